From an optimization exercise on the open Yosys and OpenROAD flow, aimed at small area, a short achievable clock period and few clock cycles; shortcuts taken in it are not production practice.
RTL that was checked went through simulation tests only; none was proved equivalent to the original.
Runs are listed by start time; runs that overlapped did not see each other's results, and the first one shown may already differ from the original design.
Not every run is shown, and edits may drop behaviour that the tests do not exercise.
No functional check of the RTL was part of runs 2 to 4, 6, 10 and 11.
Power and IR drop assume default switching activity.

<file path="flow/design.v">
package cpu_pkg;
    typedef logic [15:0] word_t;
    typedef logic [7:0]  bank_t;
    typedef logic [23:0] addr_t;    
    typedef logic [2:0]  reg_idx_t;
    typedef enum logic [3:0] {
        OP_NOP     = 4'h0,
        OP_MOV     = 4'h1,
        OP_ADD     = 4'h2,
        OP_SUB     = 4'h3,
        OP_AND     = 4'h4,
        OP_OR      = 4'h5,
        OP_XOR     = 4'h6,
        OP_CMP     = 4'h7,
        OP_MOVI    = 4'h8,
        OP_MUL     = 4'h9,
        OP_JMPI    = 4'hA,
        OP_JMP     = 4'hB,
        OP_BRANCH  = 4'hC,
        OP_LOAD    = 4'hD,
        OP_STORE   = 4'hE,
        OP_SPECIAL = 4'hF
    } opcode_t;
    typedef struct packed {
        opcode_t    opcode;
        reg_idx_t   rd;
        reg_idx_t   rs;
        reg_idx_t   rt;
        logic [2:0] func;    
    } instr_r_t;
    typedef struct packed {
        opcode_t    opcode;
        logic [2:0] sel;     
        logic [8:0] imm;
    } instr_i_t;
    typedef union packed {
        instr_r_t r;
        instr_i_t i;
    } instr_u;
    typedef enum logic [2:0] {
        ALU_ADD, ALU_SUB, ALU_AND, ALU_OR, ALU_XOR, ALU_MUL, ALU_PASS
    } alu_op_t;
    localparam int FLAG_Z = 0;
    localparam int FLAG_N = 1;
    localparam int FLAG_C = 2;
    localparam int FLAG_V = 3;
    localparam logic [2:0] COND_EQ = 3'd0;
    localparam logic [2:0] COND_NE = 3'd1;
    localparam logic [2:0] COND_CS = 3'd2;
    localparam logic [2:0] COND_CC = 3'd3;
    localparam logic [2:0] COND_MI = 3'd4;
    localparam logic [2:0] COND_PL = 3'd5;
    localparam logic [2:0] COND_VS = 3'd6;
    localparam logic [2:0] COND_VC = 3'd7;
    localparam logic [2:0] FUNC_MOV_RR       = 3'd0;    
    localparam logic [2:0] FUNC_MOV_TO_DBR   = 3'd2;    
    localparam logic [2:0] FUNC_MOV_FROM_DBR = 3'd3;    
    localparam logic [2:0] FUNC_HALT         = 3'd6;
endpackage
`timescale 1ns/1ps
module nc_cpu_top #(
    parameter logic [7:0]  RESET_BANK      = 8'h01,
    parameter logic [15:0] RESET_OFFSET    = 16'h8000,
    parameter logic [7:0]  RESET_DATA_BANK = 8'h00
) (
    input  logic        clk,
    input  logic        reset_n,
    output logic        mem_valid,
    output logic        mem_we,
    output logic [23:0] mem_addr,
    output logic [15:0] mem_wdata,
    input  logic        mem_ready,
    input  logic [15:0] mem_rdata,
    output logic        halted
);
    logic [15:0] regs [8];
    logic        fz, fn, fc, fv;
    logic [7:0]  dbr;
    logic [15:0] ir;        
    logic        iv;        
    logic        run;       
    logic [15:0] fa;        
    logic [3:0]  op;
    logic [2:0]  rd, rs, rt, fnc;
    logic [15:0] simm;
    assign op   = ir[15:12];
    assign rd   = ir[11:9];
    assign rs   = ir[8:6];
    assign rt   = ir[5:3];
    assign fnc  = ir[2:0];
    assign simm = {{7{ir[8]}}, ir[8:0]};
    logic is_ld, is_st, is_mem, is_halt, is_jmpi, is_jmp, is_br;
    assign is_ld   = (op == 4'hD);
    assign is_st   = (op == 4'hE);
    assign is_mem  = is_ld || is_st;
    assign is_halt = (op == 4'hF) && (fnc == 3'd6);
    assign is_jmpi = (op == 4'hA);
    assign is_jmp  = (op == 4'hB);
    assign is_br   = (op == 4'hC);
    logic [2:0]  pb_idx;
    logic [15:0] a_val, b_val;
    assign pb_idx = is_st ? rd : rt;
    assign a_val  = regs[rs];
    assign b_val  = regs[pb_idx];
    logic cond;
    always_comb begin
        case (rd)
            3'd0: cond =  fz;
            3'd1: cond = !fz;
            3'd2: cond =  fc;
            3'd3: cond = !fc;
            3'd4: cond =  fn;
            3'd5: cond = !fn;
            3'd6: cond =  fv;
            default: cond = !fv;
        endcase
    end
    logic        redir, dacc, hlt, fetching;
    logic [6:0]  page;
    logic [15:0] target, cur;
    assign page   = (fa[8:1] == 8'd0) ? fa[15:9] - 7'd1 : fa[15:9];
    assign redir  = iv && (is_jmpi || is_jmp || (is_br && cond));
    assign target = is_jmpi ? {page, ir[8:0]} : is_jmp ? a_val : fa + simm;
    assign cur    = redir ? target : fa;
    assign dacc     = iv && is_mem;
    assign hlt      = iv && is_halt;
    assign fetching = run && !dacc && !hlt;
    assign halted    = hlt;
    assign mem_valid = run && !hlt;
    assign mem_we    = dacc && is_st;
    assign mem_addr  = dacc ? {dbr, a_val} : {RESET_BANK, cur};
    assign mem_wdata = b_val;
    logic        sub;
    logic [16:0] sum;
    logic [15:0] bx, prod, res;
    logic        carry, ovf;
    assign sub   = (op == 4'h3) || (op == 4'h7);
    assign bx    = sub ? ~b_val : b_val;
    assign sum   = {1'b0, a_val} + {1'b0, bx} + {16'd0, sub};
    assign carry = sum[16] ^ sub;
    assign ovf   = (a_val[15] == bx[15]) && (sum[15] != a_val[15]);
    assign prod  = a_val * b_val;
    logic wr, set_zn, set_cv, dbr_wr;
    always_comb begin
        res    = sum[15:0];
        wr     = 1'b0;
        set_cv = 1'b0;
        dbr_wr = 1'b0;
        case (op)
            4'h1: begin
                res = (fnc == 3'd3) ? {8'h00, dbr} : a_val;
                wr  = (fnc == 3'd0) || (fnc == 3'd3);
                dbr_wr = (fnc == 3'd2);
            end
            4'h2, 4'h3: begin wr = 1'b1; set_cv = 1'b1; end
            4'h7:       set_cv = 1'b1;
            4'h4: begin res = a_val & b_val; wr = 1'b1; end
            4'h5: begin res = a_val | b_val; wr = 1'b1; end
            4'h6: begin res = a_val ^ b_val; wr = 1'b1; end
            4'h8: begin res = simm; wr = 1'b1; end
            4'h9: begin res = prod; wr = 1'b1; end
            4'hD: res = mem_rdata;
            default: ;
        endcase
        set_zn = wr || (op == 4'h7) || is_ld;
    end
    logic ex_alu, ex_ld, wen;
    assign ex_alu = iv && !is_mem;
    assign ex_ld  = iv && is_ld && mem_ready;
    assign wen    = (ex_alu && wr) || ex_ld;
    always_ff @(posedge clk or negedge reset_n) begin
        if (!reset_n) begin
            for (int i = 0; i < 8; i++)
                regs[i] <= '0;
            {fz, fn, fc, fv} <= 4'h0;
            dbr <= RESET_DATA_BANK;
        end else begin
            if (wen)
                regs[rd] <= res;
            if ((ex_alu && set_zn) || ex_ld) begin
                fz <= (res == 16'd0);
                fn <= res[15];
            end
            if (ex_alu && set_cv) begin
                fc <= carry;
                fv <= ovf;
            end
            if (ex_alu && dbr_wr)
                dbr <= a_val[7:0];
        end
    end
    always_ff @(posedge clk or negedge reset_n) begin
        if (!reset_n) begin
            run <= 1'b0;
            iv  <= 1'b0;
            fa  <= RESET_OFFSET;
        end else begin
            run <= 1'b1;
            if (fetching) begin
                iv <= mem_ready;
                fa <= mem_ready ? cur + 16'd2 : cur;
            end else if (dacc && mem_ready) begin
                iv <= 1'b0;
            end
        end
    end
    always_ff @(posedge clk) begin
        if (fetching && mem_ready)
            ir <= mem_rdata;
    end
endmodule
</file>
<file path="flow/run.sh">
#!/bin/bash
# synth_recipe.tcl (not shown) runs the flow's synth.tcl, then flattens the netlist and writes it again
# the make line also repeats each setting of config.mk as NAME=value (left out here)
make -C /OpenROAD-flow-scripts/flow DESIGN_CONFIG=/design/flow/config.mk WORK_HOME=/design/flow/orfs CLKGATE_MAP_FILE= SYNTH_SCRIPT=/design/flow/synth_recipe.tcl finish
</file>
<file path="flow/config.mk">
export PLATFORM = sky130hd
export DESIGN_NAME = nc_cpu_top
export DESIGN_NICKNAME = nc_cpu_top
export VERILOG_FILES = /design/flow/design.v
export SDC_FILE = /design/flow/constraint.sdc
export NUM_CORES = 4
export LEC_CHECK = 0
export CAP_MARGIN = 20
export CORE_MARGIN = 2
export CORE_UTILIZATION = 40
export PLACE_DENSITY = 0.6
export SLEW_MARGIN = 20
</file>
<file path="flow/constraint.sdc">
create_clock -name core_clock -period 11.0 [get_ports {clk}]
set_input_delay 2.2000 -clock core_clock [delete_from_list [all_inputs] [get_ports {clk}]]
set_output_delay 2.2000 -clock core_clock [all_outputs]
set_load 0.01 [all_outputs]
</file>
==> results of run 1 <==
[metal layers]
layer	wire, um	part of all wire (%)	GRT usage [%]
met2	27900	44	45.3
met5	27	0.043	0
met3	6070	9.7	5.66
met4	2680	4.3	11.3
met1	26200	42	39.6
[worst register-to-register path, delay by kind of cell, from the launching register on]
family,cells,cell delay [ps]
AO/OA/AOI/OAI,4,940
multiplexers,2,1090
flip-flops,1,820
AND/OR/NAND/NOR,2,1060
XOR/XNOR,9,1850
adder cells (fa/ha/maj),7,3260
buffers and inverters,4,510
[kinds of logic (layout without fill, tap and decap cells)]
kind of cell	Yosys count	after routing	synth area share [%]
other cells	1	1	0.0222
buf+inv	273	321	6.87
mux	173	173	11.9
xor+xnor	97	97	5.35
flops	174	174	26.2
fa+ha+maj	195	195	18.1
simple gates	522	522	14.3
compound gates	416	416	17.2
[cells in the mapped netlist, drive strengths merged (5+ instances only)]
cell,instances,area (um^2)
a211oi,9,72.6
a21o,18,135
a21oi,91,470
a221o,5,50.1
a221oi,20,199
a222oi,16,160
a22o,9,78.8
a22oi,41,308
a2bb2oi,6,52.6
a31o,5,43.8
a31oi,18,134
and2,14,87.6
and3,10,62.6
buf,46,307
clkbuf,55,206
clkinv,6,22.5
dfrtp,157,3930
edfxtp,16,480
fa,82,1640
ha,113,1410
inv,166,626
mux2,134,1510
mux2i,33,374
mux4,6,135
nand2,184,691
nand2b,17,106
nand3,20,100
nand3b,15,113
nor2,176,663
nor2b,20,128
nor3,18,90.1
nor3b,21,158
o2111ai,7,61.3
o211ai,11,87.6
o21ai,85,425
o21bai,9,67.6
o221ai,7,61.3
o22a,6,52.6
o22ai,15,100
xnor2,68,596
xor2,25,219
[where the power goes]
| group | total (uW) | switching, uW | internal (uW) |
|---|---|---|---|
| registers | 1150 | 259 | 893 |
| logic | 5210 | 3020 | 2190 |
| clock network | 634 | 309 | 324 |
[through the flow]
stage / hold WS, ps / power, uW / cell area (um^2) / std cells / setup slack [ps]
after floorplan: 449 / 4710 / 16900 / 1851 / 3500
after global placement: 469 / 6200 / 18100 / 2406 / 1770
after detailed placement: 486 / 6280 / 18100 / 2406 / 1590
after CTS: 503 / 6950 / 18700 / 2437 / 1590
after global routing: 539 / 7580 / 18800 / 2438 / 1080
final: 501 / 7000 / 18800 / 2438 / 1440
[layout make-up]
class / instances / area (um^2)
tap: 539 / 674
clock inverter: 14 / 173
fill: 4066 / 23100
inverter: 172 / 648
sequential: 174 / 4440
clock buffer: 17 / 425
timing repair buffer: 118 / 1040
multi-input combinational: 1404 / 11400
[final timing paths]
kind	startpoint	endpoint	slack, ps	cells after the start
worst min-delay path	fv	fv	500	2
worst max-delay path	ir[13]	regs[1][15]	1440	28
max in group asynchronous	reset_n	regs[5][13]	7970	2
worst max register to register	ir[13]	regs[1][15]	1440	28
worst min register to register	fv	fv	500	2
min in group asynchronous	reset_n	fa[13]	1790	1
[state kept, by name (all words and copies together), names as in the netlist, 8 cells and up]
| register | count |
|---|---|
| ir | 16 |
| fa | 16 |
| dbr | 8 |
| regs | 128 |
==> impl_results.md, run 1 <==
- Status: complete, no violations
- Final antenna-violating net count: 0
- First-pass iteration count of the detailed router: 8
- DR DRC count: 0
- Seq cells post-synth: 174
- Routed vias: 14980
- Die Span X: around 210 um
- Setup violators final: 0
- Number of diodes: 0
- Setup crit end kind: register
- Num rows: 75
- CTS tree: built
- TritonCTS sink count: 174
- Ports: slightly above 60
- Initial DRC Count: ~2100
- Register clock-pin slew on the reported worst setup and hold paths: approximately 80 ps
- Total Wirelength: around 63000 um
- Worst Tran Pin Value: between 1000 and 1500 ps
- Routability Congestion: between 0.9 and 1
- RSZ-0062 raised after global routing: false
- Yosys warns: 2
- Average size of a mapped cell: slightly above 9 um^2
- Vias per cell: approximately 6.1
- Static Leak: just over 0.008 uW
- # hold bufs at CTS: 0
- Max Transition Viols Final: 0
- Worst-Skew Late Latency: approximately 470 ps
- Final min period: 9560 ps
- WS Path Type: reg -> reg
- Syn-to-layout area delta: 10.9%
- Register area share after synthesis: around a quarter
- Final #Nets: between 2000 and 2500
- Class of the worst hold path: reg -> reg
- Vias in the first global route: ~15000
- Synth Instances: ~1900
- Synth unique cells: ~100
- Post-CTS sizing: 0
- Initial antenna violation count: 2
- Core area: between 40000 and 50000 um^2
- Pwr/cell area: 373 nW/um^2
- VDD IR max: ~0.34 mV
- WP data arrival: approximately 10000 ps
- Slew headroom: 23.1%
- Total GRT Usage: just under 30%
- Avg WL per Cell: approximately 26 um
- Worst Path Buf+Inv: 4
- Main synth FF type: dfrtp_1
- Final hold violations: 0
- First-pass GRT wire length: between 90000 and 100000 um
- Total gr overflow: 0
- Syn nets: a little over 2000
- Largest stage delay, worst path: 820 ps
- Post-synth EDFFs: 16
- Initial core utilization: roughly two fifths
- Share of cells above drive strength 1: approximately 14%
- Buffers on Ports: 61
- TNS Setup: 0 ps
- H-tree Lvls: 4
- Worst-case clock buffer depth: 2
- Fmax: approximately 100 MHz
- Final Util: around 45%
- Max-Cap Viols: 0
- Async S/R FF share, synth: 90.8%
- Clock Tree Root: clkbuf_16
- CP Launch Type: register
- DP HPWL: ~46000 um
- Most frequent cells in the layout: 184 x nand2_1, 172 x nor2_1, 164 x inv_1
- Final period utilization: slightly below 90%
- Die Area: between 40000 and 50000 um^2
- Maximum fanout along the worst path: 22
- Commonest non-fill, non-tap cell in the layout: nand2_1
- Slowest cell on the critical path: edfxtp_1
- Total CTS buffers: 17
- Die H: ~210 um
- Setup bufs post-CTS: 0
- Critical Path RT: roughly 11000 ps
- Layout Skew: 14.8 ps
- Synthesized cell area: around 17000 um^2
- Pin count of the biggest net entering global routing: 84
- Critical path's top delay family: adder cells
Testbench counts, summed over its fixed seeds: cycles 79,559.
==> inputs of run 2 (changes only) <==
--- a/flow/design.v
+++ b/flow/design.v
@@ -58,6 +58,227 @@
     localparam logic [2:0] FUNC_HALT         = 3'd6;
 endpackage
 `timescale 1ns/1ps
+module mul_cs (
+    input  logic [15:0] a,
+    input  logic [15:0] b,
+    output logic [15:0] x,
+    output logic [15:0] y
+);
+    logic s1, c2, s3, c4, s5, c6, s7, c8, s9, c10, s11, c12, s13, c14, s15, c16, s17, c18, s19, c20, s21, c22, s23, c24, s25, c26, s27, c28, s29, c30, s31, c32, s33, c34, s35, c36, s37, c38, s39, c40, s41, c42, s43, c44, s45, c46, s47, c48, s49, c50, s51, c52, s53, c54, s55, c56, s57, c58, s59, c60, s61, c62, s63, c64, s65, c66, s67, c68, s69, c70, s71, c72, s73, c74, s75, c76, s77, c78, s79, c80, s81, c82, s83, c84, s85, c86, s87, c88, s89, c90, s91, c92, s93, c94, s95, c96, s97, c98, s99, c100, s101, c102, s103, c104, s105, c106, s107, c108, s109, c110, s111, c112, s113, c114, s115, c116, s117, c118, s119, c120, s121, c122, s123, c124, s125, c126, s127, c128, s129, c130, s131, c132, s133, c134, s135, c136, s137, c138, s139, c140, s141, c142, s143, c144, s145, c146, s147, c148, s149, c150, s151, c152, s153, c154, s155, c156, s157, c158, s159, c160, s161, c162, s163, c164, s165, c166, s167, c168, s169, c170, s171, c172, s173, c174, s175, c176, s177, c178, s179, c180, s181, c182, s183, c184, s185, c186, s187, c188, s189, c190, s191, c192, s193, c194, s195, c196, s197, c198, s199, c200, s201, c202, s203, c204, s205, c206, s207, c208, s209, c210;
+    assign s1 = (a[0] & b[13]) ^ (a[1] & b[12]);
+    assign c2 = (a[0] & b[13]) & (a[1] & b[12]);
+    assign s3 = (a[0] & b[14]) ^ (a[1] & b[13]) ^ (a[2] & b[12]);
+    assign c4 = ((a[0] & b[14]) & (a[1] & b[13])) | ((a[0] & b[14]) & (a[2] & b[12])) | ((a[1] & b[13]) & (a[2] & b[12]));
+    assign s5 = (a[3] & b[11]) ^ (a[4] & b[10]);
+    assign c6 = (a[3] & b[11]) & (a[4] & b[10]);
+    assign s7 = (a[0] & b[15]) ^ (a[1] & b[14]) ^ (a[2] & b[13]);
+    assign c8 = ((a[0] & b[15]) & (a[1] & b[14])) | ((a[0] & b[15]) & (a[2] & b[13])) | ((a[1] & b[14]) & (a[2] & b[13]));
+    assign s9 = (a[3] & b[12]) ^ (a[4] & b[11]) ^ (a[5] & b[10]);
+    assign c10 = ((a[3] & b[12]) & (a[4] & b[11])) | ((a[3] & b[12]) & (a[5] & b[10])) | ((a[4] & b[11]) & (a[5] & b[10]));
+    assign s11 = (a[6] & b[9]) ^ (a[7] & b[8]);
+    assign c12 = (a[6] & b[9]) & (a[7] & b[8]);
+    assign s13 = (a[0] & b[9]) ^ (a[1] & b[8]);
+    assign c14 = (a[0] & b[9]) & (a[1] & b[8]);
+    assign s15 = (a[0] & b[10]) ^ (a[1] & b[9]) ^ (a[2] & b[8]);
+    assign c16 = ((a[0] & b[10]) & (a[1] & b[9])) | ((a[0] & b[10]) & (a[2] & b[8])) | ((a[1] & b[9]) & (a[2] & b[8]));
+    assign s17 = (a[3] & b[7]) ^ (a[4] & b[6]);
+    assign c18 = (a[3] & b[7]) & (a[4] & b[6]);
+    assign s19 = (a[0] & b[11]) ^ (a[1] & b[10]) ^ (a[2] & b[9]);
+    assign c20 = ((a[0] & b[11]) & (a[1] & b[10])) | ((a[0] & b[11]) & (a[2] & b[9])) | ((a[1] & b[10]) & (a[2] & b[9]));
+    assign s21 = (a[3] & b[8]) ^ (a[4] & b[7]) ^ (a[5] & b[6]);
+    assign c22 = ((a[3] & b[8]) & (a[4] & b[7])) | ((a[3] & b[8]) & (a[5] & b[6])) | ((a[4] & b[7]) & (a[5] & b[6]));
+    assign s23 = (a[6] & b[5]) ^ (a[7] & b[4]);
+    assign c24 = (a[6] & b[5]) & (a[7] & b[4]);
+    assign s25 = (a[0] & b[12]) ^ (a[1] & b[11]) ^ (a[2] & b[10]);
+    assign c26 = ((a[0] & b[12]) & (a[1] & b[11])) | ((a[0] & b[12]) & (a[2] & b[10])) | ((a[1] & b[11]) & (a[2] & b[10]));
+    assign s27 = (a[3] & b[9]) ^ (a[4] & b[8]) ^ (a[5] & b[7]);
+    assign c28 = ((a[3] & b[9]) & (a[4] & b[8])) | ((a[3] & b[9]) & (a[5] & b[7])) | ((a[4] & b[8]) & (a[5] & b[7]));
+    assign s29 = (a[6] & b[6]) ^ (a[7] & b[5]) ^ (a[8] & b[4]);
+    assign c30 = ((a[6] & b[6]) & (a[7] & b[5])) | ((a[6] & b[6]) & (a[8] & b[4])) | ((a[7] & b[5]) & (a[8] & b[4]));
+    assign s31 = (a[9] & b[3]) ^ (a[10] & b[2]);
+    assign c32 = (a[9] & b[3]) & (a[10] & b[2]);
+    assign s33 = (a[2] & b[11]) ^ (a[3] & b[10]) ^ (a[4] & b[9]);
+    assign c34 = ((a[2] & b[11]) & (a[3] & b[10])) | ((a[2] & b[11]) & (a[4] & b[9])) | ((a[3] & b[10]) & (a[4] & b[9]));
+    assign s35 = (a[5] & b[8]) ^ (a[6] & b[7]) ^ (a[7] & b[6]);
+    assign c36 = ((a[5] & b[8]) & (a[6] & b[7])) | ((a[5] & b[8]) & (a[7] & b[6])) | ((a[6] & b[7]) & (a[7] & b[6]));
+    assign s37 = (a[8] & b[5]) ^ (a[9] & b[4]) ^ (a[10] & b[3]);
+    assign c38 = ((a[8] & b[5]) & (a[9] & b[4])) | ((a[8] & b[5]) & (a[10] & b[3])) | ((a[9] & b[4]) & (a[10] & b[3]));
+    assign s39 = (a[11] & b[2]) ^ (a[12] & b[1]) ^ (a[13] & b[0]);
+    assign c40 = ((a[11] & b[2]) & (a[12] & b[1])) | ((a[11] & b[2]) & (a[13] & b[0])) | ((a[12] & b[1]) & (a[13] & b[0]));
+    assign s41 = (a[5] & b[9]) ^ (a[6] & b[8]) ^ (a[7] & b[7]);
+    assign c42 = ((a[5] & b[9]) & (a[6] & b[8])) | ((a[5] & b[9]) & (a[7] & b[7])) | ((a[6] & b[8]) & (a[7] & b[7]));
+    assign s43 = (a[8] & b[6]) ^ (a[9] & b[5]) ^ (a[10] & b[4]);
+    assign c44 = ((a[8] & b[6]) & (a[9] & b[5])) | ((a[8] & b[6]) & (a[10] & b[4])) | ((a[9] & b[5]) & (a[10] & b[4]));
+    assign s45 = (a[11] & b[3]) ^ (a[12] & b[2]) ^ (a[13] & b[1]);
+    assign c46 = ((a[11] & b[3]) & (a[12] & b[2])) | ((a[11] & b[3]) & (a[13] & b[1])) | ((a[12] & b[2]) & (a[13] & b[1]));
+    assign s47 = (a[14] & b[0]) ^ c2 ^ s3;
+    assign c48 = ((a[14] & b[0]) & c2) | ((a[14] & b[0]) & s3) | (c2 & s3);
+    assign s49 = (a[8] & b[7]) ^ (a[9] & b[6]) ^ (a[10] & b[5]);
+    assign c50 = ((a[8] & b[7]) & (a[9] & b[6])) | ((a[8] & b[7]) & (a[10] & b[5])) | ((a[9] & b[6]) & (a[10] & b[5]));
+    assign s51 = (a[11] & b[4]) ^ (a[12] & b[3]) ^ (a[13] & b[2]);
+    assign c52 = ((a[11] & b[4]) & (a[12] & b[3])) | ((a[11] & b[4]) & (a[13] & b[2])) | ((a[12] & b[3]) & (a[13] & b[2]));
+    assign s53 = (a[14] & b[1]) ^ (a[15] & b[0]) ^ c4;
+    assign c54 = ((a[14] & b[1]) & (a[15] & b[0])) | ((a[14] & b[1]) & c4) | ((a[15] & b[0]) & c4);
+    assign s55 = c6 ^ s7 ^ s9;
+    assign c56 = (c6 & s7) | (c6 & s9) | (s7 & s9);
+    assign s57 = (a[0] & b[6]) ^ (a[1] & b[5]);
+    assign c58 = (a[0] & b[6]) & (a[1] & b[5]);
+    assign s59 = (a[0] & b[7]) ^ (a[1] & b[6]) ^ (a[2] & b[5]);
+    assign c60 = ((a[0] & b[7]) & (a[1] & b[6])) | ((a[0] & b[7]) & (a[2] & b[5])) | ((a[1] & b[6]) & (a[2] & b[5]));
+    assign s61 = (a[3] & b[4]) ^ (a[4] & b[3]);
+    assign c62 = (a[3] & b[4]) & (a[4] & b[3]);
+    assign s63 = (a[0] & b[8]) ^ (a[1] & b[7]) ^ (a[2] & b[6]);
+    assign c64 = ((a[0] & b[8]) & (a[1] & b[7])) | ((a[0] & b[8]) & (a[2] & b[6])) | ((a[1] & b[7]) & (a[2] & b[6]));
+    assign s65 = (a[3] & b[5]) ^ (a[4] & b[4]) ^ (a[5] & b[3]);
+    assign c66 = ((a[3] & b[5]) & (a[4] & b[4])) | ((a[3] & b[5]) & (a[5] & b[3])) | ((a[4] & b[4]) & (a[5] & b[3]));
+    assign s67 = (a[6] & b[2]) ^ (a[7] & b[1]);
+    assign c68 = (a[6] & b[2]) & (a[7] & b[1]);
+    assign s69 = (a[2] & b[7]) ^ (a[3] & b[6]) ^ (a[4] & b[5]);
+    assign c70 = ((a[2] & b[7]) & (a[3] & b[6])) | ((a[2] & b[7]) & (a[4] & b[5])) | ((a[3] & b[6]) & (a[4] & b[5]));
+    assign s71 = (a[5] & b[4]) ^ (a[6] & b[3]) ^ (a[7] & b[2]);
+    assign c72 = ((a[5] & b[4]) & (a[6] & b[3])) | ((a[5] & b[4]) & (a[7] & b[2])) | ((a[6] & b[3]) & (a[7] & b[2]));
+    assign s73 = (a[8] & b[1]) ^ (a[9] & b[0]) ^ s13;
+    assign c74 = ((a[8] & b[1]) & (a[9] & b[0])) | ((a[8] & b[1]) & s13) | ((a[9] & b[0]) & s13);
+    assign s75 = (a[5] & b[5]) ^ (a[6] & b[4]) ^ (a[7] & b[3]);
+    assign c76 = ((a[5] & b[5]) & (a[6] & b[4])) | ((a[5] & b[5]) & (a[7] & b[3])) | ((a[6] & b[4]) & (a[7] & b[3]));
+    assign s77 = (a[8] & b[2]) ^ (a[9] & b[1]) ^ (a[10] & b[0]);
+    assign c78 = ((a[8] & b[2]) & (a[9] & b[1])) | ((a[8] & b[2]) & (a[10] & b[0])) | ((a[9] & b[1]) & (a[10] & b[0]));
+    assign s79 = c14 ^ s15 ^ s17;
+    assign c80 = (c14 & s15) | (c14 & s17) | (s15 & s17);
+    assign s81 = (a[8] & b[3]) ^ (a[9] & b[2]) ^ (a[10] & b[1]);
+    assign c82 = ((a[8] & b[3]) & (a[9] & b[2])) | ((a[8] & b[3]) & (a[10] & b[1])) | ((a[9] & b[2]) & (a[10] & b[1]));
+    assign s83 = (a[11] & b[0]) ^ c16 ^ c18;
+    assign c84 = ((a[11] & b[0]) & c16) | ((a[11] & b[0]) & c18) | (c16 & c18);
+    assign s85 = s19 ^ s21 ^ s23;
+    assign c86 = (s19 & s21) | (s19 & s23) | (s21 & s23);
+    assign s87 = (a[11] & b[1]) ^ (a[12] & b[0]) ^ c20;
+    assign c88 = ((a[11] & b[1]) & (a[12] & b[0])) | ((a[11] & b[1]) & c20) | ((a[12] & b[0]) & c20);
+    assign s89 = c22 ^ c24 ^ s25;
+    assign c90 = (c22 & c24) | (c22 & s25) | (c24 & s25);
+    assign s91 = s27 ^ s29 ^ s31;
+    assign c92 = (s27 & s29) | (s27 & s31) | (s29 & s31);
+    assign s93 = s1 ^ c26 ^ c28;
+    assign c94 = (s1 & c26) | (s1 & c28) | (c26 & c28);
+    assign s95 = c30 ^ c32 ^ s33;
+    assign c96 = (c30 & c32) | (c30 & s33) | (c32 & s33);
+    assign s97 = s35 ^ s37 ^ s39;
+    assign c98 = (s35 & s37) | (s35 & s39) | (s37 & s39);
+    assign s99 = s5 ^ c34 ^ c36;
+    assign c100 = (s5 & c34) | (s5 & c36) | (c34 & c36);
+    assign s101 = c38 ^ c40 ^ s41;
+    assign c102 = (c38 & c40) | (c38 & s41) | (c40 & s41);
+    assign s103 = s43 ^ s45 ^ s47;
+    assign c104 = (s43 & s45) | (s43 & s47) | (s45 & s47);
+    assign s105 = s11 ^ c42 ^ c44;
+    assign c106 = (s11 & c42) | (s11 & c44) | (c42 & c44);
+    assign s107 = c46 ^ c48 ^ s49;
+    assign c108 = (c46 & c48) | (c46 & s49) | (c48 & s49);
+    assign s109 = s51 ^ s53 ^ s55;
+    assign c110 = (s51 & s53) | (s51 & s55) | (s53 & s55);
+    assign s111 = (a[0] & b[4]) ^ (a[1] & b[3]);
+    assign c112 = (a[0] & b[4]) & (a[1] & b[3]);
+    assign s113 = (a[0] & b[5]) ^ (a[1] & b[4]) ^ (a[2] & b[3]);
+    assign c114 = ((a[0] & b[5]) & (a[1] & b[4])) | ((a[0] & b[5]) & (a[2] & b[3])) | ((a[1] & b[4]) & (a[2] & b[3]));
+    assign s115 = (a[3] & b[2]) ^ (a[4] & b[1]);
+    assign c116 = (a[3] & b[2]) & (a[4] & b[1]);
+    assign s117 = (a[2] & b[4]) ^ (a[3] & b[3]) ^ (a[4] & b[2]);
+    assign c118 = ((a[2] & b[4]) & (a[3] & b[3])) | ((a[2] & b[4]) & (a[4] & b[2])) | ((a[3] & b[3]) & (a[4] & b[2]));
+    assign s119 = (a[5] & b[1]) ^ (a[6] & b[0]) ^ s57;
+    assign c120 = ((a[5] & b[1]) & (a[6] & b[0])) | ((a[5] & b[1]) & s57) | ((a[6] & b[0]) & s57);
+    assign s121 = (a[5] & b[2]) ^ (a[6] & b[1]) ^ (a[7] & b[0]);
+    assign c122 = ((a[5] & b[2]) & (a[6] & b[1])) | ((a[5] & b[2]) & (a[7] & b[0])) | ((a[6] & b[1]) & (a[7] & b[0]));
+    assign s123 = c58 ^ s59 ^ s61;
+    assign c124 = (c58 & s59) | (c58 & s61) | (s59 & s61);
+    assign s125 = (a[8] & b[0]) ^ c60 ^ c62;
+    assign c126 = ((a[8] & b[0]) & c60) | ((a[8] & b[0]) & c62) | (c60 & c62);
+    assign s127 = s63 ^ s65 ^ s67;
+    assign c128 = (s63 & s65) | (s63 & s67) | (s65 & s67);
+    assign s129 = c64 ^ c66 ^ c68;
+    assign c130 = (c64 & c66) | (c64 & c68) | (c66 & c68);
+    assign s131 = s69 ^ s71 ^ s73;
+    assign c132 = (s69 & s71) | (s69 & s73) | (s71 & s73);
+    assign s133 = c70 ^ c72 ^ c74;
+    assign c134 = (c70 & c72) | (c70 & c74) | (c72 & c74);
+    assign s135 = s75 ^ s77 ^ s79;
+    assign c136 = (s75 & s77) | (s75 & s79) | (s77 & s79);
+    assign s137 = c76 ^ c78 ^ c80;
+    assign c138 = (c76 & c78) | (c76 & c80) | (c78 & c80);
+    assign s139 = s81 ^ s83 ^ s85;
+    assign c140 = (s81 & s83) | (s81 & s85) | (s83 & s85);
+    assign s141 = c82 ^ c84 ^ c86;
+    assign c142 = (c82 & c84) | (c82 & c86) | (c84 & c86);
+    assign s143 = s87 ^ s89 ^ s91;
+    assign c144 = (s87 & s89) | (s87 & s91) | (s89 & s91);
+    assign s145 = c88 ^ c90 ^ c92;
+    assign c146 = (c88 & c90) | (c88 & c92) | (c90 & c92);
+    assign s147 = s93 ^ s95 ^ s97;
+    assign c148 = (s93 & s95) | (s93 & s97) | (s95 & s97);
+    assign s149 = c94 ^ c96 ^ c98;
+    assign c150 = (c94 & c96) | (c94 & c98) | (c96 & c98);
+    assign s151 = s99 ^ s101 ^ s103;
+    assign c152 = (s99 & s101) | (s99 & s103) | (s101 & s103);
+    assign s153 = c100 ^ c102 ^ c104;
+    assign c154 = (c100 & c102) | (c100 & c104) | (c102 & c104);
+    assign s155 = s105 ^ s107 ^ s109;
+    assign c156 = (s105 & s107) | (s105 & s109) | (s107 & s109);
+    assign s157 = (a[0] & b[3]) ^ (a[1] & b[2]);
+    assign c158 = (a[0] & b[3]) & (a[1] & b[2]);
+    assign s159 = (a[2] & b[2]) ^ (a[3] & b[1]) ^ (a[4] & b[0]);
+    assign c160 = ((a[2] & b[2]) & (a[3] & b[1])) | ((a[2] & b[2]) & (a[4] & b[0])) | ((a[3] & b[1]) & (a[4] & b[0]));
+    assign s161 = (a[5] & b[0]) ^ c112 ^ s113;
+    assign c162 = ((a[5] & b[0]) & c112) | ((a[5] & b[0]) & s113) | (c112 & s113);
+    assign s163 = c114 ^ c116 ^ s117;
+    assign c164 = (c114 & c116) | (c114 & s117) | (c116 & s117);
+    assign s165 = c118 ^ c120 ^ s121;
+    assign c166 = (c118 & c120) | (c118 & s121) | (c120 & s121);
+    assign s167 = c122 ^ c124 ^ s125;
+    assign c168 = (c122 & c124) | (c122 & s125) | (c124 & s125);
+    assign s169 = c126 ^ c128 ^ s129;
+    assign c170 = (c126 & c128) | (c126 & s129) | (c128 & s129);
+    assign s171 = c130 ^ c132 ^ s133;
+    assign c172 = (c130 & c132) | (c130 & s133) | (c132 & s133);
+    assign s173 = c134 ^ c136 ^ s137;
+    assign c174 = (c134 & c136) | (c134 & s137) | (c136 & s137);
+    assign s175 = c138 ^ c140 ^ s141;
+    assign c176 = (c138 & c140) | (c138 & s141) | (c140 & s141);
+    assign s177 = c142 ^ c144 ^ s145;
+    assign c178 = (c142 & c144) | (c142 & s145) | (c144 & s145);
+    assign s179 = c146 ^ c148 ^ s149;
+    assign c180 = (c146 & c148) | (c146 & s149) | (c148 & s149);
+    assign s181 = c150 ^ c152 ^ s153;
+    assign c182 = (c150 & c152) | (c150 & s153) | (c152 & s153);
+    assign s183 = (a[0] & b[2]) ^ (a[1] & b[1]);
+    assign c184 = (a[0] & b[2]) & (a[1] & b[1]);
+    assign s185 = (a[2] & b[1]) ^ (a[3] & b[0]) ^ s157;
+    assign c186 = ((a[2] & b[1]) & (a[3] & b[0])) | ((a[2] & b[1]) & s157) | ((a[3] & b[0]) & s157);
+    assign s187 = s111 ^ c158 ^ s159;
+    assign c188 = (s111 & c158) | (s111 & s159) | (c158 & s159);
+    assign s189 = s115 ^ c160 ^ s161;
+    assign c190 = (s115 & c160) | (s115 & s161) | (c160 & s161);
+    assign s191 = s119 ^ c162 ^ s163;
+    assign c192 = (s119 & c162) | (s119 & s163) | (c162 & s163);
+    assign s193 = s123 ^ c164 ^ s165;
+    assign c194 = (s123 & c164) | (s123 & s165) | (c164 & s165);
+    assign s195 = s127 ^ c166 ^ s167;
+    assign c196 = (s127 & c166) | (s127 & s167) | (c166 & s167);
+    assign s197 = s131 ^ c168 ^ s169;
+    assign c198 = (s131 & c168) | (s131 & s169) | (c168 & s169);
+    assign s199 = s135 ^ c170 ^ s171;
+    assign c200 = (s135 & c170) | (s135 & s171) | (c170 & s171);
+    assign s201 = s139 ^ c172 ^ s173;
+    assign c202 = (s139 & c172) | (s139 & s173) | (c172 & s173);
+    assign s203 = s143 ^ c174 ^ s175;
+    assign c204 = (s143 & c174) | (s143 & s175) | (c174 & s175);
+    assign s205 = s147 ^ c176 ^ s177;
+    assign c206 = (s147 & c176) | (s147 & s177) | (c176 & s177);
+    assign s207 = s151 ^ c178 ^ s179;
+    assign c208 = (s151 & c178) | (s151 & s179) | (c178 & s179);
+    assign s209 = s155 ^ c180 ^ s181;
+    assign c210 = (s155 & c180) | (s155 & s181) | (c180 & s181);
+    assign x = {c208, c206, c204, c202, c200, c198, c196, c194, c192, c190, c188, c186, c184, (a[2] & b[0]), (a[0] & b[1]), (a[0] & b[0])};
+    assign y = {s209, s207, s205, s203, s201, s199, s197, s195, s193, s191, s189, s187, s185, s183, (a[1] & b[0]), 1'b0};
+endmodule
+`timescale 1ns/1ps
 module nc_cpu_top #(
     parameter logic [7:0]  RESET_BANK      = 8'h01,
     parameter logic [15:0] RESET_OFFSET    = 16'h8000,
@@ -80,28 +301,26 @@
     logic        iv;        
     logic        run;       
     logic [15:0] fa;        
-    logic [3:0]  op;
-    logic [2:0]  rd, rs, rt, fnc;
+    logic        mph;       
+    logic [15:0] mx, my;    
+    logic        sv;
+    logic [2:0]  sa, sd;
+    logic        d_mem, d_st, d_halt, d_mul, d_fwd;
+    logic [3:0]  op, nop;
+    assign nop  = mem_rdata[15:12];
+    logic [2:0]  rd, rs, fnc;
     logic [15:0] simm;
     assign op   = ir[15:12];
     assign rd   = ir[11:9];
     assign rs   = ir[8:6];
-    assign rt   = ir[5:3];
     assign fnc  = ir[2:0];
     assign simm = {{7{ir[8]}}, ir[8:0]};
-    logic is_ld, is_st, is_mem, is_halt, is_jmpi, is_jmp, is_br;
-    assign is_ld   = (op == 4'hD);
-    assign is_st   = (op == 4'hE);
-    assign is_mem  = is_ld || is_st;
-    assign is_halt = (op == 4'hF) && (fnc == 3'd6);
+    logic is_jmpi, is_jmp, is_br, is_ld;
     assign is_jmpi = (op == 4'hA);
     assign is_jmp  = (op == 4'hB);
     assign is_br   = (op == 4'hC);
-    logic [2:0]  pb_idx;
+    assign is_ld   = d_mem && !d_st;
     logic [15:0] a_val, b_val;
-    assign pb_idx = is_st ? rd : rt;
-    assign a_val  = regs[rs];
-    assign b_val  = regs[pb_idx];
     logic cond;
     always_comb begin
         case (rd)
@@ -115,70 +334,90 @@
             default: cond = !fv;
         endcase
     end
-    logic        redir, dacc, hlt, fetching;
+    logic        redir, dacc, hlt, mul0, fetching;
     logic [6:0]  page;
     logic [15:0] target, cur;
     assign page   = (fa[8:1] == 8'd0) ? fa[15:9] - 7'd1 : fa[15:9];
     assign redir  = iv && (is_jmpi || is_jmp || (is_br && cond));
     assign target = is_jmpi ? {page, ir[8:0]} : is_jmp ? a_val : fa + simm;
     assign cur    = redir ? target : fa;
-    assign dacc     = iv && is_mem;
-    assign hlt      = iv && is_halt;
-    assign fetching = run && !dacc && !hlt;
+    assign dacc     = iv && d_mem;
+    assign hlt      = iv && d_halt;
+    assign mul0     = iv && d_mul && !mph;
+    assign fetching = run && !dacc && !hlt && !mul0;
     assign halted    = hlt;
-    assign mem_valid = run && !hlt;
-    assign mem_we    = dacc && is_st;
+    assign mem_valid = run && !hlt && !mul0;
+    assign mem_we    = dacc && d_st;
     assign mem_addr  = dacc ? {dbr, a_val} : {RESET_BANK, cur};
     assign mem_wdata = b_val;
-    logic        sub;
+    logic        sub, cin;
     logic [16:0] sum;
-    logic [15:0] bx, prod, res;
-    logic        carry, ovf;
+    logic [15:0] bx, mhi, res;
+    logic        carry, ovf, z_sum;
     assign sub   = (op == 4'h3) || (op == 4'h7);
+    assign cin   = sub;
     assign bx    = sub ? ~b_val : b_val;
-    assign sum   = {1'b0, a_val} + {1'b0, bx} + {16'd0, sub};
+    assign sum   = {1'b0, a_val} + {1'b0, bx} + {16'd0, cin};
     assign carry = sum[16] ^ sub;
     assign ovf   = (a_val[15] == bx[15]) && (sum[15] != a_val[15]);
-    assign prod  = a_val * b_val;
-    logic wr, set_zn, set_cv, dbr_wr;
+    assign z_sum = &(~((a_val ^ bx) ^ {a_val[14:0] | bx[14:0], cin}));
+    logic [15:0] mx_d, my_d;
+    logic        mz;
+    mul_cs i_mul (.a(a_val), .b(b_val), .x(mx_d), .y(my_d));
+    assign mhi = mx + my;
+    assign mz  = &(~(mx ^ my ^ {mx[14:0] | my[14:0], 1'b0}));
+    logic wr, set_zn, set_cv, dbr_wr, zr;
     always_comb begin
         res    = sum[15:0];
+        zr     = z_sum;
         wr     = 1'b0;
         set_cv = 1'b0;
         dbr_wr = 1'b0;
         case (op)
             4'h1: begin
                 res = (fnc == 3'd3) ? {8'h00, dbr} : a_val;
+                zr  = (fnc == 3'd3) ? (dbr == 8'd0) : (a_val == 16'd0);
                 wr  = (fnc == 3'd0) || (fnc == 3'd3);
                 dbr_wr = (fnc == 3'd2);
             end
             4'h2, 4'h3: begin wr = 1'b1; set_cv = 1'b1; end
             4'h7:       set_cv = 1'b1;
-            4'h4: begin res = a_val & b_val; wr = 1'b1; end
-            4'h5: begin res = a_val | b_val; wr = 1'b1; end
-            4'h6: begin res = a_val ^ b_val; wr = 1'b1; end
-            4'h8: begin res = simm; wr = 1'b1; end
-            4'h9: begin res = prod; wr = 1'b1; end
-            4'hD: res = mem_rdata;
+            4'h4: begin res = a_val & b_val; zr = (res == 16'd0); wr = 1'b1; end
+            4'h5: begin res = a_val | b_val; zr = (res == 16'd0); wr = 1'b1; end
+            4'h6: begin res = a_val ^ b_val; zr = (res == 16'd0); wr = 1'b1; end
+            4'h8: begin res = simm; zr = (ir[8:0] == 9'd0); wr = 1'b1; end
+            4'h9: begin res = mhi; zr = mz; wr = 1'b1; end
+            4'hD: begin
+                res = d_fwd ? b_val : mem_rdata;
+                zr  = d_fwd ? (b_val == 16'd0) : (mem_rdata == 16'd0);
+                wr  = 1'b1;
+            end
             default: ;
         endcase
         set_zn = wr || (op == 4'h7) || is_ld;
     end
     logic ex_alu, ex_ld, wen;
-    assign ex_alu = iv && !is_mem;
+    assign ex_alu = iv && !d_mem && !mul0;
     assign ex_ld  = iv && is_ld && mem_ready;
     assign wen    = (ex_alu && wr) || ex_ld;
+    logic st_kill, alu_kill, fwd_hit;
+    assign alu_kill = ex_alu && ((wr && (rd == sa || rd == sd)) || dbr_wr);
+    assign st_kill  = alu_kill || (ex_ld && (rd == sa || rd == sd));
+    assign fwd_hit  = (nop == 4'hD) && sv && !alu_kill && (mem_rdata[8:6] == sa);
     always_ff @(posedge clk or negedge reset_n) begin
         if (!reset_n) begin
             for (int i = 0; i < 8; i++)
                 regs[i] <= '0;
             {fz, fn, fc, fv} <= 4'h0;
             dbr <= RESET_DATA_BANK;
+            sv  <= 1'b0;
+            sa  <= 3'd0;
+            sd  <= 3'd0;
         end else begin
             if (wen)
                 regs[rd] <= res;
             if ((ex_alu && set_zn) || ex_ld) begin
-                fz <= (res == 16'd0);
+                fz <= zr;
                 fn <= res[15];
             end
             if (ex_alu && set_cv) begin
@@ -187,15 +426,24 @@
             end
             if (ex_alu && dbr_wr)
                 dbr <= a_val[7:0];
+            if (iv && d_st) begin
+                sv <= 1'b1;
+                sa <= rs;
+                sd <= rd;
+            end else if (st_kill) begin
+                sv <= 1'b0;
+            end
         end
     end
     always_ff @(posedge clk or negedge reset_n) begin
         if (!reset_n) begin
             run <= 1'b0;
             iv  <= 1'b0;
+            mph <= 1'b0;
             fa  <= RESET_OFFSET;
         end else begin
             run <= 1'b1;
+            mph <= mul0;
             if (fetching) begin
                 iv <= mem_ready;
                 fa <= mem_ready ? cur + 16'd2 : cur;
@@ -204,8 +452,28 @@
             end
         end
     end
+    logic [2:0]  na, nb;
+    logic        haz_a, haz_b;
+    assign na    = mem_rdata[8:6];
+    assign nb    = (nop == 4'hE) ? mem_rdata[11:9] : (nop == 4'hD) ? sd : mem_rdata[5:3];
+    assign haz_a = ex_alu && wr && (rd == na);
+    assign haz_b = ex_alu && wr && (rd == nb);
     always_ff @(posedge clk) begin
-        if (fetching && mem_ready)
-            ir <= mem_rdata;
+        if (fetching && mem_ready) begin
+            a_val <= haz_a ? res : regs[na];
+            b_val <= haz_b ? res : regs[nb];
+        end
+    end
+    always_ff @(posedge clk) begin
+        mx <= mx_d;
+        my <= my_d;
+        if (fetching && mem_ready) begin
+            ir     <= mem_rdata;
+            d_mem  <= (nop == 4'hE) || ((nop == 4'hD) && !fwd_hit);
+            d_fwd  <= fwd_hit;
+            d_st   <= (nop == 4'hE);
+            d_halt <= (nop == 4'hF) && (mem_rdata[2:0] == 3'd6);
+            d_mul  <= (nop == 4'h9);
+        end
     end
 endmodule
==> flow/flow/run.sh (new file) <==
#!/bin/bash
set -euo pipefail
MARGIN=$(cat flow/margin.txt)
bash standard.sh SETUP_SLACK_MARGIN=$MARGIN finish > flow_make.log 2>&1
==> flow/flow/margin.txt (new file) <==
6.3
==> flow/standard.sh (new file) <==
#!/bin/bash
# synth_recipe.tcl (not shown) runs the flow's synth.tcl, then flattens the netlist and writes it again
# the make line also repeats each setting of config.mk as NAME=value (left out here)
make -C /OpenROAD-flow-scripts/flow DESIGN_CONFIG=/design/flow/config.mk WORK_HOME=/design/flow/orfs CLKGATE_MAP_FILE= SYNTH_SCRIPT=/design/flow/synth_recipe.tcl "${@:-finish}"
removed: flow/run.sh
==> run 2 against run 1 <==
Largest cell class unchanged. Register-to-register slack gained 5100 ps. Clock power grew about 50%. Synthesized area grew 20%. Fmax grew 71%. Largest power group unchanged. Final area grew 28%. Non-clock buffer count grew 91. Hold slack lost 42 ps. Wire length grew 20%. First-iteration DRC count shrank 16%. Synthesized cell count grew 17%. Still clean. Global-route usage shrank 0.67 points.
==> impl_results.md, run 2 <==
- H-tree Lvls: 1 (-3)
- Slowest cell on the critical path: edfxtp_1
- Ports: 62 (unchanged)
- WS Path Type: reg -> out
- CP Launch Type: register
- Static Leak: 0.0101 uW (+22%)
- Filler cells: 4787 (+18%)
- Avg WL per Cell: 25.4 um (-1.2%)
- Final min period: 5590 ps (-3970 ps)
- First-pass GRT wire length: 113000 um (+18%)
- Worst-Skew Late Latency: 610 ps (+140 ps)
- Most common cell in the netlist: nor2_1
- Total CTS buffers: 28 (+11)
- Register clock-pin slew on the reported worst setup and hold paths: 60 ps (-20 ps)
- Pin count of the biggest net entering global routing: 100 (+19%)
- Worst Path Buf+Inv: 1 (-3)
- Die H: 229 um (+9.4%)
- Main synth FF type: dfrtp_1
- Max-Cap Viols: 0 (unchanged)
- Total GRT Usage: 28.3% (-0.67 points)
- Max reg flops: 128 (unchanged)
- Most flop-heavy register: regs
- Routability Congestion: 0.955 (+2.6%)
- Max Transition Viols Final: 0 (unchanged)
- Largest stage delay, worst path: 440 ps (-380 ps)
- Fmax: 179 MHz (+71%)
- Layout Skew: 50.7 ps (+35.9 ps)
- Final worst setup slack: 5410 ps (+3970 ps)
- Async S/R FF share, synth: 66.4% (-24 points)
- Worst-case clock buffer depth: 3 (+1)
- Synth Instances: 2157 (+17%)
- # hold bufs at CTS: 0 (unchanged)
- Slew headroom: 22.5% (-0.67 points)
- DP HPWL: 50700 um (+11%)
- Total gr overflow: 0 (unchanged)
- TritonCTS sink count: 250 (+44%)
- Status: complete, no violations
- TNS Setup: 0 ps (unchanged)
- Leading area contributor after synthesis: dfrtp_1
- DP Worst Slack: 4890 ps (+3300 ps)
- Initial antenna violation count: 1 (-1)
- Routed vias: 17637 (+18%)
- WP data arrival: 3390 ps (-6580 ps)
- Most frequent cells in the layout: 217 x nor2_1, 181 x inv_1, 166 x nand2_1
- Maximum fanout along the worst path: 2 (-91%)
- Share of cells above drive strength 1: 19.9% (+5.4 points)
- Average size of a mapped cell: 9.41 um^2 (+3.0%)
- Total Wirelength: 75500 um (+20%)
- Die Area: 52500 um^2 (+20%)
- Number of diodes: 0 (unchanged)
- Register area share after synthesis: 31.4% (+5.1 points)
- Syn nets: 2376 (+15%)
- Critical Path RT: 8800 ps (-2610 ps)
- Pwr/cell area: 210 nW/um^2 (-44%)
- Num rows: 82 (+9.3%)
- Initial core utilization: 40.5% (+0.14 points)
- Vias per cell: 5.95 (-3.2%)
- Synth top area cells: dfrtp_1 20%, fa_1 8.0%, edfxtp_1 7.8%
- Buffers on Ports: 61 (unchanged)
- DP Cell Count: 2816 (+17%)
- Setup violators final: 0 (unchanged)
- First-pass iteration count of the detailed router: 8 (unchanged)
- Vias in the first global route: 17658 (+20%)
- VDD IR max: 0.153 mV (-56%)
- Critical path's top delay family: compound AO/OA/AOI/OAI gates
- Final antenna-violating net count: 0 (unchanged)
- Final period utilization: 50.9% (-36 points)
- Post-synth EDFFs: 53 (+37)
- Syn-to-layout area delta: 17.9%
- Synth unique cells: 96 (-2.0%)
- Crit path cell chain: ha_4 -> fa_2 -> a211o_4 -> a2111oi_4 -> o211ai_1 -> nand3_1 -> mux2_4 -> o211ai_1 -> o21ai_1 -> buf_2
- Setup crit end kind: output pin
- Clock Tree Root: clkbuf_16
- Layout Cells excl Fill: 2966 (+22%)
- Hold slack: 460 ps (-41.9 ps)
- Synthesized cell area: 20300 um^2 (+20%)
- Final #Nets: 2491 (+19%)
- Commonest non-fill, non-tap cell in the layout: nor2_1
- Post-synth top area share: 20.3% (-2.9 points)
- Initial DRC Count: 1777 (-16%)
- Worst Tran Pin Value: 1160 ps (+10.1 ps)
- Seq cells post-synth: 250 (+44%)
- Die Span X: 229 um (+9.4%)
- Class of the worst hold path: reg -> reg
- Yosys warns: 2 (unchanged)
- Most frequent CP cell: o211ai_1
- Final hold violations: 0 (unchanged)
- Most frequent cells after synthesis: 218 x nor2_1, 181 x inv_1, 169 x nand2_1
- DR DRC count: 0 (unchanged)
- Core area: 50100 um^2 (+20%)
- CTS tree: built
- RSZ-0062 raised after global routing: true
[run 2: cell types whose count changed in the layout (fill, tap and decap cells not counted), moves of 20 or more]
cell,delta
a22oi_1,-27
buf_4,+74
dfxtp_1,+31
edfxtp_1,+37
mux2i_1,+31
mux4_2,+22
nor2_1,+45
nor4_1,+24
o21ai_1,+34
o22ai_1,+20
[run 2: layout make-up]
class                   instances  area, um^2  share of cell area, %
clock buffers                  35         757                   3.17
clock inverters                17         156                  0.654
inverters                     186         702                   2.94
multi-input cells            1597       13300                   55.5
flip-flops and latches        250        6370                   26.6
well taps                     672         841                   3.52
repair buffers                209        1820                   7.61
[run 2: stage by stage]
stage / power (uW) / util [%] / cell area, um^2
3_5_place_dp: 3780 / 43.3 / 21700
4_1_cts: 4910 / 47.0 / 23500
5_1_grt: 5350 / 47.8 / 23900
2_1_floorplan: 3080 / - / 20300
6_report: 5020 / 47.8 / 23900
3_3_place_gp: 3720 / 43.3 / 21700
[run 2: worst register-to-register path, cell delays in order, from the launching register on]
cell,delay [ps]
edfxtp_1,890
clkinvlp_4,630
nor2_1,250
fa_1,440
inv_1,110
fa_1,420
fa_1,400
fa_1,430
xnor2_1,230
xnor2_1,170
xnor2_1,160
xnor2_1,150
xnor2_1,130
[run 2: cells by family (layout without fill, tap and decap cells)]
family          Yosys count  after routing  synth area share [%]
flops                   250            250                  31.4
xor+xnor                121            121                  5.22
fa+ha+maj               200            200                  15.3
mux                     220            220                  13.5
other cells               1              1                0.0185
compound gates          452            452                  14.4
simple gates            602            603                  14.2
buf+inv                 311            447                  5.99
[run 2: metal layers]
| layer | vias up | global-route usage [%] | wire length, um |
|---|---|---|---|
| met2 | 843 | 45.0 | 34200 |
| met1 | 8736 | 37.9 | 31500 |
| li1 | 7850 | - | - |
| met5 | - | 0 | 0 |
| met3 | 208 | 4.10 | 5760 |
| met4 | 0 | 13.4 | 4010 |
[run 2: path summary, 6_finish.rpt]
path | startpoint | end | slack, ps | cells after the start
max in group asynchronous | reset_n | regs[6][3] | 7880 | 2
max reg2reg | a_val[7] | my[15] | 6520 | 12
min | mph | mph | 460 | 1
min in group asynchronous | reset_n | regs[4][1] | 1660 | 1
max | ir[0] | mem_addr[14] | 5410 | 10
min reg2reg | mph | mph | 460 | 1
[run 2: power breakdown]
part	leakage (uW)	internal (uW)	switching (uW)
Clock	0.000444	535	417
Combinational	0.00688	1150	1310
Sequential	0.00282	1290	316
Total	0.0101	2980	2040
[run 2: repair_timing]
action,CTS,global route
resized for setup,114,59
gates cloned,2,3
endpoints found under the hold margin,0,0
setup endpoints to repair,60,62
pin swaps,30,25
setup buffers,75,17
==> inputs of run 3 (changes only) <==
--- a/flow/design.v
+++ b/flow/design.v
@@ -294,7 +294,8 @@
     input  logic [15:0] mem_rdata,
     output logic        halted
 );
-    logic [15:0] regs [8];
+    logic [15:0] regs [8];   
+    logic [7:0]  rv;         
     logic        fz, fn, fc, fv;
     logic [7:0]  dbr;
     logic [15:0] ir;        
@@ -314,7 +315,7 @@
     assign rd   = ir[11:9];
     assign rs   = ir[8:6];
     assign fnc  = ir[2:0];
-    assign simm = {{7{ir[8]}}, ir[8:0]};
+    assign simm = {{7{ir[8]}}, ir[8:0]};    
     logic is_jmpi, is_jmp, is_br, is_ld;
     assign is_jmpi = (op == 4'hA);
     assign is_jmp  = (op == 4'hB);
@@ -335,12 +336,12 @@
         endcase
     end
     logic        redir, dacc, hlt, mul0, fetching;
-    logic [6:0]  page;
-    logic [15:0] target, cur;
-    assign page   = (fa[8:1] == 8'd0) ? fa[15:9] - 7'd1 : fa[15:9];
+    logic [15:0] target, cur, fa_next;
+    logic [15:0] tgt;       
     assign redir  = iv && (is_jmpi || is_jmp || (is_br && cond));
-    assign target = is_jmpi ? {page, ir[8:0]} : is_jmp ? a_val : fa + simm;
-    assign cur    = redir ? target : fa;
+    assign target  = is_jmp ? a_val : tgt;
+    assign cur     = redir ? target : fa;
+    assign fa_next = cur + 16'd2;
     assign dacc     = iv && d_mem;
     assign hlt      = iv && d_halt;
     assign mul0     = iv && d_mul && !mph;
@@ -406,8 +407,7 @@
     assign fwd_hit  = (nop == 4'hD) && sv && !alu_kill && (mem_rdata[8:6] == sa);
     always_ff @(posedge clk or negedge reset_n) begin
         if (!reset_n) begin
-            for (int i = 0; i < 8; i++)
-                regs[i] <= '0;
+            rv <= 8'h00;
             {fz, fn, fc, fv} <= 4'h0;
             dbr <= RESET_DATA_BANK;
             sv  <= 1'b0;
@@ -415,7 +415,7 @@
             sd  <= 3'd0;
         end else begin
             if (wen)
-                regs[rd] <= res;
+                rv[rd] <= 1'b1;
             if ((ex_alu && set_zn) || ex_ld) begin
                 fz <= zr;
                 fn <= res[15];
@@ -446,7 +446,7 @@
             mph <= mul0;
             if (fetching) begin
                 iv <= mem_ready;
-                fa <= mem_ready ? cur + 16'd2 : cur;
+                fa <= mem_ready ? fa_next : cur;
             end else if (dacc && mem_ready) begin
                 iv <= 1'b0;
             end
@@ -459,9 +459,13 @@
     assign haz_a = ex_alu && wr && (rd == na);
     assign haz_b = ex_alu && wr && (rd == nb);
     always_ff @(posedge clk) begin
+        if (wen)
+            regs[rd] <= res;
         if (fetching && mem_ready) begin
-            a_val <= haz_a ? res : regs[na];
-            b_val <= haz_b ? res : regs[nb];
+            a_val <= haz_a ? res : (regs[na] & {16{rv[na]}});
+            tgt   <= (nop == 4'hA) ? {cur[15:9], mem_rdata[8:0]}
+                                   : fa_next + {{7{mem_rdata[8]}}, mem_rdata[8:0]};
+            b_val <= haz_b ? res : (regs[nb] & {16{rv[nb]}});
         end
     end
     always_ff @(posedge clk) begin
==> run 3 against run 2 <==
Worst setup slack gained 86 ps. Sequential cell count grew 24. Critical path type unchanged. Largest power group unchanged. Register-to-register slack got worse by 820 ps. Die area is 0.17% higher. Still clean on timing, DRC and antenna. Combinational power fell by 17%. Sequential share of layout area up 4.8 points. Highest routed layer is now met5. Sequential power fell by 9%. Global-route usage decreased by 1.9 points. Clock skew shrank 3.7 ps.
==> impl_results.md, run 3 <==
- Status: complete, no violations
- R2R depth: 26 (+14)
- Seq cells post-synth: 274 (+9.6%)
- Total CTS buffers: 30 (+7.1%)
- Metal1 wirelength: 30000 um (-4.7%)
- WP data arrival: 3310 ps (-80 ps)
- Maximum fanout along the worst path: 5 (+3)
- Final hold violations: 0 (unchanged)
- Flop2flop setup slack: 5700 ps (-820 ps)
- Register area share after synthesis: 37.8% (+6.4 points)
- Filler cells: 4511 (-5.8%)
- DP HPWL: 49100 um (-3.3%)
- Initial core utilization: 40.5% (about the same)
- CTS tree: built
- Num rows: 82 (unchanged)
- Core area: 50200 um^2 (+0.20%)
- CP Launch Type: register
- Share of cells above drive strength 1: 19.8% (-0.048 points)
- Clock Tree Root: clkbuf_16
- Most flop-heavy register: regs
- Final Util: 48.8% (+1.0 points)
- Main synth FF type: edfxtp_1
- Critical Path RT: 8800 ps (about the same)
- Worst-case clock buffer depth: 3 (unchanged)
- Yosys warns: 1 (-1)
- Buffers on Ports: 61 (unchanged)
- Most frequent CP cell: ha_4
- Most frequent cells in the layout: 208 x nand2_1, 197 x edfxtp_1, 177 x nor2_1
- Max Transition Viols Final: 0 (unchanged)
- RSZ-0062 raised after global routing: true
- H-tree Lvls: 1 (unchanged)
- Slew headroom: 22.5% (about the same)
- Static Leak: 0.00968 uW (-4.5%)
- WS Path Type: reg -> out
- Worst Tran Pin Value: 1160 ps (+0.0449 ps)
- Total gr overflow: 0 (unchanged)
- Avg WL per Cell: 25.5 um (+0.30%)
- Initial DRC Count: 1942 (+9.3%)
- Crit path from: ir[10]
- Commonest non-fill, non-tap cell in the layout: nand2_1
- WHS Endpoint: mph
- Setup violators final: 0 (unchanged)
- Most frequent cells after synthesis: 214 x nand2_1, 197 x edfxtp_1, 186 x nor2_1
- Most common cell in the netlist: nand2_1
- Number of diodes: 0 (unchanged)
- R2r endpoint: tgt[15]
- First-pass GRT wire length: 104000 um (-7.4%)
- Crit path cell chain: buf_6 -> clkinv_4 -> ha_4 -> ha_4 -> a22o_1 -> a221o_1 -> a211o_1 -> a32o_2 -> buf_12 -> buf_16 -> mux2i_4 -> o21ai_2 -> buf_2
- Routed vias: 16679 (-5.4%)
- Setup crit end kind: output pin
- Die Span X: 229 um (about the same)
- Slowest cell on the critical path: edfxtp_1
- Pwr/cell area: 186 nW/um^2 (-11%)
- TritonCTS sink count: 274 (+9.6%)
- Hold depth: 1 (unchanged)
- Synth unique cells: 86 (-10%)
- Class of the worst hold path: reg -> reg
- Fmax: 182 MHz (+1.6%)
- DR DRC count: 0 (unchanged)
- Total GRT Usage: 26.4% (-1.9 points)
- Metal3 WL: 6020 um (+4.5%)
- Final min period: 5510 ps (-86.0 ps)
- Top Metal Used: met5
- HP Start: mph
- VDD IR max: 0.136 mV (-11%)
- Die Area: 52600 um^2 (+0.17%)
- # hold bufs at CTS: 0 (unchanged)
- Synth top area cells: edfxtp_1 29%, fa_1 8.0%, ha_1 7.9%
- Register clock-pin slew on the reported worst setup and hold paths: 60 ps (about the same)
- Pin count of the biggest net entering global routing: 70 (-30%)
- Reg2reg start: ir[10]
- Average size of a mapped cell: 10.4 um^2 (+11%)
- Async S/R FF share, synth: 16.8% (-50 points)
- Leading area contributor after synthesis: edfxtp_1
- Initial antenna violation count: 1 (unchanged)
- Worst-Skew Late Latency: 610 ps (about the same)
- Area after DPL: 22000 um^2 (+1.5%)
- Final period utilization: 50.1% (-0.78 points)
- Largest stage delay, worst path: 370 ps (-70 ps)
- Die H: 229 um (about the same)
- Vias per cell: 5.97 (+0.35%)
- Syn nets: 2183 (-8.1%)
- Power Total: 4560 uW (-9.3%)
- Final antenna-violating net count: 0 (unchanged)
- Layout Skew: 46.9 ps (-3.73 ps)
- Design area: 24500 um^2 (+2.3%)
- Vias in the first global route: 16573 (-6.1%)
- Synth Instances: 1955 (-9.4%)
- Total Wirelength: 71300 um (-5.5%)
- Post-synth EDFFs: 197 (+270%)
- Syn-to-layout area delta: 20.4%
- Final #Nets: 2327 (-6.6%)
- Max-Cap Viols: 0 (unchanged)
- TNS Setup: 0 ps (unchanged)
- Synthesized cell area: 20300 um^2 (+0.17%)
- Met2 WL post-DR: 32000 um (-6.4%)
- First-pass iteration count of the detailed router: 6 (-2)
- Max reg flops: 128 (unchanged)
- Post-synth top area share: 29.1% (+8.8 points)
- Ports: 62 (unchanged)
- Routability Congestion: 0.971 (+1.7%)
==> run 3: cells by family (layout without fill, tap and decap cells) <==
| group | count (synthesis) | in the layout | share of synthesized area, % |
|---|---|---|---|
| AOI/OAI and AO/OA | 325 | 325 | 10.5 |
| xor gates and xnor gates | 139 | 139 | 5.99 |
| other | 1 | 1 | 0.0184 |
| adders and majority gates | 209 | 209 | 15.9 |
| DFF | 274 | 274 | 37.8 |
| and+or+nand+nor | 583 | 583 | 12.9 |
| buffers and inverters | 274 | 442 | 5.16 |
| muxes | 150 | 150 | 11.7 |
==> run 3: final cells by class <==
cell class | count | area [um^2] | area share, %
Clock inverter | 12 | 120 | 0.491
Multi-Input combinational cell | 1407 | 12300 | 50.4
Tap cell | 672 | 841 | 3.44
Sequential cell | 274 | 7690 | 31.4
Clock buffer | 44 | 906 | 3.70
Inverter | 185 | 707 | 2.89
Timing Repair Buffer | 201 | 1870 | 7.66
==> run 3: layer usage <==
| metal | vias to the layer above | track usage (%) |
|---|---|---|
| met5 | - | 0 |
| li1 | 7233 | - |
| met3 | 208 | 4.05 |
| met4 | 2 | 10.6 |
| met1 | 8363 | 36.8 |
| met2 | 873 | 41.2 |
==> run 3: worst max-delay path: cells and delay by family (launching register included) <==
kind	cells	cell delay [ps]
AOI/OAI and AO/OA	5	1200
buffers and inverters	5	600
DFF	1	370
adders and majority gates	2	350
muxes	1	210
==> run 3: how the worst max path moves through the flow <==
stage                        to  slack, ps  depth (start not counted)
global placement       b_val[8]       4670                         10
global route        mem_addr[0]       5380                         15
finish              mem_addr[5]       5490                         13
detailed placement    b_val[10]       4590                         10
floorplan               tgt[15]       6010                         22
CTS                 mem_addr[5]       5470                         12
==> run 3: report_power, final <==
part | total, uW | leakage (uW) | internal, uW | switching [uW]
combinational | 2060 | 0.00656 | 903 | 1160
sequential | 1460 | 0.00263 | 1320 | 146
clock | 1030 | 0.000497 | 596 | 438
==> run 3: timing repair <==
item                       4_1_cts  5_1_grt
pin swaps                       32       42
hold endpoints to repair         0        0
setup endpoints to repair       46       52
gates resized for setup        145       54
gates cloned                     3        2
setup buffers                   56       34
==> run 3: through the flow <==
stage	std cells	setup WS, ps	hold slack (ps)
4_1_cts	2758	5470	462
3_5_place_dp	2643	4590	454
2_1_floorplan	1955	6010	418
6_report	2795	5490	459
5_1_grt	2795	5380	486
3_3_place_gp	2643	4670	441
==> inputs of run 4 (changes only) <==
--- a/flow/design.v
+++ b/flow/design.v
@@ -307,6 +307,7 @@
     logic        sv;
     logic [2:0]  sa, sd;
     logic        d_mem, d_st, d_halt, d_mul, d_fwd;
+    logic        d_uj, d_br;    
     logic [3:0]  op, nop;
     assign nop  = mem_rdata[15:12];
     logic [2:0]  rd, rs, fnc;
@@ -316,29 +317,24 @@
     assign rs   = ir[8:6];
     assign fnc  = ir[2:0];
     assign simm = {{7{ir[8]}}, ir[8:0]};    
-    logic is_jmpi, is_jmp, is_br, is_ld;
-    assign is_jmpi = (op == 4'hA);
+    logic is_jmp, is_ld;
     assign is_jmp  = (op == 4'hB);
-    assign is_br   = (op == 4'hC);
     assign is_ld   = d_mem && !d_st;
     logic [15:0] a_val, b_val;
-    logic cond;
+    logic cond, cflag;
     always_comb begin
-        case (rd)
-            3'd0: cond =  fz;
-            3'd1: cond = !fz;
-            3'd2: cond =  fc;
-            3'd3: cond = !fc;
-            3'd4: cond =  fn;
-            3'd5: cond = !fn;
-            3'd6: cond =  fv;
-            default: cond = !fv;
+        case (rd[2:1])
+            2'd0: cflag = fz;
+            2'd1: cflag = fc;
+            2'd2: cflag = fn;
+            default: cflag = fv;
         endcase
     end
+    assign cond = cflag ^ rd[0];
     logic        redir, dacc, hlt, mul0, fetching;
     logic [15:0] target, cur, fa_next;
     logic [15:0] tgt;       
-    assign redir  = iv && (is_jmpi || is_jmp || (is_br && cond));
+    assign redir  = iv && (d_uj || (d_br && cond));
     assign target  = is_jmp ? a_val : tgt;
     assign cur     = redir ? target : fa;
     assign fa_next = cur + 16'd2;
@@ -478,6 +474,8 @@
             d_st   <= (nop == 4'hE);
             d_halt <= (nop == 4'hF) && (mem_rdata[2:0] == 3'd6);
             d_mul  <= (nop == 4'h9);
+            d_uj   <= (nop == 4'hA) || (nop == 4'hB);
+            d_br   <= (nop == 4'hC);
         end
     end
 endmodule
==> run 4 against run 3 <==
Die area fell by 0.47%. Non-clock buffer count fell by 28. Critical endpoint is now mem_addr[1]. Critical path depth fell by 3. Clock power rose by 9.7%.
==> impl_results.md, run 4 <==
- Synth Instances: 1979 (+1.2%)
- Async S/R FF share, synth: 16.7% (-0.12 points)
- Most frequent cells in the layout: 199 x edfxtp_1, 193 x inv_1, 174 x nor2_1
- Final period utilization: 46.3% (-3.8 points)
- First-pass GRT wire length: 103000 um (-1.6%)
- DP HPWL: 48000 um (-2.1%)
- Syn-to-layout area delta: 17.6%
- Share of cells above drive strength 1: 16.8% (-3.0 points)
- Storage cell area: 7750 um^2 (+0.78%)
- Seq cells post-synth: 276 (+0.73%)
- Final min period: 5090 ps (-417 ps)
- Maximum fanout along the worst path: 5 (unchanged)
- First-pass iteration count of the detailed router: 6 (unchanged)
- Final hold violations: 0 (unchanged)
- DR DRC count: 0 (unchanged)
- Critical Path RT: 8800 ps (about the same)
- Class of the worst hold path: reg -> reg
- Register clock-pin slew on the reported worst setup and hold paths: 70 ps (about the same)
- Routability Congestion: 0.974 (+0.39%)
- Initial DRC Count: 1754 (-9.7%)
- Die H: 229 um (-0.24%)
- Most frequent cells after synthesis: 199 x edfxtp_1, 195 x inv_1, 180 x nor2_1
- VDD IR max: 0.154 mV (+13%)
- Total CTS buffers: 31 (+3.3%)
- Worst Tran Pin Value: 1110 ps (-55.1 ps)
- Largest stage delay, worst path: 490 ps (+120 ps)
- Die Area: 52400 um^2 (-0.47%)
- Most flop-heavy register: regs
- TritonCTS sink count: 276 (+0.73%)
- Main synth FF type: edfxtp_1
- Num rows: 82 (unchanged)
- Die Span X: 229 um (-0.24%)
- Setup violators final: 0 (unchanged)
- Max reg flops: 128 (unchanged)
- Vias in the first global route: 16024 (-3.3%)
- Max Transition Viols Final: 0 (unchanged)
- Syn nets: 2203 (+0.92%)
- Ports: 62 (unchanged)
- Design area: 23800 um^2 (-2.8%)
- Synthesized cell area: 20200 um^2 (-0.49%)
- Initial antenna violation count: 3 (+2)
- Final #Nets: 2308 (-0.82%)
- Setup crit end kind: output pin
- Register area share after synthesis: 38.3% (+0.48 points)
- Routed vias: 16124 (-3.3%)
- Final antenna-violating net count: 0 (unchanged)
- TNS Setup: 0 ps (unchanged)
- Yosys warns: 1 (unchanged)
- Crit path cell chain: mux2i_2 -> and4_4 -> o41ai_4 -> buf_6 -> buf_12 -> buf_16 -> mux2i_4 -> inv_2 -> o21ai_2 -> buf_2
- Max-Cap Viols: 0 (unchanged)
- Total GRT Usage: 26.0% (-0.35 points)
- Commonest non-fill, non-tap cell in the layout: edfxtp_1
- Area after DPL: 21600 um^2 (-1.5%)
- Post-synth EDFFs: 199 (+1.0%)
- H-tree Lvls: 1 (unchanged)
- Worst-case clock buffer depth: 3 (unchanged)
- RSZ-0062 raised after global routing: true
- Pwr/cell area: 195 nW/um^2 (+4.9%)
- Slew headroom: 25.9% (+3.4 points)
- Buffers on Ports: 61 (unchanged)
- Core area: 50100 um^2 (-0.20%)
- Slowest cell on the critical path: edfxtp_1
- CP Launch Type: register
- WS Path Type: reg -> out
- # hold bufs at CTS: 0 (unchanged)
- Synth top area cells: edfxtp_1 30%, fa_1 8.0%, ha_1 7.7%
- Layout Skew: 17.8 ps (-29.1 ps)
- Initial core utilization: 40.4% (-0.11 points)
- Most common cell in the netlist: edfxtp_1
- Area of the multi-input gates: 11700 um^2 (-4.8%)
- Total Wirelength: 69400 um (-2.7%)
- Post-synth top area share: 29.5% (+0.44 points)
- Static Leak: 0.00967 uW (-0.19%)
- Avg WL per Cell: 24.9 um (-2.2%)
- Synth unique cells: 74 (-14%)
- WP data arrival: 2890 ps (-420 ps)
- Vias per cell: 5.80 (-2.9%)
- Critical path's top delay family: buffers and inverters
- Fmax: 196 MHz (+8.2%)
- Pin count of the biggest net entering global routing: 70 (unchanged)
- Average size of a mapped cell: 10.2 um^2 (-1.7%)
- Clock Tree Root: clkbuf_16
- Leading area contributor after synthesis: edfxtp_1
- Total gr overflow: 0 (unchanged)
- Worst Path Buf+Inv: 5 (unchanged)
- CTS tree: built
- Status: complete, no violations
- Filler cells: 4724 (+4.7%)
- Worst-Skew Late Latency: 600 ps (about the same)
[run 4: cell types whose count changed in the layout (fill, tap and decap cells not counted), moves of 20 or more]
| cell | before | now |
|---|---|---|
| o22ai_1 | 10 | 36 |
| nand2_1 | 208 | 152 |
| mux2_2 | 23 | 46 |
| inv_1 | 173 | 193 |
| mux2i_1 | 48 | 81 |
| o21ai_0 | 67 | 89 |
| mux4_2 | 68 | 34 |
[run 4: per-layer routing]
metal  vias to the layer above  track usage [%]  wire length, um
met5                         -                0               16
met4                         2             8.30             2790
met3                       182             5.09             5960
met2                       731             41.8            31900
met1                      8057             35.4            28800
li1                       7152                -                -
[run 4: stage by stage]
step / util (%) / worst slack (ps) / power, uW / cells / hold slack [ps]
2_1_floorplan: - / 6320 / 2630 / 1979 / 438
3_3_place_gp: 43.2 / 5200 / 3210 / 2656 / 465
3_5_place_dp: 43.2 / 5130 / 3250 / 2656 / 471
4_1_cts: 46.9 / 5930 / 4550 / 2760 / 485
5_1_grt: 47.5 / 5790 / 4890 / 2781 / 501
6_report: 47.5 / 5910 / 4650 / 2782 / 481
[run 4: timing repair]
item,4_1_cts,5_1_grt
cloned,4,1
gates resized for setup,152,42
setup buffers,42,20
setup endpoints to repair,68,67
pin swaps,17,15
[run 4: layout make-up]
type,instances,area share [%]
clock inverters,20,1.10
diodes,1,0.0105
repair buffers,173,6.59
flip-flops and latches,276,32.6
inverters,203,3.24
well taps,672,3.53
clock buffers,38,3.60
multi-input cells,1399,49.4
[run 4: worst register-to-register path: cells and delay by family (launching register included)]
family / cells / cell delay (ps)
fa+ha+maj: 2 / 490
compound gates: 6 / 1260
buf+inv: 7 / 930
flops: 1 / 490
simple gates: 4 / 950
mux: 3 / 620
xor+xnor: 1 / 70
[run 4: cell families after synthesis]
| group | synth area share (%) |
|---|---|
| other | 0.0185 |
| muxes | 11.2 |
| xor gates and xnor gates | 6.49 |
| adders and majority gates | 15.7 |
| and+or+nand+nor | 11.5 |
| AOI/OAI and AO/OA | 11.0 |
| buffers and inverters | 5.79 |
| DFF | 38.3 |
[run 4: power by group]
group          internal [uW]  switching, uW
clock network            675            454
registers               1320            119
logic                    856           1220
total                   2850           1800
[run 4: final timing paths]
check	start	end	slack, ps	cells past startpoint
min	rv[6]	rv[6]	480	1
max	ir[11]	mem_addr[1]	5910	10
max in group asynchronous	reset_n	iv	8760	2
min in group asynchronous	reset_n	fa[8]	1690	2
max reg2reg	ir[11]	tgt[14]	5940	23
min reg2reg	rv[6]	rv[6]	480	1
==> inputs of run 5 (changes only) <==
==> flow/design.v (replaced) <==
package cpu_pkg;
    typedef logic [15:0] word_t;
    typedef logic [7:0]  bank_t;
    typedef logic [23:0] addr_t;    
    typedef logic [2:0]  reg_idx_t;
    typedef enum logic [3:0] {
        OP_NOP     = 4'h0,
        OP_MOV     = 4'h1,
        OP_ADD     = 4'h2,
        OP_SUB     = 4'h3,
        OP_AND     = 4'h4,
        OP_OR      = 4'h5,
        OP_XOR     = 4'h6,
        OP_CMP     = 4'h7,
        OP_MOVI    = 4'h8,
        OP_MUL     = 4'h9,
        OP_JMPI    = 4'hA,
        OP_JMP     = 4'hB,
        OP_BRANCH  = 4'hC,
        OP_LOAD    = 4'hD,
        OP_STORE   = 4'hE,
        OP_SPECIAL = 4'hF
    } opcode_t;
    typedef struct packed {
        opcode_t    opcode;
        reg_idx_t   rd;
        reg_idx_t   rs;
        reg_idx_t   rt;
        logic [2:0] func;    
    } instr_r_t;
    typedef struct packed {
        opcode_t    opcode;
        logic [2:0] sel;     
        logic [8:0] imm;
    } instr_i_t;
    typedef union packed {
        instr_r_t r;
        instr_i_t i;
    } instr_u;
    typedef enum logic [2:0] {
        ALU_ADD, ALU_SUB, ALU_AND, ALU_OR, ALU_XOR, ALU_MUL, ALU_PASS
    } alu_op_t;
    localparam int FLAG_Z = 0;
    localparam int FLAG_N = 1;
    localparam int FLAG_C = 2;
    localparam int FLAG_V = 3;
    localparam logic [2:0] COND_EQ = 3'd0;
    localparam logic [2:0] COND_NE = 3'd1;
    localparam logic [2:0] COND_CS = 3'd2;
    localparam logic [2:0] COND_CC = 3'd3;
    localparam logic [2:0] COND_MI = 3'd4;
    localparam logic [2:0] COND_PL = 3'd5;
    localparam logic [2:0] COND_VS = 3'd6;
    localparam logic [2:0] COND_VC = 3'd7;
    localparam logic [2:0] FUNC_MOV_RR       = 3'd0;    
    localparam logic [2:0] FUNC_MOV_TO_DBR   = 3'd2;    
    localparam logic [2:0] FUNC_MOV_FROM_DBR = 3'd3;    
    localparam logic [2:0] FUNC_HALT         = 3'd6;
endpackage
`timescale 1ns/1ps
module mul_lo (
    input  logic [15:0] a,
    input  logic [7:0]  b,
    output logic [15:0] p
);
    logic s1, c2, s3, c4, s5, c6, s7, c8, s9, c10, s11, c12, s13, c14, s15, c16, s17, c18, s19, c20, s21, c22, s23, c24, s25, c26, s27, c28, s29, c30, s31, c32, s33, c34, s35, c36, s37, c38, s39, c40, s41, c42, s43, c44, s45, c46, s47, c48, s49, c50, s51, c52, s53, c54, s55, c56, s57, c58, s59, c60, s61, c62, s63, c64, s65, c66, s67, c68, s69, c70, s71, c72, s73, c74, s75, c76, s77, c78, s79, c80, s81, c82, s83, c84, s85, c86, s87, c88, s89, c90, s91, c92, s93, c94, s95, c96, s97, c98, s99, c100, s101, c102, s103, c104, s105, c106, s107, c108, s109, c110, s111, c112, s113, c114, s115, c116, s117, c118, s119, c120, s121, c122, s123, c124, s125, c126, s127, c128, s129, c130, s131, c132, s133, c134, s135, c136, s137, c138;
    assign s1 = (a[0] & b[6]) ^ (a[1] & b[5]);
    assign c2 = (a[0] & b[6]) & (a[1] & b[5]);
    assign s3 = (a[0] & b[7]) ^ (a[1] & b[6]) ^ (a[2] & b[5]);
    assign c4 = ((a[0] & b[7]) & (a[1] & b[6])) | ((a[0] & b[7]) & (a[2] & b[5])) | ((a[1] & b[6]) & (a[2] & b[5]));
    assign s5 = (a[3] & b[4]) ^ (a[4] & b[3]);
    assign c6 = (a[3] & b[4]) & (a[4] & b[3]);
    assign s7 = (a[1] & b[7]) ^ (a[2] & b[6]) ^ (a[3] & b[5]);
    assign c8 = ((a[1] & b[7]) & (a[2] & b[6])) | ((a[1] & b[7]) & (a[3] & b[5])) | ((a[2] & b[6]) & (a[3] & b[5]));
    assign s9 = (a[4] & b[4]) ^ (a[5] & b[3]) ^ (a[6] & b[2]);
    assign c10 = ((a[4] & b[4]) & (a[5] & b[3])) | ((a[4] & b[4]) & (a[6] & b[2])) | ((a[5] & b[3]) & (a[6] & b[2]));
    assign s11 = (a[2] & b[7]) ^ (a[3] & b[6]) ^ (a[4] & b[5]);
    assign c12 = ((a[2] & b[7]) & (a[3] & b[6])) | ((a[2] & b[7]) & (a[4] & b[5])) | ((a[3] & b[6]) & (a[4] & b[5]));
    assign s13 = (a[5] & b[4]) ^ (a[6] & b[3]) ^ (a[7] & b[2]);
    assign c14 = ((a[5] & b[4]) & (a[6] & b[3])) | ((a[5] & b[4]) & (a[7] & b[2])) | ((a[6] & b[3]) & (a[7] & b[2]));
    assign s15 = (a[3] & b[7]) ^ (a[4] & b[6]) ^ (a[5] & b[5]);
    assign c16 = ((a[3] & b[7]) & (a[4] & b[6])) | ((a[3] & b[7]) & (a[5] & b[5])) | ((a[4] & b[6]) & (a[5] & b[5]));
    assign s17 = (a[6] & b[4]) ^ (a[7] & b[3]) ^ (a[8] & b[2]);
    assign c18 = ((a[6] & b[4]) & (a[7] & b[3])) | ((a[6] & b[4]) & (a[8] & b[2])) | ((a[7] & b[3]) & (a[8] & b[2]));
    assign s19 = (a[4] & b[7]) ^ (a[5] & b[6]) ^ (a[6] & b[5]);
    assign c20 = ((a[4] & b[7]) & (a[5] & b[6])) | ((a[4] & b[7]) & (a[6] & b[5])) | ((a[5] & b[6]) & (a[6] & b[5]));
    assign s21 = (a[7] & b[4]) ^ (a[8] & b[3]) ^ (a[9] & b[2]);
    assign c22 = ((a[7] & b[4]) & (a[8] & b[3])) | ((a[7] & b[4]) & (a[9] & b[2])) | ((a[8] & b[3]) & (a[9] & b[2]));
    assign s23 = (a[5] & b[7]) ^ (a[6] & b[6]) ^ (a[7] & b[5]);
    assign c24 = ((a[5] & b[7]) & (a[6] & b[6])) | ((a[5] & b[7]) & (a[7] & b[5])) | ((a[6] & b[6]) & (a[7] & b[5]));
    assign s25 = (a[8] & b[4]) ^ (a[9] & b[3]) ^ (a[10] & b[2]);
    assign c26 = ((a[8] & b[4]) & (a[9] & b[3])) | ((a[8] & b[4]) & (a[10] & b[2])) | ((a[9] & b[3]) & (a[10] & b[2]));
    assign s27 = (a[6] & b[7]) ^ (a[7] & b[6]) ^ (a[8] & b[5]);
    assign c28 = ((a[6] & b[7]) & (a[7] & b[6])) | ((a[6] & b[7]) & (a[8] & b[5])) | ((a[7] & b[6]) & (a[8] & b[5]));
    assign s29 = (a[9] & b[4]) ^ (a[10] & b[3]) ^ (a[11] & b[2]);
    assign c30 = ((a[9] & b[4]) & (a[10] & b[3])) | ((a[9] & b[4]) & (a[11] & b[2])) | ((a[10] & b[3]) & (a[11] & b[2]));
    assign s31 = (a[7] & b[7]) ^ (a[8] & b[6]) ^ (a[9] & b[5]);
    assign c32 = ((a[7] & b[7]) & (a[8] & b[6])) | ((a[7] & b[7]) & (a[9] & b[5])) | ((a[8] & b[6]) & (a[9] & b[5]));
    assign s33 = (a[10] & b[4]) ^ (a[11] & b[3]) ^ (a[12] & b[2]);
    assign c34 = ((a[10] & b[4]) & (a[11] & b[3])) | ((a[10] & b[4]) & (a[12] & b[2])) | ((a[11] & b[3]) & (a[12] & b[2]));
    assign s35 = (a[8] & b[7]) ^ (a[9] & b[6]) ^ (a[10] & b[5]);
    assign c36 = ((a[8] & b[7]) & (a[9] & b[6])) | ((a[8] & b[7]) & (a[10] & b[5])) | ((a[9] & b[6]) & (a[10] & b[5]));
    assign s37 = (a[11] & b[4]) ^ (a[12] & b[3]) ^ (a[13] & b[2]);
    assign c38 = ((a[11] & b[4]) & (a[12] & b[3])) | ((a[11] & b[4]) & (a[13] & b[2])) | ((a[12] & b[3]) & (a[13] & b[2]));
    assign s39 = (a[0] & b[4]) ^ (a[1] & b[3]);
    assign c40 = (a[0] & b[4]) & (a[1] & b[3]);
    assign s41 = (a[0] & b[5]) ^ (a[1] & b[4]) ^ (a[2] & b[3]);
    assign c42 = ((a[0] & b[5]) & (a[1] & b[4])) | ((a[0] & b[5]) & (a[2] & b[3])) | ((a[1] & b[4]) & (a[2] & b[3]));
    assign s43 = (a[3] & b[2]) ^ (a[4] & b[1]);
    assign c44 = (a[3] & b[2]) & (a[4] & b[1]);
    assign s45 = (a[2] & b[4]) ^ (a[3] & b[3]) ^ (a[4] & b[2]);
    assign c46 = ((a[2] & b[4]) & (a[3] & b[3])) | ((a[2] & b[4]) & (a[4] & b[2])) | ((a[3] & b[3]) & (a[4] & b[2]));
    assign s47 = (a[5] & b[1]) ^ (a[6] & b[0]) ^ s1;
    assign c48 = ((a[5] & b[1]) & (a[6] & b[0])) | ((a[5] & b[1]) & s1) | ((a[6] & b[0]) & s1);
    assign s49 = (a[5] & b[2]) ^ (a[6] & b[1]) ^ (a[7] & b[0]);
    assign c50 = ((a[5] & b[2]) & (a[6] & b[1])) | ((a[5] & b[2]) & (a[7] & b[0])) | ((a[6] & b[1]) & (a[7] & b[0]));
    assign s51 = c2 ^ s3 ^ s5;
    assign c52 = (c2 & s3) | (c2 & s5) | (s3 & s5);
    assign s53 = (a[7] & b[1]) ^ (a[8] & b[0]) ^ c4;
    assign c54 = ((a[7] & b[1]) & (a[8] & b[0])) | ((a[7] & b[1]) & c4) | ((a[8] & b[0]) & c4);
    assign s55 = c6 ^ s7 ^ s9;
    assign c56 = (c6 & s7) | (c6 & s9) | (s7 & s9);
    assign s57 = (a[8] & b[1]) ^ (a[9] & b[0]) ^ c8;
    assign c58 = ((a[8] & b[1]) & (a[9] & b[0])) | ((a[8] & b[1]) & c8) | ((a[9] & b[0]) & c8);
    assign s59 = c10 ^ s11 ^ s13;
    assign c60 = (c10 & s11) | (c10 & s13) | (s11 & s13);
    assign s61 = (a[9] & b[1]) ^ (a[10] & b[0]) ^ c12;
    assign c62 = ((a[9] & b[1]) & (a[10] & b[0])) | ((a[9] & b[1]) & c12) | ((a[10] & b[0]) & c12);
    assign s63 = c14 ^ s15 ^ s17;
    assign c64 = (c14 & s15) | (c14 & s17) | (s15 & s17);
    assign s65 = (a[10] & b[1]) ^ (a[11] & b[0]) ^ c16;
    assign c66 = ((a[10] & b[1]) & (a[11] & b[0])) | ((a[10] & b[1]) & c16) | ((a[11] & b[0]) & c16);
    assign s67 = c18 ^ s19 ^ s21;
    assign c68 = (c18 & s19) | (c18 & s21) | (s19 & s21);
    assign s69 = (a[11] & b[1]) ^ (a[12] & b[0]) ^ c20;
    assign c70 = ((a[11] & b[1]) & (a[12] & b[0])) | ((a[11] & b[1]) & c20) | ((a[12] & b[0]) & c20);
    assign s71 = c22 ^ s23 ^ s25;
    assign c72 = (c22 & s23) | (c22 & s25) | (s23 & s25);
    assign s73 = (a[12] & b[1]) ^ (a[13] & b[0]) ^ c24;
    assign c74 = ((a[12] & b[1]) & (a[13] & b[0])) | ((a[12] & b[1]) & c24) | ((a[13] & b[0]) & c24);
    assign s75 = c26 ^ s27 ^ s29;
    assign c76 = (c26 & s27) | (c26 & s29) | (s27 & s29);
    assign s77 = (a[13] & b[1]) ^ (a[14] & b[0]) ^ c28;
    assign c78 = ((a[13] & b[1]) & (a[14] & b[0])) | ((a[13] & b[1]) & c28) | ((a[14] & b[0]) & c28);
    assign s79 = c30 ^ s31 ^ s33;
    assign c80 = (c30 & s31) | (c30 & s33) | (s31 & s33);
    assign s81 = (a[14] & b[1]) ^ (a[15] & b[0]) ^ c32;
    assign c82 = ((a[14] & b[1]) & (a[15] & b[0])) | ((a[14] & b[1]) & c32) | ((a[15] & b[0]) & c32);
    assign s83 = c34 ^ s35 ^ s37;
    assign c84 = (c34 & s35) | (c34 & s37) | (s35 & s37);
    assign s85 = (a[0] & b[3]) ^ (a[1] & b[2]);
    assign c86 = (a[0] & b[3]) & (a[1] & b[2]);
    assign s87 = (a[2] & b[2]) ^ (a[3] & b[1]) ^ (a[4] & b[0]);
    assign c88 = ((a[2] & b[2]) & (a[3] & b[1])) | ((a[2] & b[2]) & (a[4] & b[0])) | ((a[3] & b[1]) & (a[4] & b[0]));
    assign s89 = (a[5] & b[0]) ^ c40 ^ s41;
    assign c90 = ((a[5] & b[0]) & c40) | ((a[5] & b[0]) & s41) | (c40 & s41);
    assign s91 = c42 ^ c44 ^ s45;
    assign c92 = (c42 & c44) | (c42 & s45) | (c44 & s45);
    assign s93 = c46 ^ c48 ^ s49;
    assign c94 = (c46 & c48) | (c46 & s49) | (c48 & s49);
    assign s95 = c50 ^ c52 ^ s53;
    assign c96 = (c50 & c52) | (c50 & s53) | (c52 & s53);
    assign s97 = c54 ^ c56 ^ s57;
    assign c98 = (c54 & c56) | (c54 & s57) | (c56 & s57);
    assign s99 = c58 ^ c60 ^ s61;
    assign c100 = (c58 & c60) | (c58 & s61) | (c60 & s61);
    assign s101 = c62 ^ c64 ^ s65;
    assign c102 = (c62 & c64) | (c62 & s65) | (c64 & s65);
    assign s103 = c66 ^ c68 ^ s69;
    assign c104 = (c66 & c68) | (c66 & s69) | (c68 & s69);
    assign s105 = c70 ^ c72 ^ s73;
    assign c106 = (c70 & c72) | (c70 & s73) | (c72 & s73);
    assign s107 = c74 ^ c76 ^ s77;
    assign c108 = (c74 & c76) | (c74 & s77) | (c76 & s77);
    assign s109 = c78 ^ c80 ^ s81;
    assign c110 = (c78 & c80) | (c78 & s81) | (c80 & s81);
    assign s111 = (a[0] & b[2]) ^ (a[1] & b[1]);
    assign c112 = (a[0] & b[2]) & (a[1] & b[1]);
    assign s113 = (a[2] & b[1]) ^ (a[3] & b[0]) ^ s85;
    assign c114 = ((a[2] & b[1]) & (a[3] & b[0])) | ((a[2] & b[1]) & s85) | ((a[3] & b[0]) & s85);
    assign s115 = s39 ^ c86 ^ s87;
    assign c116 = (s39 & c86) | (s39 & s87) | (c86 & s87);
    assign s117 = s43 ^ c88 ^ s89;
    assign c118 = (s43 & c88) | (s43 & s89) | (c88 & s89);
    assign s119 = s47 ^ c90 ^ s91;
    assign c120 = (s47 & c90) | (s47 & s91) | (c90 & s91);
    assign s121 = s51 ^ c92 ^ s93;
    assign c122 = (s51 & c92) | (s51 & s93) | (c92 & s93);
    assign s123 = s55 ^ c94 ^ s95;
    assign c124 = (s55 & c94) | (s55 & s95) | (c94 & s95);
    assign s125 = s59 ^ c96 ^ s97;
    assign c126 = (s59 & c96) | (s59 & s97) | (c96 & s97);
    assign s127 = s63 ^ c98 ^ s99;
    assign c128 = (s63 & c98) | (s63 & s99) | (c98 & s99);
    assign s129 = s67 ^ c100 ^ s101;
    assign c130 = (s67 & c100) | (s67 & s101) | (c100 & s101);
    assign s131 = s71 ^ c102 ^ s103;
    assign c132 = (s71 & c102) | (s71 & s103) | (c102 & s103);
    assign s133 = s75 ^ c104 ^ s105;
    assign c134 = (s75 & c104) | (s75 & s105) | (c104 & s105);
    assign s135 = s79 ^ c106 ^ s107;
    assign c136 = (s79 & c106) | (s79 & s107) | (c106 & s107);
    assign s137 = s83 ^ c108 ^ s109;
    assign c138 = (s83 & c108) | (s83 & s109) | (c108 & s109);
    assign p = {c136, c134, c132, c130, c128, c126, c124, c122, c120, c118, c116, c114, c112, (a[2] & b[0]), (a[0] & b[1]), (a[0] & b[0])} + {s137, s135, s133, s131, s129, s127, s125, s123, s121, s119, s117, s115, s113, s111, (a[1] & b[0]), 1'b0};
endmodule
module mul_hi (
    input  logic [7:0] a,
    input  logic [7:0] b,
    input  logic [7:0] m,
    output logic [7:0] p,
    output logic       z
);
    logic [7:0] x, y;
    logic s1, c2, s3, c4, s5, c6, s7, c8, s9, c10, s11, c12, s13, c14, s15, c16, s17, c18, s19, c20, s21, c22, s23, c24, s25, c26, s27, c28, s29, c30, s31, c32, s33, c34, s35, c36, s37, c38, s39, c40, s41, c42, s43, c44, s45, c46, s47, c48, s49, c50, s51, c52, s53, c54, s55, c56;
    assign s1 = m[5] ^ (a[0] & b[5]);
    assign c2 = m[5] & (a[0] & b[5]);
    assign s3 = m[6] ^ (a[0] & b[6]) ^ (a[1] & b[5]);
    assign c4 = (m[6] & (a[0] & b[6])) | (m[6] & (a[1] & b[5])) | ((a[0] & b[6]) & (a[1] & b[5]));
    assign s5 = (a[2] & b[4]) ^ (a[3] & b[3]);
    assign c6 = (a[2] & b[4]) & (a[3] & b[3]);
    assign s7 = m[7] ^ (a[0] & b[7]) ^ (a[1] & b[6]);
    assign c8 = (m[7] & (a[0] & b[7])) | (m[7] & (a[1] & b[6])) | ((a[0] & b[7]) & (a[1] & b[6]));
    assign s9 = (a[2] & b[5]) ^ (a[3] & b[4]) ^ (a[4] & b[3]);
    assign c10 = ((a[2] & b[5]) & (a[3] & b[4])) | ((a[2] & b[5]) & (a[4] & b[3])) | ((a[3] & b[4]) & (a[4] & b[3]));
    assign s11 = (a[5] & b[2]) ^ (a[6] & b[1]);
    assign c12 = (a[5] & b[2]) & (a[6] & b[1]);
    assign s13 = m[3] ^ (a[0] & b[3]);
    assign c14 = m[3] & (a[0] & b[3]);
    assign s15 = m[4] ^ (a[0] & b[4]) ^ (a[1] & b[3]);
    assign c16 = (m[4] & (a[0] & b[4])) | (m[4] & (a[1] & b[3])) | ((a[0] & b[4]) & (a[1] & b[3]));
    assign s17 = (a[2] & b[2]) ^ (a[3] & b[1]);
    assign c18 = (a[2] & b[2]) & (a[3] & b[1]);
    assign s19 = (a[1] & b[4]) ^ (a[2] & b[3]) ^ (a[3] & b[2]);
    assign c20 = ((a[1] & b[4]) & (a[2] & b[3])) | ((a[1] & b[4]) & (a[3] & b[2])) | ((a[2] & b[3]) & (a[3] & b[2]));
    assign s21 = (a[4] & b[1]) ^ (a[5] & b[0]) ^ s1;
    assign c22 = ((a[4] & b[1]) & (a[5] & b[0])) | ((a[4] & b[1]) & s1) | ((a[5] & b[0]) & s1);
    assign s23 = (a[4] & b[2]) ^ (a[5] & b[1]) ^ (a[6] & b[0]);
    assign c24 = ((a[4] & b[2]) & (a[5] & b[1])) | ((a[4] & b[2]) & (a[6] & b[0])) | ((a[5] & b[1]) & (a[6] & b[0]));
    assign s25 = c2 ^ s3 ^ s5;
    assign c26 = (c2 & s3) | (c2 & s5) | (s3 & s5);
    assign s27 = (a[7] & b[0]) ^ c4 ^ c6;
    assign c28 = ((a[7] & b[0]) & c4) | ((a[7] & b[0]) & c6) | (c4 & c6);
    assign s29 = s7 ^ s9 ^ s11;
    assign c30 = (s7 & s9) | (s7 & s11) | (s9 & s11);
    assign s31 = m[2] ^ (a[0] & b[2]);
    assign c32 = m[2] & (a[0] & b[2]);
    assign s33 = (a[1] & b[2]) ^ (a[2] & b[1]) ^ (a[3] & b[0]);
    assign c34 = ((a[1] & b[2]) & (a[2] & b[1])) | ((a[1] & b[2]) & (a[3] & b[0])) | ((a[2] & b[1]) & (a[3] & b[0]));
    assign s35 = (a[4] & b[0]) ^ c14 ^ s15;
    assign c36 = ((a[4] & b[0]) & c14) | ((a[4] & b[0]) & s15) | (c14 & s15);
    assign s37 = c16 ^ c18 ^ s19;
    assign c38 = (c16 & c18) | (c16 & s19) | (c18 & s19);
    assign s39 = c20 ^ c22 ^ s23;
    assign c40 = (c20 & c22) | (c20 & s23) | (c22 & s23);
    assign s41 = c24 ^ c26 ^ s27;
    assign c42 = (c24 & c26) | (c24 & s27) | (c26 & s27);
    assign s43 = m[1] ^ (a[0] & b[1]);
    assign c44 = m[1] & (a[0] & b[1]);
    assign s45 = (a[1] & b[1]) ^ (a[2] & b[0]) ^ s31;
    assign c46 = ((a[1] & b[1]) & (a[2] & b[0])) | ((a[1] & b[1]) & s31) | ((a[2] & b[0]) & s31);
    assign s47 = s13 ^ c32 ^ s33;
    assign c48 = (s13 & c32) | (s13 & s33) | (c32 & s33);
    assign s49 = s17 ^ c34 ^ s35;
    assign c50 = (s17 & c34) | (s17 & s35) | (c34 & s35);
    assign s51 = s21 ^ c36 ^ s37;
    assign c52 = (s21 & c36) | (s21 & s37) | (c36 & s37);
    assign s53 = s25 ^ c38 ^ s39;
    assign c54 = (s25 & c38) | (s25 & s39) | (c38 & s39);
    assign s55 = s29 ^ c40 ^ s41;
    assign c56 = (s29 & c40) | (s29 & s41) | (c40 & s41);
    assign x = {c54, c52, c50, c48, c46, c44, (a[1] & b[0]), m[0]};
    assign y = {s55, s53, s51, s49, s47, s45, s43, (a[0] & b[0])};
    assign p = x + y;
    assign z = &(~(x ^ y ^ {x[6:0] | y[6:0], 1'b0}));
endmodule
`timescale 1ns/1ps
module nc_cpu_top #(
    parameter logic [7:0]  RESET_BANK      = 8'h01,
    parameter logic [15:0] RESET_OFFSET    = 16'h8000,
    parameter logic [7:0]  RESET_DATA_BANK = 8'h00
) (
    input  logic        clk,
    input  logic        reset_n,
    output logic        mem_valid,
    output logic        mem_we,
    output logic [23:0] mem_addr,
    output logic [15:0] mem_wdata,
    input  logic        mem_ready,
    input  logic [15:0] mem_rdata,
    output logic        halted
);
    logic [15:0] regs [8];
    logic        fz, fn, fc, fv;
    logic [7:0]  dbr;
    logic [15:0] ir;        
    logic        iv;        
    logic        run;       
    logic [15:0] fa;        
    logic        mph;       
    logic [15:0] mlo;       
    logic [2:0]  d_pb;      
    logic        d_mem, d_st, d_halt, d_mul;
    logic [3:0]  op;
    logic [2:0]  rd, rs, fnc;
    logic [15:0] simm;
    assign op   = ir[15:12];
    assign rd   = ir[11:9];
    assign rs   = ir[8:6];
    assign fnc  = ir[2:0];
    assign simm = {{7{ir[8]}}, ir[8:0]};
    logic is_jmpi, is_jmp, is_br, is_ld;
    assign is_jmpi = (op == 4'hA);
    assign is_jmp  = (op == 4'hB);
    assign is_br   = (op == 4'hC);
    assign is_ld   = d_mem && !d_st;
    logic [15:0] a_val, b_val;
    assign a_val = regs[rs];
    assign b_val = regs[d_pb];
    logic cond;
    always_comb begin
        case (rd)
            3'd0: cond =  fz;
            3'd1: cond = !fz;
            3'd2: cond =  fc;
            3'd3: cond = !fc;
            3'd4: cond =  fn;
            3'd5: cond = !fn;
            3'd6: cond =  fv;
            default: cond = !fv;
        endcase
    end
    logic        redir, dacc, hlt, mul0, fetching;
    logic [6:0]  page;
    logic [15:0] target, cur;
    assign page   = (fa[8:1] == 8'd0) ? fa[15:9] - 7'd1 : fa[15:9];
    assign redir  = iv && (is_jmpi || is_jmp || (is_br && cond));
    assign target = is_jmpi ? {page, ir[8:0]} : is_jmp ? a_val : fa + simm;
    assign cur    = redir ? target : fa;
    assign dacc     = iv && d_mem;
    assign hlt      = iv && d_halt;
    assign mul0     = iv && d_mul && !mph;
    assign fetching = run && !dacc && !hlt && !mul0;
    assign halted    = hlt;
    assign mem_valid = run && !hlt && !mul0;
    assign mem_we    = dacc && d_st;
    assign mem_addr  = dacc ? {dbr, a_val} : {RESET_BANK, cur};
    assign mem_wdata = b_val;
    logic        sub, cin;
    logic [16:0] sum;
    logic [15:0] bx, mhi, res;
    logic        carry, ovf, z_sum;
    assign sub   = (op == 4'h3) || (op == 4'h7);
    assign cin   = sub;
    assign bx    = sub ? ~b_val : b_val;
    assign sum   = {1'b0, a_val} + {1'b0, bx} + {16'd0, cin};
    assign carry = sum[16] ^ sub;
    assign ovf   = (a_val[15] == bx[15]) && (sum[15] != a_val[15]);
    assign z_sum = &(~((a_val ^ bx) ^ {a_val[14:0] | bx[14:0], cin}));
    logic [15:0] mlo_d;
    logic [7:0]  mup;
    logic        mz;
    mul_lo i_mul_lo (.a(a_val), .b(b_val[7:0]), .p(mlo_d));
    mul_hi i_mul_hi (.a(a_val[7:0]), .b(b_val[15:8]), .m(mlo[15:8]), .p(mup), .z(mz));
    assign mhi = {mup, mlo[7:0]};
    logic wr, set_zn, set_cv, dbr_wr, zr;
    always_comb begin
        res    = sum[15:0];
        zr     = z_sum;
        wr     = 1'b0;
        set_cv = 1'b0;
        dbr_wr = 1'b0;
        case (op)
            4'h1: begin
                res = (fnc == 3'd3) ? {8'h00, dbr} : a_val;
                zr  = (fnc == 3'd3) ? (dbr == 8'd0) : (a_val == 16'd0);
                wr  = (fnc == 3'd0) || (fnc == 3'd3);
                dbr_wr = (fnc == 3'd2);
            end
            4'h2, 4'h3: begin wr = 1'b1; set_cv = 1'b1; end
            4'h7:       set_cv = 1'b1;
            4'h4: begin res = a_val & b_val; zr = (res == 16'd0); wr = 1'b1; end
            4'h5: begin res = a_val | b_val; zr = (res == 16'd0); wr = 1'b1; end
            4'h6: begin res = a_val ^ b_val; zr = (res == 16'd0); wr = 1'b1; end
            4'h8: begin res = simm; zr = (ir[8:0] == 9'd0); wr = 1'b1; end
            4'h9: begin res = mhi; zr = mz && (mlo[7:0] == 8'd0); wr = 1'b1; end
            4'hD: begin res = mem_rdata; zr = (mem_rdata == 16'd0); end
            default: ;
        endcase
        set_zn = wr || (op == 4'h7) || is_ld;
    end
    logic ex_alu, ex_ld, wen;
    assign ex_alu = iv && !d_mem && !mul0;
    assign ex_ld  = iv && is_ld && mem_ready;
    assign wen    = (ex_alu && wr) || ex_ld;
    always_ff @(posedge clk or negedge reset_n) begin
        if (!reset_n) begin
            for (int i = 0; i < 8; i++)
                regs[i] <= '0;
            {fz, fn, fc, fv} <= 4'h0;
            dbr <= RESET_DATA_BANK;
        end else begin
            if (wen)
                regs[rd] <= res;
            if ((ex_alu && set_zn) || ex_ld) begin
                fz <= zr;
                fn <= res[15];
            end
            if (ex_alu && set_cv) begin
                fc <= carry;
                fv <= ovf;
            end
            if (ex_alu && dbr_wr)
                dbr <= a_val[7:0];
        end
    end
    always_ff @(posedge clk or negedge reset_n) begin
        if (!reset_n) begin
            run <= 1'b0;
            iv  <= 1'b0;
            mph <= 1'b0;
            fa  <= RESET_OFFSET;
        end else begin
            run <= 1'b1;
            mph <= mul0;
            if (fetching) begin
                iv <= mem_ready;
                fa <= mem_ready ? cur + 16'd2 : cur;
            end else if (dacc && mem_ready) begin
                iv <= 1'b0;
            end
        end
    end
    logic [3:0] nop;
    assign nop = mem_rdata[15:12];
    always_ff @(posedge clk) begin
        mlo <= mlo_d;
        if (fetching && mem_ready) begin
            ir     <= mem_rdata;
            d_pb   <= (nop == 4'hE) ? mem_rdata[11:9] : mem_rdata[5:3];
            d_mem  <= (nop == 4'hD) || (nop == 4'hE);
            d_st   <= (nop == 4'hE);
            d_halt <= (nop == 4'hF) && (mem_rdata[2:0] == 3'd6);
            d_mul  <= (nop == 4'h9);
        end
    end
endmodule
==> flow/run.sh (new file) <==
#!/bin/bash
# synth_recipe.tcl (not shown) runs the flow's synth.tcl, then flattens the netlist and writes it again
# the make line also repeats each setting of config.mk as NAME=value (left out here)
make -C /OpenROAD-flow-scripts/flow DESIGN_CONFIG=/design/flow/config.mk WORK_HOME=/design/flow/orfs CLKGATE_MAP_FILE= SYNTH_SCRIPT=/design/flow/synth_recipe.tcl finish
--- a/flow/config.mk
+++ b/flow/config.mk
@@ -9,4 +9,5 @@
 export CORE_MARGIN = 2
 export CORE_UTILIZATION = 40
 export PLACE_DENSITY = 0.6
+export SETUP_SLACK_MARGIN = 5
 export SLEW_MARGIN = 20
removed: flow/flow/run.sh
removed: flow/flow/margin.txt
removed: flow/standard.sh
==> run 5 against run 4 <==
Critical path depth rose by 1. Final cell count fell by 3.3%. Clock skew fell by 3.8 ps. Worst setup slack got worse by 820 ps. Synthesized cell count rose by 1.5%. Sequential cell count fell by 78. Register-to-register slack got worse by 800 ps.
==> impl_results.md, run 5 <==
- Status: complete, no violations
- Initial antenna violation count: 2 (-1)
- WS Path Type: reg -> out
- Most common cell in the netlist: nand2_1
- Syn nets: 2223 (+0.91%)
- Final Util: 46.0% (-1.5 points)
- Vias per cell: 6.05 (+4.4%)
- DP HPWL: 49500 um (+3.0%)
- # hold bufs at CTS: 0 (unchanged)
- Yosys warns: 2 (+1)
- Final antenna-violating net count: 0 (unchanged)
- Synth top area cells: dfrtp_1 22%, fa_1 8.3%, ha_1 8.3%
- Worst-Skew Late Latency: 510 ps (-90 ps)
- Power Total: 7600 uW (+64%)
- CP Launch Type: register
- Sw Share: 49.4% (+11 points)
- Register area share after synthesis: 27.5% (-11 points)
- Max-Cap Viols: 0 (unchanged)
- Clock power share: 9.3% (-15 points)
- Setup crit end kind: output pin
- Share of cells above drive strength 1: 16.4% (-0.46 points)
- Async S/R FF share, synth: 80.3% (+64 points)
- Total Wirelength: 68300 um (-1.7%)
- Met2 WL post-DR: 31100 um (-2.2%)
- Static Leak: 0.00900 uW (-6.9%)
- CTS tree: built
- Synthesized cell area: 18100 um^2 (-10%)
- Final #Nets: 2290 (-0.78%)
- Area after DPL: 19400 um^2 (-10%)
- Layout Skew: 14.0 ps (-3.85 ps)
- Gate power share: 73.1% (+28 points)
- Avg WL per Cell: 25.4 um (+1.7%)
- First-pass iteration count of the detailed router: 8 (+2)
- Vias in the first global route: 15827 (-1.2%)
- Average size of a mapped cell: 9.03 um^2 (-12%)
- Die H: 217 um (-5.2%)
- Slew headroom: 33.1% (+7.3 points)
- Critical Path RT: 8800 ps (about the same)
- Total GRT Usage: 28.6% (+2.6 points)
- Final period utilization: 53.7% (+7.5 points)
- Final hold violations: 0 (unchanged)
- Switch Pwr: 3750 uW (+110%)
- Worst-case clock buffer depth: 2 (-1)
- Syn-to-layout area delta: 14.3%
- Total CTS buffers: 17 (-45%)
- TNS Setup: 0 ps (unchanged)
- Routed vias: 16274 (+0.93%)
- Metal3 WL: 5550 um (-6.9%)
- Initial DRC Count: 1745 (-0.51%)
- Core area: 45100 um^2 (-9.9%)
- Post-synth top area share: 21.8% (-7.8 points)
- Hold slack: 491 ps (+9.21 ps)
- TritonCTS sink count: 198 (-28%)
- Fmax: 169 MHz (-14%)
- Reg power frac: 17.6% (-13 points)
- Seq cells post-synth: 198 (-28%)
- Routability Congestion: 0.973 (-0.15%)
- Post-synth EDFFs: 23 (-88%)
- Setup violators final: 0 (unchanged)
- Max reg flops: 128 (unchanged)
- H-tree Lvls: 4 (+3)
- Total gr overflow: 0 (unchanged)
- Die Span X: 217 um (-5.2%)
- Synth unique cells: 98 (+32%)
- Most flop-heavy register: regs
- Maximum fanout along the worst path: 35 (+30)
- Most frequent cells after synthesis: 185 x nand2_1, 181 x inv_1, 175 x nor2_1
- Metal1 wirelength: 28900 um (+0.51%)
- Number of diodes: 0 (-1)
- First-pass GRT wire length: 101000 um (-1.8%)
- Commonest non-fill, non-tap cell in the layout: nand2_1
- Ports: 62 (unchanged)
- Num rows: 78 (-4.9%)
- Die Area: 47100 um^2 (-10%)
- Max Transition Viols Final: 0 (unchanged)
- Clock Tree Root: clkbuf_16
- Worst Tran Pin Value: 1000 ps (-107 ps)
- Pwr/cell area: 366 nW/um^2 (+88%)
- Int Power: 3850 uW (+35%)
- Leading area contributor after synthesis: dfrtp_1
- Pin count of the biggest net entering global routing: 81 (+16%)
- Initial core utilization: 40.3% (-0.15 points)
- DR DRC count: 0 (unchanged)
- Design area: 20700 um^2 (-13%)
- Synth Instances: 2009 (+1.5%)
- Most frequent cells in the layout: 182 x nand2_1, 178 x inv_1, 169 x nor2_1
- Buffers on Ports: 61 (unchanged)
- Final min period: 5910 ps (+820 ps)
- Main synth FF type: dfrtp_1
- WP data arrival: 3710 ps (+820 ps)
- Top Metal Used: met5
- Class of the worst hold path: reg -> reg
- VDD IR max: 0.637 mV (+310%)
- RSZ-0062 raised after global routing: true
- Register clock-pin slew on the reported worst setup and hold paths: 80 ps (about the same)
run 5: kinds of logic (layout without fill, tap and decap cells):
| kind of cell | after synthesis | after routing | synth area share [%] |
|---|---|---|---|
| simple gates | 575 | 575 | 14.8 |
| compound gates | 466 | 467 | 18.1 |
| buf+inv | 292 | 371 | 6.67 |
| flops | 198 | 198 | 27.5 |
| fa+ha+maj | 195 | 195 | 16.5 |
| mux | 165 | 165 | 10.7 |
| xor+xnor | 117 | 117 | 5.72 |
| other cells | 1 | 1 | 0.0207 |
run 5: cell type report:
class                      count  area, um^2
clock buffer                  17         425
tap                          600         751
multi-input combinational   1520       12200
sequential                   198        4990
clock inverter                15         210
inverter                     189         722
fill                        4320       24300
timing repair buffer         150        1440
run 5: what timing repair did:
| item | 4_1_cts | 5_1_grt |
|---|---|---|
| setup buffers | 10 | 26 |
| gates resized for setup | 55 | 45 |
| setup endpoints to repair | 57 | 26 |
| pin swaps | 2 | 10 |
| cloned | 0 | 7 |
run 5: metrics by stage:
stage	cells	setup slack, ps
floorplan	2009	5290
CTS	2655	5010
finish	2689	5090
detailed placement	2613	4110
global placement	2613	4290
global route	2689	4940
run 5: power by group through the flow:
stage	clock network, uW	registers, uW	logic (uW)
6_report	705	1340	5550
5_1_grt	744	1370	6160
4_1_cts	712	1330	5400
3_5_place_dp	0	1340	5330
3_3_place_gp	0	1340	5260
2_1_floorplan	0	1220	3990
run 5: path summary, 6_finish.rpt:
| kind | slack, ps | start | to | cells past startpoint |
|---|---|---|---|---|
| worst max-delay path | 5090 | ir[7] | mem_addr[7] | 11 |
| worst min-delay path | 490 | fa[15] | fa[15] | 2 |
| worst max register to register | 5140 | ir[6] | regs[2][15] | 22 |
| worst min register to register | 490 | fa[15] | fa[15] | 2 |
| max in group asynchronous | 8050 | reset_n | regs[3][3] | 2 |
| min in group asynchronous | 1770 | reset_n | regs[3][13] | 1 |
run 5: critical path: stages (launching register included):
cell and delay [ps]:
edfxtp_1 400, buf_12 230, nor2b_4 250, buf_12 130, a221oi_1 70, o21a_1 250, o31ai_1 490, mux2i_1 170
o21ai_2 300, nand2_1 90, o21ai_0 210, clkdlybuf4s50_1 620
run 5: per-layer routing:
metal  track usage (%)  vias to the layer above
li1                  -                     7241
met1              38.2                     8106
met2              45.1                      757
met3              6.50                      162
met4              11.1                        8
met5                 0                        -
Testbench counts for the RTL of run 5, summed over its fixed seeds: cycles 81,683.
==> inputs of run 6 (changes only) <==
==> flow/design.v (replaced) <==
package cpu_pkg;
    typedef logic [15:0] word_t;
    typedef logic [7:0]  bank_t;
    typedef logic [23:0] addr_t;    
    typedef logic [2:0]  reg_idx_t;
    typedef enum logic [3:0] {
        OP_NOP     = 4'h0,
        OP_MOV     = 4'h1,
        OP_ADD     = 4'h2,
        OP_SUB     = 4'h3,
        OP_AND     = 4'h4,
        OP_OR      = 4'h5,
        OP_XOR     = 4'h6,
        OP_CMP     = 4'h7,
        OP_MOVI    = 4'h8,
        OP_MUL     = 4'h9,
        OP_JMPI    = 4'hA,
        OP_JMP     = 4'hB,
        OP_BRANCH  = 4'hC,
        OP_LOAD    = 4'hD,
        OP_STORE   = 4'hE,
        OP_SPECIAL = 4'hF
    } opcode_t;
    typedef struct packed {
        opcode_t    opcode;
        reg_idx_t   rd;
        reg_idx_t   rs;
        reg_idx_t   rt;
        logic [2:0] func;    
    } instr_r_t;
    typedef struct packed {
        opcode_t    opcode;
        logic [2:0] sel;     
        logic [8:0] imm;
    } instr_i_t;
    typedef union packed {
        instr_r_t r;
        instr_i_t i;
    } instr_u;
    typedef enum logic [2:0] {
        ALU_ADD, ALU_SUB, ALU_AND, ALU_OR, ALU_XOR, ALU_MUL, ALU_PASS
    } alu_op_t;
    localparam int FLAG_Z = 0;
    localparam int FLAG_N = 1;
    localparam int FLAG_C = 2;
    localparam int FLAG_V = 3;
    localparam logic [2:0] COND_EQ = 3'd0;
    localparam logic [2:0] COND_NE = 3'd1;
    localparam logic [2:0] COND_CS = 3'd2;
    localparam logic [2:0] COND_CC = 3'd3;
    localparam logic [2:0] COND_MI = 3'd4;
    localparam logic [2:0] COND_PL = 3'd5;
    localparam logic [2:0] COND_VS = 3'd6;
    localparam logic [2:0] COND_VC = 3'd7;
    localparam logic [2:0] FUNC_MOV_RR       = 3'd0;    
    localparam logic [2:0] FUNC_MOV_TO_DBR   = 3'd2;    
    localparam logic [2:0] FUNC_MOV_FROM_DBR = 3'd3;    
    localparam logic [2:0] FUNC_HALT         = 3'd6;
endpackage
`timescale 1ns/1ps
module mul_cs (
    input  logic [15:0] a,
    input  logic [15:0] b,
    output logic [15:0] x,
    output logic [15:0] y
);
    logic s1, c2, s3, c4, s5, c6, s7, c8, s9, c10, s11, c12, s13, c14, s15, c16, s17, c18, s19, c20, s21, c22, s23, c24, s25, c26, s27, c28, s29, c30, s31, c32, s33, c34, s35, c36, s37, c38, s39, c40, s41, c42, s43, c44, s45, c46, s47, c48, s49, c50, s51, c52, s53, c54, s55, c56, s57, c58, s59, c60, s61, c62, s63, c64, s65, c66, s67, c68, s69, c70, s71, c72, s73, c74, s75, c76, s77, c78, s79, c80, s81, c82, s83, c84, s85, c86, s87, c88, s89, c90, s91, c92, s93, c94, s95, c96, s97, c98, s99, c100, s101, c102, s103, c104, s105, c106, s107, c108, s109, c110, s111, c112, s113, c114, s115, c116, s117, c118, s119, c120, s121, c122, s123, c124, s125, c126, s127, c128, s129, c130, s131, c132, s133, c134, s135, c136, s137, c138, s139, c140, s141, c142, s143, c144, s145, c146, s147, c148, s149, c150, s151, c152, s153, c154, s155, c156, s157, c158, s159, c160, s161, c162, s163, c164, s165, c166, s167, c168, s169, c170, s171, c172, s173, c174, s175, c176, s177, c178, s179, c180, s181, c182, s183, c184, s185, c186, s187, c188, s189, c190, s191, c192, s193, c194, s195, c196, s197, c198, s199, c200, s201, c202, s203, c204, s205, c206, s207, c208, s209, c210;
    assign s1 = (a[0] & b[13]) ^ (a[1] & b[12]);
    assign c2 = (a[0] & b[13]) & (a[1] & b[12]);
    assign s3 = (a[0] & b[14]) ^ (a[1] & b[13]) ^ (a[2] & b[12]);
    assign c4 = ((a[0] & b[14]) & (a[1] & b[13])) | ((a[0] & b[14]) & (a[2] & b[12])) | ((a[1] & b[13]) & (a[2] & b[12]));
    assign s5 = (a[3] & b[11]) ^ (a[4] & b[10]);
    assign c6 = (a[3] & b[11]) & (a[4] & b[10]);
    assign s7 = (a[0] & b[15]) ^ (a[1] & b[14]) ^ (a[2] & b[13]);
    assign c8 = ((a[0] & b[15]) & (a[1] & b[14])) | ((a[0] & b[15]) & (a[2] & b[13])) | ((a[1] & b[14]) & (a[2] & b[13]));
    assign s9 = (a[3] & b[12]) ^ (a[4] & b[11]) ^ (a[5] & b[10]);
    assign c10 = ((a[3] & b[12]) & (a[4] & b[11])) | ((a[3] & b[12]) & (a[5] & b[10])) | ((a[4] & b[11]) & (a[5] & b[10]));
    assign s11 = (a[6] & b[9]) ^ (a[7] & b[8]);
    assign c12 = (a[6] & b[9]) & (a[7] & b[8]);
    assign s13 = (a[0] & b[9]) ^ (a[1] & b[8]);
    assign c14 = (a[0] & b[9]) & (a[1] & b[8]);
    assign s15 = (a[0] & b[10]) ^ (a[1] & b[9]) ^ (a[2] & b[8]);
    assign c16 = ((a[0] & b[10]) & (a[1] & b[9])) | ((a[0] & b[10]) & (a[2] & b[8])) | ((a[1] & b[9]) & (a[2] & b[8]));
    assign s17 = (a[3] & b[7]) ^ (a[4] & b[6]);
    assign c18 = (a[3] & b[7]) & (a[4] & b[6]);
    assign s19 = (a[0] & b[11]) ^ (a[1] & b[10]) ^ (a[2] & b[9]);
    assign c20 = ((a[0] & b[11]) & (a[1] & b[10])) | ((a[0] & b[11]) & (a[2] & b[9])) | ((a[1] & b[10]) & (a[2] & b[9]));
    assign s21 = (a[3] & b[8]) ^ (a[4] & b[7]) ^ (a[5] & b[6]);
    assign c22 = ((a[3] & b[8]) & (a[4] & b[7])) | ((a[3] & b[8]) & (a[5] & b[6])) | ((a[4] & b[7]) & (a[5] & b[6]));
    assign s23 = (a[6] & b[5]) ^ (a[7] & b[4]);
    assign c24 = (a[6] & b[5]) & (a[7] & b[4]);
    assign s25 = (a[0] & b[12]) ^ (a[1] & b[11]) ^ (a[2] & b[10]);
    assign c26 = ((a[0] & b[12]) & (a[1] & b[11])) | ((a[0] & b[12]) & (a[2] & b[10])) | ((a[1] & b[11]) & (a[2] & b[10]));
    assign s27 = (a[3] & b[9]) ^ (a[4] & b[8]) ^ (a[5] & b[7]);
    assign c28 = ((a[3] & b[9]) & (a[4] & b[8])) | ((a[3] & b[9]) & (a[5] & b[7])) | ((a[4] & b[8]) & (a[5] & b[7]));
    assign s29 = (a[6] & b[6]) ^ (a[7] & b[5]) ^ (a[8] & b[4]);
    assign c30 = ((a[6] & b[6]) & (a[7] & b[5])) | ((a[6] & b[6]) & (a[8] & b[4])) | ((a[7] & b[5]) & (a[8] & b[4]));
    assign s31 = (a[9] & b[3]) ^ (a[10] & b[2]);
    assign c32 = (a[9] & b[3]) & (a[10] & b[2]);
    assign s33 = (a[2] & b[11]) ^ (a[3] & b[10]) ^ (a[4] & b[9]);
    assign c34 = ((a[2] & b[11]) & (a[3] & b[10])) | ((a[2] & b[11]) & (a[4] & b[9])) | ((a[3] & b[10]) & (a[4] & b[9]));
    assign s35 = (a[5] & b[8]) ^ (a[6] & b[7]) ^ (a[7] & b[6]);
    assign c36 = ((a[5] & b[8]) & (a[6] & b[7])) | ((a[5] & b[8]) & (a[7] & b[6])) | ((a[6] & b[7]) & (a[7] & b[6]));
    assign s37 = (a[8] & b[5]) ^ (a[9] & b[4]) ^ (a[10] & b[3]);
    assign c38 = ((a[8] & b[5]) & (a[9] & b[4])) | ((a[8] & b[5]) & (a[10] & b[3])) | ((a[9] & b[4]) & (a[10] & b[3]));
    assign s39 = (a[11] & b[2]) ^ (a[12] & b[1]) ^ (a[13] & b[0]);
    assign c40 = ((a[11] & b[2]) & (a[12] & b[1])) | ((a[11] & b[2]) & (a[13] & b[0])) | ((a[12] & b[1]) & (a[13] & b[0]));
    assign s41 = (a[5] & b[9]) ^ (a[6] & b[8]) ^ (a[7] & b[7]);
    assign c42 = ((a[5] & b[9]) & (a[6] & b[8])) | ((a[5] & b[9]) & (a[7] & b[7])) | ((a[6] & b[8]) & (a[7] & b[7]));
    assign s43 = (a[8] & b[6]) ^ (a[9] & b[5]) ^ (a[10] & b[4]);
    assign c44 = ((a[8] & b[6]) & (a[9] & b[5])) | ((a[8] & b[6]) & (a[10] & b[4])) | ((a[9] & b[5]) & (a[10] & b[4]));
    assign s45 = (a[11] & b[3]) ^ (a[12] & b[2]) ^ (a[13] & b[1]);
    assign c46 = ((a[11] & b[3]) & (a[12] & b[2])) | ((a[11] & b[3]) & (a[13] & b[1])) | ((a[12] & b[2]) & (a[13] & b[1]));
    assign s47 = (a[14] & b[0]) ^ c2 ^ s3;
    assign c48 = ((a[14] & b[0]) & c2) | ((a[14] & b[0]) & s3) | (c2 & s3);
    assign s49 = (a[8] & b[7]) ^ (a[9] & b[6]) ^ (a[10] & b[5]);
    assign c50 = ((a[8] & b[7]) & (a[9] & b[6])) | ((a[8] & b[7]) & (a[10] & b[5])) | ((a[9] & b[6]) & (a[10] & b[5]));
    assign s51 = (a[11] & b[4]) ^ (a[12] & b[3]) ^ (a[13] & b[2]);
    assign c52 = ((a[11] & b[4]) & (a[12] & b[3])) | ((a[11] & b[4]) & (a[13] & b[2])) | ((a[12] & b[3]) & (a[13] & b[2]));
    assign s53 = (a[14] & b[1]) ^ (a[15] & b[0]) ^ c4;
    assign c54 = ((a[14] & b[1]) & (a[15] & b[0])) | ((a[14] & b[1]) & c4) | ((a[15] & b[0]) & c4);
    assign s55 = c6 ^ s7 ^ s9;
    assign c56 = (c6 & s7) | (c6 & s9) | (s7 & s9);
    assign s57 = (a[0] & b[6]) ^ (a[1] & b[5]);
    assign c58 = (a[0] & b[6]) & (a[1] & b[5]);
    assign s59 = (a[0] & b[7]) ^ (a[1] & b[6]) ^ (a[2] & b[5]);
    assign c60 = ((a[0] & b[7]) & (a[1] & b[6])) | ((a[0] & b[7]) & (a[2] & b[5])) | ((a[1] & b[6]) & (a[2] & b[5]));
    assign s61 = (a[3] & b[4]) ^ (a[4] & b[3]);
    assign c62 = (a[3] & b[4]) & (a[4] & b[3]);
    assign s63 = (a[0] & b[8]) ^ (a[1] & b[7]) ^ (a[2] & b[6]);
    assign c64 = ((a[0] & b[8]) & (a[1] & b[7])) | ((a[0] & b[8]) & (a[2] & b[6])) | ((a[1] & b[7]) & (a[2] & b[6]));
    assign s65 = (a[3] & b[5]) ^ (a[4] & b[4]) ^ (a[5] & b[3]);
    assign c66 = ((a[3] & b[5]) & (a[4] & b[4])) | ((a[3] & b[5]) & (a[5] & b[3])) | ((a[4] & b[4]) & (a[5] & b[3]));
    assign s67 = (a[6] & b[2]) ^ (a[7] & b[1]);
    assign c68 = (a[6] & b[2]) & (a[7] & b[1]);
    assign s69 = (a[2] & b[7]) ^ (a[3] & b[6]) ^ (a[4] & b[5]);
    assign c70 = ((a[2] & b[7]) & (a[3] & b[6])) | ((a[2] & b[7]) & (a[4] & b[5])) | ((a[3] & b[6]) & (a[4] & b[5]));
    assign s71 = (a[5] & b[4]) ^ (a[6] & b[3]) ^ (a[7] & b[2]);
    assign c72 = ((a[5] & b[4]) & (a[6] & b[3])) | ((a[5] & b[4]) & (a[7] & b[2])) | ((a[6] & b[3]) & (a[7] & b[2]));
    assign s73 = (a[8] & b[1]) ^ (a[9] & b[0]) ^ s13;
    assign c74 = ((a[8] & b[1]) & (a[9] & b[0])) | ((a[8] & b[1]) & s13) | ((a[9] & b[0]) & s13);
    assign s75 = (a[5] & b[5]) ^ (a[6] & b[4]) ^ (a[7] & b[3]);
    assign c76 = ((a[5] & b[5]) & (a[6] & b[4])) | ((a[5] & b[5]) & (a[7] & b[3])) | ((a[6] & b[4]) & (a[7] & b[3]));
    assign s77 = (a[8] & b[2]) ^ (a[9] & b[1]) ^ (a[10] & b[0]);
    assign c78 = ((a[8] & b[2]) & (a[9] & b[1])) | ((a[8] & b[2]) & (a[10] & b[0])) | ((a[9] & b[1]) & (a[10] & b[0]));
    assign s79 = c14 ^ s15 ^ s17;
    assign c80 = (c14 & s15) | (c14 & s17) | (s15 & s17);
    assign s81 = (a[8] & b[3]) ^ (a[9] & b[2]) ^ (a[10] & b[1]);
    assign c82 = ((a[8] & b[3]) & (a[9] & b[2])) | ((a[8] & b[3]) & (a[10] & b[1])) | ((a[9] & b[2]) & (a[10] & b[1]));
    assign s83 = (a[11] & b[0]) ^ c16 ^ c18;
    assign c84 = ((a[11] & b[0]) & c16) | ((a[11] & b[0]) & c18) | (c16 & c18);
    assign s85 = s19 ^ s21 ^ s23;
    assign c86 = (s19 & s21) | (s19 & s23) | (s21 & s23);
    assign s87 = (a[11] & b[1]) ^ (a[12] & b[0]) ^ c20;
    assign c88 = ((a[11] & b[1]) & (a[12] & b[0])) | ((a[11] & b[1]) & c20) | ((a[12] & b[0]) & c20);
    assign s89 = c22 ^ c24 ^ s25;
    assign c90 = (c22 & c24) | (c22 & s25) | (c24 & s25);
    assign s91 = s27 ^ s29 ^ s31;
    assign c92 = (s27 & s29) | (s27 & s31) | (s29 & s31);
    assign s93 = s1 ^ c26 ^ c28;
    assign c94 = (s1 & c26) | (s1 & c28) | (c26 & c28);
    assign s95 = c30 ^ c32 ^ s33;
    assign c96 = (c30 & c32) | (c30 & s33) | (c32 & s33);
    assign s97 = s35 ^ s37 ^ s39;
    assign c98 = (s35 & s37) | (s35 & s39) | (s37 & s39);
    assign s99 = s5 ^ c34 ^ c36;
    assign c100 = (s5 & c34) | (s5 & c36) | (c34 & c36);
    assign s101 = c38 ^ c40 ^ s41;
    assign c102 = (c38 & c40) | (c38 & s41) | (c40 & s41);
    assign s103 = s43 ^ s45 ^ s47;
    assign c104 = (s43 & s45) | (s43 & s47) | (s45 & s47);
    assign s105 = s11 ^ c42 ^ c44;
    assign c106 = (s11 & c42) | (s11 & c44) | (c42 & c44);
    assign s107 = c46 ^ c48 ^ s49;
    assign c108 = (c46 & c48) | (c46 & s49) | (c48 & s49);
    assign s109 = s51 ^ s53 ^ s55;
    assign c110 = (s51 & s53) | (s51 & s55) | (s53 & s55);
    assign s111 = (a[0] & b[4]) ^ (a[1] & b[3]);
    assign c112 = (a[0] & b[4]) & (a[1] & b[3]);
    assign s113 = (a[0] & b[5]) ^ (a[1] & b[4]) ^ (a[2] & b[3]);
    assign c114 = ((a[0] & b[5]) & (a[1] & b[4])) | ((a[0] & b[5]) & (a[2] & b[3])) | ((a[1] & b[4]) & (a[2] & b[3]));
    assign s115 = (a[3] & b[2]) ^ (a[4] & b[1]);
    assign c116 = (a[3] & b[2]) & (a[4] & b[1]);
    assign s117 = (a[2] & b[4]) ^ (a[3] & b[3]) ^ (a[4] & b[2]);
    assign c118 = ((a[2] & b[4]) & (a[3] & b[3])) | ((a[2] & b[4]) & (a[4] & b[2])) | ((a[3] & b[3]) & (a[4] & b[2]));
    assign s119 = (a[5] & b[1]) ^ (a[6] & b[0]) ^ s57;
    assign c120 = ((a[5] & b[1]) & (a[6] & b[0])) | ((a[5] & b[1]) & s57) | ((a[6] & b[0]) & s57);
    assign s121 = (a[5] & b[2]) ^ (a[6] & b[1]) ^ (a[7] & b[0]);
    assign c122 = ((a[5] & b[2]) & (a[6] & b[1])) | ((a[5] & b[2]) & (a[7] & b[0])) | ((a[6] & b[1]) & (a[7] & b[0]));
    assign s123 = c58 ^ s59 ^ s61;
    assign c124 = (c58 & s59) | (c58 & s61) | (s59 & s61);
    assign s125 = (a[8] & b[0]) ^ c60 ^ c62;
    assign c126 = ((a[8] & b[0]) & c60) | ((a[8] & b[0]) & c62) | (c60 & c62);
    assign s127 = s63 ^ s65 ^ s67;
    assign c128 = (s63 & s65) | (s63 & s67) | (s65 & s67);
    assign s129 = c64 ^ c66 ^ c68;
    assign c130 = (c64 & c66) | (c64 & c68) | (c66 & c68);
    assign s131 = s69 ^ s71 ^ s73;
    assign c132 = (s69 & s71) | (s69 & s73) | (s71 & s73);
    assign s133 = c70 ^ c72 ^ c74;
    assign c134 = (c70 & c72) | (c70 & c74) | (c72 & c74);
    assign s135 = s75 ^ s77 ^ s79;
    assign c136 = (s75 & s77) | (s75 & s79) | (s77 & s79);
    assign s137 = c76 ^ c78 ^ c80;
    assign c138 = (c76 & c78) | (c76 & c80) | (c78 & c80);
    assign s139 = s81 ^ s83 ^ s85;
    assign c140 = (s81 & s83) | (s81 & s85) | (s83 & s85);
    assign s141 = c82 ^ c84 ^ c86;
    assign c142 = (c82 & c84) | (c82 & c86) | (c84 & c86);
    assign s143 = s87 ^ s89 ^ s91;
    assign c144 = (s87 & s89) | (s87 & s91) | (s89 & s91);
    assign s145 = c88 ^ c90 ^ c92;
    assign c146 = (c88 & c90) | (c88 & c92) | (c90 & c92);
    assign s147 = s93 ^ s95 ^ s97;
    assign c148 = (s93 & s95) | (s93 & s97) | (s95 & s97);
    assign s149 = c94 ^ c96 ^ c98;
    assign c150 = (c94 & c96) | (c94 & c98) | (c96 & c98);
    assign s151 = s99 ^ s101 ^ s103;
    assign c152 = (s99 & s101) | (s99 & s103) | (s101 & s103);
    assign s153 = c100 ^ c102 ^ c104;
    assign c154 = (c100 & c102) | (c100 & c104) | (c102 & c104);
    assign s155 = s105 ^ s107 ^ s109;
    assign c156 = (s105 & s107) | (s105 & s109) | (s107 & s109);
    assign s157 = (a[0] & b[3]) ^ (a[1] & b[2]);
    assign c158 = (a[0] & b[3]) & (a[1] & b[2]);
    assign s159 = (a[2] & b[2]) ^ (a[3] & b[1]) ^ (a[4] & b[0]);
    assign c160 = ((a[2] & b[2]) & (a[3] & b[1])) | ((a[2] & b[2]) & (a[4] & b[0])) | ((a[3] & b[1]) & (a[4] & b[0]));
    assign s161 = (a[5] & b[0]) ^ c112 ^ s113;
    assign c162 = ((a[5] & b[0]) & c112) | ((a[5] & b[0]) & s113) | (c112 & s113);
    assign s163 = c114 ^ c116 ^ s117;
    assign c164 = (c114 & c116) | (c114 & s117) | (c116 & s117);
    assign s165 = c118 ^ c120 ^ s121;
    assign c166 = (c118 & c120) | (c118 & s121) | (c120 & s121);
    assign s167 = c122 ^ c124 ^ s125;
    assign c168 = (c122 & c124) | (c122 & s125) | (c124 & s125);
    assign s169 = c126 ^ c128 ^ s129;
    assign c170 = (c126 & c128) | (c126 & s129) | (c128 & s129);
    assign s171 = c130 ^ c132 ^ s133;
    assign c172 = (c130 & c132) | (c130 & s133) | (c132 & s133);
    assign s173 = c134 ^ c136 ^ s137;
    assign c174 = (c134 & c136) | (c134 & s137) | (c136 & s137);
    assign s175 = c138 ^ c140 ^ s141;
    assign c176 = (c138 & c140) | (c138 & s141) | (c140 & s141);
    assign s177 = c142 ^ c144 ^ s145;
    assign c178 = (c142 & c144) | (c142 & s145) | (c144 & s145);
    assign s179 = c146 ^ c148 ^ s149;
    assign c180 = (c146 & c148) | (c146 & s149) | (c148 & s149);
    assign s181 = c150 ^ c152 ^ s153;
    assign c182 = (c150 & c152) | (c150 & s153) | (c152 & s153);
    assign s183 = (a[0] & b[2]) ^ (a[1] & b[1]);
    assign c184 = (a[0] & b[2]) & (a[1] & b[1]);
    assign s185 = (a[2] & b[1]) ^ (a[3] & b[0]) ^ s157;
    assign c186 = ((a[2] & b[1]) & (a[3] & b[0])) | ((a[2] & b[1]) & s157) | ((a[3] & b[0]) & s157);
    assign s187 = s111 ^ c158 ^ s159;
    assign c188 = (s111 & c158) | (s111 & s159) | (c158 & s159);
    assign s189 = s115 ^ c160 ^ s161;
    assign c190 = (s115 & c160) | (s115 & s161) | (c160 & s161);
    assign s191 = s119 ^ c162 ^ s163;
    assign c192 = (s119 & c162) | (s119 & s163) | (c162 & s163);
    assign s193 = s123 ^ c164 ^ s165;
    assign c194 = (s123 & c164) | (s123 & s165) | (c164 & s165);
    assign s195 = s127 ^ c166 ^ s167;
    assign c196 = (s127 & c166) | (s127 & s167) | (c166 & s167);
    assign s197 = s131 ^ c168 ^ s169;
    assign c198 = (s131 & c168) | (s131 & s169) | (c168 & s169);
    assign s199 = s135 ^ c170 ^ s171;
    assign c200 = (s135 & c170) | (s135 & s171) | (c170 & s171);
    assign s201 = s139 ^ c172 ^ s173;
    assign c202 = (s139 & c172) | (s139 & s173) | (c172 & s173);
    assign s203 = s143 ^ c174 ^ s175;
    assign c204 = (s143 & c174) | (s143 & s175) | (c174 & s175);
    assign s205 = s147 ^ c176 ^ s177;
    assign c206 = (s147 & c176) | (s147 & s177) | (c176 & s177);
    assign s207 = s151 ^ c178 ^ s179;
    assign c208 = (s151 & c178) | (s151 & s179) | (c178 & s179);
    assign s209 = s155 ^ c180 ^ s181;
    assign c210 = (s155 & c180) | (s155 & s181) | (c180 & s181);
    assign x = {c208, c206, c204, c202, c200, c198, c196, c194, c192, c190, c188, c186, c184, (a[2] & b[0]), (a[0] & b[1]), (a[0] & b[0])};
    assign y = {s209, s207, s205, s203, s201, s199, s197, s195, s193, s191, s189, s187, s185, s183, (a[1] & b[0]), 1'b0};
endmodule
`timescale 1ns/1ps
module nc_cpu_top #(
    parameter logic [7:0]  RESET_BANK      = 8'h01,
    parameter logic [15:0] RESET_OFFSET    = 16'h8000,
    parameter logic [7:0]  RESET_DATA_BANK = 8'h00
) (
    input  logic        clk,
    input  logic        reset_n,
    output logic        mem_valid,
    output logic        mem_we,
    output logic [23:0] mem_addr,
    output logic [15:0] mem_wdata,
    input  logic        mem_ready,
    input  logic [15:0] mem_rdata,
    output logic        halted
);
    logic [15:0] regs [8];   
    logic [7:0]  rv;         
    logic        fz, fn, fc, fv;
    logic [7:0]  dbr;
    logic [15:0] ir;        
    logic        iv;        
    logic        run;       
    logic [15:0] fa;        
    logic        mph;       
    logic [15:0] mx, my;    
    logic        sv;
    logic [2:0]  sa, sd;
    logic        d_mem, d_st, d_halt, d_mul, d_fwd;
    logic        d_uj;          
    logic [7:0]  d_bc;          
    logic [3:0]  op, nop;
    assign nop  = mem_rdata[15:12];
    logic [2:0]  rd, rs, fnc;
    logic [15:0] simm;
    assign op   = ir[15:12];
    assign rd   = ir[11:9];
    assign rs   = ir[8:6];
    assign fnc  = ir[2:0];
    assign simm = {{7{ir[8]}}, ir[8:0]};    
    logic is_jmp, is_ld;
    assign is_jmp  = (op == 4'hB);
    assign is_ld   = d_mem && !d_st;
    logic [15:0] a_val, b_val;
    logic taken;
    assign taken = d_uj || (d_bc[0] &&  fz) || (d_bc[1] && !fz)
                        || (d_bc[2] &&  fc) || (d_bc[3] && !fc)
                        || (d_bc[4] &&  fn) || (d_bc[5] && !fn)
                        || (d_bc[6] &&  fv) || (d_bc[7] && !fv);
    logic        redir, dacc, hlt, mul0, fetching;
    logic [15:0] target, cur, fa_next;
    logic [15:0] tgt;       
    assign redir   = iv && taken;
    assign target  = is_jmp ? a_val : tgt;
    assign cur     = redir ? target : fa;
    assign fa_next = cur + 16'd2;
    assign dacc     = iv && d_mem;
    assign hlt      = iv && d_halt;
    assign mul0     = iv && d_mul && !mph;
    assign fetching = run && !dacc && !hlt && !mul0;
    assign halted    = hlt;
    assign mem_valid = run && !hlt && !mul0;
    assign mem_we    = dacc && d_st;
    assign mem_addr  = dacc ? {dbr, a_val} : {RESET_BANK, cur};
    assign mem_wdata = b_val;
    logic        sub, cin;
    logic [16:0] sum;
    logic [15:0] bx, mhi, res;
    logic        carry, ovf, z_sum;
    assign sub   = (op == 4'h3) || (op == 4'h7);
    assign cin   = sub;
    assign bx    = sub ? ~b_val : b_val;
    assign sum   = {1'b0, a_val} + {1'b0, bx} + {16'd0, cin};
    assign carry = sum[16] ^ sub;
    assign ovf   = (a_val[15] == bx[15]) && (sum[15] != a_val[15]);
    assign z_sum = &(~((a_val ^ bx) ^ {a_val[14:0] | bx[14:0], cin}));
    logic [15:0] mx_d, my_d;
    logic        mz;
    mul_cs i_mul (.a(a_val), .b(b_val), .x(mx_d), .y(my_d));
    assign mhi = mx + my;
    assign mz  = &(~(mx ^ my ^ {mx[14:0] | my[14:0], 1'b0}));
    logic wr, set_zn, set_cv, dbr_wr, zr;
    always_comb begin
        res    = sum[15:0];
        zr     = z_sum;
        wr     = 1'b0;
        set_cv = 1'b0;
        dbr_wr = 1'b0;
        case (op)
            4'h1: begin
                res = (fnc == 3'd3) ? {8'h00, dbr} : a_val;
                zr  = (fnc == 3'd3) ? (dbr == 8'd0) : (a_val == 16'd0);
                wr  = (fnc == 3'd0) || (fnc == 3'd3);
                dbr_wr = (fnc == 3'd2);
            end
            4'h2, 4'h3: begin wr = 1'b1; set_cv = 1'b1; end
            4'h7:       set_cv = 1'b1;
            4'h4: begin res = a_val & b_val; zr = (res == 16'd0); wr = 1'b1; end
            4'h5: begin res = a_val | b_val; zr = (res == 16'd0); wr = 1'b1; end
            4'h6: begin res = a_val ^ b_val; zr = (res == 16'd0); wr = 1'b1; end
            4'h8: begin res = simm; zr = (ir[8:0] == 9'd0); wr = 1'b1; end
            4'h9: begin res = mhi; zr = mz; wr = 1'b1; end
            4'hD: begin
                res = d_fwd ? b_val : mem_rdata;
                zr  = d_fwd ? (b_val == 16'd0) : (mem_rdata == 16'd0);
                wr  = 1'b1;
            end
            default: ;
        endcase
        set_zn = wr || (op == 4'h7) || is_ld;
    end
    logic ex_alu, ex_ld, wen;
    assign ex_alu = iv && !d_mem && !mul0;
    assign ex_ld  = iv && is_ld && mem_ready;
    assign wen    = (ex_alu && wr) || ex_ld;
    logic st_kill, alu_kill, fwd_hit;
    assign alu_kill = ex_alu && ((wr && (rd == sa || rd == sd)) || dbr_wr);
    assign st_kill  = alu_kill || (ex_ld && (rd == sa || rd == sd));
    assign fwd_hit  = (nop == 4'hD) && sv && !alu_kill && (mem_rdata[8:6] == sa);
    always_ff @(posedge clk or negedge reset_n) begin
        if (!reset_n) begin
            rv <= 8'h00;
            {fz, fn, fc, fv} <= 4'h0;
            dbr <= RESET_DATA_BANK;
            sv  <= 1'b0;
            sa  <= 3'd0;
            sd  <= 3'd0;
        end else begin
            if (wen)
                rv[rd] <= 1'b1;
            if ((ex_alu && set_zn) || ex_ld) begin
                fz <= zr;
                fn <= res[15];
            end
            if (ex_alu && set_cv) begin
                fc <= carry;
                fv <= ovf;
            end
            if (ex_alu && dbr_wr)
                dbr <= a_val[7:0];
            if (iv && d_st) begin
                sv <= 1'b1;
                sa <= rs;
                sd <= rd;
            end else if (st_kill) begin
                sv <= 1'b0;
            end
        end
    end
    always_ff @(posedge clk or negedge reset_n) begin
        if (!reset_n) begin
            run <= 1'b0;
            iv  <= 1'b0;
            mph <= 1'b0;
            fa  <= RESET_OFFSET;
        end else begin
            run <= 1'b1;
            mph <= mul0;
            if (fetching) begin
                iv <= mem_ready;
                fa <= mem_ready ? fa_next : cur;
            end else if (dacc && mem_ready) begin
                iv <= 1'b0;
            end
        end
    end
    logic [2:0]  na, nb;
    logic [15:0] simm2;     
    assign simm2 = {{7{mem_rdata[8]}}, mem_rdata[8:0]} + 16'd2;
    logic        haz_a, haz_b;
    assign na    = mem_rdata[8:6];
    assign nb    = (nop == 4'hE) ? mem_rdata[11:9] : (nop == 4'hD) ? sd : mem_rdata[5:3];
    assign haz_a = ex_alu && wr && (rd == na);
    assign haz_b = ex_alu && wr && (rd == nb);
    always_ff @(posedge clk) begin
        if (wen)
            regs[rd] <= res;
        if (fetching && mem_ready) begin
            a_val <= haz_a ? res : (regs[na] & {16{rv[na]}});
            tgt   <= (nop == 4'hA) ? {cur[15:9], mem_rdata[8:0]} : cur + simm2;
            b_val <= haz_b ? res : (regs[nb] & {16{rv[nb]}});
        end
    end
    always_ff @(posedge clk) begin
        mx <= mx_d;
        my <= my_d;
        if (fetching && mem_ready) begin
            ir     <= mem_rdata;
            d_mem  <= (nop == 4'hE) || ((nop == 4'hD) && !fwd_hit);
            d_fwd  <= fwd_hit;
            d_st   <= (nop == 4'hE);
            d_halt <= (nop == 4'hF) && (mem_rdata[2:0] == 3'd6);
            d_mul  <= (nop == 4'h9);
            d_uj   <= (nop == 4'hA) || (nop == 4'hB);
            for (int i = 0; i < 8; i++)
                d_bc[i] <= (nop == 4'hC) && (mem_rdata[11:9] == i[2:0]);
        end
    end
endmodule
==> flow/flow/run.sh (new file) <==
#!/bin/bash
set -euo pipefail
MARGIN=$(cat flow/margin.txt)
bash standard.sh SETUP_SLACK_MARGIN=$MARGIN finish > flow_make.log 2>&1
==> flow/flow/margin.txt (new file) <==
6.3
==> flow/standard.sh (new file) <==
#!/bin/bash
# synth_recipe.tcl (not shown) runs the flow's synth.tcl, then flattens the netlist and writes it again
# the make line also repeats each setting of config.mk as NAME=value (left out here)
make -C /OpenROAD-flow-scripts/flow DESIGN_CONFIG=/design/flow/config.mk WORK_HOME=/design/flow/orfs CLKGATE_MAP_FILE= SYNTH_SCRIPT=/design/flow/synth_recipe.tcl "${@:-finish}"
--- a/flow/config.mk
+++ b/flow/config.mk
@@ -9,5 +9,4 @@
 export CORE_MARGIN = 2
 export CORE_UTILIZATION = 40
 export PLACE_DENSITY = 0.6
-export SETUP_SLACK_MARGIN = 5
 export SLEW_MARGIN = 20
removed: flow/run.sh
==> run 6 against run 5 <==
Core utilization is 1.4 points higher. Critical path type unchanged. Sequential share of layout area is 8.7 points higher. Still clean. Total power is 40% lower. Sequential cell count is 85 higher. Clock power is 69% higher. Die area is 14% higher.
==> impl_results.md, run 6 <==
- DR DRC count: 0 (unchanged)
- Syn-to-layout area delta: 17.5%
- Status: complete, no violations
- Slowest cell on the critical path: dfrtp_1
- DP Worst Slack: 4820 ps (+710 ps)
- Critical Path RT: 8800 ps (about the same)
- Synth top area cells: edfxtp_1 30%, fa_1 7.8%, ha_1 7.1%
- Reg2reg start: fz
- Total Wirelength: 70300 um (+3.0%)
- Routability Congestion: 0.944 (-3.0%)
- Crit path from: fz
- Total gr overflow: 0 (unchanged)
- Vias per cell: 5.79 (-4.4%)
- Synthesized cell area: 20700 um^2 (+14%)
- DP HPWL: 47200 um (-4.6%)
- Final worst setup slack: 6230 ps (+1140 ps)
- Worst-case clock buffer depth: 3 (+1)
- Final antenna-violating net count: 0 (unchanged)
- Final min period: 4770 ps (-1140 ps)
- Post-synth EDFFs: 206 (+800%)
- Storage cell area: 7960 um^2 (+59%)
- Max-Cap Viols: 0 (unchanged)
- VDD IR max: 0.163 mV (-74%)
- TritonCTS sink count: 283 (+43%)
- Final hold violations: 0 (unchanged)
- Worst-Skew Late Latency: 560 ps (+50 ps)
- Most flop-heavy register: regs
- Most frequent cells in the layout: 206 x edfxtp_1, 198 x inv_1, 195 x nor2_1
- Slew headroom: 25.8% (-7.4 points)
- Maximum fanout along the worst path: 7 (-80%)
- CTS tree: built
- Most frequent CP cell: buf_6
- Most frequent cells after synthesis: 206 x edfxtp_1, 199 x nor2_1, 198 x inv_1
- Leading area contributor after synthesis: edfxtp_1
- Setup violators final: 0 (unchanged)
- # hold bufs at CTS: 0 (unchanged)
- Average size of a mapped cell: 10.1 um^2 (+11%)
- Initial core utilization: 40.4% (+0.11 points)
- Vias in the first global route: 16342 (+3.3%)
- HP Start: mph
- Main synth FF type: edfxtp_1
- Pin count of the biggest net entering global routing: 79 (-2.5%)
- Die Span X: 231 um (+6.6%)
- Area of the multi-input gates: 12000 um^2 (-1.9%)
- Clock Tree Root: clkbuf_16
- First-pass GRT wire length: 103000 um (+2.3%)
- Largest stage delay, worst path: 440 ps (-180 ps)
- Total GRT Usage: 25.8% (-2.8 points)
- WS Path Type: reg -> out
- Async S/R FF share, synth: 16.3% (-64 points)
- Setup crit end kind: output pin
- WP data arrival: 2570 ps (-1140 ps)
- Worst Tran Pin Value: 1100 ps (+101 ps)
- First-pass iteration count of the detailed router: 6 (-2)
- Avg WL per Cell: 24.6 um (-2.9%)
- Syn nets: 2272 (+2.2%)
- Seq cells post-synth: 283 (+43%)
- Yosys warns: 1 (-1)
- Total CTS buffers: 34 (+17)
- Filler cells: 4787 (+11%)
- Core area: 51200 um^2 (+14%)
- RSZ-0062 raised after global routing: true
- Initial DRC Count: 1631 (-6.5%)
- Register area share after synthesis: 38.5% (+11 points)
- Share of cells above drive strength 1: 16.0% (-0.36 points)
- Fmax: 210 MHz (+24%)
- TNS Setup: 0 ps (unchanged)
- Crit path cell chain: mux2i_2 -> nand4b_1 -> o21ai_4 -> buf_12 -> buf_6 -> buf_6 -> nor2_4 -> a21oi_4 -> o21ai_2 -> buf_2
- Num rows: 83 (+6.4%)
- H-tree Lvls: 2 (-2)
- Post-synth top area share: 29.9% (+8.2 points)
- Synth Instances: 2055 (+2.3%)
- Synth unique cells: 81 (-17%)
- Register clock-pin slew on the reported worst setup and hold paths: 60 ps (-20 ps)
- Layout Skew: 22.8 ps (+8.85 ps)
- Final period utilization: 43.4% (-10 points)
- Pwr/cell area: 187 nW/um^2 (-49%)
- Ports: 62 (unchanged)
- Number of diodes: 0 (unchanged)
- Commonest non-fill, non-tap cell in the layout: edfxtp_1
- Max reg flops: 128 (unchanged)
- Die Area: 53500 um^2 (+14%)
- CP Launch Type: register
- Max Transition Viols Final: 0 (unchanged)
- Most common cell in the netlist: edfxtp_1
- Final #Nets: 2365 (+3.3%)
- Initial antenna violation count: 2 (unchanged)
- Routed vias: 16513 (+1.5%)
- Class of the worst hold path: reg -> reg
- Buffers on Ports: 61 (unchanged)
- Die H: 231 um (+6.6%)
- Static Leak: 0.00986 uW (+9.5%)
## run 6: cell types whose count changed after synthesis, sizes merged, moves of 46 or more
| cell | previous run | this run |
|---|---|---|
| mux2i | 42 | 88 |
| edfxtp | 23 | 206 |
| dfrtp | 158 | 45 |
| mux2 | 112 | 43 |
## run 6: repair_timing
action / in CTS / in global routing
endpoints found under the hold margin: 0 / 0
gates cloned: 5 / 4
endpoints found under the setup margin: 57 / 86
resized for setup: 168 / 55
pin swaps: 19 / 16
setup buffers: 43 / 17
## run 6: final cells by class
| class | instances | share of cell area [%] |
|---|---|---|
| well taps | 680 | 3.50 |
| clock inverters | 20 | 1.12 |
| inverters | 205 | 3.18 |
| flip-flops and latches | 283 | 32.8 |
| repair buffers | 163 | 6.38 |
| multi-input cells | 1461 | 49.3 |
| clock buffers | 41 | 3.74 |
## run 6: worst max-delay path, delay by kind of cell (launching register included)
family | cells | cell delay [ps]
buffers and inverters | 4 | 520
AOI/OAI and AO/OA | 3 | 510
DFF | 1 | 440
and+or+nand+nor | 2 | 280
muxes | 1 | 250
## run 6: logic make-up after synthesis
logic type | Yosys count | synth area share (%)
AND/OR/NAND/NOR | 564 | 12.6
AO/OA/AOI/OAI | 384 | 11.6
buffers and inverters | 314 | 5.79
flip-flops | 283 | 38.5
adder cells (fa/ha/maj) | 200 | 15.0
multiplexers | 165 | 10.3
XOR/XNOR | 144 | 6.10
other | 1 | 0.0181
## run 6: layer usage
layer | GRT usage, % | part of all wire [%]
met5 | 0 | 0.033
met3 | 4.92 | 8.5
met1 | 34.9 | 42
met4 | 9.21 | 3.9
met2 | 41.4 | 46
## run 6: per-stage QoR
step | util [%] | total power [uW] | hold WS, ps | std cells | cell area [um^2]
after global routing | 47.4 | 4810 | 475 | 2853 | 24300
after detailed placement | 43.1 | 3130 | 423 | 2723 | 22000
after floorplan | - | 2610 | 399 | 2055 | 20800
final | 47.4 | 4550 | 442 | 2853 | 24300
after CTS | 46.9 | 4480 | 441 | 2832 | 24000
after global placement | 43.1 | 3080 | 420 | 2723 | 22000
## run 6: worst paths after layout
| check | end | slack (ps) | cells after the start |
|---|---|---|---|
| max in group asynchronous | iv | 8750 | 2 |
| min in group asynchronous | fa[11] | 1760 | 2 |
| setup / recovery | mem_addr[15] | 6230 | 10 |
| hold reg to reg | mph | 440 | 1 |
| setup reg to reg | tgt[14] | 6510 | 25 |
| hold / removal | mph | 440 | 1 |
## run 6: where the power goes
part           internal, uW  switching [uW]  total [uW]  leakage [uW]
Combinational           802            1080        1880       0.00657
Sequential             1340             138        1480       0.00271
Clock                   716             473        1190      0.000569
==> inputs of run 7 (changes only) <==
--- a/flow/design.v
+++ b/flow/design.v
@@ -308,6 +308,7 @@
     logic [2:0]  sa, sd;
     logic        d_mem, d_st, d_halt, d_mul, d_fwd;
     logic        d_uj;          
+    logic        d_sub;         
     logic [7:0]  d_bc;          
     logic [3:0]  op, nop;
     assign nop  = mem_rdata[15:12];
@@ -347,9 +348,9 @@
     logic [16:0] sum;
     logic [15:0] bx, mhi, res;
     logic        carry, ovf, z_sum;
-    assign sub   = (op == 4'h3) || (op == 4'h7);
+    assign sub   = d_sub;
     assign cin   = sub;
-    assign bx    = sub ? ~b_val : b_val;
+    assign bx    = b_val;
     assign sum   = {1'b0, a_val} + {1'b0, bx} + {16'd0, cin};
     assign carry = sum[16] ^ sub;
     assign ovf   = (a_val[15] == bx[15]) && (sum[15] != a_val[15]);
@@ -447,6 +448,8 @@
     logic [2:0]  na, nb;
     logic [15:0] simm2;     
     assign simm2 = {{7{mem_rdata[8]}}, mem_rdata[8:0]} + 16'd2;
+    logic        nsub;      
+    assign nsub  = (nop == 4'h3) || (nop == 4'h7);
     logic        haz_a, haz_b;
     assign na    = mem_rdata[8:6];
     assign nb    = (nop == 4'hE) ? mem_rdata[11:9] : (nop == 4'hD) ? sd : mem_rdata[5:3];
@@ -458,7 +461,7 @@
         if (fetching && mem_ready) begin
             a_val <= haz_a ? res : (regs[na] & {16{rv[na]}});
             tgt   <= (nop == 4'hA) ? {cur[15:9], mem_rdata[8:0]} : cur + simm2;
-            b_val <= haz_b ? res : (regs[nb] & {16{rv[nb]}});
+            b_val <= (haz_b ? res : (regs[nb] & {16{rv[nb]}})) ^ {16{nsub}};
         end
     end
     always_ff @(posedge clk) begin
@@ -472,6 +475,7 @@
             d_halt <= (nop == 4'hF) && (mem_rdata[2:0] == 3'd6);
             d_mul  <= (nop == 4'h9);
             d_uj   <= (nop == 4'hA) || (nop == 4'hB);
+            d_sub  <= nsub;
             for (int i = 0; i < 8; i++)
                 d_bc[i] <= (nop == 4'hC) && (mem_rdata[11:9] == i[2:0]);
         end
==> flow/flow/run.sh (replaced) <==
#!/bin/bash
set -euo pipefail
MARGIN=$(cat flow/margin.txt)
bash standard.sh SETUP_SLACK_MARGIN=$MARGIN \
    "BUFFER_PORTS_ARGS=-buffer_cell sky130_fd_sc_hd__buf_4" finish > flow_make.log 2>&1
--- a/flow/config.mk
+++ b/flow/config.mk
@@ -7,6 +7,6 @@
 export LEC_CHECK = 0
 export CAP_MARGIN = 20
 export CORE_MARGIN = 2
-export CORE_UTILIZATION = 40
-export PLACE_DENSITY = 0.6
+export CORE_UTILIZATION = 60
+export PLACE_DENSITY = 0.72
 export SLEW_MARGIN = 20
==> run 7 against run 6 <==
Register-to-register slack lost 250 ps. Wire length shrank 9.2%. Clock power shrank 14%. Final area shrank 5.7%.
==> impl_results.md, run 7 <==
- Final min period: 4830 ps (+53.0 ps)
- Die Area: 35300 um^2 (-34%)
- Pwr/cell area: 190 nW/um^2 (+1.4%)
- Total CTS buffers: 31 (-8.8%)
- Final period utilization: 43.9% (+0.48 points)
- Clock Tree Root: clkbuf_16
- Slowest cell on the critical path: dfrtp_1
- DP HPWL: 44600 um (-5.5%)
- Final Util: 68.6% (+21 points)
- Commonest non-fill, non-tap cell in the layout: edfxtp_1
- Vias per cell: 6.46 (+12%)
- Synthesized cell area: 20300 um^2 (-1.9%)
- Number of diodes: 0 (unchanged)
- Avg WL per Cell: 25.1 um (+1.8%)
- CP Launch Type: register
- Fmax: 207 MHz (-1.1%)
- Register area share after synthesis: 39.4% (+0.90 points)
- RSZ-0062 raised after global routing: true
- Routability Congestion: 1.00 (+6.5%)
- Main synth FF type: edfxtp_1
- Static Leak: 0.00931 uW (-5.6%)
- Worst Tran Pin Value: 1110 ps (+10.5 ps)
- Maximum fanout along the worst path: 12 (+5)
- H-tree Lvls: 1 (-1)
- Initial antenna violation count: 0 (-2)
- TritonCTS sink count: 284 (+0.35%)
- First-pass GRT wire length: 96400 um (-6.5%)
- Seq cells post-synth: 284 (+0.35%)
- Routed vias: 16428 (-0.51%)
- Final #Nets: 2263 (-4.3%)
- WP data arrival: 2630 ps (+60 ps)
- Pin count of the biggest net entering global routing: 70 (-11%)
- Register clock-pin slew on the reported worst setup and hold paths: 60 ps (about the same)
- Worst Path Buf+Inv: 4 (unchanged)
- WS Path Type: reg -> out
- Critical path's top delay family: buffers and inverters
- Total gr overflow: 0 (unchanged)
- Initial core utilization: 60.7% (+20 points)
- Largest stage delay, worst path: 420 ps (-20 ps)
- Status: complete, no violations
- Buffers on Ports: 61 (unchanged)
- Max Transition Viols Final: 0 (unchanged)
- Final antenna-violating net count: 0 (unchanged)
- Most frequent cells in the layout: 207 x edfxtp_1, 193 x nor2_1, 179 x nand2_1
- Worst-case clock buffer depth: 3 (unchanged)
- First-pass iteration count of the detailed router: 8 (+2)
- VDD IR max: 0.157 mV (-3.5%)
- Vias in the first global route: 15984 (-2.2%)
- Leading area contributor after synthesis: edfxtp_1
- Filler cells: 2541 (-47%)
- Layout Skew: 12.1 ps (-10.7 ps)
- Post-synth top area share: 30.7% (+0.73 points)
- TNS Setup: 0 ps (unchanged)
- Setup violators final: 0 (unchanged)
- Syn-to-layout area delta: 13.0%
- CTS tree: built
- Num rows: 67 (-19%)
- Die H: 188 um (-19%)
- Die Span X: 188 um (-19%)
- Total GRT Usage: 36.0% (+10 points)
- Class of the worst hold path: reg -> reg
- Max reg flops: 128 (unchanged)
- Synth top area cells: edfxtp_1 31%, fa_1 8.1%, dfrtp_1 5.6%
- Share of cells above drive strength 1: 16.5% (+0.44 points)
- Hold slack: 447 ps (+5.35 ps)
- Max-Cap Viols: 0 (unchanged)
- DR DRC count: 0 (unchanged)
- Async S/R FF share, synth: 16.2% (-0.057 points)
- # hold bufs at CTS: 0 (unchanged)
- Final hold violations: 0 (unchanged)
- Synth unique cells: 88 (+8.6%)
- Most flop-heavy register: regs
- Yosys warns: 1 (unchanged)
- Synth Instances: 1992 (-3.1%)
- Post-synth EDFFs: 207 (+0.49%)
- Ports: 62 (unchanged)
- Most common cell in the netlist: edfxtp_1
- Most frequent cells after synthesis: 207 x edfxtp_1, 195 x nor2_1, 181 x nand2_1
- Slew headroom: 25.6% (-0.19 points)
- Worst-Skew Late Latency: 580 ps (+20 ps)
- Setup crit end kind: output pin
- Crit path cell chain: mux2_4 -> or2_4 -> o21ai_4 -> buf_12 -> buf_4 -> buf_4 -> o21a_1 -> o21ai_0 -> buf_4
- Most frequent CP cell: buf_4
- Syn nets: 2181 (-4.0%)
- Average size of a mapped cell: 10.2 um^2 (+1.2%)
- Critical Path RT: 8800 ps (about the same)
- Initial DRC Count: 2068 (+27%)
- Core area: 33400 um^2 (-35%)
- Total Wirelength: 63800 um (-9.2%)
run 7: cell types whose count changed after synthesis, moves of 6 or more:
cell,previous run,this run
ha_1,117,88
inv_1,198,174
a21oi_1,81,102
o211ai_1,27,10
a211oi_1,7,20
o21ai_0,109,97
nand4_1,14,24
o22ai_1,36,30
run 7: power by group:
group	switching (uW)	internal (uW)
registers	126	1350
clock network	439	586
logic	1090	758
total	1660	2690
run 7: final cells by class:
cell class,instances,area (um^2),share of cell area (%)
multi-input cells,1422,11400,49.7
flip-flops and latches,284,7990,34.9
repair buffers,154,1290,5.62
clock buffers,36,795,3.47
inverters,181,688,3.01
well taps,448,561,2.45
clock inverters,20,189,0.825
run 7: logic make-up after synthesis:
family / after synthesis / share of synthesized area (%)
xor gates and xnor gates: 144 / 6.26
DFF: 284 / 39.4
muxes: 172 / 11.0
other: 1 / 0.0185
buffers and inverters: 286 / 5.43
adders and majority gates: 171 / 13.6
and+or+nand+nor: 566 / 13.0
AOI/OAI and AO/OA: 368 / 11.3
run 7: timing repair:
action,in CTS,in global routing
resized for setup,41,32
setup buffers,40,20
pin swaps,9,13
endpoints found under the setup margin,34,53
gates cloned,0,1
hold endpoints to repair,0,0
run 7: final timing paths:
check | start | endpoint | slack (ps) | cells past startpoint
setup / recovery | fn | mem_addr[15] | 6170 | 9
hold reg to reg | mph | mph | 450 | 1
min in group asynchronous | reset_n | fa[4] | 1640 | 1
setup reg to reg | fn | fa[15] | 6260 | 28
max in group asynchronous | reset_n | rv[4] | 8850 | 1
hold / removal | mph | mph | 450 | 1
run 7: routing by layer:
| layer | track usage (%) | up-vias | wire (um) |
|---|---|---|---|
| met3 | 4.29 | 223 | 6020 |
| met2 | 59.3 | 909 | 30300 |
| met5 | 0 | - | 0 |
| met4 | 13.7 | 0 | 2990 |
| li1 | - | 7183 | - |
| met1 | 49.4 | 8113 | 24600 |
run 7: metrics by stage:
step	cells	setup slack, ps	cell area, um^2	total power [uW]
after floorplan	1992	6310	20300	2640
after global placement	2428	5300	21200	3120
after detailed placement	2428	5170	21200	3160
after CTS	2524	6180	22600	4280
after global routing	2545	6070	22900	4570
final	2545	6170	22900	4350
Testbench counts for the RTL of run 7, summed over its fixed seeds: cycles 79,294.
==> inputs of run 8 (changes only) <==
--- a/flow/config.mk
+++ b/flow/config.mk
@@ -7,6 +7,6 @@
 export LEC_CHECK = 0
 export CAP_MARGIN = 20
 export CORE_MARGIN = 2
-export CORE_UTILIZATION = 60
-export PLACE_DENSITY = 0.72
+export CORE_UTILIZATION = 40
+export PLACE_DENSITY = 0.6
 export SLEW_MARGIN = 20
==> run 8 against run 7 <==
Via count decreased by 2.8%. Hold slack better by 16 ps. Clock skew is 19 ps higher. Count of clock-buffer cells in the layout is 3 higher. Synthesized area stayed put. Wire length rose by 4.7%. Largest cell class unchanged. Largest power group unchanged. Highest routed layer is now met5.
==> impl_results.md, run 8 <==
- Num rows: 82 (+22%)
- DP Worst Slack: 5110 ps (-53.9 ps)
- Area after DPL: 21500 um^2 (+1.6%)
- Max-Cap Viols: 0 (unchanged)
- Total CTS buffers: 34 (+9.7%)
- Core area: 50100 um^2 (+50%)
- Yosys warns: 1 (unchanged)
- Register clock-pin slew on the reported worst setup and hold paths: 60 ps (about the same)
- Met2 WL post-DR: 31000 um (+2.4%)
- Setup violators final: 0 (unchanged)
- Final period utilization: 43.5% (-0.40 points)
- Worst Tran Pin Value: 1070 ps (-46.7 ps)
- Metal1 wirelength: 28000 um (+14%)
- Final worst setup slack: 6220 ps (+44.0 ps)
- WHS Endpoint: mph
- Setup crit end kind: output pin
- Ports: 62 (unchanged)
- Synthesized cell area: 20300 um^2 (unchanged)
- Syn-to-layout area delta: 14.7%
- Clock Tree Root: clkbuf_16
- Class of the worst hold path: reg -> reg
- Synthesized-area fraction occupied by adder cells: 13.6% (unchanged)
- Hold depth: 1 (unchanged)
- Seq cells post-synth: 284 (unchanged)
- Initial antenna violation count: 1 (+1)
- Largest stage delay, worst path: 450 ps (+30 ps)
- Most flop-heavy register: regs
- WP data arrival: 2580 ps (-50 ps)
- Commonest non-fill, non-tap cell in the layout: edfxtp_1
- Reg2reg start: a_val[1]
- Final #Nets: 2254 (-0.40%)
- TritonCTS sink count: 284 (unchanged)
- Slew headroom: 29.0% (+3.4 points)
- Layout Skew: 31.4 ps (+19.2 ps)
- Compound-gate portion of the synthesized area: 11.3% (unchanged)
- Critical Path RT: 8800 ps (about the same)
- Metal3 WL: 5400 um (-10%)
- WS Path Type: reg -> out
- Layout Cells excl Fill: 2762 (+8.5%)
- Static Leak: 0.00932 uW (+0.16%)
- Critical path's top delay family: multiplexers
- R2r endpoint: b_val[15]
- Main synth FF type: edfxtp_1
- Routed vias: 15972 (-2.8%)
- Most common cell in the netlist: edfxtp_1
- CTS tree: built
- Vias per cell: 5.78 (-10%)
- Average size of a mapped cell: 10.2 um^2 (unchanged)
- Share of cells above drive strength 1: 16.5% (about the same)
- DP HPWL: 47300 um (+5.9%)
- Die Span X: 229 um (+22%)
- TNS Setup: 0 ps (unchanged)
- HP Start: mph
- Async S/R FF share, synth: 16.2% (unchanged)
- Post-synth top area share: 30.7% (unchanged)
- Synth top area cells: edfxtp_1 31%, fa_1 8.1%, dfrtp_1 5.6%
- First-pass GRT wire length: 100000 um (+3.8%)
- Synth unique cells: 88 (unchanged)
- First-pass iteration count of the detailed router: 7 (-1)
- Die Area: 52500 um^2 (+49%)
- Crit path cell chain: mux2_4 -> or2_4 -> o21a_4 -> mux2_4 -> mux2_4 -> buf_6
- Top Metal Used: met5
- Post-synthesis mux area share: 11.0% (unchanged)
- Simple-gate share of the synthesized area: 13.0% (unchanged)
- VDD IR max: 0.137 mV (-13%)
- Final min period: 4780 ps (-44.0 ps)
- Vias in the first global route: 15974 (-0.063%)
- Max Transition Viols Final: 0 (unchanged)
- Worst Path Buf+Inv: 1 (-3)
- Number of diodes: 0 (unchanged)
- Buffers on Ports: 61 (unchanged)
- Most frequent cells in the layout: 207 x edfxtp_1, 194 x nor2_1, 176 x nand2_1
- RSZ-0062 raised after global routing: true
- Maximum fanout along the worst path: 5 (-7)
- Routability Congestion: 0.967 (-3.7%)
- Register area share after synthesis: 39.4% (unchanged)
- Final hold violations: 0 (unchanged)
- Final antenna-violating net count: 0 (unchanged)
- H-tree Lvls: 2 (+1)
- Worst-case clock buffer depth: 3 (unchanged)
- R2R depth: 14 (-50%)
- Largest family of logic cells by synthesized area: adder cells
- Pin count of the biggest net entering global routing: 70 (unchanged)
- Status: complete, no violations
- Design area: 23200 um^2 (+1.5%)
- DR DRC count: 0 (unchanged)
- Post-synth EDFFs: 207 (unchanged)
- Initial DRC Count: 1361 (-34%)
- Synth Instances: 1992 (unchanged)
- Fmax: 209 MHz (+0.92%)
- Pwr/cell area: 191 nW/um^2 (+0.63%)
- Max reg flops: 128 (unchanged)
- Flop2flop setup slack: 6440 ps (+180 ps)
- Total Wirelength: 66800 um (+4.7%)
- Avg WL per Cell: 24.2 um (-3.5%)
- Worst-Skew Late Latency: 570 ps (about the same)
- DP Cell Count: 2659 (+9.5%)
- Syn nets: 2181 (unchanged)
- Total gr overflow: 0 (unchanged)
- # hold bufs at CTS: 0 (unchanged)
- Initial core utilization: 40.5% (-20 points)
- Post-synthesis xor/xnor area fraction: 6.26% (unchanged)
- Most frequent cells after synthesis: 207 x edfxtp_1, 195 x nor2_1, 181 x nand2_1
- Total GRT Usage: 25.2% (-11 points)
- Die H: 229 um (+22%)
- Most frequent CP cell: mux2_4
- Slowest cell on the critical path: dfrtp_2
- Leading area contributor after synthesis: edfxtp_1
- CP Launch Type: register
[run 8: cell counts after synthesis]
No cell type changed its count.
[run 8: metrics by stage]
stage / utilization, % / hold slack [ps] / power (uW)
2_1_floorplan: - / 407 / 2640
3_3_place_gp: 42.9 / 427 / 3160
3_5_place_dp: 42.9 / 456 / 3200
4_1_cts: 46.1 / 461 / 4430
5_1_grt: 46.4 / 478 / 4690
6_report: 46.4 / 463 / 4440
[run 8: logic make-up after synthesis]
logic type / Yosys count
muxes: 172
xor gates and xnor gates: 144
adders and majority gates: 171
and+or+nand+nor: 566
AOI/OAI and AO/OA: 368
DFF: 284
buffers and inverters: 286
other: 1
[run 8: what timing repair did]
item                                    4_1_cts  5_1_grt
endpoints found under the setup margin       36       36
setup buffers                                29       11
cloned                                        1        1
pin swaps                                    17        8
resized for setup                            75       15
[run 8: final cells by class]
| class | instances | area, um^2 |
|---|---|---|
| Tap cell | 672 | 841 |
| Fill cell | 4744 | 26800 |
| Timing Repair Buffer | 142 | 1190 |
| Multi-Input combinational cell | 1422 | 11500 |
| Sequential cell | 284 | 7990 |
| Clock buffer | 39 | 870 |
| Clock inverter | 22 | 193 |
| Inverter | 181 | 692 |
[run 8: how the worst max path moves through the flow]
| stage | startpoint | end | depth (start not counted) |
|---|---|---|---|
| 2_1_floorplan | mem_rdata[4] | tgt[13] | 11 |
| 3_3_place_gp | mem_rdata[14] | b_val[12] | 14 |
| 3_5_place_dp | mem_rdata[14] | b_val[14] | 14 |
| 4_1_cts | fv | mem_addr[6] | 6 |
| 5_1_grt | fv | mem_addr[6] | 6 |
| 6_report | fv | mem_addr[6] | 6 |
[run 8: per-layer routing]
| metal | vias to the layer above | GRT usage [%] |
|---|---|---|
| met3 | 147 | 5.15 |
| met5 | - | 0 |
| met1 | 8006 | 33.7 |
| met2 | 653 | 40.5 |
| met4 | 2 | 9.07 |
| li1 | 7164 | - |
[run 8: where the power goes]
part           total (uW)  leakage, uW  switching (uW)  internal (uW)
sequential           1480      0.00272             127           1350
combinational        1870      0.00608            1100            770
clock                1090     0.000524             473            621
==> inputs of run 9 (changes only) <==
--- a/flow/config.mk
+++ b/flow/config.mk
@@ -8,5 +8,6 @@
 export CAP_MARGIN = 20
 export CORE_MARGIN = 2
 export CORE_UTILIZATION = 40
+export CTS_BUF_LIST = sky130_fd_sc_hd__clkbuf_4 sky130_fd_sc_hd__clkbuf_8
 export PLACE_DENSITY = 0.6
 export SLEW_MARGIN = 20
==> run 9 against run 8 <==
Global-route usage rose by 0.30 points. Wire length rose by 1.9%. Fmax fell by 2.6%. Highest routed layer unchanged. Final area rose by 1.2%. Sequential cell count did not move. Still clean on timing, DRC and antenna. Via count rose by 2.4%. First-iteration DRC count rose by 19%. Total power rose by 0.40%. Synthesized cell count did not move. Synthesized area did not move.
==> impl_results.md, run 9 <==
- Seq cells post-synth: 284 (unchanged)
- Die H: 229 um (unchanged)
- Core area: 50100 um^2 (unchanged)
- Register clock-pin slew on the reported worst setup and hold paths: 60 ps (about the same)
- First-pass GRT wire length: 101000 um (+1.4%)
- Synth Instances: 1992 (unchanged)
- Slew headroom: 29.9% (+0.95 points)
- Pwr/cell area: 190 nW/um^2 (-0.84%)
- Num rows: 82 (unchanged)
- DR DRC count: 0 (unchanged)
- Worst Path Buf+Inv: 3 (+2)
- Total gr overflow: 0 (unchanged)
- Layout Cells excl Fill: 2815 (+1.9%)
- VDD IR max: 0.112 mV (-19%)
- Final hold violations: 0 (unchanged)
- WHS Endpoint: mph
- Die Span X: 229 um (unchanged)
- Most flop-heavy register: regs
- CP Launch Type: register
- Slowest cell on the critical path: dfrtp_2
- DP Cell Count: 2659 (unchanged)
- Async S/R FF share, synth: 16.2% (unchanged)
- DP HPWL: 47300 um (unchanged)
- Syn-to-layout area delta: 16.1%
- Synth top area cells: edfxtp_1 31%, fa_1 8.1%, dfrtp_1 5.6%
- Post-synth top area share: 30.7% (unchanged)
- Status: complete, no violations
- TritonCTS sink count: 284 (unchanged)
- H-tree Lvls: 2 (unchanged)
- Int Power: 2730 uW (-0.58%)
- Setup violators final: 0 (unchanged)
- Flop2flop setup slack: 6270 ps (-170 ps)
- Switch Pwr: 1740 uW (+2.0%)
- Most common cell in the netlist: edfxtp_1
- RSZ-0062 raised after global routing: true
- Vias per cell: 5.81 (+0.48%)
- First-pass iteration count of the detailed router: 5 (-2)
- Synth unique cells: 88 (unchanged)
- Share of cells above drive strength 1: 18.5% (+2.0 points)
- Yosys warns: 1 (unchanged)
- Largest stage delay, worst path: 450 ps (about the same)
- Reg power frac: 33.2% (about the same)
- Routed vias: 16356 (+2.4%)
- Initial core utilization: 40.5% (unchanged)
- Commonest non-fill, non-tap cell in the layout: edfxtp_1
- Number of diodes: 0 (unchanged)
- Average size of a mapped cell: 10.2 um^2 (unchanged)
- Hold depth: 1 (unchanged)
- Critical path's top delay family: multiplexers
- Total CTS buffers: 48 (+41%)
- Synthesized cell area: 20300 um^2 (unchanged)
- CTS tree: built
- Crit path cell chain: mux2_4 -> or2_4 -> o21ai_4 -> buf_12 -> buf_8 -> o21ai_4 -> mux2_4 -> buf_6
- Hold slack: 460 ps (-2.97 ps)
- Post-synth EDFFs: 207 (unchanged)
- Clock Tree Root: clkbuf_8
- Max-Cap Viols: 0 (unchanged)
- Final min period: 4910 ps (+128 ps)
- Reg2reg start: fv
- DP Worst Slack: 5110 ps (unchanged)
- # hold bufs at CTS: 0 (unchanged)
- Fmax: 204 MHz (-2.6%)
- Max reg flops: 128 (unchanged)
- Syn nets: 2181 (unchanged)
- Final antenna-violating net count: 0 (unchanged)
- Leading area contributor after synthesis: edfxtp_1
- TNS Setup: 0 ps (unchanged)
- Final worst setup slack: 6090 ps (-128 ps)
- Setup crit end kind: output pin
- Ports: 62 (unchanged)
- Max Transition Viols Final: 0 (unchanged)
- Final #Nets: 2294 (+1.8%)
- HP Start: mph
- Total GRT Usage: 25.5% (+0.30 points)
- Sw Share: 38.9% (+0.60 points)
- WS Path Type: reg -> out
- Gate power share: 43.6% (+1.5 points)
- Clock power share: 23.2% (-1.4 points)
- R2R depth: 28 (+14)
- Die Area: 52500 um^2 (unchanged)
- Routability Congestion: 0.967 (unchanged)
- R2r endpoint: fa[15]
- Vias in the first global route: 16382 (+2.6%)
- Buffers on Ports: 61 (unchanged)
- Main synth FF type: edfxtp_1
- Pin count of the biggest net entering global routing: 70 (unchanged)
- Critical Path RT: 8800 ps (about the same)
- Initial antenna violation count: 1 (unchanged)
- Total Wirelength: 68100 um (+1.9%)
- Worst-Skew Late Latency: 670 ps (+100 ps)
- Most frequent cells after synthesis: 207 x edfxtp_1, 195 x nor2_1, 181 x nand2_1
- Layout Skew: 31.3 ps (-0.0302 ps)
- Worst Tran Pin Value: 1050 ps (-14.2 ps)
- Worst-case clock buffer depth: 3 (unchanged)
- Most frequent cells in the layout: 207 x edfxtp_1, 191 x nor2_1, 177 x nand2_1
- Maximum fanout along the worst path: 5 (unchanged)
- Avg WL per Cell: 24.2 um (about the same)
- Class of the worst hold path: reg -> reg
- Static Leak: 0.00950 uW (+1.9%)
- Final period utilization: 44.6% (+1.2 points)
- WP data arrival: 2710 ps (+130 ps)
- Initial DRC Count: 1615 (+19%)
- Register area share after synthesis: 39.4% (unchanged)
## run 9: changes by cell type in the layout (fill, tap and decap cells not counted), moves of 3 or more
cell,previous run,this run
clkbuf_8,0,51
clkbuf_16,35,1
buf_6,12,28
clkbuf_4,0,16
clkinv_2,9,2
buf_4,124,130
clkbuf_1,5,0
clkinv_1,13,18
nor2_1,194,191
o21ai_1,16,19
## run 9: kinds of logic (layout without fill, tap and decap cells)
| group | after synthesis | after routing | share of synthesized area [%] |
|---|---|---|---|
| and+or+nand+nor | 566 | 566 | 13.0 |
| AOI/OAI and AO/OA | 368 | 368 | 11.3 |
| buffers and inverters | 286 | 437 | 5.43 |
| DFF | 284 | 284 | 39.4 |
| muxes | 172 | 172 | 11.0 |
| adders and majority gates | 171 | 171 | 13.6 |
| xor gates and xnor gates | 144 | 144 | 6.26 |
| other | 1 | 1 | 0.0185 |
## run 9: worst max path at each step
stage	from	to	depth (start not counted)	slack (ps)
6_report	fv	mem_addr[7]	8	6090
3_3_place_gp	mem_rdata[14]	b_val[12]	14	5210
4_1_cts	fv	mem_addr[6]	6	6070
5_1_grt	fv	fa[15]	28	6010
2_1_floorplan	mem_rdata[4]	tgt[13]	11	6310
3_5_place_dp	mem_rdata[14]	b_val[14]	14	5110
## run 9: stage by stage
step / instance area, um^2 / utilization, % / power (uW)
global placement: 21500 / 42.9 / 3160
global route: 23500 / 47.0 / 4710
detailed placement: 21500 / 42.9 / 3200
finish: 23500 / 47.0 / 4460
CTS: 23300 / 46.5 / 4410
floorplan: 20300 / - / 2640
## run 9: layout make-up
class	count	area (um^2)
Fill cell	4720	26500
Clock buffer	67	822
Multi-Input combinational cell	1422	11500
Sequential cell	284	7990
Timing Repair Buffer	168	1500
Tap cell	672	841
Clock inverter	21	195
Inverter	181	688
## run 9: power by group through the flow
| stage | logic, uW | registers, uW | clock network, uW |
|---|---|---|---|
| 2_1_floorplan | 1200 | 1440 | 0 |
| 3_3_place_gp | 1680 | 1490 | 0 |
| 3_5_place_dp | 1710 | 1490 | 0 |
| 4_1_cts | 1880 | 1480 | 1060 |
| 5_1_grt | 2110 | 1490 | 1100 |
| 6_report | 1950 | 1480 | 1030 |
## run 9: timing repair
item                       CTS  global route
cloned                       1             1
setup endpoints to repair   36            42
gates resized for setup     81            32
pin swaps                   22            15
setup buffers               51            15
## run 9: layer usage
layer  share of wire, %  wire length, um  global-route usage [%]
met2                 46            31300                    41.0
met5              0.019               13                       0
met3                8.4             5720                    5.33
met1                 41            28200                    33.8
met4                4.2             2830                    9.74
==> inputs of run 10 (changes only) <==
--- a/flow/design.v
+++ b/flow/design.v
@@ -342,7 +342,7 @@
     assign halted    = hlt;
     assign mem_valid = run && !hlt && !mul0;
     assign mem_we    = dacc && d_st;
-    assign mem_addr  = dacc ? {dbr, a_val} : {RESET_BANK, cur};
+    assign mem_addr  = {dacc ? dbr : RESET_BANK, redir ? target : dacc ? a_val : fa};
     assign mem_wdata = b_val;
     logic        sub, cin;
     logic [16:0] sum;
@@ -351,7 +351,21 @@
     assign sub   = d_sub;
     assign cin   = sub;
     assign bx    = b_val;
-    assign sum   = {1'b0, a_val} + {1'b0, bx} + {16'd0, cin};
+    always_comb begin
+        logic [15:0] p, g, gg, pp;
+        p  = a_val ^ bx;
+        g  = a_val & bx;
+        gg = g;
+        pp = p;
+        gg[0] = g[0] | (p[0] & cin);
+        for (int k = 0; k < 4; k++)
+            for (int i = 0; i < 16; i++)
+                if (i[k]) begin
+                    gg[i] = gg[i] | (pp[i] & gg[((i >> k) << k) - 1]);
+                    pp[i] = pp[i] & pp[((i >> k) << k) - 1];
+                end
+        sum = {gg[15], p ^ {gg[14:0], cin}};
+    end
     assign carry = sum[16] ^ sub;
     assign ovf   = (a_val[15] == bx[15]) && (sum[15] != a_val[15]);
     assign z_sum = &(~((a_val ^ bx) ^ {a_val[14:0] | bx[14:0], cin}));
==> flow/flow/margin.txt (replaced) <==
6.45
--- a/flow/config.mk
+++ b/flow/config.mk
@@ -8,6 +8,5 @@
 export CAP_MARGIN = 20
 export CORE_MARGIN = 2
 export CORE_UTILIZATION = 40
-export CTS_BUF_LIST = sky130_fd_sc_hd__clkbuf_4 sky130_fd_sc_hd__clkbuf_8
 export PLACE_DENSITY = 0.6
 export SLEW_MARGIN = 20
==> run 10 against run 9 <==
Still clean. Worst setup slack better by 240 ps. Combinational power down 5%. Count of clock-buffer cells in the layout down 22. Sequential share of layout area is 0.26 points higher. Register-to-register slack better by 310 ps. Sequential cell count unchanged. Critical path type unchanged. Largest cell class unchanged.
==> impl_results.md, run 10 <==
- Final hold violations: 0 (unchanged)
- Final min period: 4670 ps (-238 ps)
- Syn nets: 2197 (+0.73%)
- DP Cell Count: 2671 (+0.45%)
- Worst-Skew Late Latency: 550 ps (-120 ps)
- Yosys warns: 1 (unchanged)
- Total CTS buffers: 34 (-29%)
- WP data arrival: 2470 ps (-240 ps)
- Setup crit end kind: output pin
- Share of cells above drive strength 1: 14.9% (-3.6 points)
- H-tree Lvls: 2 (unchanged)
- DR DRC count: 0 (unchanged)
- Avg WL per Cell: 23.8 um (-1.5%)
- Final period utilization: 42.5% (-2.2 points)
- Worst-case clock buffer depth: 3 (unchanged)
- Total gr overflow: 0 (unchanged)
- TNS Setup: 0 ps (unchanged)
- Total GRT Usage: 24.8% (-0.70 points)
- Synth Instances: 2005 (+0.65%)
- Clock Tree Root: clkbuf_16
- CTS tree: built
- Most frequent cells in the layout: 207 x edfxtp_1, 189 x nor2_1, 173 x inv_1
- Fmax: 214 MHz (+5.1%)
- DP HPWL: 47200 um (-0.14%)
- Max reg flops: 128 (unchanged)
- Max Transition Viols Final: 0 (unchanged)
- Final #Nets: 2262 (-1.4%)
- Vias in the first global route: 16001 (-2.3%)
- Most flop-heavy register: regs
- TritonCTS sink count: 284 (unchanged)
- Register area share after synthesis: 39.4% (about the same)
- Die Span X: 229 um (about the same)
- Final antenna-violating net count: 0 (unchanged)
- Total Wirelength: 66000 um (-3.1%)
- Pwr/cell area: 192 nW/um^2 (+1.0%)
- Die Area: 52500 um^2 (about the same)
- Status: complete, no violations
- Class of the worst hold path: reg -> reg
- Setup violators final: 0 (unchanged)
- Worst Tran Pin Value: 1030 ps (-22.5 ps)
- Initial DRC Count: 1374 (-15%)
- Core area: 50100 um^2 (unchanged)
- Die H: 229 um (about the same)
- CP Launch Type: register
- Area after DPL: 21600 um^2 (+0.38%)
- WS Path Type: reg -> out
- Most frequent cells after synthesis: 208 x nor2_1, 207 x edfxtp_1, 177 x inv_1
- Power Total: 4470 uW (+0.26%)
- Syn-to-layout area delta: 15.1%
- Synth unique cells: 85 (-3.4%)
- Main synth FF type: edfxtp_1
- Max-Cap Viols: 0 (unchanged)
- VDD IR max: 0.126 mV (+13%)
- Static Leak: 0.00908 uW (-4.4%)
- Layout Skew: 13.7 ps (-17.6 ps)
- Leading area contributor after synthesis: edfxtp_1
- Critical Path RT: 8800 ps (about the same)
- Maximum fanout along the worst path: 11 (+6)
- Flop2flop setup slack: 6580 ps (+310 ps)
- Buffers on Ports: 61 (unchanged)
- Initial core utilization: 40.5% (about the same)
- Average size of a mapped cell: 10.1 um^2 (-0.55%)
- Post-synth top area share: 30.6% (about the same)
- Initial antenna violation count: 1 (unchanged)
- Commonest non-fill, non-tap cell in the layout: edfxtp_1
- Pin count of the biggest net entering global routing: 71 (+1.4%)
- Seq cells post-synth: 284 (unchanged)
- Routability Congestion: 0.947 (-2.0%)
- First-pass iteration count of the detailed router: 6 (+1)
- Most common cell in the netlist: nor2_1
- Routed vias: 16047 (-1.9%)
- Num rows: 82 (unchanged)
- Layout Cells excl Fill: 2768 (-1.7%)
- Post-synth EDFFs: 207 (unchanged)
- Slew headroom: 31.4% (+1.5 points)
- Ports: 62 (unchanged)
- Synthesized cell area: 20300 um^2 (about the same)
- Vias per cell: 5.80 (-0.22%)
- Synth top area cells: edfxtp_1 31%, fa_1 8.4%, dfrtp_1 5.6%
- RSZ-0062 raised after global routing: true
- First-pass GRT wire length: 99200 um (-2.2%)
- Register clock-pin slew on the reported worst setup and hold paths: 60 ps (about the same)
- Design area: 23300 um^2 (-0.78%)
- Async S/R FF share, synth: 16.2% (unchanged)
run 10: changes by cell type in the layout (fill, tap and decap cells not counted), sizes merged, moves of 8 or more:
cell    before  now
nor2b       14   43
a21boi       0    8
buf        167  123
clkbuf      68   48
xnor2      100  110
nand3       26   18
xor2        44   36
o21ai      117   86
nand2      181  171
mux2        49   10
nor2       195  208
o22ai       30   38
a211oi      20   55
run 10: stage by stage:
step	util [%]	hold slack (ps)	worst slack, ps
6_report	46.6	447	6330
5_1_grt	46.6	463	6200
4_1_cts	46.1	442	6290
3_5_place_dp	43.1	433	5040
3_3_place_gp	43.1	420	5200
2_1_floorplan	-	399	6220
run 10: worst max-delay path: stages (launching register included):
cell and delay (ps):
dfrtp_1 420, mux2i_1 230, nand2_2 190, o21a_4 310, nand2_2 310, o22ai_2 130
nor2_2 170, buf_4 150
run 10: cell families after synthesis:
family	after synthesis	share of synthesized area, %
AND/OR/NAND/NOR	588	13.7
AO/OA/AOI/OAI	397	12.6
buffers and inverters	283	5.43
XOR/XNOR	146	6.30
multiplexers	132	8.69
other	1	0.0185
adder cells (fa/ha/maj)	174	13.9
flip-flops	284	39.4
run 10: final cells by class:
type,instances,area (um^2)
diodes,1,2.50
clock inverters,16,173
fillers,4741,26700
flip-flops and latches,284,7990
clock buffers,45,945
repair buffers,126,1070
inverters,185,706
multi-input cells,1439,11600
well taps,672,841
run 10: power breakdown:
group,total (uW),leakage [uW],internal [uW],switching (uW)
logic,1850,0.00582,749,1100
clock network,1130,0.000545,662,472
registers,1490,0.00272,1350,138
total,4470,0.00908,2760,1710
run 10: routing by layer:
metal	share of wire [%]	wire length, um	track usage [%]	vias up
met5	0.020	13	0	-
met1	43	28200	33.9	8058
met3	7.3	4790	4.51	129
met2	47	30800	39.8	617
li1	-	-	-	7241
met4	3.3	2150	8.30	2
run 10: what timing repair did:
| item | in CTS | in global routing |
|---|---|---|
| resized for setup | 52 | 28 |
| hold endpoints to repair | 0 | 0 |
| hold buffers | 0 | 0 |
| endpoints found under the setup margin | 66 | 53 |
| pin swaps | 14 | 7 |
| setup buffers | 17 | 14 |
| gates cloned | 2 | 2 |
run 10: worst paths after layout:
check / from / end / depth (start not counted)
max: fv / mem_addr[0] / 7
min: mph / mph / 1
max reg2reg: fv / tgt[14] / 20
min reg2reg: mph / mph / 1
max in group asynchronous: reset_n / iv / 1
min in group asynchronous: reset_n / fa[4] / 1
==> inputs of run 11 (changes only) <==
==> flow/flow/margin.txt (replaced) <==
6.65
==> run 11 against run 10 <==
Still clean on timing, DRC and antenna. Count of clock-buffer cells in the layout stayed put. Worst setup slack got worse by 30 ps. Sequential share of layout area shrank 0.77 points. Global-route usage is 0.55 points higher. Final area up 2.3%. First-iteration DRC count rose by 5.6%. Critical path type unchanged. Largest power group unchanged.
==> impl_results.md, run 11 <==
- Syn-to-layout area delta: 17.8%
- Synth unique cells: 85 (unchanged)
- VDD IR max: 0.119 mV (-5.5%)
- First-pass GRT wire length: 101000 um (+1.9%)
- TritonCTS sink count: 284 (unchanged)
- Die Area: 52500 um^2 (unchanged)
- Synth Instances: 2005 (unchanged)
- Die Span X: 229 um (unchanged)
- Reg power frac: 32.3% (-1.0 points)
- R2R depth: 20 (unchanged)
- Filler cells: 4681 (-1.3%)
- DP Cell Count: 2669 (-0.075%)
- Ports: 62 (unchanged)
- RSZ-0062 raised after global routing: true
- Yosys warns: 1 (unchanged)
- Seq cells post-synth: 284 (unchanged)
- Initial DRC Count: 1451 (+5.6%)
- Post-synth top area share: 30.6% (unchanged)
- Setup violators final: 0 (unchanged)
- Buffers on Ports: 61 (unchanged)
- Critical Path RT: 8800 ps (about the same)
- DP HPWL: 47200 um (about the same)
- Max Transition Viols Final: 0 (unchanged)
- Final hold violations: 0 (unchanged)
- Layout Cells excl Fill: 2805 (+1.3%)
- Max reg flops: 128 (unchanged)
- Vias per cell: 5.81 (+0.23%)
- Final min period: 4700 ps (+30.2 ps)
- Total Wirelength: 68300 um (+3.5%)
- Synthesized cell area: 20300 um^2 (unchanged)
- Pwr/cell area: 193 nW/um^2 (+0.56%)
- Most frequent cells after synthesis: 208 x nor2_1, 207 x edfxtp_1, 177 x inv_1
- HP Start: mph
- Register clock-pin slew on the reported worst setup and hold paths: 60 ps (about the same)
- Initial antenna violation count: 3 (+2)
- Worst Path Buf+Inv: 3 (+2)
- Largest stage delay, worst path: 400 ps (-20 ps)
- TNS Setup: 0 ps (unchanged)
- Initial core utilization: 40.5% (unchanged)
- Slowest cell on the critical path: dfrtp_2
- Clock Tree Root: clkbuf_16
- Async S/R FF share, synth: 16.2% (unchanged)
- Setup crit end kind: output pin
- Avg WL per Cell: 24.3 um (+2.1%)
- Share of cells above drive strength 1: 17.8% (+2.9 points)
- WS Path Type: reg -> out
- Class of the worst hold path: reg -> reg
- Main synth FF type: edfxtp_1
- Most frequent cells in the layout: 207 x edfxtp_1, 183 x nor2_1, 171 x inv_1
- Average size of a mapped cell: 10.1 um^2 (unchanged)
- Fmax: 213 MHz (-0.64%)
- Pin count of the biggest net entering global routing: 71 (unchanged)
- DP Worst Slack: 5430 ps (+386 ps)
- Total gr overflow: 0 (unchanged)
- Max-Cap Viols: 0 (unchanged)
- Num rows: 82 (unchanged)
- Power Total: 4600 uW (+2.9%)
- Worst-Skew Late Latency: 550 ps (about the same)
- H-tree Lvls: 2 (unchanged)
- Routed vias: 16299 (+1.6%)
- Die H: 229 um (unchanged)
- Commonest non-fill, non-tap cell in the layout: edfxtp_1
- Worst Tran Pin Value: 1070 ps (+39.1 ps)
- First-pass iteration count of the detailed router: 7 (+1)
- Final #Nets: 2298 (+1.6%)
- Most frequent CP cell: nor2_2
- Maximum fanout along the worst path: 7 (-4)
- Final antenna-violating net count: 0 (unchanged)
- Gate power share: 42.0% (+0.6 points)
- CP Launch Type: register
- Switch Pwr: 1740 uW (+1.7%)
- Total CTS buffers: 35 (+2.9%)
- Register area share after synthesis: 39.4% (unchanged)
- Final worst setup slack: 6300 ps (-30.2 ps)
- Int Power: 2860 uW (+3.6%)
- Vias in the first global route: 16453 (+2.8%)
- Total GRT Usage: 25.3% (+0.55 points)
- Most flop-heavy register: regs
- Status: complete, no violations
- Flop2flop setup slack: 6680 ps (+100 ps)
- WHS Endpoint: mph
- Reg2reg start: fc
- Sw Share: 37.8% (-0.45 points)
- CTS tree: built
- R2r endpoint: tgt[14]
- Crit path cell chain: mux2i_2 -> nand2_2 -> o21ai_4 -> buf_8 -> nor2_4 -> a21oi_4 -> buf_12 -> nor2_2 -> nor2_2 -> buf_4
- WP data arrival: 2500 ps (+30 ps)
- Critical path's top delay family: buffers and inverters
- Clock power share: 25.8% (+0.5 points)
- Most common cell in the netlist: nor2_1
- Final period utilization: 42.7% (+0.27 points)
- Static Leak: 0.00933 uW (+2.7%)
- Worst-case clock buffer depth: 3 (unchanged)
- Layout Skew: 19.4 ps (+5.67 ps)
- Slew headroom: 28.8% (-2.6 points)
- Core area: 50100 um^2 (unchanged)
- Post-synth EDFFs: 207 (unchanged)
- Syn nets: 2197 (unchanged)
- Routability Congestion: 0.957 (+0.96%)
- Leading area contributor after synthesis: edfxtp_1
- Synth top area cells: edfxtp_1 31%, fa_1 8.4%, dfrtp_1 5.6%
- Hold depth: 1 (unchanged)
- DR DRC count: 0 (unchanged)
- Number of diodes: 0 (-1)
==> run 11: cell counts after synthesis <==
No cell type changed its count.
==> run 11: logic make-up (layout without fill, tap and decap cells) <==
kind of cell / count (synthesis) / after routing / synth area share, %
flip-flops: 284 / 284 / 39.4
XOR/XNOR: 146 / 146 / 6.30
other: 1 / 1 / 0.0185
AND/OR/NAND/NOR: 588 / 590 / 13.7
buffers and inverters: 283 / 409 / 5.43
AO/OA/AOI/OAI: 397 / 397 / 12.6
adder cells (fa/ha/maj): 174 / 174 / 13.9
multiplexers: 132 / 132 / 8.69
==> run 11: stage by stage <==
step	cell area, um^2	hold WS [ps]	util (%)
after CTS	23300	444	46.6
after floorplan	20600	399	-
final	23900	442	47.7
after detailed placement	21600	436	43.2
after global routing	23900	464	47.7
after global placement	21600	418	43.2
==> run 11: area by class of cell <==
| cell class | instances | area [um^2] | area share [%] |
|---|---|---|---|
| timing repair buffer | 160 | 1420 | 5.93 |
| multi-input combinational | 1440 | 11700 | 49.2 |
| tap | 672 | 841 | 3.52 |
| clock inverter | 19 | 206 | 0.864 |
| clock buffer | 45 | 975 | 4.08 |
| inverter | 185 | 717 | 3.00 |
| sequential | 284 | 7990 | 33.4 |
==> run 11: power by group through the flow <==
stage                     combinational, uW  clock (uW)  sequential (uW)
after floorplan                        1250           0             1450
after global placement                 1710           0             1500
after detailed placement               1750           0             1500
after CTS                              1850        1210             1480
after global routing                   2110        1250             1500
final                                  1930        1190             1490
==> run 11: worst reg2reg max path, cell delays in order (launching register included) <==
cell and delay [ps]:
dfrtp_1 430, mux2i_2 300, nand3b_4 170, buf_4 180, o21a_4 220, buf_8 130
buf_4 150, o211ai_1 120, o21ai_2 130, fa_2 390, nand2b_4 110, nand2_2 50
o22ai_2 110, a21oi_2 70, maj3_2 320, or3b_4 430, a211oi_2 240, a2111oi_2 70
nor3_2 150, mux2i_1 220, nand3_1 80
==> run 11: what timing repair did <==
action,4_1_cts,5_1_grt
pin swaps,27,29
cloned,3,3
gates resized for setup,72,55
hold buffers,0,0
setup buffers,30,36
endpoints found under the setup margin,96,61
==> run 11: metal layers <==
metal	share of wire, %	vias up	GRT usage, %
met4	4.2	4	10.1
met3	7.8	162	4.53
met2	47	667	40.8
met5	0.051	-	0
met1	41	8162	33.8
li1	-	7304	-
==> run 11: worst max-delay path by stage <==
stage,startpoint,to,slack [ps],cells past startpoint
final,fv,mem_addr[8],6300,10
after global placement,mem_rdata[13],b_val[14],5560,13
after global routing,fv,mem_addr[10],6190,10
after floorplan,mem_rdata[0],tgt[14],6220,14
after detailed placement,mem_rdata[13],b_val[14],5430,13
after CTS,fc,mem_addr[11],6320,10
==> inputs of run 12 (changes only) <==
--- a/flow/design.v
+++ b/flow/design.v
@@ -310,6 +310,22 @@
     logic        d_uj;          
     logic        d_sub;         
     logic [7:0]  d_bc;          
+    function automatic logic [16:0] add16(input logic [15:0] x, input logic [15:0] y,
+                                          input logic ci);
+        logic [15:0] p, g, gg, pp;
+        p  = x ^ y;
+        g  = x & y;
+        gg = g;
+        pp = p;
+        gg[0] = g[0] | (p[0] & ci);
+        for (int k = 0; k < 4; k++)
+            for (int i = 0; i < 16; i++)
+                if (i[k]) begin
+                    gg[i] = gg[i] | (pp[i] & gg[((i >> k) << k) - 1]);
+                    pp[i] = pp[i] & pp[((i >> k) << k) - 1];
+                end
+        add16 = {gg[15], p ^ {gg[14:0], ci}};
+    endfunction
     logic [3:0]  op, nop;
     assign nop  = mem_rdata[15:12];
     logic [2:0]  rd, rs, fnc;
@@ -351,58 +367,40 @@
     assign sub   = d_sub;
     assign cin   = sub;
     assign bx    = b_val;
-    always_comb begin
-        logic [15:0] p, g, gg, pp;
-        p  = a_val ^ bx;
-        g  = a_val & bx;
-        gg = g;
-        pp = p;
-        gg[0] = g[0] | (p[0] & cin);
-        for (int k = 0; k < 4; k++)
-            for (int i = 0; i < 16; i++)
-                if (i[k]) begin
-                    gg[i] = gg[i] | (pp[i] & gg[((i >> k) << k) - 1]);
-                    pp[i] = pp[i] & pp[((i >> k) << k) - 1];
-                end
-        sum = {gg[15], p ^ {gg[14:0], cin}};
-    end
+    assign sum = add16(a_val, bx, cin);
     assign carry = sum[16] ^ sub;
     assign ovf   = (a_val[15] == bx[15]) && (sum[15] != a_val[15]);
     assign z_sum = &(~((a_val ^ bx) ^ {a_val[14:0] | bx[14:0], cin}));
     logic [15:0] mx_d, my_d;
-    logic        mz;
     mul_cs i_mul (.a(a_val), .b(b_val), .x(mx_d), .y(my_d));
     assign mhi = mx + my;
-    assign mz  = &(~(mx ^ my ^ {mx[14:0] | my[14:0], 1'b0}));
-    logic wr, set_zn, set_cv, dbr_wr, zr;
+    logic        wr, set_zn, set_cv, dbr_wr, zr, use_sum;
+    logic [15:0] ores;
     always_comb begin
-        res    = sum[15:0];
-        zr     = z_sum;
-        wr     = 1'b0;
-        set_cv = 1'b0;
-        dbr_wr = 1'b0;
+        ores    = a_val;
+        use_sum = 1'b0;
+        wr      = 1'b0;
+        set_cv  = 1'b0;
+        dbr_wr  = 1'b0;
         case (op)
             4'h1: begin
-                res = (fnc == 3'd3) ? {8'h00, dbr} : a_val;
-                zr  = (fnc == 3'd3) ? (dbr == 8'd0) : (a_val == 16'd0);
-                wr  = (fnc == 3'd0) || (fnc == 3'd3);
+                ores   = (fnc == 3'd3) ? {8'h00, dbr} : a_val;
+                wr     = (fnc == 3'd0) || (fnc == 3'd3);
                 dbr_wr = (fnc == 3'd2);
             end
-            4'h2, 4'h3: begin wr = 1'b1; set_cv = 1'b1; end
-            4'h7:       set_cv = 1'b1;
-            4'h4: begin res = a_val & b_val; zr = (res == 16'd0); wr = 1'b1; end
-            4'h5: begin res = a_val | b_val; zr = (res == 16'd0); wr = 1'b1; end
-            4'h6: begin res = a_val ^ b_val; zr = (res == 16'd0); wr = 1'b1; end
-            4'h8: begin res = simm; zr = (ir[8:0] == 9'd0); wr = 1'b1; end
-            4'h9: begin res = mhi; zr = mz; wr = 1'b1; end
-            4'hD: begin
-                res = d_fwd ? b_val : mem_rdata;
-                zr  = d_fwd ? (b_val == 16'd0) : (mem_rdata == 16'd0);
-                wr  = 1'b1;
-            end
+            4'h2, 4'h3: begin use_sum = 1'b1; wr = 1'b1; set_cv = 1'b1; end
+            4'h7:       begin use_sum = 1'b1; set_cv = 1'b1; end
+            4'h4: begin ores = a_val & b_val; wr = 1'b1; end
+            4'h5: begin ores = a_val | b_val; wr = 1'b1; end
+            4'h6: begin ores = a_val ^ b_val; wr = 1'b1; end
+            4'h8: begin ores = simm; wr = 1'b1; end
+            4'h9: begin ores = mhi; wr = 1'b1; end
+            4'hD: begin ores = d_fwd ? b_val : mem_rdata; wr = 1'b1; end
             default: ;
         endcase
         set_zn = wr || (op == 4'h7) || is_ld;
+        res    = use_sum ? sum[15:0] : ores;
+        zr     = use_sum ? z_sum : (ores == 16'd0);
     end
     logic ex_alu, ex_ld, wen;
     assign ex_alu = iv && !d_mem && !mul0;
@@ -462,6 +460,8 @@
     logic [2:0]  na, nb;
     logic [15:0] simm2;     
     assign simm2 = {{7{mem_rdata[8]}}, mem_rdata[8:0]} + 16'd2;
+    logic [16:0] tgt_d;
+    assign tgt_d = add16(cur, simm2, 1'b0);
     logic        nsub;      
     assign nsub  = (nop == 4'h3) || (nop == 4'h7);
     logic        haz_a, haz_b;
@@ -474,7 +474,7 @@
             regs[rd] <= res;
         if (fetching && mem_ready) begin
             a_val <= haz_a ? res : (regs[na] & {16{rv[na]}});
-            tgt   <= (nop == 4'hA) ? {cur[15:9], mem_rdata[8:0]} : cur + simm2;
+            tgt   <= (nop == 4'hA) ? {cur[15:9], mem_rdata[8:0]} : tgt_d[15:0];
             b_val <= (haz_b ? res : (regs[nb] & {16{rv[nb]}})) ^ {16{nsub}};
         end
     end
==> flow/flow/margin.txt (replaced) <==
6.45
==> run 12 against run 11 <==
Synthesized area is 4.7% lower. Core utilization is 0.28 points lower. Register-to-register slack worse by 140 ps. First-iteration DRC count is 4.1% higher. Non-clock buffer count is 44 lower. Combinational power is 19% lower. Worst setup slack better by 11 ps. Final cell count is 12% lower. Largest cell class unchanged.
==> impl_results.md, run 12 <==
- Status: complete, no violations
- Core area: 47700 um^2 (-4.6%)
- Pin count of the biggest net entering global routing: 80 (+13%)
- Area after DPL: 20700 um^2 (-4.3%)
- Maximum fanout along the worst path: 4 (-3)
- Max-Cap Viols: 0 (unchanged)
- Critical path's top delay family: buffers and inverters
- Pwr/cell area: 189 nW/um^2 (-2.1%)
- Final #Nets: 2020 (-12%)
- Register area share after synthesis: 41.3% (+1.9 points)
- TNS Setup: 0 ps (unchanged)
- Int Power: 2740 uW (-4.1%)
- Design area: 22600 um^2 (-5.2%)
- Worst Tran Pin Value: 1080 ps (+8.20 ps)
- Die Span X: 224 um (-2.3%)
- Most common cell in the netlist: edfxtp_1
- DR DRC count: 0 (unchanged)
- Total gr overflow: 0 (unchanged)
- Syn nets: 1942 (-12%)
- Num rows: 80 (-2.4%)
- First-pass GRT wire length: 95600 um (-5.4%)
- Crit path cell chain: mux2i_2 -> nand2_2 -> o21ai_2 -> buf_6 -> nor2_4 -> a21oi_4 -> buf_6 -> nor2_1 -> nor2_2 -> buf_4
- Vias per cell: 5.91 (+1.7%)
- Routability Congestion: 0.966 (+0.95%)
- Commonest non-fill, non-tap cell in the layout: edfxtp_1
- Initial core utilization: 40.5% (about the same)
- Register clock-pin slew on the reported worst setup and hold paths: 60 ps (about the same)
- Clock Tree Root: clkbuf_16
- Fmax: 213 MHz (+0.23%)
- VDD IR max: 0.120 mV (+0.28%)
- Most flop-heavy register: regs
- Ports: 62 (unchanged)
- Post-synth EDFFs: 207 (unchanged)
- Slew headroom: 28.1% (-0.72 points)
- Reg power frac: 34.3% (+2.0 points)
- DP Worst Slack: 5490 ps (+61.0 ps)
- Average size of a mapped cell: 11.0 um^2 (+8.7%)
- Worst Path Buf+Inv: 3 (unchanged)
- Routed vias: 14639 (-10%)
- DP Cell Count: 2389 (-10%)
- Most frequent cells after synthesis: 207 x edfxtp_1, 197 x nor2_1, 163 x nand2_1
- H-tree Lvls: 2 (unchanged)
- Sw Share: 35.8% (-2.0 points)
- Initial antenna violation count: 0 (-3)
- Largest stage delay, worst path: 430 ps (+30 ps)
- Initial DRC Count: 1510 (+4.1%)
- Filler cells: 4303 (-8.1%)
- Most frequent CP cell: buf_6
- Die Area: 50100 um^2 (-4.6%)
- Number of diodes: 0 (unchanged)
- Clock power share: 28.9% (+3.1 points)
- Max reg flops: 128 (unchanged)
- Total CTS buffers: 35 (unchanged)
- Layout Cells excl Fill: 2478 (-12%)
- Switch Pwr: 1530 uW (-12%)
- Most frequent cells in the layout: 207 x edfxtp_1, 169 x nor2_1, 158 x nand2_1
- CTS tree: built
- Vias in the first global route: 15179 (-7.7%)
- Synth unique cells: 84 (-1.2%)
- DP HPWL: 45200 um (-4.1%)
- CP Launch Type: register
- WS Path Type: reg -> out
- Leading area contributor after synthesis: edfxtp_1
- Synth Instances: 1758 (-12%)
- Final min period: 4690 ps (-10.9 ps)
- Slowest cell on the critical path: dfrtp_1
- Max Transition Viols Final: 0 (unchanged)
- Synthesized cell area: 19300 um^2 (-4.7%)
- RSZ-0062 raised after global routing: true
- Main synth FF type: edfxtp_1
- Static Leak: 0.00894 uW (-4.2%)
- Syn-to-layout area delta: 17.1%
- Critical Path RT: 8800 ps (about the same)
- Worst-Skew Late Latency: 570 ps (+20 ps)
- First-pass iteration count of the detailed router: 5 (-2)
- Synth top area cells: edfxtp_1 32%, fa_1 9.0%, mux4_2 7.7%
- Buffers on Ports: 61 (unchanged)
- Avg WL per Cell: 25.8 um (+5.8%)
- Async S/R FF share, synth: 16.2% (unchanged)
- WP data arrival: 2490 ps (about the same)
- Layout Skew: 21.9 ps (+2.50 ps)
- Final period utilization: 42.6% (-0.099 points)
- Worst-case clock buffer depth: 3 (unchanged)
- Seq cells post-synth: 284 (unchanged)
- Post-synth top area share: 32.1% (+1.5 points)
- Final antenna-violating net count: 0 (unchanged)
- Setup violators final: 0 (unchanged)
- Final worst setup slack: 6310 ps (+10.9 ps)
- Class of the worst hold path: reg -> reg
- Final hold violations: 0 (unchanged)
- Yosys warns: 1 (unchanged)
- Total GRT Usage: 25.7% (+0.38 points)
- Total Wirelength: 63800 um (-6.5%)
- Setup crit end kind: output pin
- Die H: 224 um (-2.3%)
- Gate power share: 36.8% (-5.2 points)
- Share of cells above drive strength 1: 20.2% (+2.5 points)
- TritonCTS sink count: 284 (unchanged)
## run 12: changes by cell type after synthesis, sizes merged, moves of 25 or more
cell,change
inv,-36
nor2b,-34
a21oi,-58
a211oi,-45
mux4,+32
xnor2,-25
## run 12: power groups by stage
stage	registers (uW)	logic, uW	clock network, uW
6_report	1460	1570	1240
4_1_cts	1460	1510	1260
2_1_floorplan	1420	1040	0
3_3_place_gp	1470	1410	0
5_1_grt	1470	1730	1300
3_5_place_dp	1470	1440	0
## run 12: worst paths after layout
path	start	to	slack (ps)	cells past startpoint
max in group asynchronous	reset_n	iv	8790	1
worst max register to register	a_val[5]	a_val[15]	6540	10
worst min-delay path	rv[5]	rv[5]	510	1
min in group asynchronous	reset_n	rv[2]	1680	1
worst min register to register	rv[5]	rv[5]	510	1
worst max-delay path	fv	mem_addr[9]	6310	10
## run 12: cells by family after synthesis
kind of cell,synth area share [%]
flip-flops,41.3
multiplexers,13.2
buffers and inverters,4.50
AND/OR/NAND/NOR,11.8
adder cells (fa/ha/maj),14.0
XOR/XNOR,5.34
AO/OA/AOI/OAI,9.71
other,0.0194
## run 12: repair_timing
item,in CTS,in global routing
hold buffers,0,0
endpoints found under the setup margin,61,33
pin swaps,16,15
gates resized for setup,75,35
gates cloned,0,3
setup buffers,13,8
## run 12: area by class of cell
| cell class | count | area [um^2] | share of cell area, % |
|---|---|---|---|
| Clock buffer | 38 | 928 | 4.10 |
| Clock inverter | 26 | 307 | 1.35 |
| Inverter | 148 | 567 | 2.50 |
| Multi-Input combinational cell | 1251 | 11100 | 48.9 |
| Sequential cell | 284 | 7990 | 35.3 |
| Tap cell | 615 | 769 | 3.40 |
| Timing Repair Buffer | 116 | 1000 | 4.44 |
## run 12: worst reg2reg max path, delay by kind of cell (launching register included)
kind	cells	cell delay [ps]
AO/OA/AOI/OAI	4	1400
adder cells (fa/ha/maj)	1	480
buffers and inverters	1	380
flip-flops	1	750
multiplexers	1	220
AND/OR/NAND/NOR	3	950
## run 12: per-layer routing
layer	track usage [%]	share of wire, %
met3	3.69	6.6
met1	32.9	40
met2	42.5	48
met4	13.5	5.5
met5	0	0
## run 12: through the flow
step	power [uW]	util [%]	hold slack [ps]
CTS	4230	46.7	501
floorplan	2460	-	439
global placement	2880	43.2	473
global route	4500	47.4	521
finish	4270	47.4	506
detailed placement	2920	43.3	485
Testbench counts for the RTL of run 12, summed over its fixed seeds: cycles 79,294.
==> inputs of run 13 (changes only) <==
--- a/flow/config.mk
+++ b/flow/config.mk
@@ -8,5 +8,7 @@
 export CAP_MARGIN = 20
 export CORE_MARGIN = 2
 export CORE_UTILIZATION = 40
+export CTS_CLUSTER_DIAMETER = 100
+export CTS_CLUSTER_SIZE = 22
 export PLACE_DENSITY = 0.6
 export SLEW_MARGIN = 20
==> run 13 against run 12 <==
Still clean on timing, DRC and antenna. Combinational power barely moved. Synthesized cell count did not move. First-iteration DRC count rose by 2.6%. Sequential cell count did not move. Hold slack improved by 5.3 ps. Core utilization fell by 1.4 points. Count of clock-buffer cells in the layout fell by 11. Sequential power barely moved. Sequential share of layout area rose by 1.1 points. Worst setup slack improved by 52 ps. Final cell count fell by 1.2%. Die area did not move. Critical path type unchanged. Critical endpoint unchanged. Highest routed layer unchanged.
==> impl_results.md, run 13 <==
- Total CTS buffers: 18 (-49%)
- Slew headroom: 24.9% (-3.2 points)
- DR DRC count: 0 (unchanged)
- Most flop-heavy register: regs
- Gate power share: 41.6% (+4.8 points)
- Routability Congestion: 0.966 (unchanged)
- Synth Instances: 1758 (unchanged)
- Worst-Skew Late Latency: 570 ps (about the same)
- Leading area contributor after synthesis: edfxtp_1
- Yosys warns: 1 (unchanged)
- Final #Nets: 2006 (-0.69%)
- Fmax: 216 MHz (+1.1%)
- Final period utilization: 42.2% (-0.48 points)
- Num rows: 80 (unchanged)
- Class of the worst hold path: reg -> reg
- Initial DRC Count: 1550 (+2.6%)
- Syn nets: 1942 (unchanged)
- H-tree Lvls: 1 (-1)
- TritonCTS sink count: 284 (unchanged)
- Average size of a mapped cell: 11.0 um^2 (unchanged)
- Buffers on Ports: 61 (unchanged)
- Final worst setup slack: 6360 ps (+52.3 ps)
- Ports: 62 (unchanged)
- Static Leak: 0.00861 uW (-3.6%)
- Register clock-pin slew on the reported worst setup and hold paths: 90 ps (+30 ps)
- HP Start: dbr[1]
- Main synth FF type: edfxtp_1
- Largest family of logic cells by synthesized area: adder cells
- RSZ-0062 raised after global routing: true
- CP Launch Type: register
- Max Transition Viols Final: 0 (unchanged)
- Synth unique cells: 84 (unchanged)
- Total Wirelength: 63000 um (-1.3%)
- Max reg flops: 128 (unchanged)
- Hold depth: 2 (+1)
- Commonest non-fill, non-tap cell in the layout: edfxtp_1
- Area of the multi-input gates: 11000 um^2 (-0.49%)
- Int Power: 2340 uW (-15%)
- Synth top area cells: edfxtp_1 32%, fa_1 9.0%, mux4_2 7.7%
- Most common cell in the netlist: edfxtp_1
- Core area: 47700 um^2 (unchanged)
- Maximum fanout along the worst path: 4 (unchanged)
- Critical Path RT: 8800 ps (about the same)
- Die Area: 50100 um^2 (unchanged)
- WS Path Type: reg -> out
- DP HPWL: 45200 um (unchanged)
- Async S/R FF share, synth: 16.2% (unchanged)
- Final hold violations: 0 (unchanged)
- Initial antenna violation count: 0 (unchanged)
- Final min period: 4640 ps (-52.3 ps)
- Pwr/cell area: 171 nW/um^2 (-9.3%)
- WHS Endpoint: dbr[1]
- TNS Setup: 0 ps (unchanged)
- Vias in the first global route: 14875 (-2.0%)
- Post-synth EDFFs: 207 (unchanged)
- Die Span X: 224 um (unchanged)
- R2R depth: 11 (+1)
- Final antenna-violating net count: 0 (unchanged)
- Avg WL per Cell: 25.7 um (about the same)
- Filler cells: 4357 (+1.3%)
- Total GRT Usage: 25.2% (-0.48 points)
- Layout Skew: 36.1 ps (+14.2 ps)
- Sw Share: 37.6% (+1.9 points)
- Most frequent cells after synthesis: 207 x edfxtp_1, 197 x nor2_1, 163 x nand2_1
- Share of cells above drive strength 1: 18.8% (-1.5 points)
- Total gr overflow: 0 (unchanged)
- Reg power frac: 38.8% (+4.5 points)
- Post-synth top area share: 32.1% (unchanged)
- Clock Tree Root: clkbuf_16
- Status: complete, no violations
- VDD IR max: 0.125 mV (+4.4%)
- Register area share after synthesis: 41.3% (unchanged)
- # hold bufs at CTS: 0 (unchanged)
- Flop2flop setup slack: 6570 ps (+30 ps)
- Number of diodes: 0 (unchanged)
- Crit path from: fn
- Pin count of the biggest net entering global routing: 80 (unchanged)
- Storage cell area: 7990 um^2 (unchanged)
- Syn-to-layout area delta: 13.6%
- Most frequent cells in the layout: 207 x edfxtp_1, 169 x nor2_1, 158 x nand2_1
- First-pass GRT wire length: 94200 um (-1.6%)
- Post-synthesis mux area share: 13.2% (unchanged)
- CTS tree: built
- WP data arrival: 2440 ps (-50 ps)
- R2r endpoint: a_val[15]
- Vias per cell: 5.93 (+0.39%)
- Initial core utilization: 40.5% (unchanged)
- Compound-gate portion of the synthesized area: 9.71% (unchanged)
- Max-Cap Viols: 0 (unchanged)
- Post-synthesis xor/xnor area fraction: 5.34% (unchanged)
- Synthesized cell area: 19300 um^2 (unchanged)
- Worst-case clock buffer depth: 3 (unchanged)
- Die H: 224 um (unchanged)
- Synthesized-area fraction occupied by adder cells: 14.0% (unchanged)
- Reg2reg start: a_val[3]
- Seq cells post-synth: 284 (unchanged)
- Switch Pwr: 1420 uW (-7.5%)
- Worst Tran Pin Value: 1130 ps (+50.9 ps)
- Simple-gate share of the synthesized area: 11.8% (unchanged)
- DP Worst Slack: 5490 ps (unchanged)
- Setup crit end kind: output pin
- Routed vias: 14524 (-0.79%)
- Clock power share: 19.6% (-9.3 points)
- Setup violators final: 0 (unchanged)
- First-pass iteration count of the detailed router: 7 (+2)
run 13: cell counts after synthesis:
No cell type changed its count.
run 13: area by class of cell:
type,instances,share of cell area [%]
Clock buffer,27,2.20
Clock inverter,5,0.461
Inverter,148,2.60
Multi-Input combinational cell,1250,50.2
Sequential cell,284,36.4
Tap cell,615,3.50
Timing Repair Buffer,120,4.65
run 13: repair_timing:
action | CTS | global route
pin swaps | 19 | 12
gates resized for setup | 85 | 18
cloned | 0 | 2
setup endpoints to repair | 62 | 33
setup buffers | 13 | 12
run 13: per-stage QoR:
step | cell area [um^2] | std cells | power, uW | hold WS, ps | utilization, %
after floorplan | 19500 | 1758 | 2460 | 439 | -
after global placement | 20600 | 2388 | 2880 | 473 | 43.2
after CTS | 21700 | 2434 | 3730 | 506 | 45.5
final | 22000 | 2449 | 3760 | 512 | 46.0
after global routing | 22000 | 2449 | 3980 | 525 | 46.0
after detailed placement | 20700 | 2389 | 2920 | 485 | 43.3
run 13: metal layers:
layer,vias to the layer above,track usage [%],share of wire (%)
met4,0,10.7,4.7
met3,138,2.90,6.2
met2,561,42.6,48
li1,6392,-,-
met1,7433,33.0,41
met5,-,0,0
run 13: power groups by stage:
stage,clock [uW],sequential (uW),combinational (uW)
after floorplan,0,1420,1040
after global placement,0,1470,1410
after detailed placement,0,1470,1440
after CTS,755,1450,1520
after global routing,788,1470,1720
final,737,1460,1560
run 13: worst max path at each step:
stage	endpoint	slack, ps
detailed placement	b_val[12]	5490
global route	mem_addr[1]	6260
CTS	mem_addr[14]	6360
floorplan	tgt[15]	6360
finish	mem_addr[9]	6360
global placement	b_val[14]	5300
run 13: kinds of logic (layout without fill, tap and decap cells):
group                    count (synthesis)  count (layout)
XOR/XNOR                               118             118
buffers and inverters                  225             300
flip-flops                             284             284
AND/OR/NAND/NOR                        506             507
multiplexers                           167             167
other                                    1               1
adder cells (fa/ha/maj)                165             165
AO/OA/AOI/OAI                          292             292
run 13: critical path: stages (launching register included):
cell and delay, ps:
dfrtp_1 400, mux2i_2 300, nand2_2 110, o21ai_2 170, buf_6 130, nor2_4 40, a21oi_4 220, buf_6 180
nor2_2 50, nor2_2 140, buf_4 140
==> inputs of run 14 (changes only) <==
--- a/flow/config.mk
+++ b/flow/config.mk
@@ -8,7 +8,7 @@
 export CAP_MARGIN = 20
 export CORE_MARGIN = 2
 export CORE_UTILIZATION = 40
-export CTS_CLUSTER_DIAMETER = 100
-export CTS_CLUSTER_SIZE = 22
+export CTS_CLUSTER_DIAMETER = 110
+export CTS_CLUSTER_SIZE = 26
 export PLACE_DENSITY = 0.6
 export SLEW_MARGIN = 20
==> run 14 against run 13 <==
Core utilization decreased by 0.17 points. Critical path depth unchanged. Die area unchanged. Total power decreased by 1.3%.
==> impl_results.md, run 14 <==
- RSZ-0062 raised after global routing: true
- Most flop-heavy register: regs
- Total CTS buffers: 16 (-2)
- Hold depth: 1 (-1)
- HP Start: rv[2]
- Static Leak: 0.00856 uW (-0.55%)
- Core area: 47700 um^2 (unchanged)
- Initial core utilization: 40.5% (unchanged)
- Setup violators final: 0 (unchanged)
- Vias in the first global route: 14901 (+0.17%)
- Initial antenna violation count: 0 (unchanged)
- Syn-to-layout area delta: 13.1%
- Setup crit end kind: output pin
- # hold bufs at CTS: 0 (unchanged)
- CP Launch Type: register
- Worst Tran Pin Value: 1120 ps (-6.37 ps)
- Max Transition Viols Final: 0 (unchanged)
- Register area share after synthesis: 41.3% (unchanged)
- Routed vias: 14553 (+0.20%)
- Yosys warns: 1 (unchanged)
- Num rows: 80 (unchanged)
- TritonCTS sink count: 284 (unchanged)
- Max reg flops: 128 (unchanged)
- Post-synth top area share: 32.1% (unchanged)
- Seq cells post-synth: 284 (unchanged)
- Die Span X: 224 um (unchanged)
- Avg WL per Cell: 25.8 um (+0.20%)
- Area of the multi-input gates: 11000 um^2 (+0.15%)
- Main synth FF type: edfxtp_1
- Synth top area cells: edfxtp_1 32%, fa_1 9.0%, mux4_2 7.7%
- WP data arrival: 2480 ps (+40 ps)
- Layout Cells excl Fill: 2438 (-0.45%)
- Final min period: 4680 ps (+46.6 ps)
- Status: complete, no violations
- Gate power share: 42.0% (+0.4 points)
- Clock power share: 18.7% (-0.9 points)
- Power Total: 3710 uW (-1.3%)
- CTS tree: built
- Worst-Skew Late Latency: 550 ps (-20 ps)
- Commonest non-fill, non-tap cell in the layout: edfxtp_1
- Fmax: 213 MHz (-1.0%)
- Worst-case clock buffer depth: 3 (unchanged)
- Filler cells: 4367 (+0.23%)
- Routability Congestion: 0.966 (unchanged)
- Number of diodes: 0 (unchanged)
- Clock Tree Root: clkbuf_16
- Critical Path RT: 8800 ps (about the same)
- WHS Endpoint: rv[2]
- Total Wirelength: 62900 um (-0.25%)
- DP Worst Slack: 5490 ps (unchanged)
- Most common cell in the netlist: edfxtp_1
- Design area: 21900 um^2 (-0.37%)
- Total gr overflow: 0 (unchanged)
- Flop2flop setup slack: 6570 ps (about the same)
- Int Power: 2300 uW (-1.9%)
- Final period utilization: 42.6% (+0.42 points)
- Storage cell area: 7990 um^2 (unchanged)
- First-pass GRT wire length: 94100 um (about the same)
- Final worst setup slack: 6320 ps (-46.6 ps)
- Synthesized cell area: 19300 um^2 (unchanged)
- Synth Instances: 1758 (unchanged)
- Async S/R FF share, synth: 16.2% (unchanged)
- DR DRC count: 0 (unchanged)
- Most frequent cells in the layout: 207 x edfxtp_1, 169 x nor2_1, 158 x nand2_1
- Layout Skew: 25.0 ps (-11.1 ps)
- Post-synth EDFFs: 207 (unchanged)
- VDD IR max: 0.0991 mV (-21%)
- Switch Pwr: 1410 uW (-0.38%)
- H-tree Lvls: 1 (unchanged)
- Maximum fanout along the worst path: 8 (+4)
- Total GRT Usage: 25.2% (about the same)
- Ports: 62 (unchanged)
- DP HPWL: 45200 um (unchanged)
- Final hold violations: 0 (unchanged)
- Pwr/cell area: 170 nW/um^2 (-0.96%)
- Register clock-pin slew on the reported worst setup and hold paths: 110 ps (+20 ps)
- DP Cell Count: 2389 (unchanged)
- Reg power frac: 39.3% (+0.5 points)
- Final antenna-violating net count: 0 (unchanged)
- Leading area contributor after synthesis: edfxtp_1
- TNS Setup: 0 ps (unchanged)
- Sw Share: 38.0% (+0.36 points)
- Max-Cap Viols: 0 (unchanged)
- First-pass iteration count of the detailed router: 6 (-1)
- Most frequent cells after synthesis: 207 x edfxtp_1, 197 x nor2_1, 163 x nand2_1
- Die Area: 50100 um^2 (unchanged)
- Class of the worst hold path: reg -> reg
- Share of cells above drive strength 1: 18.7% (-0.051 points)
- WS Path Type: reg -> out
- Vias per cell: 5.97 (+0.65%)
- Synth unique cells: 84 (unchanged)
- Die H: 224 um (unchanged)
- Reg2reg start: b_val[5]
- Area after DPL: 20700 um^2 (unchanged)
- Buffers on Ports: 61 (unchanged)
- Pin count of the biggest net entering global routing: 80 (unchanged)
- R2R depth: 10 (-1)
- Final #Nets: 1997 (-0.45%)
- Average size of a mapped cell: 11.0 um^2 (unchanged)
- Syn nets: 1942 (unchanged)
- R2r endpoint: a_val[15]
- Slew headroom: 25.1% (+0.20 points)
- Initial DRC Count: 1594 (+2.8%)
run 14: cell families after synthesis:
family          Yosys count  synth area share (%)
xor+xnor                118                  5.34
compound gates          292                  9.71
flops                   284                  41.3
mux                     167                  13.2
other cells               1                0.0194
simple gates            506                  11.8
fa+ha+maj               165                  14.0
buf+inv                 225                  4.50
run 14: routing by layer:
| layer | vias up | share of wire [%] | global-route usage [%] |
|---|---|---|---|
| met2 | 585 | 48 | 42.8 |
| met1 | 7464 | 41 | 33.0 |
| li1 | 6377 | - | - |
| met5 | - | 0 | 0 |
| met3 | 127 | 6.5 | 2.98 |
| met4 | 0 | 4.2 | 9.83 |
run 14: cell type report:
| type | instances | area share [%] |
|---|---|---|
| clock buffer | 23 | 2.05 |
| tap | 615 | 3.52 |
| sequential | 284 | 36.5 |
| clock inverter | 5 | 0.354 |
| multi-input combinational | 1249 | 50.5 |
| timing repair buffer | 114 | 4.49 |
| inverter | 148 | 2.61 |
run 14: critical path: stages (launching register included):
cell and delay [ps]:
dfrtp_1 410, mux2i_2 300, nand2_2 130, o21ai_2 180, buf_6 130, nor2_4 40
a21oi_4 230, buf_12 200, nor2_4 50, nor2_4 140, buf_6 120
run 14: power by group through the flow:
| stage | Combinational, uW | Sequential, uW | Clock, uW |
|---|---|---|---|
| 2_1_floorplan | 1040 | 1420 | 0 |
| 3_3_place_gp | 1410 | 1470 | 0 |
| 3_5_place_dp | 1440 | 1470 | 0 |
| 4_1_cts | 1520 | 1450 | 708 |
| 5_1_grt | 1710 | 1470 | 745 |
| 6_report | 1560 | 1460 | 693 |
run 14: worst max-delay path by stage:
stage                              from            to  slack, ps
after CTS                            fc  mem_addr[10]       6380
after global routing                 fc   mem_addr[1]       6280
after global placement    mem_rdata[12]     b_val[14]       5300
after detailed placement  mem_rdata[13]     b_val[12]       5490
after floorplan            mem_rdata[8]       tgt[15]       6360
final                                fn   mem_addr[1]       6320
run 14: what timing repair did:
action	4_1_cts	5_1_grt
setup endpoints to repair	62	31
pin swaps	18	12
setup buffers	17	3
resized for setup	86	26
gates cloned	0	1
run 14: through the flow:
step                hold WS, ps  utilization, %
floorplan                   439               -
global placement            473            43.2
detailed placement          485            43.3
CTS                         508            45.4
global route                527            45.8
finish                      511            45.8
==> inputs of run 15 (changes only) <==
--- a/flow/config.mk
+++ b/flow/config.mk
@@ -8,7 +8,8 @@
 export CAP_MARGIN = 20
 export CORE_MARGIN = 2
 export CORE_UTILIZATION = 40
-export CTS_CLUSTER_DIAMETER = 110
-export CTS_CLUSTER_SIZE = 26
+export CTS_CLUSTER_DIAMETER = 100
+export CTS_CLUSTER_SIZE = 22
 export PLACE_DENSITY = 0.6
 export SLEW_MARGIN = 20
+export TNS_END_PERCENT = 0
==> run 15 against run 14 <==
Still clean. Non-clock buffer count up 19. Critical path depth is 1 higher. Global-route usage fell by 0.082 points. Clock power is 7.4% higher. Sequential share of layout area decreased by 0.14 points. Sequential power hardly changed. Critical path type unchanged.
==> impl_results.md, run 15 <==
- Most common cell in the netlist: edfxtp_1
- R2R depth: 13 (+3)
- Ports: 62 (unchanged)
- H-tree Lvls: 1 (unchanged)
- Syn nets: 1942 (unchanged)
- Flop2flop setup slack: 6450 ps (-120 ps)
- CTS tree: built
- Initial core utilization: 40.5% (unchanged)
- Most frequent cells in the layout: 207 x edfxtp_1, 173 x nor2_1, 159 x nand2_1
- Class of the worst hold path: reg -> reg
- Avg WL per Cell: 25.6 um (-0.79%)
- Initial antenna violation count: 0 (unchanged)
- Share of cells above drive strength 1: 18.5% (-0.23 points)
- TNS Setup: 0 ps (unchanged)
- Worst-Skew Late Latency: 570 ps (+20 ps)
- Most frequent cells after synthesis: 207 x edfxtp_1, 197 x nor2_1, 163 x nand2_1
- VDD IR max: 0.107 mV (+7.5%)
- Total Wirelength: 62900 um (+0.15%)
- Layout Cells excl Fill: 2461 (+0.94%)
- Final min period: 4650 ps (-37.3 ps)
- Most flop-heavy register: regs
- Synth top area cells: edfxtp_1 32%, fa_1 9.0%, mux4_2 7.7%
- Pin count of the biggest net entering global routing: 65 (-19%)
- Die Span X: 224 um (unchanged)
- # hold bufs at CTS: 0 (unchanged)
- Power Total: 3760 uW (+1.2%)
- Total GRT Usage: 25.1% (-0.082 points)
- Max Transition Viols Final: 0 (unchanged)
- First-pass GRT wire length: 93600 um (-0.48%)
- Storage cell area: 7990 um^2 (unchanged)
- CP Launch Type: register
- DP Cell Count: 2393 (+0.17%)
- Number of diodes: 0 (unchanged)
- Synth unique cells: 84 (unchanged)
- Final period utilization: 42.2% (-0.34 points)
- RSZ-0062 raised after global routing: true
- Worst Tran Pin Value: 1080 ps (-45.6 ps)
- Clock Tree Root: clkbuf_16
- Static Leak: 0.00866 uW (+1.1%)
- Buffers on Ports: 61 (unchanged)
- Hold slack: 507 ps (-3.65 ps)
- Maximum fanout along the worst path: 5 (-3)
- Routability Congestion: 0.979 (+1.3%)
- Crit path from: fz
- Final hold violations: 0 (unchanged)
- Die H: 224 um (unchanged)
- R2r endpoint: my[15]
- Filler cells: 4444 (+1.8%)
- Num rows: 80 (unchanged)
- Leading area contributor after synthesis: edfxtp_1
- TritonCTS sink count: 284 (unchanged)
- DR DRC count: 0 (unchanged)
- Synth Instances: 1758 (unchanged)
- Register clock-pin slew on the reported worst setup and hold paths: 90 ps (-20 ps)
- WS Path Type: reg -> out
- Final #Nets: 2018 (+1.1%)
- Pwr/cell area: 171 nW/um^2 (+0.86%)
- Critical Path End: mem_addr[5]
- Vias per cell: 5.92 (-0.83%)
- Critical Path RT: 8800 ps (about the same)
- Area of the multi-input gates: 10900 um^2 (-1.0%)
- Setup violators final: 0 (unchanged)
- Vias in the first global route: 14617 (-1.9%)
- Worst-case clock buffer depth: 3 (unchanged)
- Initial DRC Count: 1511 (-5.2%)
- Seq cells post-synth: 284 (unchanged)
- Syn-to-layout area delta: 13.6%
- Post-synth top area share: 32.1% (unchanged)
- Total gr overflow: 0 (unchanged)
- Setup crit end kind: output pin
- Final antenna-violating net count: 0 (unchanged)
- Layout Skew: 34.4 ps (+9.41 ps)
- Async S/R FF share, synth: 16.2% (unchanged)
- Reg2reg start: a_val[0]
- Register area share after synthesis: 41.3% (unchanged)
- First-pass iteration count of the detailed router: 6 (unchanged)
- Routed vias: 14568 (+0.10%)
- Commonest non-fill, non-tap cell in the layout: edfxtp_1
- Die Area: 50100 um^2 (unchanged)
- Status: complete, no violations
- Synthesized cell area: 19300 um^2 (unchanged)
- WP data arrival: 2450 ps (-30 ps)
- DP HPWL: 45600 um (+0.87%)
- Main synth FF type: edfxtp_1
- Fmax: 215 MHz (+0.80%)
- Total CTS buffers: 18 (+2)
- Post-synth EDFFs: 207 (unchanged)
- Max reg flops: 128 (unchanged)
- Max-Cap Viols: 0 (unchanged)
- Core area: 47700 um^2 (unchanged)
- Yosys warns: 1 (unchanged)
- Average size of a mapped cell: 11.0 um^2 (unchanged)
- Slew headroom: 28.1% (+3.0 points)
[run 15: report_power, final]
group / leakage, uW / switching, uW / internal (uW)
registers: 0.00273 / 120 / 1330
logic: 0.00565 / 894 / 665
clock network: 0.000280 / 398 / 346
total: 0.00866 / 1410 / 2340
[run 15: final cells by class]
type | count | share of cell area (%)
Clock buffer | 27 | 2.20
Clock inverter | 5 | 0.478
Inverter | 148 | 2.58
Multi-Input combinational cell | 1249 | 49.8
Sequential cell | 284 | 36.4
Tap cell | 615 | 3.50
Timing Repair Buffer | 133 | 5.08
[run 15: how the worst min path moves through the flow]
stage / startpoint / end / slack [ps] / depth (start not counted)
6_report: rv[4] / rv[4] / 510 / 1
5_1_grt: rv[0] / rv[0] / 520 / 1
2_1_floorplan: rv[1] / rv[1] / 440 / 1
3_5_place_dp: rv[0] / rv[0] / 490 / 1
4_1_cts: rv[0] / rv[0] / 510 / 1
3_3_place_gp: rv[4] / rv[4] / 480 / 1
[run 15: logic make-up (layout without fill, tap and decap cells)]
| kind of cell | Yosys count | in the layout | share of synthesized area [%] |
|---|---|---|---|
| compound gates | 292 | 292 | 9.71 |
| xor+xnor | 118 | 118 | 5.34 |
| fa+ha+maj | 165 | 165 | 14.0 |
| buf+inv | 225 | 313 | 4.50 |
| flops | 284 | 284 | 41.3 |
| mux | 167 | 167 | 13.2 |
| other cells | 1 | 1 | 0.0194 |
| simple gates | 506 | 506 | 11.8 |
[run 15: repair_timing]
item / CTS / global route
setup endpoints to repair: 50 / 60
gates cloned: 0 / 2
pin swaps: 3 / 16
setup buffers: 10 / 23
resized for setup: 24 / 65
[run 15: metal layers]
metal  vias up  share of wire, %  track usage, %
li1       6414                 -               -
met1      7341                41            33.2
met2       642                47            41.3
met3       171               6.0            2.96
met4         0               5.6            12.1
met5         -                 0               0
[run 15: worst max-delay path, cell delays in order, from the launching register on]
cell,delay [ps]
dfrtp_1,400
mux2i_1,190
nand3b_1,200
o21ai_2,200
buf_6,130
nor2_4,40
a21oi_4,150
buf_12,140
buf_6,90
nor2_2,40
nor2_2,180
buf_6,140
[run 15: through the flow]
step / utilization [%] / worst slack, ps / area [um^2]
after global routing: 46.0 / 6300 / 22000
after global placement: 43.3 / 5500 / 20700
after detailed placement: 43.3 / 5450 / 20700
final: 46.0 / 6350 / 22000
after floorplan: - / 6340 / 19500
after CTS: 44.9 / 6260 / 21400
==> inputs of run 16 (changes only) <==
==> flow/flow/margin.txt (replaced) <==
6.35
--- a/flow/config.mk
+++ b/flow/config.mk
@@ -12,4 +12,3 @@
 export CTS_CLUSTER_SIZE = 22
 export PLACE_DENSITY = 0.6
 export SLEW_MARGIN = 20
-export TNS_END_PERCENT = 0
==> run 16 against run 15 <==
Still clean on timing, DRC and antenna. Global-route usage fell by 0.088 points. Die area unchanged. Via count down 0.88%. Synthesized area stayed put. First-iteration DRC count about the same. Combinational power is 3% lower. Largest power group unchanged.
==> impl_results.md, run 16 <==
- Vias per cell: 5.89 (-0.56%)
- Register clock-pin slew on the reported worst setup and hold paths: 90 ps (about the same)
- # hold bufs at CTS: 0 (unchanged)
- Core area: 47700 um^2 (unchanged)
- TritonCTS sink count: 284 (unchanged)
- Max reg flops: 128 (unchanged)
- Reg2reg start: a_val[3]
- Final hold violations: 0 (unchanged)
- Vias in the first global route: 14619 (+0.014%)
- DP Worst Slack: 5420 ps (-27.7 ps)
- First-pass iteration count of the detailed router: 5 (-1)
- Largest stage delay, worst path: 420 ps (+20 ps)
- Slowest cell on the critical path: dfrtp_1
- Total gr overflow: 0 (unchanged)
- Status: complete, no violations
- Setup crit end kind: output pin
- Avg WL per Cell: 25.5 um (-0.35%)
- Worst Path Buf+Inv: 3 (-1)
- WHS Endpoint: rv[1]
- Fmax: 216 MHz (+0.52%)
- Critical path's top delay family: compound AO/OA/AOI/OAI gates
- Storage cell area: 7990 um^2 (about the same)
- Final min period: 4620 ps (-23.9 ps)
- Commonest non-fill, non-tap cell in the layout: edfxtp_1
- Critical Path RT: 8800 ps (about the same)
- DP HPWL: 45200 um (-0.79%)
- Layout Skew: 36.5 ps (+2.09 ps)
- Area of the multi-input gates: 10800 um^2 (-1.4%)
- Pin count of the biggest net entering global routing: 80 (+23%)
- DR DRC count: 0 (unchanged)
- Area after DPL: 20700 um^2 (about the same)
- RSZ-0062 raised after global routing: true
- Setup violators final: 0 (unchanged)
- Filler cells: 4390 (-1.2%)
- Flop2flop setup slack: 6590 ps (+140 ps)
- Most flop-heavy register: regs
- Syn-to-layout area delta: 12.2%
- TNS Setup: 0 ps (unchanged)
- Ports: 62 (unchanged)
- Total CTS buffers: 19 (+1)
- Most common cell in the netlist: edfxtp_1
- Final period utilization: 42.0% (-0.22 points)
- Die H: 224 um (unchanged)
- Seq cells post-synth: 284 (unchanged)
- Total Wirelength: 62500 um (-0.68%)
- Syn nets: 1942 (unchanged)
- Worst Tran Pin Value: 1080 ps (+1.74 ps)
- Crit path cell chain: mux2i_2 -> nand2_2 -> o21ai_2 -> buf_6 -> buf_4 -> nand2_4 -> o22ai_1 -> nor2_2 -> buf_4
- Maximum fanout along the worst path: 14 (+9)
- CP Launch Type: register
- Final #Nets: 2009 (-0.45%)
- WP data arrival: 2420 ps (-30 ps)
- Async S/R FF share, synth: 16.2% (unchanged)
- Num rows: 80 (unchanged)
- Yosys warns: 1 (unchanged)
- Main synth FF type: edfxtp_1
- Routed vias: 14440 (-0.88%)
- Post-synth EDFFs: 207 (unchanged)
- R2R depth: 11 (-2)
- Buffers on Ports: 61 (unchanged)
- Max Transition Viols Final: 0 (unchanged)
- Most frequent cells after synthesis: 207 x edfxtp_1, 197 x nor2_1, 163 x nand2_1
- H-tree Lvls: 1 (unchanged)
- Die Span X: 224 um (unchanged)
- Register area share after synthesis: 41.3% (unchanged)
- Final worst setup slack: 6380 ps (+23.9 ps)
- VDD IR max: 0.107 mV (+0.17%)
- Synth top area cells: edfxtp_1 32%, fa_1 9.0%, mux4_2 7.7%
- HP Start: rv[1]
- Worst-case clock buffer depth: 3 (unchanged)
- Most frequent cells in the layout: 207 x edfxtp_1, 184 x nor2_1, 159 x nand2_1
- Static Leak: 0.00858 uW (-0.94%)
- Max-Cap Viols: 0 (unchanged)
- Initial DRC Count: 1512 (+0.066%)
- Clock Tree Root: clkbuf_16
- Initial core utilization: 40.5% (unchanged)
- R2r endpoint: a_val[15]
- Hold depth: 1 (unchanged)
- Share of cells above drive strength 1: 17.2% (-1.2 points)
- Synth unique cells: 84 (unchanged)
- Total GRT Usage: 25.0% (-0.088 points)
- Initial antenna violation count: 0 (unchanged)
- Design area: 21700 um^2 (-1.2%)
- Number of diodes: 0 (unchanged)
- Worst-Skew Late Latency: 560 ps (about the same)
- WS Path Type: reg -> out
- Class of the worst hold path: reg -> reg
- First-pass GRT wire length: 93400 um (-0.29%)
- Die Area: 50100 um^2 (unchanged)
- Average size of a mapped cell: 11.0 um^2 (unchanged)
- Synth Instances: 1758 (unchanged)
- Synthesized cell area: 19300 um^2 (unchanged)
- Most frequent CP cell: buf_4
- Slew headroom: 26.1% (-2.0 points)
- Post-synth top area share: 32.1% (unchanged)
- Power Total: 3710 uW (-1.1%)
- CTS tree: built
- Routability Congestion: 0.969 (-0.95%)
- Pwr/cell area: 171 nW/um^2 (+0.12%)
- Final antenna-violating net count: 0 (unchanged)
- Leading area contributor after synthesis: edfxtp_1
## run 16: final cells by class
| class | count | share of cell area [%] |
|---|---|---|
| Timing Repair Buffer | 122 | 4.57 |
| Clock buffer | 26 | 2.31 |
| Inverter | 148 | 2.61 |
| Clock inverter | 8 | 0.438 |
| Sequential cell | 284 | 36.8 |
| Multi-Input combinational cell | 1250 | 49.7 |
| Tap cell | 615 | 3.55 |
## run 16: report_power, final
part	switching (uW)	internal, uW
sequential	116	1330
combinational	877	638
clock	412	339
total	1410	2310
## run 16: kinds of logic after synthesis
kind of cell,share of synthesized area [%]
fa+ha+maj,14.0
other cells,0.0194
compound gates,9.71
flops,41.3
buf+inv,4.50
simple gates,11.8
xor+xnor,5.34
mux,13.2
## run 16: repair_timing
item                       in CTS  in global routing
resized for setup              34                 10
pin swaps                       7                  6
cloned                          1                  1
setup endpoints to repair      52                 24
setup buffers                  13                 11
## run 16: stage by stage
stage | hold WS, ps | utilization, % | instances
6_report | 492 | 45.4 | 2453
3_5_place_dp | 470 | 43.3 | 2392
4_1_cts | 491 | 45.1 | 2440
3_3_place_gp | 475 | 43.2 | 2390
2_1_floorplan | 439 | - | 1758
5_1_grt | 511 | 45.4 | 2453
## run 16: layer usage
layer | GRT usage [%] | vias to the layer above | part of all wire [%]
li1 | - | 6417 | -
met2 | 41.9 | 569 | 48
met5 | 0 | - | 0
met3 | 3.00 | 136 | 6.4
met1 | 32.9 | 7318 | 41
met4 | 10.8 | 0 | 5.0
## run 16: how the worst max path moves through the flow
stage,from,end,slack (ps),depth (start not counted)
2_1_floorplan,mem_rdata[6],tgt[15],6340,15
3_3_place_gp,mem_rdata[12],b_val[12],5290,8
3_5_place_dp,mem_rdata[13],b_val[12],5420,10
4_1_cts,b_val[3],a_val[15],6370,10
5_1_grt,fc,mem_addr[5],6320,9
6_report,fv,mem_addr[5],6380,9
==> inputs of run 17 (changes only) <==
==> flow/flow/margin.txt (replaced) <==
6.25
==> run 17 against run 16 <==
Register-to-register slack got worse by 40 ps. Hold slack lost 0.95 ps. Via count down 0.30%.
==> impl_results.md, run 17 <==
- Switch Pwr: 1390 uW (-1.1%)
- Register clock-pin slew on the reported worst setup and hold paths: 90 ps (about the same)
- Pin count of the biggest net entering global routing: 80 (unchanged)
- Final min period: 4740 ps (+121 ps)
- Syn nets: 1942 (unchanged)
- Crit path cell chain: mux2i_1 -> nand3b_1 -> o21ai_2 -> buf_6 -> nor2_4 -> a21oi_4 -> buf_12 -> nor2_1 -> nor2_2 -> buf_4
- Status: complete, no violations
- Final hold violations: 0 (unchanged)
- Routability Congestion: 0.992 (+2.3%)
- Most common cell in the netlist: edfxtp_1
- Initial antenna violation count: 1 (+1)
- Core area: 47700 um^2 (unchanged)
- Ports: 62 (unchanged)
- Total GRT Usage: 25.0% (about the same)
- Main synth FF type: edfxtp_1
- Number of diodes: 0 (unchanged)
- Average size of a mapped cell: 11.0 um^2 (unchanged)
- Final antenna-violating net count: 0 (unchanged)
- Critical Path RT: 8800 ps (about the same)
- Reg power frac: 39.1% (about the same)
- Storage cell area: 7990 um^2 (unchanged)
- TNS Setup: 0 ps (unchanged)
- Hold depth: 1 (unchanged)
- Avg WL per Cell: 25.5 um (+0.24%)
- Gate power share: 41.4% (+0.6 points)
- Largest stage delay, worst path: 420 ps (about the same)
- CP Launch Type: register
- Worst Path Buf+Inv: 3 (unchanged)
- Initial core utilization: 40.5% (unchanged)
- Routed vias: 14396 (-0.30%)
- Clock power share: 19.5% (-0.7 points)
- VDD IR max: 0.107 mV (-0.11%)
- WS Path Type: reg -> out
- Commonest non-fill, non-tap cell in the layout: edfxtp_1
- Maximum fanout along the worst path: 7 (-7)
- Total Wirelength: 62300 um (-0.29%)
- Pwr/cell area: 171 nW/um^2 (-0.32%)
- Max reg flops: 128 (unchanged)
- Synth unique cells: 84 (unchanged)
- WHS Endpoint: rv[1]
- DP HPWL: 45100 um (-0.31%)
- Initial DRC Count: 1505 (-0.46%)
- Design area: 21600 um^2 (-0.42%)
- H-tree Lvls: 1 (unchanged)
- Post-synth top area share: 32.1% (unchanged)
- Async S/R FF share, synth: 16.2% (unchanged)
- RSZ-0062 raised after global routing: true
- Buffers on Ports: 61 (unchanged)
- DR DRC count: 0 (unchanged)
- Total CTS buffers: 18 (-1)
- Leading area contributor after synthesis: edfxtp_1
- Total gr overflow: 0 (unchanged)
- Sw Share: 37.7% (-0.15 points)
- Die Span X: 224 um (unchanged)
- Static Leak: 0.00852 uW (-0.70%)
- Post-synth EDFFs: 207 (unchanged)
- Worst-Skew Late Latency: 560 ps (about the same)
- Final period utilization: 43.1% (+1.1 points)
- Filler cells: 4364 (-0.59%)
- Num rows: 80 (unchanged)
- CTS tree: built
- Slowest cell on the critical path: dfrtp_1
- Synth Instances: 1758 (unchanged)
- Clock Tree Root: clkbuf_16
- WP data arrival: 2540 ps (+120 ps)
- Most flop-heavy register: regs
- Final #Nets: 1997 (-0.60%)
- Max-Cap Viols: 0 (unchanged)
- Yosys warns: 1 (unchanged)
- Class of the worst hold path: reg -> reg
- Share of cells above drive strength 1: 16.5% (-0.75 points)
- Critical path's top delay family: compound AO/OA/AOI/OAI gates
- Most frequent cells after synthesis: 207 x edfxtp_1, 197 x nor2_1, 163 x nand2_1
- First-pass iteration count of the detailed router: 6 (+1)
- Seq cells post-synth: 284 (unchanged)
- Die H: 224 um (unchanged)
- Area after DPL: 20600 um^2 (-0.32%)
- R2r endpoint: a_val[15]
- Setup violators final: 0 (unchanged)
- Synth top area cells: edfxtp_1 32%, fa_1 9.0%, mux4_2 7.7%
- R2R depth: 10 (-1)
- Layout Skew: 27.1 ps (-9.37 ps)
- Fmax: 211 MHz (-2.5%)
- Die Area: 50100 um^2 (unchanged)
- Max Transition Viols Final: 0 (unchanged)
- Worst Tran Pin Value: 1090 ps (+12.9 ps)
- Reg2reg start: b_val[5]
- Synthesized cell area: 19300 um^2 (unchanged)
- Syn-to-layout area delta: 11.7%
- Area of the multi-input gates: 10700 um^2 (-0.36%)
- Int Power: 2300 uW (-0.50%)
- Most frequent cells in the layout: 207 x edfxtp_1, 174 x nor2_1, 160 x nand2_1
- HP Start: rv[1]
- Worst-case clock buffer depth: 3 (unchanged)
- Vias per cell: 5.90 (+0.23%)
- Register area share after synthesis: 41.3% (unchanged)
- # hold bufs at CTS: 0 (unchanged)
- TritonCTS sink count: 284 (unchanged)
- Vias in the first global route: 14632 (+0.089%)
- Flop2flop setup slack: 6550 ps (-40 ps)
- Slew headroom: 25.3% (-0.88 points)
- Setup crit end kind: output pin
- First-pass GRT wire length: 93200 um (-0.18%)
==> run 17: cell types whose count changed in the layout (fill, tap and decap cells not counted), sizes merged <==
cell,change
buf,-12
clkbuf,+2
clkinv,-2
clkinvlp,-1
inv,+1
nand2,-1
==> run 17: layout make-up <==
class                   instances  area share [%]
clock buffers                  26            2.27
inverters                     148            2.59
repair buffers                112            4.48
well taps                     615            3.56
clock inverters                 6           0.388
multi-input cells            1249            49.7
flip-flops and latches        284            37.0
==> run 17: what timing repair did <==
| action | CTS | global route |
|---|---|---|
| resized for setup | 20 | 36 |
| gates cloned | 0 | 2 |
| setup endpoints to repair | 50 | 26 |
| pin swaps | 2 | 18 |
| setup buffers | 10 | 0 |
==> run 17: cell families (layout without fill, tap and decap cells) <==
family                     after synthesis  after routing  synth area share, %
muxes                                  167            167                 13.2
xor gates and xnor gates               118            118                 5.34
adders and majority gates              165            165                 14.0
DFF                                    284            284                 41.3
buffers and inverters                  225            292                 4.50
AOI/OAI and AO/OA                      292            292                 9.71
and+or+nand+nor                        506            506                 11.8
other                                    1              1               0.0194
==> run 17: worst max path at each step <==
stage	from	endpoint	slack, ps	cells past startpoint
6_report	fz	mem_addr[7]	6260	10
5_1_grt	fz	mem_addr[13]	6180	10
4_1_cts	fn	mem_addr[0]	6240	8
3_5_place_dp	mem_rdata[13]	b_val[14]	5370	11
3_3_place_gp	mem_rdata[13]	b_val[14]	5420	11
2_1_floorplan	mem_rdata[6]	tgt[15]	6230	15
==> run 17: power groups by stage <==
stage	combinational (uW)	clock (uW)	sequential [uW]
after global placement	1430	0	1460
after CTS	1490	741	1440
final	1530	720	1440
after floorplan	1030	0	1420
after detailed placement	1460	0	1460
after global routing	1680	777	1450
==> run 17: per-stage QoR <==
stage                     hold slack, ps  utilization, %  power [uW]  setup WS, ps  instances
final                                491            45.2        3690          6260       2440
after global routing                 531            45.2        3910          6180       2440
after CTS                            496            44.8        3670          6240       2437
after detailed placement             477            43.2        2920          5370       2395
after global placement               473            43.2        2890          5420       2395
after floorplan                      439               -        2450          6230       1758
==> run 17: routing by layer <==
metal / global-route usage [%] / wire (um) / vias up
met2: 42.0 / 29900 / 584
li1: - / - / 6378
met1: 32.6 / 25600 / 7297
met5: 0 / 0 / -
met4: 10.3 / 2840 / 0
met3: 3.59 / 3950 / 137
==> inputs of run 18 (changes only) <==
==> flow/flow/margin.txt (replaced) <==
6.35
--- a/flow/config.mk
+++ b/flow/config.mk
@@ -8,7 +8,7 @@
 export CAP_MARGIN = 20
 export CORE_MARGIN = 2
 export CORE_UTILIZATION = 40
-export CTS_CLUSTER_DIAMETER = 100
-export CTS_CLUSTER_SIZE = 22
+export CTS_CLUSTER_DIAMETER = 90
+export CTS_CLUSTER_SIZE = 18
 export PLACE_DENSITY = 0.6
 export SLEW_MARGIN = 20
==> run 18 against run 17 <==
Final area grew 1.2%. Synthesized cell count is the same. Register-to-register slack lost 130 ps. Count of clock-buffer cells in the layout grew 6. Clock skew shrank 4.5 ps. Synthesized area is the same. Hold slack lost 2.1 ps. Total power grew 3.1%. Via count grew 0.97%. Fmax grew 3.0%. Still clean on timing, DRC and antenna. Clock power grew 15%. Global-route usage is essentially flat. Critical path type unchanged.
==> impl_results.md, run 18 <==
- Die Span X: 224 um (unchanged)
- Share of cells above drive strength 1: 18.1% (+1.6 points)
- Synth unique cells: 84 (unchanged)
- Clock power share: 21.7% (+2.2 points)
- Die Area: 50100 um^2 (unchanged)
- Most flop-heavy register: regs
- Commonest non-fill, non-tap cell in the layout: edfxtp_1
- Sw Share: 37.2% (-0.49 points)
- Busiest grt layer: met2
- Avg WL per Cell: 25.5 um (-0.35%)
- Worst Path Buf+Inv: 4 (+1)
- Post-synth top area share: 32.1% (unchanged)
- Clock Tree Root: clkbuf_16
- Final min period: 4610 ps (-137 ps)
- Crit path cell chain: mux2i_2 -> nand2_2 -> o21ai_2 -> buf_6 -> nor2_2 -> a21oi_2 -> buf_4 -> buf_6 -> nor2_2 -> nor2_2 -> buf_4
- Max reg flops: 128 (unchanged)
- Worst-case clock buffer depth: 3 (unchanged)
- Post-synth EDFFs: 207 (unchanged)
- Initial core utilization: 40.5% (unchanged)
- Synth Instances: 1758 (unchanged)
- Total gr overflow: 0 (unchanged)
- Fmax: 217 MHz (+3.0%)
- WP data arrival: 2410 ps (-130 ps)
- Number of diodes: 0 (unchanged)
- Final #Nets: 2013 (+0.80%)
- Num rows: 80 (unchanged)
- Total Wirelength: 62600 um (+0.47%)
- Most common cell in the netlist: edfxtp_1
- Maximum fanout along the worst path: 5 (-2)
- Seq cells post-synth: 284 (unchanged)
- WS Path Type: reg -> out
- Layout Skew: 22.6 ps (-4.53 ps)
- Vias per cell: 5.91 (+0.14%)
- Setup violators final: 0 (unchanged)
- # hold bufs at CTS: 0 (unchanged)
- Total GRT Usage: 25.0% (about the same)
- Worst Tran Pin Value: 1130 ps (+43.1 ps)
- First-pass GRT wire length: 93200 um (about the same)
- Gate power share: 40.1% (-1.3 points)
- Average size of a mapped cell: 11.0 um^2 (unchanged)
- Ports: 62 (unchanged)
- TNS Setup: 0 ps (unchanged)
- TritonCTS sink count: 284 (unchanged)
- Int Power: 2390 uW (+3.9%)
- Routed vias: 14535 (+0.97%)
- Buffers on Ports: 61 (unchanged)
- Met1 usage: 32.7% (+0.10 points)
- Syn-to-layout area delta: 13.1%
- Slowest cell on the critical path: dfrtp_1
- Worst-Skew Late Latency: 570 ps (about the same)
- DR DRC count: 0 (unchanged)
- Setup crit end kind: output pin
- Reg2reg start: a_val[7]
- Yosys warns: 1 (unchanged)
- Class of the worst hold path: reg -> reg
- Reg power frac: 38.1% (-1.0 points)
- Vias in the first global route: 14670 (+0.26%)
- Slew headroom: 22.3% (-3.0 points)
- H-tree Lvls: 1 (unchanged)
- Crit path from: fv
- VDD IR max: 0.111 mV (+3.8%)
- First-pass iteration count of the detailed router: 6 (unchanged)
- Max Transition Viols Final: 0 (unchanged)
- Initial antenna violation count: 0 (-1)
- Pwr/cell area: 174 nW/um^2 (+1.8%)
- DP HPWL: 45200 um (+0.31%)
- Most frequent cells in the layout: 207 x edfxtp_1, 175 x nor2_1, 158 x nand2_1
- Async S/R FF share, synth: 16.2% (unchanged)
- Max-Cap Viols: 0 (unchanged)
- Final period utilization: 41.9% (-1.2 points)
- Final Util: 45.8% (+0.56 points)
- Leading area contributor after synthesis: edfxtp_1
- Most frequent cells after synthesis: 207 x edfxtp_1, 197 x nor2_1, 163 x nand2_1
- Synth top area cells: edfxtp_1 32%, fa_1 9.0%, mux4_2 7.7%
- Final antenna-violating net count: 0 (unchanged)
- Core area: 47700 um^2 (unchanged)
- Most frequent CP cell: nor2_2
- Status: complete, no violations
- GR Util met2: 41.5% (-0.54 points)
- Critical Path RT: 8800 ps (about the same)
- Syn nets: 1942 (unchanged)
- Static Leak: 0.00864 uW (+1.4%)
- Main synth FF type: edfxtp_1
- Synthesized cell area: 19300 um^2 (unchanged)
- Final hold violations: 0 (unchanged)
- CP Launch Type: register
- Pin count of the biggest net entering global routing: 80 (unchanged)
- Total CTS buffers: 22 (+4)
- CTS tree: built
- RSZ-0062 raised after global routing: true
- Routing usage on met3: 3.65% (+0.052 points)
- Critical path's top delay family: buffers and inverters
- Register clock-pin slew on the reported worst setup and hold paths: 80 ps (about the same)
- Die H: 224 um (unchanged)
- Routability Congestion: 0.969 (-2.3%)
- HP Start: rv[1]
- Initial DRC Count: 1513 (+0.53%)
- Largest stage delay, worst path: 410 ps (about the same)
- Register area share after synthesis: 41.3% (unchanged)
- Switch Pwr: 1410 uW (+1.8%)
[run 18: cell counts after synthesis]
Identical to the previous run, type by type.
[run 18: power groups by stage]
| stage | Sequential (uW) | Clock (uW) | Combinational (uW) |
|---|---|---|---|
| floorplan | 1420 | 0 | 1040 |
| global placement | 1470 | 0 | 1410 |
| detailed placement | 1470 | 0 | 1450 |
| CTS | 1450 | 845 | 1490 |
| global route | 1460 | 882 | 1670 |
| finish | 1450 | 826 | 1520 |
[run 18: layer usage]
layer | wire length, um | vias up
met5 | 0 | -
met4 | 2940 | 0
met3 | 4080 | 144
met2 | 29700 | 592
met1 | 25900 | 7382
li1 | - | 6417
[run 18: logic make-up (layout without fill, tap and decap cells)]
| family | after synthesis | in the layout | share of synthesized area, % |
|---|---|---|---|
| other | 1 | 1 | 0.0194 |
| AOI/OAI and AO/OA | 292 | 292 | 9.71 |
| and+or+nand+nor | 506 | 507 | 11.8 |
| muxes | 167 | 167 | 13.2 |
| buffers and inverters | 225 | 311 | 4.50 |
| adders and majority gates | 165 | 165 | 14.0 |
| xor gates and xnor gates | 118 | 118 | 5.34 |
| DFF | 284 | 284 | 41.3 |
[run 18: path summary, 6_finish.rpt]
kind | slack, ps | cells after the start | to
setup / recovery | 6390 | 11 | mem_addr[10]
hold / removal | 490 | 1 | rv[1]
setup reg to reg | 6420 | 11 | a_val[15]
hold reg to reg | 490 | 1 | rv[1]
max in group asynchronous | 8810 | 1 | fa[9]
min in group asynchronous | 1670 | 1 | rv[2]
[run 18: through the flow]
stage	setup slack (ps)	hold WS, ps	cells	cell area [um^2]	total power [uW]
finish	6390	489	2460	21900	3800
CTS	6330	488	2447	21600	3780
global route	6290	509	2460	21900	4010
detailed placement	5420	470	2392	20700	2920
floorplan	6340	439	1758	19500	2460
global placement	5290	475	2390	20600	2880
[run 18: area by class of cell]
type	count	area, um^2
well taps	615	769
fillers	4362	25900
inverters	148	566
repair buffers	123	996
flip-flops and latches	284	7990
clock buffers	32	588
multi-input cells	1250	10800
clock inverters	8	124
[run 18: timing repair]
item / 4_1_cts / 5_1_grt
endpoints found under the hold margin: 0 / 0
endpoints found under the setup margin: 52 / 31
gates resized for setup: 37 / 24
gates cloned: 1 / 2
setup buffers: 14 / 11
pin swaps: 12 / 13
==> inputs of run 19 (changes only) <==
==> flow/flow/margin.txt (replaced) <==
6.4
--- a/flow/config.mk
+++ b/flow/config.mk
@@ -8,7 +8,7 @@
 export CAP_MARGIN = 20
 export CORE_MARGIN = 2
 export CORE_UTILIZATION = 40
-export CTS_CLUSTER_DIAMETER = 90
-export CTS_CLUSTER_SIZE = 18
+export CTS_CLUSTER_DIAMETER = 100
+export CTS_CLUSTER_SIZE = 22
 export PLACE_DENSITY = 0.6
 export SLEW_MARGIN = 20
==> run 19 against run 18 <==
Synthesized area unchanged. Fmax decreased by 2.3%. Still clean. Critical path depth decreased by 2. Via count grew 0.39%. Sequential share of layout area is 0.088 points lower. Final area increased by 0.26%. Total power decreased by 1.1%.
==> impl_results.md, run 19 <==
- Status: complete, no violations
- TritonCTS sink count: 284 (unchanged)
- Slew headroom: 26.2% (+3.9 points)
- Critical Path RT: 8800 ps (about the same)
- Most flop-heavy register: regs
- Clock Tree Root: clkbuf_16
- Static Leak: 0.00862 uW (-0.21%)
- Filler cells: 4311 (-1.2%)
- Storage cell area: 7990 um^2 (about the same)
- Setup crit end kind: output pin
- Final period utilization: 42.8% (+0.97 points)
- Class of the worst hold path: reg -> reg
- Worst-Skew Late Latency: 570 ps (about the same)
- Most common cell in the netlist: edfxtp_1
- Yosys warns: 1 (unchanged)
- Register area share after synthesis: 41.3% (unchanged)
- Initial antenna violation count: 0 (unchanged)
- Die Span X: 224 um (unchanged)
- Worst-case clock buffer depth: 3 (unchanged)
- H-tree Lvls: 1 (unchanged)
- Routability Congestion: 0.976 (+0.74%)
- Average size of a mapped cell: 11.0 um^2 (unchanged)
- Pin count of the biggest net entering global routing: 80 (unchanged)
- Total gr overflow: 0 (unchanged)
- Number of diodes: 0 (unchanged)
- Maximum fanout along the worst path: 8 (+3)
- Reg power frac: 38.8% (+0.7 points)
- DP HPWL: 45200 um (-0.11%)
- First-pass iteration count of the detailed router: 7 (+1)
- WS Path Type: reg -> out
- Main synth FF type: edfxtp_1
- Final #Nets: 2007 (-0.30%)
- Avg WL per Cell: 26.0 um (+1.9%)
- Gate power share: 41.1% (+1.0 points)
- DR DRC count: 0 (unchanged)
- Syn-to-layout area delta: 13.4%
- Final hold violations: 0 (unchanged)
- Area of the multi-input gates: 11000 um^2 (+1.1%)
- First-pass GRT wire length: 93600 um (+0.39%)
- WP data arrival: 2510 ps (+100 ps)
- Vias per cell: 5.95 (+0.76%)
- Syn nets: 1942 (unchanged)
- Num rows: 80 (unchanged)
- Setup violators final: 0 (unchanged)
- Core area: 47700 um^2 (unchanged)
- Most frequent cells in the layout: 207 x edfxtp_1, 173 x nor2_1, 158 x nand2_1
- Total Wirelength: 63600 um (+1.6%)
- Async S/R FF share, synth: 16.2% (unchanged)
- Post-synth EDFFs: 207 (unchanged)
- CTS tree: built
- Commonest non-fill, non-tap cell in the layout: edfxtp_1
- Routed vias: 14592 (+0.39%)
- Worst Tran Pin Value: 1100 ps (-29.5 ps)
- Max reg flops: 128 (unchanged)
- Final min period: 4710 ps (+107 ps)
- Ports: 62 (unchanged)
- Int Power: 2330 uW (-2.5%)
- Leading area contributor after synthesis: edfxtp_1
- Max Transition Viols Final: 0 (unchanged)
- Fmax: 212 MHz (-2.3%)
- Vias in the first global route: 14469 (-1.4%)
- Synth Instances: 1758 (unchanged)
- Die H: 224 um (unchanged)
- Buffers on Ports: 61 (unchanged)
- Register clock-pin slew on the reported worst setup and hold paths: 90 ps (about the same)
- Clock power share: 20.0% (-1.7 points)
- Sw Share: 38.1% (+0.88 points)
- Seq cells post-synth: 284 (unchanged)
- RSZ-0062 raised after global routing: true
- Total CTS buffers: 19 (-14%)
- Initial core utilization: 40.5% (unchanged)
- Synth top area cells: edfxtp_1 32%, fa_1 9.0%, mux4_2 7.7%
- Initial DRC Count: 1518 (+0.33%)
- TNS Setup: 0 ps (unchanged)
- Synth unique cells: 84 (unchanged)
- Max-Cap Viols: 0 (unchanged)
- VDD IR max: 0.134 mV (+21%)
- Final antenna-violating net count: 0 (unchanged)
- Share of cells above drive strength 1: 18.2% (+0.14 points)
- Layout Cells excl Fill: 2451 (-0.37%)
- Most frequent cells after synthesis: 207 x edfxtp_1, 197 x nor2_1, 163 x nand2_1
- Layout Skew: 29.0 ps (+6.39 ps)
- Pwr/cell area: 171 nW/um^2 (-1.4%)
- Synthesized cell area: 19300 um^2 (unchanged)
- Total GRT Usage: 25.3% (+0.28 points)
- DP Cell Count: 2388 (-0.17%)
- CP Launch Type: register
- Die Area: 50100 um^2 (unchanged)
- Post-synth top area share: 32.1% (unchanged)
- Switch Pwr: 1430 uW (+1.2%)
-- run 19: per-layer routing --
metal	up-vias	track usage, %	share of wire, %
li1	6405	-	-
met1	7366	33.0	40
met2	667	42.1	48
met3	154	3.78	7.2
met4	0	10.6	4.9
met5	-	0	0
-- run 19: what timing repair did --
| item | 4_1_cts | 5_1_grt |
|---|---|---|
| setup buffers | 17 | 6 |
| gates resized for setup | 57 | 34 |
| pin swaps | 18 | 9 |
| gates cloned | 2 | 1 |
| endpoints found under the setup margin | 61 | 34 |
| hold buffers | 0 | 0 |
-- run 19: worst paths after layout --
path / startpoint / endpoint / slack, ps / cells after the start
worst min-delay path: rv[2] / rv[2] / 510 / 1
worst max register to register: b_val[3] / a_val[15] / 6520 / 10
worst max-delay path: fn / mem_addr[11] / 6290 / 9
worst min register to register: rv[2] / rv[2] / 510 / 1
min in group asynchronous: reset_n / rv[7] / 1680 / 1
max in group asynchronous: reset_n / iv / 8810 / 1
-- run 19: worst max-delay path: stages, from the launching register on --
cell and delay [ps]:
dfrtp_1 420, mux2i_2 300, nand2_2 100, buf_4 140, buf_4 140, o21a_4 260
nand2_4 140, o22ai_1 140, nor2_4 160, buf_4 130
-- run 19: logic make-up after synthesis --
| family | synth area share, % |
|---|---|
| AO/OA/AOI/OAI | 9.71 |
| XOR/XNOR | 5.34 |
| adder cells (fa/ha/maj) | 14.0 |
| buffers and inverters | 4.50 |
| flip-flops | 41.3 |
| multiplexers | 13.2 |
| other | 0.0194 |
| AND/OR/NAND/NOR | 11.8 |
-- run 19: area by class of cell --
class | instances | area share (%)
clock buffer | 25 | 2.27
clock inverter | 9 | 0.434
inverter | 148 | 2.57
sequential | 284 | 36.4
multi-input combinational | 1250 | 50.0
tap | 615 | 3.51
timing repair buffer | 120 | 4.78
-- run 19: stage by stage --
step                      hold slack [ps]  power, uW  util, %  area, um^2  worst slack, ps
after global routing                  541       3960     45.9       21900             6260
after CTS                             510       3720     45.3       21600             6330
after global placement                485       2880     43.2       20600             5450
final                                 510       3760     45.9       21900             6290
after detailed placement              489       2910     43.2       20600             5420
after floorplan                       439       2460        -       19500             6340
-- run 19: power groups by stage --
stage | clock, uW | combinational [uW] | sequential, uW
after floorplan | 0 | 1040 | 1420
after global placement | 0 | 1410 | 1470
after detailed placement | 0 | 1440 | 1480
after CTS | 768 | 1500 | 1460
after global routing | 797 | 1700 | 1470
final | 752 | 1550 | 1460
==> inputs of run 20 (changes only) <==
==> flow/flow/margin.txt (replaced) <==
6.35
--- a/flow/config.mk
+++ b/flow/config.mk
@@ -5,10 +5,10 @@
 export SDC_FILE = /design/flow/constraint.sdc
 export NUM_CORES = 4
 export LEC_CHECK = 0
-export CAP_MARGIN = 20
+export CAP_MARGIN = 5
 export CORE_MARGIN = 2
 export CORE_UTILIZATION = 40
 export CTS_CLUSTER_DIAMETER = 100
 export CTS_CLUSTER_SIZE = 22
 export PLACE_DENSITY = 0.6
-export SLEW_MARGIN = 20
+export SLEW_MARGIN = 5
==> run 20 against run 19 <==
Synthesized area unchanged. Critical endpoint is now mem_addr[4]. First-iteration DRC count decreased by 5.8%. Global-route usage is 0.065 points higher. Fmax up 1.2%. Worst setup slack improved by 55 ps. Clock skew grew 26 ps. Synthesized cell count unchanged. Combinational power barely moved. Wire length down 0.44%. Non-clock buffer count rose by 3. Sequential cell count did not move.
==> impl_results.md, run 20 <==
- Leading area contributor after synthesis: edfxtp_1
- Area after DPL: 20600 um^2 (about the same)
- Final antenna-violating net count: 0 (unchanged)
- Synthesized-area fraction occupied by adder cells: 14.0% (unchanged)
- Max reg flops: 128 (unchanged)
- Total CTS buffers: 19 (unchanged)
- Most common cell in the netlist: edfxtp_1
- Final period utilization: 42.3% (-0.50 points)
- Synth unique cells: 84 (unchanged)
- Commonest non-fill, non-tap cell in the layout: edfxtp_1
- Register clock-pin slew on the reported worst setup and hold paths: 90 ps (about the same)
- Setup crit end kind: output pin
- Most frequent cells in the layout: 207 x edfxtp_1, 172 x nor2_1, 159 x nand2_1
- Yosys warns: 1 (unchanged)
- Avg WL per Cell: 25.8 um (-0.56%)
- Num rows: 80 (unchanged)
- Main synth FF type: edfxtp_1
- Critical path's top delay family: simple AND/OR/NAND/NOR gates
- Filler cells: 4383 (+1.7%)
- Syn-to-layout area delta: 13.2%
- Buffers on Ports: 61 (unchanged)
- Average size of a mapped cell: 11.0 um^2 (unchanged)
- Die Area: 50100 um^2 (unchanged)
- Status: complete, no violations
- Largest stage delay, worst path: 420 ps (about the same)
- H-tree Lvls: 1 (unchanged)
- Maximum fanout along the worst path: 14 (+6)
- Post-synthesis xor/xnor area fraction: 5.34% (unchanged)
- Design area: 21900 um^2 (-0.16%)
- Worst Tran Pin Value: 1320 ps (+215 ps)
- TNS Setup: 0 ps (unchanged)
- Ports: 62 (unchanged)
- Share of cells above drive strength 1: 18.1% (-0.19 points)
- Pwr/cell area: 171 nW/um^2 (-0.13%)
- Clock Tree Root: clkbuf_16
- Die Span X: 224 um (unchanged)
- Worst-case clock buffer depth: 3 (unchanged)
- Initial DRC Count: 1430 (-5.8%)
- DR DRC count: 0 (unchanged)
- Most frequent cells after synthesis: 207 x edfxtp_1, 197 x nor2_1, 163 x nand2_1
- Total GRT Usage: 25.4% (+0.065 points)
- Initial antenna violation count: 0 (unchanged)
- VDD IR max: 0.145 mV (+8.2%)
- First-pass iteration count of the detailed router: 5 (-2)
- RSZ-0062 raised after global routing: true
- CP Launch Type: register
- Final hold violations: 0 (unchanged)
- Vias per cell: 5.93 (-0.40%)
- Layout Skew: 55.4 ps (+26.5 ps)
- Syn nets: 1942 (unchanged)
- Static Leak: 0.00863 uW (+0.11%)
- Routed vias: 14551 (-0.28%)
- Die H: 224 um (unchanged)
- Number of diodes: 0 (unchanged)
- Max-Cap Viols: 0 (unchanged)
- Simple-gate share of the synthesized area: 11.8% (unchanged)
- Slew headroom: 9.57% (-17 points)
- Initial core utilization: 40.5% (unchanged)
- Layout Cells excl Fill: 2454 (+0.12%)
- DP HPWL: 45100 um (-0.18%)
- Setup violators final: 0 (unchanged)
- Worst-Skew Late Latency: 570 ps (about the same)
- TritonCTS sink count: 284 (unchanged)
- Class of the worst hold path: reg -> reg
- Largest family of logic cells by synthesized area: adder cells
- Register area share after synthesis: 41.3% (unchanged)
- Slowest cell on the critical path: dfrtp_1
- Post-synthesis mux area share: 13.2% (unchanged)
- Post-synth EDFFs: 207 (unchanged)
- Total Wirelength: 63300 um (-0.44%)
- Most flop-heavy register: regs
- Synth top area cells: edfxtp_1 32%, fa_1 9.0%, mux4_2 7.7%
- Seq cells post-synth: 284 (unchanged)
- Crit path cell chain: mux2i_2 -> nand2_2 -> buf_4 -> o21a_4 -> nand2_8 -> o22ai_1 -> nor2_2 -> buf_4
- Vias in the first global route: 14640 (+1.2%)
- # hold bufs at CTS: 0 (unchanged)
- Total gr overflow: 0 (unchanged)
- Post-synth top area share: 32.1% (unchanged)
- Async S/R FF share, synth: 16.2% (unchanged)
- WS Path Type: reg -> out
- Power Total: 3750 uW (-0.29%)
- Final min period: 4660 ps (-54.9 ps)
- Synth Instances: 1758 (unchanged)
- DP Cell Count: 2390 (+0.084%)
- Pin count of the biggest net entering global routing: 80 (unchanged)
- Core area: 47700 um^2 (unchanged)
- Max Transition Viols Final: 0 (unchanged)
- Most frequent CP cell: buf_4
- Routability Congestion: 0.969 (-0.74%)
- First-pass GRT wire length: 94300 um (+0.75%)
- CTS tree: built
- Compound-gate portion of the synthesized area: 9.71% (unchanged)
- Final Util: 45.9% (-0.073 points)
- WP data arrival: 2460 ps (-50 ps)
- Final #Nets: 2010 (+0.15%)
- Worst Path Buf+Inv: 2 (-1)
- Fmax: 215 MHz (+1.2%)
- Synthesized cell area: 19300 um^2 (unchanged)
- Critical Path RT: 8800 ps (about the same)
-- run 20: cell counts after synthesis --
Identical to the previous run, type by type.
-- run 20: path summary, 6_finish.rpt --
path | from | to | slack, ps | depth (start not counted)
worst min register to register | rv[1] | rv[1] | 500 | 1
worst min-delay path | rv[1] | rv[1] | 500 | 1
max in group asynchronous | reset_n | fv | 8830 | 1
worst max register to register | a_val[7] | a_val[15] | 6440 | 11
min in group asynchronous | reset_n | rv[3] | 1690 | 1
worst max-delay path | fv | mem_addr[4] | 6340 | 8
-- run 20: power by group --
group,total [uW],switching [uW],internal (uW),leakage (uW)
Sequential,1450,120,1330,0.00273
Clock,755,415,340,0.000285
Combinational,1540,886,655,0.00562
-- run 20: layer usage --
layer  share of wire [%]  GRT usage [%]  vias to the layer above
met5                   0              0                        -
met4                 5.2           11.3                        0
met3                 6.7           3.66                      153
met2                  47           41.7                      633
met1                  41           33.4                     7354
li1                    -              -                     6411
-- run 20: worst register-to-register path, cell delays in order (launching register included) --
cell and delay, ps:
edfxtp_1 800, clkinv_1 660, ha_1 580, o21ai_0 110
nand2_1 80, a21oi_1 210, a211o_1 230, nand3_1 140
a31oi_1 450, mux2i_1 220, or3_1 590, o2bb2ai_1 230
-- run 20: area by class of cell --
type / instances / area [um^2] / share of cell area [%]
Inverter: 148 / 566 / 2.58
Sequential cell: 284 / 7990 / 36.5
Clock inverter: 7 / 91.3 / 0.417
Timing Repair Buffer: 123 / 1060 / 4.83
Clock buffer: 27 / 505 / 2.31
Multi-Input combinational cell: 1250 / 10900 / 49.9
Tap cell: 615 / 769 / 3.51
-- run 20: metrics by stage --
stage          hold WS, ps  setup slack (ps)
4_1_cts                496              6340
3_3_place_gp           475              5290
3_5_place_dp           478              5240
6_report               497              6340
5_1_grt                510              6280
2_1_floorplan          439              6340
-- run 20: what timing repair did --
item | CTS | global route
resized for setup | 50 | 27
setup endpoints to repair | 52 | 33
pin swaps | 8 | 10
gates cloned | 2 | 1
setup buffers | 18 | 9
hold endpoints to repair | 0 | 0
-- run 20: kinds of logic (layout without fill, tap and decap cells) --
kind of cell               Yosys count  after routing
muxes                              167            168
AOI/OAI and AO/OA                  292            292
buffers and inverters              225            305
adders and majority gates          165            165
and+or+nand+nor                    506            506
DFF                                284            284
xor gates and xnor gates           118            118
other                                1              1
==> inputs of run 21 (changes only) <==
--- a/flow/config.mk
+++ b/flow/config.mk
@@ -5,10 +5,11 @@
 export SDC_FILE = /design/flow/constraint.sdc
 export NUM_CORES = 4
 export LEC_CHECK = 0
-export CAP_MARGIN = 5
+export CAP_MARGIN = 20
 export CORE_MARGIN = 2
 export CORE_UTILIZATION = 40
 export CTS_CLUSTER_DIAMETER = 100
 export CTS_CLUSTER_SIZE = 22
+export GPL_ROUTABILITY_DRIVEN = 0
 export PLACE_DENSITY = 0.6
-export SLEW_MARGIN = 5
+export SLEW_MARGIN = 20
==> run 21 against run 20 <==
Wire length is 3.9% lower. Die area stayed put. Worst setup slack worse by 44 ps. Sequential power hardly changed. Total power is 0.86% lower. Critical path depth is 3 higher. Highest routed layer unchanged. Synthesized area stayed put.
==> impl_results.md, run 21 <==
- Worst-Skew Late Latency: 560 ps (about the same)
- Number of diodes: 0 (unchanged)
- Layout Cells excl Fill: 2440 (-0.57%)
- Commonest non-fill, non-tap cell in the layout: edfxtp_1
- Die Area: 50100 um^2 (unchanged)
- Syn nets: 1942 (unchanged)
- Total CTS buffers: 18 (-1)
- Final period utilization: 42.7% (+0.40 points)
- Reg power frac: 39.2% (+0.5 points)
- Fmax: 213 MHz (-0.93%)
- Initial antenna violation count: 0 (unchanged)
- Slew headroom: 25.0% (+15 points)
- Avg WL per Cell: 24.9 um (-3.3%)
- Gate power share: 40.6% (-0.5 points)
- Maximum fanout along the worst path: 5 (-9)
- Synth top area cells: edfxtp_1 32%, fa_1 9.0%, mux4_2 7.7%
- Ports: 62 (unchanged)
- Initial DRC Count: 1663 (+16%)
- Async S/R FF share, synth: 16.2% (unchanged)
- Routed vias: 14546 (-0.034%)
- Critical Path RT: 8800 ps (about the same)
- Buffers on Ports: 61 (unchanged)
- Synthesized cell area: 19300 um^2 (unchanged)
- Sw Share: 37.4% (-0.49 points)
- Final #Nets: 1997 (-0.65%)
- TritonCTS sink count: 284 (unchanged)
- Synth unique cells: 84 (unchanged)
- Clock Tree Root: clkbuf_16
- Register clock-pin slew on the reported worst setup and hold paths: 90 ps (about the same)
- Pin count of the biggest net entering global routing: 80 (unchanged)
- Leading area contributor after synthesis: edfxtp_1
- Pwr/cell area: 171 nW/um^2 (-0.16%)
- WP data arrival: 2500 ps (+40 ps)
- Initial core utilization: 40.5% (unchanged)
- Share of cells above drive strength 1: 17.0% (-1.0 points)
- Most common cell in the netlist: edfxtp_1
- Max Transition Viols Final: 0 (unchanged)
- RSZ-0062 raised after global routing: true
- Setup violators final: 0 (unchanged)
- Total GRT Usage: 24.3% (-1.1 points)
- Class of the worst hold path: reg -> reg
- Int Power: 2320 uW (about the same)
- Crit path from: fz
- Core area: 47700 um^2 (unchanged)
- Storage cell area: 7990 um^2 (about the same)
- Seq cells post-synth: 284 (unchanged)
- Power Total: 3710 uW (-0.86%)
- First-pass iteration count of the detailed router: 6 (+1)
- DP Cell Count: 2385 (-0.21%)
- R2r endpoint: a_val[15]
- TNS Setup: 0 ps (unchanged)
- Vias per cell: 5.96 (+0.54%)
- HP Start: rv[2]
- Flop2flop setup slack: 6480 ps (+40 ps)
- Filler cells: 4341 (-0.96%)
- Switch Pwr: 1390 uW (-2.1%)
- Total Wirelength: 60900 um (-3.9%)
- Layout Skew: 22.7 ps (-32.7 ps)
- Static Leak: 0.00854 uW (-1.0%)
- DR DRC count: 0 (unchanged)
- Die Span X: 224 um (unchanged)
- Total gr overflow: 0 (unchanged)
- WS Path Type: reg -> out
- Worst Tran Pin Value: 1090 ps (-224 ps)
- Status: complete, no violations
- Yosys warns: 1 (unchanged)
- Register area share after synthesis: 41.3% (unchanged)
- Reg2reg start: b_val[5]
- Area of the multi-input gates: 10800 um^2 (-0.81%)
- Final hold violations: 0 (unchanged)
- # hold bufs at CTS: 0 (unchanged)
- CP Launch Type: register
- Most flop-heavy register: regs
- Final min period: 4700 ps (+43.9 ps)
- Post-synth EDFFs: 207 (unchanged)
- Syn-to-layout area delta: 12.4%
- Setup crit end kind: output pin
- Worst-case clock buffer depth: 3 (unchanged)
- Clock power share: 20.2% (about the same)
- Average size of a mapped cell: 11.0 um^2 (unchanged)
- Most frequent cells in the layout: 207 x edfxtp_1, 177 x nor2_1, 158 x nand2_1
- Max reg flops: 128 (unchanged)
- Max-Cap Viols: 0 (unchanged)
- Num rows: 80 (unchanged)
- Die H: 224 um (unchanged)
- DP HPWL: 43700 um (-3.2%)
- WHS Endpoint: rv[2]
- Main synth FF type: edfxtp_1
- Final antenna-violating net count: 0 (unchanged)
- Vias in the first global route: 14632 (-0.055%)
- Post-synth top area share: 32.1% (unchanged)
- CTS tree: built
- R2R depth: 10 (-1)
- Most frequent cells after synthesis: 207 x edfxtp_1, 197 x nor2_1, 163 x nand2_1
- H-tree Lvls: 1 (unchanged)
- First-pass GRT wire length: 91500 um (-3.0%)
- Final Util: 45.5% (-0.32 points)
- Hold depth: 1 (unchanged)
- VDD IR max: 0.129 mV (-11%)
- Synth Instances: 1758 (unchanged)
## run 21: cell counts after synthesis
No cell type changed its count.
## run 21: how the worst max path moves through the flow
stage / endpoint / slack, ps
detailed placement: b_val[14] / 5420
floorplan: tgt[15] / 6340
CTS: mem_addr[11] / 6330
global route: mem_addr[12] / 6230
global placement: b_val[12] / 5270
finish: mem_addr[12] / 6300
## run 21: what timing repair did
action | CTS | global route
gates resized for setup | 34 | 24
cloned | 0 | 2
setup buffers | 16 | 4
pin swaps | 4 | 16
endpoints found under the setup margin | 42 | 38
## run 21: layer usage
| metal | vias up | global-route usage, % | part of all wire [%] |
|---|---|---|---|
| li1 | 6367 | - | - |
| met1 | 7277 | 32.0 | 40 |
| met2 | 723 | 40.1 | 47 |
| met3 | 179 | 2.51 | 6.9 |
| met4 | 0 | 11.9 | 5.5 |
| met5 | - | 0 | 0 |
## run 21: power by group through the flow
stage | registers (uW) | logic [uW] | clock network, uW
after global placement | 1470 | 1400 | 0
final | 1450 | 1510 | 751
after floorplan | 1420 | 1040 | 0
after global routing | 1470 | 1660 | 800
after CTS | 1450 | 1480 | 766
after detailed placement | 1470 | 1430 | 0
## run 21: stage by stage
step / setup WS, ps / area [um^2] / hold WS [ps]
global placement: 5270 / 20600 / 485
floorplan: 6340 / 19500 / 439
CTS: 6330 / 21500 / 505
global route: 6230 / 21700 / 525
finish: 6300 / 21700 / 503
detailed placement: 5420 / 20600 / 485
## run 21: kinds of logic after synthesis
| kind of cell | count (synthesis) | synth area share [%] |
|---|---|---|
| simple gates | 506 | 11.8 |
| compound gates | 292 | 9.71 |
| flops | 284 | 41.3 |
| buf+inv | 225 | 4.50 |
| mux | 167 | 13.2 |
| fa+ha+maj | 165 | 14.0 |
| xor+xnor | 118 | 5.34 |
| other cells | 1 | 0.0194 |
## run 21: final cells by class
type | count | area share (%)
Clock buffer | 26 | 2.21
Clock inverter | 6 | 0.518
Tap cell | 615 | 3.54
Inverter | 148 | 2.61
Sequential cell | 284 | 36.8
Timing Repair Buffer | 112 | 4.57
Multi-Input combinational cell | 1249 | 49.8
## run 21: critical path: stages (launching register included)
cell and delay (ps):
dfrtp_1 390, mux2i_1 200, nand3b_1 190, o21ai_2 190
buf_6 140, nor2_4 40, a21oi_4 220, buf_12 160
buf_12 100, nor2_1 40, nor2_1 140, buf_4 140

==> port drivers added, routing unchanged <==
No port has a modelled driver above. Below, the same layouts with a new extraction and two added sets of constraints. Step 1 sets driving cells, clkbuf_16 on the clock port and buf_2 on the other inputs (assumed; they add their load-dependent delay and slew). Step 2 adds t to the input delays and takes it off the output delays; t is the mean of the earliest and latest rising clock arrival at the registers after step 1. Input paths then give back, and output paths get back, about the clock's delay inside the block. Slacks: no drivers / after step 1 / after step 2; pairs: no drivers / after step 1.
run | shift t [ns] | setup WS [ns] | worst setup path at the end | clock arrival spread, ns
run 1 | 0.516 | 1.438 / 1.438 / 1.438 | register to register | 0.015 / 0.015
run 2 | 0.640 | 5.406 / 5.347 / 5.796 | input to register | 0.051 / 0.050
run 3 | 0.647 | 5.492 / 5.434 / 5.660 | input to register | 0.049 / 0.049
run 4 | 0.641 | 5.909 / 5.855 / 5.583 | input to register | 0.018 / 0.018
run 5 | 0.562 | 5.089 / 5.027 / 5.135 | register to register | 0.016 / 0.017
run 6 | 0.605 | 6.228 / 6.169 / 5.779 | input to register | 0.023 / 0.023
run 7 | 0.633 | 6.175 / 6.119 / 5.879 | input to register | 0.013 / 0.013
run 8 | 0.611 | 6.219 / 6.164 / 5.809 | input to register | 0.031 / 0.031
run 9 | 0.703 | 6.091 / 6.038 / 5.839 | input to register | 0.035 / 0.036
run 10 | 0.599 | 6.329 / 6.275 / 5.841 | input to register | 0.013 / 0.013
run 11 | 0.592 | 6.299 / 6.243 / 6.006 | input to register | 0.020 / 0.020
run 12 | 0.608 | 6.310 / 6.258 / 5.980 | input to register | 0.022 / 0.022
run 13 | 0.605 | 6.362 / 6.306 / 5.996 | input to register | 0.037 / 0.037
run 14 | 0.593 | 6.316 / 6.259 / 5.959 | input to register | 0.025 / 0.025
run 15 | 0.612 | 6.353 / 6.295 / 5.914 | input to register | 0.035 / 0.034
run 16 | 0.603 | 6.377 / 6.321 / 5.911 | input to register | 0.039 / 0.039
run 17 | 0.599 | 6.256 / 6.200 / 5.835 | input to register | 0.027 / 0.027
run 18 | 0.615 | 6.394 / 6.336 / 5.877 | input to register | 0.023 / 0.023
run 19 | 0.607 | 6.287 / 6.230 / 5.916 | input to register | 0.029 / 0.029
run 20 | 0.601 | 6.342 / 6.288 / 5.940 | input to register | 0.055 / 0.055
run 21 | 0.607 | 6.298 / 6.243 / 5.866 | input to register | 0.024 / 0.024
After both steps every run listed still meets setup and hold. The setup slack of run 18, which loses most, moves by -0.058 ns with the drivers and by -0.517 ns with both steps.
